This is an optimization exercise on Yosys and OpenROAD, whose aim is small area and a short achievable clock period, not a production implementation.
Where RTL was checked, it was by simulation tests only, not by an equivalence proof against the original.
The runs stand in the order in which they began. Some may have run side by side, so a run need not build on the results above it, and the first need not be the original design.
Some runs may be left out. An edit can pass the tests and still lose a function that they never use.
The RTL of runs 4, 5 and 7 was laid out without a check of its function.

==> config.mk <==
export PLATFORM = sky130hd
export DESIGN_NAME = lc3_dmem_responder
export DESIGN_NICKNAME = lc3_dmem_responder
export VERILOG_FILES = /design/flow/design.v
export SDC_FILE = /design/flow/constraint.sdc
export NUM_CORES = 4
export LEC_CHECK = 0
export CAP_MARGIN = 20
export CORE_MARGIN = 2
export CORE_UTILIZATION = 40
export SLEW_MARGIN = 20
==> constraint.sdc <==
create_clock -name core_clock -period 5.5 [get_ports {clock}]
set_input_delay 1.1000 -clock core_clock [delete_from_list [all_inputs] [get_ports {clock}]]
set_output_delay 1.1000 -clock core_clock [all_outputs]
set_load 0.01 [all_outputs]
==> design.v <==
module lc3_dmem_responder #(
   parameter int unsigned ADDR_W      = 8,
   parameter int unsigned DATA_W      = 16,
   parameter int unsigned WAIT_CYCLES = 1
) (
   input  logic              clock,
   input  logic              reset,
   input  logic              Data_req,
   input  logic              Data_rd,
   input  logic [15:0]       Data_addr,
   input  logic [DATA_W-1:0] Data_din,
   output logic [DATA_W-1:0] Data_dout,
   output logic              complete_data,
   output logic              busy,
   output logic              access_err
);
   localparam int unsigned DEPTH = 2 ** ADDR_W;    
   localparam int unsigned NQ    = 4;              
   localparam int unsigned QW    = DEPTH / NQ;     
   logic              s1_q, s2_q, busy_q, comp_q, err_q;
   logic              accept_c;
   logic              rd_q, ok_q;
   logic [15:0]       row_q, col_q;
   logic [DATA_W-1:0] din_q;
   logic              wpend_q;
   logic [DATA_W-1:0] dout_q;
   logic [DATA_W-1:0] part_q [NQ];
   logic [DATA_W-1:0] rdata_c;
   logic [DATA_W-1:0] word_q [DEPTH];
   logic [DEPTH-1:0]  sel_c;
   assign accept_c = reset && Data_req && !busy_q;
   always_ff @(posedge clock) begin
      s1_q    <= accept_c;
      s2_q    <= reset && s1_q;
      busy_q  <= accept_c || (reset && s1_q);
      comp_q  <= reset && s2_q;
      err_q   <= reset && s2_q && !ok_q;
      wpend_q <= reset && s1_q && !rd_q && ok_q;
   end
   always_ff @(posedge clock) begin
      if (!busy_q) begin
         rd_q  <= Data_rd;
         ok_q  <= (Data_addr[15:8] == 8'h00);
         din_q <= Data_din;
         for (int i = 0; i < 16; i++) begin
            row_q[i] <= (Data_addr[7:4] == 4'(i));
            col_q[i] <= (Data_addr[3:0] == 4'(i));
         end
      end
   end
   always_comb begin
      for (int w = 0; w < DEPTH; w++) begin
         sel_c[w] = row_q[w / 16] && col_q[w % 16];
      end
   end
   for (genvar w = 0; w < DEPTH; w++) begin : g_word
      always_ff @(posedge clock) begin
         if (wpend_q && sel_c[w]) begin
            word_q[w] <= din_q;
         end
      end
   end
   always_ff @(posedge clock) begin
      for (int q = 0; q < NQ; q++) begin
         logic [DATA_W-1:0] acc;
         acc = '0;
         for (int w = q * QW; w < (q + 1) * QW; w++) begin
            acc = acc | ({DATA_W{sel_c[w]}} & word_q[w]);
         end
         part_q[q] <= acc;
      end
   end
   always_comb begin
      rdata_c = '0;
      for (int q = 0; q < NQ; q++) begin
         rdata_c = rdata_c | part_q[q];
      end
   end
   always_ff @(posedge clock) begin
      if (!reset) begin
         dout_q <= '0;
      end else if (s2_q && rd_q) begin
         dout_q <= ok_q ? rdata_c : '0;
      end
   end
   assign Data_dout     = dout_q;
   assign complete_data = comp_q;
   assign busy          = busy_q;
   assign access_err    = err_q;
endmodule
==> run.sh <==
#!/bin/bash
# synth_recipe.tcl (not shown) runs the flow's synth.tcl, then flattens the netlist and writes it again
# the make line also repeats each setting of config.mk as NAME=value (left out here)
make -C /OpenROAD-flow-scripts/flow DESIGN_CONFIG=/design/flow/config.mk WORK_HOME=/design/flow/orfs CLKGATE_MAP_FILE= SYNTH_SCRIPT=/design/flow/synth_recipe.tcl finish
==> impl_metrics.env, run 1 <==
export IMPL_outcome="finished clean"
export IMPL_cts_tree="done"
export IMPL_timing_clock_skew_ns=0.0760
export IMPL_grt_remaining_overflow=0
export IMPL_synth_seq_area_share_pct=81.8
export IMPL_crit_path_start_kind="flip-flop"
export IMPL_final_cells=13800
export IMPL_netlist_instances=8400
export IMPL_yosys_area_share_simple_pct=3.79
export IMPL_cts_reportedPaths_clkPinSlew_ns=0.06
export IMPL_totalNegativeSetupSlack_ns=0
export IMPL_clock_sinks=4232
export IMPL_route_antenna_remaining_nets=0
export IMPL_crit_type="flip-flop to flip-flop"
export IMPL_yosysWarningCount=3
export IMPL_clock_root_buffer="clkbuf_16"
export IMPL_critical_path_arrival_ns=4.46
export IMPL_slew_headroom_pct=9.43
export IMPL_worst_path_max_fanout=36
export IMPL_drt_first_pass_iters=10
export IMPL_core_box_area_sq_mm=0.385
export IMPL_num_io_pins=55
export IMPL_drive_above_1_share_pct=9.26
export IMPL_synth_compound_gate_area_share_pct=12.3
export IMPL_remaining_drc_errors=0
export IMPL_via_count=85800
export IMPL_wirelength_um=429000
export IMPL_maxCapViolations=0
export IMPL_design_die_area_sq_mm=0.391
export IMPL_number_of_flops_mapped_to_enable_cells_by_yosys=4146
export IMPL_first_iter_violations=13400
export IMPL_timing_final_crit_share_pct=67.0
export IMPL_start_util_pct=40.1
export IMPL_yosys_cell_count_top_type="edfxtp_1"
export IMPL_worst_r2r_path_depth=6
export IMPL_gp_congestion=0.819
export IMPL_ys_ff_latch=4232
export IMPL_timing_final_hold_violations=0
export IMPL_final_period_minus_worst_setup_slack_ns=3.68
export IMPL_initial_antenna_violation_count=27
export IMPL_place_area_sq_mm=0.160
export IMPL_place_inst=13000
export IMPL_core_rowCount=228
export IMPL_synth_top_cells_by_area="edfxtp_1 81%, a22oi_1 6.2%, a22o_1 2.7%"
export IMPL_cts_hold_buffers_added=0
export IMPL_tritoncts_num_buffers=420
export IMPL_netlist_area_sq_mm=0.154
export IMPL_yosysTopAreaCellShare_pct=80.7
export IMPL_cp_end_kind="flip-flop"
export IMPL_synthXorXnorAreaFrac_pct=0
export IMPL_detailedPlacementHpwl_um=235000
export IMPL_die_w_um=625
export IMPL_nNetsFinal=8413
export IMPL_worstHoldPathCells=2
export IMPL_multiplexer_fraction_of_the_synthesized_cell_area_pct=0
export IMPL_netlist_top_cells_count="4146 x edfxtp_1, 1277 x a22oi_1, 484 x a22o_1"
export IMPL_die_span_in_y_um=625
export IMPL_grt_first_pass_wirelength_um=607000
export IMPL_finish_instance_area_sq_mm=0.174
export IMPL_fmax_mhz=271
export IMPL_flow_area_growth_from_synthesis_pct=13.0
export IMPL_min_path_type="flip-flop to flip-flop"
export IMPL_report_final_setup_viol=0
export IMPL_synth_top_flop_cell="edfxtp_1"
export IMPL_timing_worst_slew_pin_value_ns=1.36
export IMPL_synth_top_cell_by_area="edfxtp_1"
export IMPL_cts_htree_levels=5
export IMPL_synth_async_sr_flop_share_pct=0
export IMPL_synth_adder_area_share_pct=0
export IMPL_clk_path_buf_depth=4
export IMPL_port_buffers=54
export IMPL_cts_resized=0
export IMPL_pin_count_of_the_biggest_net_entering_global_routing=174
export IMPL_rsz0062_at_grt="false"
export IMPL_hold_ws_ns=0.463
export IMPL_grt_util_all_layers_pct=21.2
export IMPL_final_max_slew_violation_count=0
export IMPL_vias_per_cell=6.21
export IMPL_synth_fp_nets=8436
export IMPL_insertion_delay_ns=0.99
export IMPL_routedWlPerCell_um=31.1
export IMPL_postCtsSetupRepairBufs=0
export IMPL_via_count_of_the_first_global_routing_pass=82200
export IMPL_synth_comb_area_leader="compound AO/OA/AOI/OAI gates"
export IMPL_synth_avg_cell_area_sq_um=18.4
export IMPL_synth_distinct_cells=33
export IMPL_worst_ep_required_time_ns=6.28
-- cells by family (layout without fill, tap and decap cells) --
kind of cell           count (synthesis)  count (layout)
AO/OA/AOI/OAI                       2327            2327
flip-flops                          4232            4232
other                                  0              15
AND/OR/NAND/NOR                     1073            1073
buffers and inverters                768            1103
-- state kept, by name, summed over array words and instances (netlist names), 16 cells and up --
name,cells
col_q,16
word_q,4096
part_q,64
row_q,16
dout_q,16
din_q,16
-- stage by stage --
step | util (%) | setup WS (ns)
after global placement | 41.7 | 1.92
after global routing | 45.3 | 1.82
after floorplan | - | 1.45
final | 45.3 | 1.82
after detailed placement | 41.7 | 1.94
after CTS | 45.3 | 1.94
-- cell type report --
class | instances | area, sq um
Antenna cell | 15 | 37.5
Clock buffer | 518 | 11100
Clock inverter | 262 | 2870
Fill cell | 32100 | 210000
Inverter | 95 | 357
Multi-Input combinational cell | 3400 | 24900
Sequential cell | 4232 | 126000
Tap cell | 5060 | 6330
Timing Repair Buffer | 228 | 2570
-- critical path: stages, from the launching register on --
cell and delay, ns:
edfxtp_1 0.71, buf_4 0.44, and2_1 0.50, a222oi_1 0.51, nand3_1 0.14, nor3_1 0.94, nand3_1 0.21
-- per-layer routing --
layer  part of all wire, %  wire (um)  vias up  global-route usage (%)
met5                 0.017         75        -                       0
met4                   3.3      14300       12                    6.88
met3                   8.9      38300      671                    3.18
met2                    48     206000     4618                    34.3
met1                    40     171000    44700                    29.5
li1                      -          -    35700                       -
-- layout by cell type, fill, tap and decap left out, types with 18 or more instances in the layout --
| cell type | Yosys | layout |
|---|---|---|
| clkdlybuf4s50_1 | 0 | 54 |
| clkinv_2 | 0 | 90 |
| nand2_1 | 179 | 179 |
| nor2_1 | 20 | 20 |
| clkinvlp_4 | 0 | 22 |
| a221oi_1 | 18 | 18 |
| a22o_1 | 484 | 484 |
| buf_4 | 2 | 115 |
| nor3_1 | 72 | 72 |
| edfxtp_1 | 4146 | 4146 |
| buf_12 | 0 | 56 |
| and2_1 | 37 | 37 |
| dfxtp_1 | 86 | 85 |
| clkinv_1 | 0 | 74 |
| bufinv_16 | 0 | 50 |
| and3_1 | 256 | 255 |
| o21ai_0 | 33 | 33 |
| a222oi_1 | 389 | 389 |
| a32oi_1 | 58 | 58 |
| nand4_1 | 255 | 255 |
| clkbuf_16 | 0 | 425 |
| clkbuf_1 | 438 | 78 |
| nand3_1 | 230 | 230 |
| inv_1 | 95 | 93 |
| a22oi_1 | 1277 | 1277 |
-- path summary, 6_finish.rpt --
| path | startpoint | end | slack (ns) |
|---|---|---|---|
| setup / recovery | col_q[3]$_DFFE_PN_ | part_q[0][8]$_DFF_P_ | 1.82 |
| hold reg to reg | s1_q$_DFF_P_ | s2_q$_DFF_P_ | 0.46 |
| setup reg to reg | col_q[3]$_DFFE_PN_ | part_q[0][8]$_DFF_P_ | 1.82 |
| hold / removal | s1_q$_DFF_P_ | s2_q$_DFF_P_ | 0.46 |
Power of run 1 is not shown: the default activity estimate is doubtful for this run.
==> run 2, diff against run 1 <==
--- a/config.mk
+++ b/config.mk
@@ -7,5 +7,6 @@
 export LEC_CHECK = 0
 export CAP_MARGIN = 20
 export CORE_MARGIN = 2
-export CORE_UTILIZATION = 40
+export CORE_UTILIZATION = 65
+export SETUP_SLACK_MARGIN = 3.0
 export SLEW_MARGIN = 20
==> impl_metrics.env, run 2 <==
export IMPL_crit_path_start_kind="flip-flop"
export IMPL_outcome="finished clean"
export IMPL_clock_root_buffer="clkbuf_16"
export IMPL_synth_top_flop_cell="edfxtp_1"
export IMPL_port_buffers=54
export IMPL_crit_path_start="col_q[15]$_DFFE_PN_"
export IMPL_reg_top3="word_q x4096, part_q x64"
export IMPL_worst_path_max_fanout=88
export IMPL_core_rowCount=178
export IMPL_registers_top_by_ff_count="word_q"
export IMPL_largest_reg_flops=4096
export IMPL_layout_cells_most_common_list="4146 x edfxtp_1, 1151 x a22oi_1, 484 x a22o_1"
export IMPL_cts_reportedPaths_clkPinSlew_ns=0.07
export IMPL_crit_type="flip-flop to flip-flop"
export IMPL_final_max_slew_violation_count=0
export IMPL_rsz0062_at_grt="true"
export IMPL_wirelength_um=463000
export IMPL_insertion_delay_ns=1.00
export IMPL_start_util_pct=65.5
export IMPL_netlist_instances=8400
export IMPL_netlist_top_cells_count="4146 x edfxtp_1, 1277 x a22oi_1, 484 x a22o_1"
export IMPL_netlist_area_sq_mm=0.154
export IMPL_report_final_setup_viol=0
export IMPL_reg2reg_slack_ns=2.54
export IMPL_initial_antenna_violation_count=30
export IMPL_cp_end_kind="flip-flop"
export IMPL_synthXorXnorAreaFrac_pct=0
export IMPL_clk_path_buf_depth=4
export IMPL_synth_fp_nets=8436
export IMPL_slew_headroom_pct=17.1
export IMPL_commonest_non_fill_non_tap_cell_in_the_layout="edfxtp_1"
export IMPL_totalNegativeSetupSlack_ns=0
export IMPL_grt_busiest_layer="met2"
export IMPL_min_path_type="flip-flop to flip-flop"
export IMPL_route_antenna_remaining_nets=0
export IMPL_synth_distinct_cells=33
export IMPL_timing_rr_start="col_q[15]$_DFFE_PN_"
export IMPL_timing_final_hold_violations=0
export IMPL_synth_comb_area_leader="compound AO/OA/AOI/OAI gates"
export IMPL_fmax_mhz=338
export IMPL_routedWlPerCell_um=38.1
export IMPL_num_io_pins=55
export IMPL_synth_top_cells_by_area="edfxtp_1 81%, a22oi_1 6.2%, a22o_1 2.7%"
export IMPL_yosysTopAreaCellShare_pct=80.7
export IMPL_ys_ff_latch=4232
export IMPL_synth_compound_gate_area_share_pct=12.3
export IMPL_core_box_area_sq_mm=0.236
export IMPL_die_span_in_y_um=491
export IMPL_cts_hold_buffers_added=0
export IMPL_vias_per_cell=7.43
export IMPL_synth_top_cell_by_area="edfxtp_1"
export IMPL_globalRouteMet3Util_pct=7.72
export IMPL_worst_ep_required_time_ns=6.32
export IMPL_cts_htree_levels=5
export IMPL_grt_first_pass_wirelength_um=635000
export IMPL_register_area_sq_mm=0.126
export IMPL_number_of_flops_mapped_to_enable_cells_by_yosys=4146
export IMPL_first_iter_violations=16900
export IMPL_timing_worst_slew_pin_value_ns=1.24
export IMPL_yosys_area_share_simple_pct=3.79
export IMPL_timing_clock_skew_ns=0.0351
export IMPL_worst_r2r_path_depth=5
export IMPL_detailedPlacementHpwl_um=225000
export IMPL_grtUsageMet1_pct=53.9
export IMPL_drt_first_pass_iters=10
export IMPL_pin_count_of_the_biggest_net_entering_global_routing=179
export IMPL_synth_adder_area_share_pct=0
export IMPL_maxCapViolations=0
export IMPL_tritoncts_num_buffers=417
export IMPL_synth_seq_area_share_pct=81.8
export IMPL_via_count=90200
export IMPL_die_w_um=491
export IMPL_synth_avg_cell_area_sq_um=18.4
export IMPL_clock_sinks=4232
export IMPL_via_count_of_the_first_global_routing_pass=84300
export IMPL_multi_input_comb_area_sq_mm=0.0264
export IMPL_worst_r2r_endpoint="part_q[1][6]$_DFF_P_"
export IMPL_flow_area_growth_from_synthesis_pct=14.9
export IMPL_yosysWarningCount=3
export IMPL_crit_end="part_q[1][6]$_DFF_P_"
export IMPL_remaining_drc_errors=0
export IMPL_grt_util_all_layers_pct=37.1
export IMPL_design_die_area_sq_mm=0.241
export IMPL_timing_final_crit_share_pct=53.8
export IMPL_critical_path_arrival_ns=3.78
export IMPL_final_period_minus_worst_setup_slack_ns=2.96
export IMPL_cts_tree="done"
export IMPL_yosys_cell_count_top_type="edfxtp_1"
export IMPL_nNetsFinal=8690
export IMPL_grt_remaining_overflow=0
export IMPL_drive_above_1_share_pct=16.2
export IMPL_synth_async_sr_flop_share_pct=0
export IMPL_gp_congestion=0.872
export IMPL_n_fill_cell=13600
export IMPL_multiplexer_fraction_of_the_synthesized_cell_area_pct=0
export IMPL_grt_met2_usage_pct=55.4
-- run 2: cell count changes in the layout (fill, tap and decap cells not counted), sizes merged, moves of 14 or more --
cell           change
clkbuf            +43
bufbuf            +39
bufinv            -18
clkinv            -22
clkdlybuf4s50     -19
buf              +239
clkinvlp          -14
-- run 2: timing repair --
item / CTS / global route
resized for setup: 484 / 273
pin swaps: 147 / 245
setup buffers: 131 / 71
cloned: 55 / 21
endpoints found under the setup margin: 2735 / 1253
-- run 2: worst min-delay path by stage --
stage | start | end | slack, ns | cells past startpoint
6_report | rd_q$_DFFE_PN_ | wpend_q$_DFF_P_ | 0.43 | 1
5_1_grt | rd_q$_DFFE_PN_ | wpend_q$_DFF_P_ | 0.45 | 1
4_1_cts | rd_q$_DFFE_PN_ | wpend_q$_DFF_P_ | 0.43 | 1
3_5_place_dp | rd_q$_DFFE_PN_ | wpend_q$_DFF_P_ | 0.42 | 1
3_3_place_gp | rd_q$_DFFE_PN_ | wpend_q$_DFF_P_ | 0.43 | 1
2_1_floorplan | rd_q$_DFFE_PN_ | wpend_q$_DFF_P_ | 0.42 | 1
-- run 2: logic make-up after synthesis --
logic type | after synthesis
AOI/OAI and AO/OA | 2327
buffers and inverters | 768
DFF | 4232
and+or+nand+nor | 1073
-- run 2: area by class of cell --
cell class	instances	share of cell area, %
timing repair buffer	504	4.12
antenna	18	0.0254
tap	3150	2.22
inverter	95	0.207
clock buffer	544	6.32
clock inverter	204	1.02
sequential	4232	71.2
multi-input combinational	3404	14.9
-- run 2: worst max-delay path, cell delays in order (launching register included) --
cell and delay [ns]:
edfxtp_1 0.46, buf_12 0.25, a22oi_1 0.40, nand4_1 0.25, a222oi_1 0.95, nand3_1 0.20
-- run 2: through the flow --
stage | util, % | cell area (sq um) | hold slack [ns] | worst slack, ns | cells
after floorplan | - | 154000 | 0.417 | 1.45 | 8400
after global placement | 67.0 | 158000 | 0.427 | 1.80 | 11100
after detailed placement | 67.1 | 158000 | 0.421 | 2.08 | 11100
after CTS | 74.3 | 175000 | 0.432 | 2.82 | 12000
after global routing | 75.2 | 177000 | 0.451 | 2.71 | 12100
final | 75.2 | 177000 | 0.431 | 2.54 | 12200
-- run 2: routing by layer --
layer	wire (um)	share of wire, %
met5	142	0.031
met4	23100	5.0
met3	59500	13
met2	213000	46
met1	167000	36
Power of run 2 is not shown: the default activity estimate is doubtful for this run.
==> run 3, diff against run 2 <==
--- a/config.mk
+++ b/config.mk
@@ -7,6 +7,8 @@
 export LEC_CHECK = 0
 export CAP_MARGIN = 20
 export CORE_MARGIN = 2
-export CORE_UTILIZATION = 65
+export CORE_UTILIZATION = 40
+export CTS_CLUSTER_DIAMETER = 60
+export CTS_CLUSTER_SIZE = 30
 export SETUP_SLACK_MARGIN = 3.0
 export SLEW_MARGIN = 20
==> impl_metrics.env, run 3 <==
export IMPL_outcome="finished clean"
export IMPL_reg_top3="word_q x4096, part_q x64"
export IMPL_layout_cells_most_common_list="4146 x edfxtp_1, 1231 x a22oi_1, 483 x a22o_1"
export IMPL_tritoncts_num_buffers=272
export IMPL_gp_congestion=0.819
export IMPL_netlist_instances=8400
export IMPL_flow_area_growth_from_synthesis_pct=13.5
export IMPL_wirelength_um=467000
export IMPL_die_w_um=625
export IMPL_clock_root_buffer="clkbuf_16"
export IMPL_die_span_in_y_um=625
export IMPL_report_final_setup_viol=0
export IMPL_synth_distinct_cells=33
export IMPL_core_rowCount=228
export IMPL_first_iter_violations=15300
export IMPL_via_count=88000
export IMPL_cts_hold_buffers_added=0
export IMPL_netlist_top_cells_count="4146 x edfxtp_1, 1277 x a22oi_1, 484 x a22o_1"
export IMPL_crit_type="flip-flop to flip-flop"
export IMPL_cts_htree_levels=5
export IMPL_commonest_non_fill_non_tap_cell_in_the_layout="edfxtp_1"
export IMPL_rsz0062_at_grt="true"
export IMPL_initial_antenna_violation_count=29
export IMPL_synth_top_cells_by_area="edfxtp_1 81%, a22oi_1 6.2%, a22o_1 2.7%"
export IMPL_port_buffers=54
export IMPL_cts_reportedPaths_clkPinSlew_ns=0.10
export IMPL_detailedPlacementHpwl_um=235000
export IMPL_route_antenna_remaining_nets=0
export IMPL_synth_avg_cell_area_sq_um=18.4
export IMPL_synth_top_cell_by_area="edfxtp_1"
export IMPL_yosysWarningCount=3
export IMPL_synth_fp_nets=8436
export IMPL_worst_ep_required_time_ns=6.29
export IMPL_via_count_of_the_first_global_routing_pass=82300
export IMPL_number_of_flops_mapped_to_enable_cells_by_yosys=4146
export IMPL_vias_per_cell=6.40
export IMPL_timing_final_crit_share_pct=50.0
export IMPL_family_of_cells_with_the_greatest_summed_delay_on_the_critical_path="simple AND/OR/NAND/NOR gates"
export IMPL_insertion_delay_ns=0.95
export IMPL_min_path_type="flip-flop to flip-flop"
export IMPL_maxCapViolations=0
export IMPL_drt_first_pass_iters=9
export IMPL_start_util_pct=40.1
export IMPL_clock_sinks=4232
export IMPL_postLayoutSetupSlackWorst_ns=2.75
export IMPL_timing_clock_skew_ns=0.0524
export IMPL_critical_path_arrival_ns=3.54
export IMPL_cp_buffers_inverters=2
export IMPL_largest_reg_flops=4096
export IMPL_synth_async_sr_flop_share_pct=0
export IMPL_cp_end_kind="flip-flop"
export IMPL_design_die_area_sq_mm=0.391
export IMPL_detailedPlace_worstSlack_ns=1.94
export IMPL_yosys_cell_count_top_type="edfxtp_1"
export IMPL_cp_slowest_stage_delay_ns=0.48
export IMPL_nNetsFinal=8477
export IMPL_crit_chain="buf_8 -> buf_12 -> a22o_1 -> a222oi_1 -> nand4_1 -> nor3_4 -> nand3_1"
export IMPL_netlist_area_sq_mm=0.154
export IMPL_crit_path_start_kind="flip-flop"
export IMPL_reg2reg_slack_ns=2.75
export IMPL_fmax_mhz=364
export IMPL_synth_seq_area_share_pct=81.8
export IMPL_timing_critical_path_slowest_stage_cell="nand4_1"
export IMPL_grt_first_pass_wirelength_um=631000
export IMPL_final_max_slew_violation_count=0
export IMPL_synth_top_flop_cell="edfxtp_1"
export IMPL_yosysTopAreaCellShare_pct=80.7
export IMPL_registers_top_by_ff_count="word_q"
export IMPL_clk_path_buf_depth=4
export IMPL_worst_path_max_fanout=56
export IMPL_grt_remaining_overflow=0
export IMPL_timing_worst_slew_pin_value_ns=1.40
export IMPL_remaining_drc_errors=0
export IMPL_routedWlPerCell_um=34.0
export IMPL_slew_headroom_pct=6.97
export IMPL_totalNegativeSetupSlack_ns=0
export IMPL_grt_util_all_layers_pct=22.4
export IMPL_timing_final_hold_violations=0
export IMPL_final_period_minus_worst_setup_slack_ns=2.75
export IMPL_ys_ff_latch=4232
export IMPL_num_io_pins=55
export IMPL_pin_count_of_the_biggest_net_entering_global_routing=174
export IMPL_cts_tree="done"
export IMPL_core_box_area_sq_mm=0.385
export IMPL_drive_above_1_share_pct=14.5
run 3: metal layers:
layer | global-route usage (%) | share of wire (%) | vias to the layer above
li1 | - | - | 35800
met1 | 30.9 | 38 | 46100
met2 | 36.0 | 48 | 5293
met3 | 3.14 | 9.9 | 730
met4 | 8.49 | 4.2 | 6
met5 | 0 | 0.0086 | -
run 3: area by class of cell:
| class | count | area [sq um] |
|---|---|---|
| multi-input combinational | 3405 | 26200 |
| tap | 5060 | 6330 |
| clock inverter | 196 | 2530 |
| inverter | 95 | 364 |
| fill | 31900 | 210000 |
| antenna | 18 | 45.0 |
| timing repair buffer | 435 | 6280 |
| clock buffer | 299 | 7150 |
| sequential | 4232 | 126000 |
run 3: logic make-up after synthesis:
kind of cell | count (synthesis) | synth area share [%]
flip-flops | 4232 | 81.8
AO/OA/AOI/OAI | 2327 | 12.3
AND/OR/NAND/NOR | 1073 | 3.79
buffers and inverters | 768 | 2.08
run 3: worst min-delay path, stage by stage, from the launching register on:
cell and delay [ns]:
dfxtp_1 0.32, nand2_1 0.08, inv_1 0.05
run 3: final timing paths:
path	start	to	cells after the start
setup / recovery	col_q[11]$_DFFE_PN_	part_q[1][12]$_DFF_P_	7
setup reg to reg	col_q[11]$_DFFE_PN_	part_q[1][12]$_DFF_P_	7
hold reg to reg	s1_q$_DFF_P_	s2_q$_DFF_P_	2
hold / removal	s1_q$_DFF_P_	s2_q$_DFF_P_	2
run 3: timing repair:
action                                   CTS  global route
endpoints found under the setup margin  3764           524
setup buffers                             80            64
cloned                                    42            26
pin swaps                                111           137
resized for setup                        523           190
run 3: per-stage QoR:
step	hold WS [ns]	std cells	area, sq um	utilization (%)
2_1_floorplan	0.417	8400	154000	-
3_3_place_gp	0.447	13000	160000	41.7
3_5_place_dp	0.449	13000	160000	41.7
4_1_cts	0.471	13600	173000	45.0
5_1_grt	0.541	13700	175000	45.5
6_report	0.471	13700	175000	45.5
Power of run 3 is not shown: the default activity estimate is doubtful for this run.
==> run 4, diff against run 3 <==
--- a/design.v
+++ b/design.v
@@ -1,3 +1,20 @@
+module lc3_dmem_bit (
+   input  logic q,
+   input  logic keep,
+   input  logic din,
+   input  logic we,
+   output logic d
+);
+   assign d = (q & keep) | (din & we);
+endmodule
+module lc3_dmem_rd3 (
+   input  logic s0, b0,
+   input  logic s1, b1,
+   input  logic s2, b2,
+   output logic y_n
+);
+   assign y_n = !((s0 & b0) | (s1 & b1) | (s2 & b2));
+endmodule
 module lc3_dmem_responder #(
    parameter int unsigned ADDR_W      = 8,
    parameter int unsigned DATA_W      = 16,
@@ -15,16 +32,19 @@
    output logic              access_err
 );
    localparam int unsigned DEPTH = 2 ** ADDR_W;    
-   localparam int unsigned NQ    = 4;              
+   localparam int unsigned NQ    = 8;              
    localparam int unsigned QW    = DEPTH / NQ;     
+   localparam int unsigned NG    = QW / 3;         
    logic              s1_q, s2_q, busy_q, comp_q, err_q;
    logic              accept_c;
    logic              rd_q, ok_q;
    logic [15:0]       row_q, col_q;
    logic [DATA_W-1:0] din_q;
-   logic              wpend_q;
+   logic              wpend_q;    
+   logic              wkeep_q;    
    logic [DATA_W-1:0] dout_q;
    logic [DATA_W-1:0] part_q [NQ];
+   logic [DATA_W-1:0] part_c [NQ];
    logic [DATA_W-1:0] rdata_c;
    logic [DATA_W-1:0] word_q [DEPTH];
    logic [DEPTH-1:0]  sel_c;
@@ -36,6 +56,7 @@
       comp_q  <= reset && s2_q;
       err_q   <= reset && s2_q && !ok_q;
       wpend_q <= reset && s1_q && !rd_q && ok_q;
+      wkeep_q <= !reset || !s1_q || rd_q || !ok_q;
    end
    always_ff @(posedge clock) begin
       if (!busy_q) begin
@@ -54,20 +75,40 @@
       end
    end
    for (genvar w = 0; w < DEPTH; w++) begin : g_word
+      logic              we_c, keep_c;
+      logic [DATA_W-1:0] d_c;
+      assign we_c   = wpend_q && sel_c[w];
+      assign keep_c = wkeep_q || !sel_c[w];
+      for (genvar b = 0; b < DATA_W; b++) begin : g_bit
+         lc3_dmem_bit u_bit (
+            .q(word_q[w][b]), .keep(keep_c), .din(din_q[b]), .we(we_c),
+            .d(d_c[b])
+         );
+      end
       always_ff @(posedge clock) begin
-         if (wpend_q && sel_c[w]) begin
-            word_q[w] <= din_q;
+         word_q[w] <= d_c;
+      end
+   end
+   for (genvar q = 0; q < NQ; q++) begin : g_quarter
+      for (genvar b = 0; b < DATA_W; b++) begin : g_bit
+         logic [NG-1:0] grp_n;
+         for (genvar g = 0; g < NG; g++) begin : g_grp
+            localparam int unsigned W = q * QW + 3 * g;
+            lc3_dmem_rd3 u_rd (
+               .s0(sel_c[W]),     .b0(word_q[W][b]),
+               .s1(sel_c[W + 1]), .b1(word_q[W + 1][b]),
+               .s2(sel_c[W + 2]), .b2(word_q[W + 2][b]),
+               .y_n(grp_n[g])
+            );
          end
+         assign part_c[q][b] = !(&grp_n) ||
+                               (sel_c[q * QW + QW - 2] && word_q[q * QW + QW - 2][b]) ||
+                               (sel_c[q * QW + QW - 1] && word_q[q * QW + QW - 1][b]);
       end
    end
    always_ff @(posedge clock) begin
       for (int q = 0; q < NQ; q++) begin
-         logic [DATA_W-1:0] acc;
-         acc = '0;
-         for (int w = q * QW; w < (q + 1) * QW; w++) begin
-            acc = acc | ({DATA_W{sel_c[w]}} & word_q[w]);
-         end
-         part_q[q] <= acc;
+         part_q[q] <= part_c[q];
       end
    end
    always_comb begin
--- a/config.mk
+++ b/config.mk
@@ -8,7 +8,7 @@
 export CAP_MARGIN = 20
 export CORE_MARGIN = 2
 export CORE_UTILIZATION = 40
-export CTS_CLUSTER_DIAMETER = 60
-export CTS_CLUSTER_SIZE = 30
 export SETUP_SLACK_MARGIN = 3.0
 export SLEW_MARGIN = 20
+export SYNTH_HIERARCHICAL = 1
+export SYNTH_MINIMUM_KEEP_SIZE = 0
==> impl_metrics.env, run 4 <==
export IMPL_worst_path_max_fanout=17
export IMPL_largest_reg_flops=4096
export IMPL_finish_instance_area_sq_mm=0.177
export IMPL_cts_reportedPaths_clkPinSlew_ns=0.06
export IMPL_multi_input_comb_area_sq_mm=0.0615
export IMPL_cp_end_kind="flip-flop"
export IMPL_outcome="finished clean"
export IMPL_timing_rr_start="col_q[11]$_DFFE_PN_"
export IMPL_commonest_non_fill_non_tap_cell_in_the_layout="dfxtp_1"
export IMPL_yosysTopAreaCellShare_pct=58.1
export IMPL_timing_clock_skew_ns=0.0610
export IMPL_remaining_drc_errors=0
export IMPL_synth_top_flop_cell="dfxtp_1"
export IMPL_critical_path_arrival_ns=3.77
export IMPL_min_path_type="flip-flop to flip-flop"
export IMPL_first_iter_violations=21400
export IMPL_num_io_pins=55
export IMPL_hold_ws_ns=0.434
export IMPL_timing_final_hold_violations=0
export IMPL_report_final_setup_viol=0
export IMPL_synth_fp_nets=11600
export IMPL_place_area_sq_mm=0.154
export IMPL_fmax_mhz=343
export IMPL_worst_r2r_path_depth=8
export IMPL_core_rowCount=222
export IMPL_grt_first_pass_wirelength_um=829000
export IMPL_final_max_slew_violation_count=0
export IMPL_clock_root_buffer="clkbuf_16"
export IMPL_netlist_top_cells_count="4247 x dfxtp_1, 4096 x a22o_1, 1280 x a222oi_1"
export IMPL_insertion_delay_ns=1.00
export IMPL_crit_type="flip-flop to flip-flop"
export IMPL_place_inst=16300
export IMPL_start_util_pct=40.1
export IMPL_n_fill_cell=31800
export IMPL_grt_util_all_layers_pct=29.1
export IMPL_rsz0062_at_grt="true"
export IMPL_tritoncts_num_buffers=439
export IMPL_synth_avg_cell_area_sq_um=12.7
export IMPL_netlist_instances=11500
export IMPL_crit_path_start_kind="flip-flop"
export IMPL_cts_tree="done"
export IMPL_reg_top3="word_q x4096, part_q x128"
export IMPL_yosysWarningCount=13
export IMPL_netlist_area_sq_mm=0.146
export IMPL_vias_per_cell=7.05
export IMPL_route_antenna_remaining_nets=0
export IMPL_initial_antenna_violation_count=44
export IMPL_design_die_area_sq_mm=0.371
export IMPL_nNetsFinal=12500
export IMPL_timing_worst_slew_pin_value_ns=1.32
export IMPL_register_area_sq_mm=0.0866
export IMPL_flow_area_growth_from_synthesis_pct=20.9
export IMPL_synth_top_cell_by_area="dfxtp_1"
export IMPL_registers_top_by_ff_count="word_q"
export IMPL_final_cells=17700
export IMPL_pin_count_of_the_biggest_net_entering_global_routing=139
export IMPL_slew_headroom_pct=11.7
export IMPL_detailedPlacementHpwl_um=329000
export IMPL_synth_top_cells_by_area="dfxtp_1 58%, a22o_1 25%, a222oi_1 8.8%"
export IMPL_via_count=125000
export IMPL_ys_ff_latch=4297
export IMPL_clock_sinks=4297
export IMPL_die_span_in_y_um=609
export IMPL_number_of_flops_mapped_to_enable_cells_by_yosys=50
export IMPL_die_w_um=609
export IMPL_synth_seq_area_share_pct=59.1
export IMPL_synth_distinct_cells=29
export IMPL_totalNegativeSetupSlack_ns=0
export IMPL_reg2reg_slack_ns=2.59
export IMPL_grt_remaining_overflow=0
export IMPL_final_period_minus_worst_setup_slack_ns=2.91
export IMPL_gp_congestion=0.894
export IMPL_min_delay_start="word_q[255][4]$_DFF_P_"
export IMPL_yosys_cell_count_top_type="dfxtp_1"
export IMPL_worst_hold_path_endpoint="part_q[7][4]$_DFF_P_"
export IMPL_core_box_area_sq_mm=0.365
export IMPL_wirelength_um=581000
export IMPL_timing_final_crit_share_pct=53.0
export IMPL_worst_r2r_endpoint="part_q[4][9]$_DFF_P_"
export IMPL_drive_above_1_share_pct=15.5
export IMPL_layout_cells_most_common_list="4228 x dfxtp_1, 4096 x a22o_1, 1280 x a222oi_1"
export IMPL_worstHoldPathCells=2
export IMPL_clk_path_buf_depth=4
export IMPL_worst_ep_required_time_ns=6.36
export IMPL_routedWlPerCell_um=32.7
export IMPL_synth_async_sr_flop_share_pct=0
export IMPL_drt_first_pass_iters=13
export IMPL_maxCapViolations=0
export IMPL_via_count_of_the_first_global_routing_pass=118000
export IMPL_port_buffers=54
export IMPL_cts_htree_levels=5
-- run 4: kinds of logic after synthesis --
kind of cell	after synthesis	share of synthesized area, %
AND/OR/NAND/NOR	1494	5.69
flip-flops	4297	59.1
AO/OA/AOI/OAI	5538	34.6
buffers and inverters	189	0.590
-- run 4: repair_timing --
action                                  4_1_cts  5_1_grt
hold buffers                                  0        0
gates cloned                                 38       27
gates resized for setup                     973      243
endpoints found under the setup margin     4116     1102
pin swaps                                   612      490
setup buffers                               282      175
-- run 4: worst max path at each step --
stage	start	end	slack, ns	cells past startpoint
finish	col_q[11]$_DFFE_PN_	part_q[4][9]$_DFF_P_	2.59	8
global route	col_q[12]$_DFFE_PN_	part_q[4][13]$_DFF_P_	2.60	8
CTS	col_q[9]$_DFFE_PN_	part_q[1][5]$_DFF_P_	2.71	7
detailed placement	col_q[4]$_DFFE_PN_	part_q[4][7]$_DFF_P_	1.61	6
global placement	row_q[2]$_DFFE_PN_	part_q[1][5]$_DFF_P_	1.01	5
floorplan	din_q[0]$_DFFE_PN_	word_q[0][0]$_DFF_P_	0.82	1
-- run 4: cell type report --
class                           count  share of cell area, %
Timing Repair Buffer              681                   4.33
Clock buffer                      666                   7.43
Multi-Input combinational cell   7073                   34.8
Inverter                            3                0.00636
Sequential cell                  4297                   48.9
Antenna cell                       55                 0.0778
Tap cell                         4816                   3.40
Clock inverter                    136                   1.08
-- run 4: Yosys stat by module (local to each module, per instance) --
module / cells / area [sq um]
lc3_dmem_responder: 6142 / 97700
lc3_dmem_rd3: 1 / 10.0
lc3_dmem_bit: 1 / 8.76
-- run 4: metal layers --
layer | wire, um | up-vias | global-route usage [%]
li1 | - | 51900 | -
met3 | 60900 | 1416 | 5.48
met4 | 31900 | 20 | 15.0
met2 | 257000 | 8070 | 44.5
met1 | 231000 | 63500 | 39.1
met5 | 134 | - | 0
-- run 4: through the flow --
step           worst slack, ns  utilization [%]
5_1_grt                   2.60             48.5
2_1_floorplan            0.823                -
3_5_place_dp              1.61             42.2
3_3_place_gp              1.01             42.1
6_report                  2.59             48.5
4_1_cts                   2.71             47.8
-- run 4: worst max-delay path, cell delays in order, from the launching register on --
cell       delay (ns)
edfxtp_1         0.46
buf_12           0.17
buf_16           0.15
buf_16           0.18
and2_2           0.32
a222oi_1         0.63
nand2_1          0.28
a2111oi_4        0.42
nand2_2          0.16
Power of run 4 is not shown: the default activity estimate is doubtful for this run.
==> run 5, diff against run 4 <==
--- a/design.v
+++ b/design.v
@@ -32,13 +32,12 @@
    output logic              access_err
 );
    localparam int unsigned DEPTH = 2 ** ADDR_W;    
-   localparam int unsigned NQ    = 8;              
+   localparam int unsigned NQ    = 4;              
    localparam int unsigned QW    = DEPTH / NQ;     
    localparam int unsigned NG    = QW / 3;         
    logic              s1_q, s2_q, busy_q, comp_q, err_q;
    logic              accept_c;
    logic              rd_q, ok_q;
-   logic [15:0]       row_q, col_q;
    logic [DATA_W-1:0] din_q;
    logic              wpend_q;    
    logic              wkeep_q;    
@@ -47,7 +46,7 @@
    logic [DATA_W-1:0] part_c [NQ];
    logic [DATA_W-1:0] rdata_c;
    logic [DATA_W-1:0] word_q [DEPTH];
-   logic [DEPTH-1:0]  sel_c;
+   logic [DEPTH-1:0]  sel_q;
    assign accept_c = reset && Data_req && !busy_q;
    always_ff @(posedge clock) begin
       s1_q    <= accept_c;
@@ -63,22 +62,16 @@
          rd_q  <= Data_rd;
          ok_q  <= (Data_addr[15:8] == 8'h00);
          din_q <= Data_din;
-         for (int i = 0; i < 16; i++) begin
-            row_q[i] <= (Data_addr[7:4] == 4'(i));
-            col_q[i] <= (Data_addr[3:0] == 4'(i));
+         for (int w = 0; w < DEPTH; w++) begin
+            sel_q[w] <= (Data_addr[7:0] == 8'(w));
          end
-      end
-   end
-   always_comb begin
-      for (int w = 0; w < DEPTH; w++) begin
-         sel_c[w] = row_q[w / 16] && col_q[w % 16];
       end
    end
    for (genvar w = 0; w < DEPTH; w++) begin : g_word
       logic              we_c, keep_c;
       logic [DATA_W-1:0] d_c;
-      assign we_c   = wpend_q && sel_c[w];
-      assign keep_c = wkeep_q || !sel_c[w];
+      assign we_c   = wpend_q && sel_q[w];
+      assign keep_c = wkeep_q || !sel_q[w];
       for (genvar b = 0; b < DATA_W; b++) begin : g_bit
          lc3_dmem_bit u_bit (
             .q(word_q[w][b]), .keep(keep_c), .din(din_q[b]), .we(we_c),
@@ -95,15 +88,14 @@
          for (genvar g = 0; g < NG; g++) begin : g_grp
             localparam int unsigned W = q * QW + 3 * g;
             lc3_dmem_rd3 u_rd (
-               .s0(sel_c[W]),     .b0(word_q[W][b]),
-               .s1(sel_c[W + 1]), .b1(word_q[W + 1][b]),
-               .s2(sel_c[W + 2]), .b2(word_q[W + 2][b]),
+               .s0(sel_q[W]),     .b0(word_q[W][b]),
+               .s1(sel_q[W + 1]), .b1(word_q[W + 1][b]),
+               .s2(sel_q[W + 2]), .b2(word_q[W + 2][b]),
                .y_n(grp_n[g])
             );
          end
          assign part_c[q][b] = !(&grp_n) ||
-                               (sel_c[q * QW + QW - 2] && word_q[q * QW + QW - 2][b]) ||
-                               (sel_c[q * QW + QW - 1] && word_q[q * QW + QW - 1][b]);
+                               (sel_q[q * QW + QW - 1] && word_q[q * QW + QW - 1][b]);
       end
    end
    always_ff @(posedge clock) begin
--- a/config.mk
+++ b/config.mk
@@ -8,7 +8,9 @@
 export CAP_MARGIN = 20
 export CORE_MARGIN = 2
 export CORE_UTILIZATION = 40
-export SETUP_SLACK_MARGIN = 3.0
+export CTS_CLUSTER_DIAMETER = 60
+export CTS_CLUSTER_SIZE = 30
+export SETUP_SLACK_MARGIN = 3.2
 export SLEW_MARGIN = 20
 export SYNTH_HIERARCHICAL = 1
 export SYNTH_MINIMUM_KEEP_SIZE = 0
==> impl_metrics.env, run 5 <==
export IMPL_grt_util_all_layers_pct=27.2
export IMPL_cp_buffers_inverters=4
export IMPL_worst_path_max_fanout=7
export IMPL_largest_reg_flops=4096
export IMPL_yosysTopAreaCellShare_pct=55.9
export IMPL_clk_path_buf_depth=4
export IMPL_registers_top_by_ff_count="word_q"
export IMPL_globalRouteMet3Util_pct=4.42
export IMPL_clock_root_buffer="clkbuf_16"
export IMPL_routedWlPerCell_um=31.3
export IMPL_critical_path_arrival_ns=3.55
export IMPL_vias_per_cell=6.96
export IMPL_synth_seq_area_share_pct=61.4
export IMPL_netlist_top_cells_count="4183 x dfxtp_1, 4096 x a22o_1, 1344 x a222oi_1"
export IMPL_remaining_drc_errors=0
export IMPL_cts_reportedPaths_clkPinSlew_ns=0.10
export IMPL_timing_rr_start="sel_q[39]$_DFFE_PN_"
export IMPL_reg2reg_slack_ns=2.78
export IMPL_crit_path_start="sel_q[39]$_DFFE_PN_"
export IMPL_maxCapViolations=0
export IMPL_yosys_cell_count_top_type="dfxtp_1"
export IMPL_core_rowCount=224
export IMPL_drive_above_1_share_pct=11.3
export IMPL_gp_congestion=0.908
export IMPL_violations="antenna violations"
export IMPL_synth_top_cell_by_area="dfxtp_1"
export IMPL_finish_instance_area_sq_mm=0.174
export IMPL_place_inst=16500
export IMPL_final_max_slew_violation_count=0
export IMPL_synth_top_cells_by_area="dfxtp_1 56%, a22o_1 24%, a222oi_1 9.0%"
export IMPL_crit_chain="buf_12 -> buf_4 -> buf_8 -> a222oi_1 -> nand4_1 -> nor4_2 -> buf_4 -> nand2_2"
export IMPL_outcome="complete, but fails checks"
export IMPL_timing_worst_slew_pin_value_ns=1.47
export IMPL_commonest_non_fill_non_tap_cell_in_the_layout="dfxtp_1"
export IMPL_drt_first_pass_iters=13
export IMPL_first_iter_violations=21000
export IMPL_synth_avg_cell_area_sq_um=13.1
export IMPL_timing_critical_path_slowest_stage_cell="a222oi_1"
export IMPL_num_io_pins=55
export IMPL_design_die_area_sq_mm=0.379
export IMPL_route_antenna_remaining_nets=1
export IMPL_cts_tree="done"
export IMPL_min_path_type="flip-flop to flip-flop"
export IMPL_synth_async_sr_flop_share_pct=0
export IMPL_die_span_in_y_um=616
export IMPL_grt_busiest_layer="met2"
export IMPL_final_period_minus_worst_setup_slack_ns=2.72
export IMPL_netlist_instances=11400
export IMPL_detailedPlacementHpwl_um=327000
export IMPL_family_of_cells_with_the_greatest_summed_delay_on_the_critical_path="simple AND/OR/NAND/NOR gates"
export IMPL_totalNegativeSetupSlack_ns=0
export IMPL_flow_area_growth_from_synthesis_pct=16.2
export IMPL_cp_common_cell="buf_4"
export IMPL_report_final_setup_viol=0
export IMPL_initial_antenna_violation_count=21
export IMPL_nNetsFinal=12300
export IMPL_layout_cells_most_common_list="4163 x dfxtp_1, 4096 x a22o_1, 1344 x a222oi_1"
export IMPL_wirelength_um=549000
export IMPL_grt_first_pass_wirelength_um=796000
export IMPL_clock_sinks=4457
export IMPL_cp_end_kind="flip-flop"
export IMPL_port_buffers=54
export IMPL_final_cells=17500
export IMPL_cts_hold_buffers_added=0
export IMPL_grt_met2_usage_pct=41.3
export IMPL_tritoncts_num_buffers=276
export IMPL_yosysWarningCount=13
export IMPL_postLayoutSetupSlackWorst_ns=2.78
export IMPL_timing_final_crit_share_pct=49.4
export IMPL_fmax_mhz=368
export IMPL_netlist_area_sq_mm=0.150
export IMPL_via_count=122000
export IMPL_number_of_flops_mapped_to_enable_cells_by_yosys=274
export IMPL_ys_ff_latch=4457
export IMPL_start_util_pct=40.2
export IMPL_synth_distinct_cells=24
export IMPL_crit_path_start_kind="flip-flop"
export IMPL_via_count_of_the_first_global_routing_pass=115000
export IMPL_grtUsageMet1_pct=38.5
export IMPL_timing_clock_skew_ns=0.0639
export IMPL_detailedPlace_worstSlack_ns=2.06
export IMPL_die_w_um=616
export IMPL_core_box_area_sq_mm=0.372
export IMPL_crit_type="flip-flop to flip-flop"
export IMPL_place_area_sq_mm=0.157
export IMPL_synth_fp_nets=11500
export IMPL_timing_final_hold_violations=0
export IMPL_grt_remaining_overflow=0
export IMPL_slew_headroom_pct=2.16
export IMPL_rsz0062_at_grt="true"
export IMPL_reg_top3="word_q x4096, sel_q x256, part_q x64"
export IMPL_cts_htree_levels=5
export IMPL_pin_count_of_the_biggest_net_entering_global_routing=135
export IMPL_synth_top_flop_cell="dfxtp_1"
export IMPL_cp_slowest_stage_delay_ns=0.71
export IMPL_insertion_delay_ns=0.97
export IMPL_min_delay_start="ok_q$_DFFE_PN_"
export IMPL_worst_ep_required_time_ns=6.34
[run 5: cell types whose count changed after synthesis, sizes merged, moves of 77 or more]
cell	change
nand3	+77
nor2	+242
nand2	-241
a2111oi	-128
and3	-256
clkbuf	-93
edfxtp	+224
[run 5: per-stage QoR]
stage,hold WS [ns],util (%)
2_1_floorplan,0.422,-
5_1_grt,0.497,46.7
6_report,0.464,46.7
4_1_cts,0.459,46.4
3_5_place_dp,0.449,42.2
3_3_place_gp,0.439,42.2
[run 5: cell type report]
cell class / count / area, sq um
Multi-Input combinational cell: 6888 / 58500
Timing Repair Buffer: 669 / 7510
Inverter: 3 / 15.0
Tap cell: 4972 / 6220
Sequential cell: 4457 / 92000
Antenna cell: 9 / 22.5
Clock buffer: 313 / 7350
Clock inverter: 191 / 2450
Fill cell: 32800 / 198000
Timing Repair inverter: 1 / 5.00
[run 5: worst paths after layout]
check | cells after the start | end
worst min-delay path | 1 | err_q$_DFF_P_
worst max register to register | 8 | part_q[0][3]$_DFF_P_
worst max-delay path | 8 | part_q[0][3]$_DFF_P_
worst min register to register | 1 | err_q$_DFF_P_
[run 5: cell families (layout without fill, tap and decap cells)]
family / after synthesis / in the layout / synth area share, %
simple gates: 1367 / 1367 / 4.97
compound gates: 5521 / 5521 / 33.3
other cells: 0 / 9 / 0
buf+inv: 102 / 1177 / 0.311
flops: 4457 / 4457 / 61.4
[run 5: modules after synthesis, one instance, submodules excluded]
| module | cells inside | flops+latches |
|---|---|---|
| lc3_dmem_responder | 6007 | 4457 |
| lc3_dmem_bit | 1 | 0 |
| lc3_dmem_rd3 | 1 | 0 |
[run 5: what timing repair did]
| action | in CTS | in global routing |
|---|---|---|
| pin swaps | 141 | 138 |
| endpoints found under the setup margin | 3371 | 1277 |
| gates resized for setup | 327 | 128 |
| setup buffers | 440 | 75 |
| gates cloned | 1 | 3 |
| hold endpoints to repair | 0 | 0 |
[run 5: routing by layer]
layer  vias to the layer above  wire length, um
li1                      51500                -
met1                     62300           227000
met2                      7087           242000
met3                      1077            55600
met4                        12            24300
met5                         -               75
Power of run 5 is not shown: the default activity estimate is doubtful for this run.
==> run 6, diff against run 5 <==
==> design.v: back to that of run 1 <==
--- a/config.mk
+++ b/config.mk
@@ -8,9 +8,5 @@
 export CAP_MARGIN = 20
 export CORE_MARGIN = 2
 export CORE_UTILIZATION = 40
-export CTS_CLUSTER_DIAMETER = 60
-export CTS_CLUSTER_SIZE = 30
-export SETUP_SLACK_MARGIN = 3.2
+export SETUP_SLACK_MARGIN = 3.0
 export SLEW_MARGIN = 20
-export SYNTH_HIERARCHICAL = 1
-export SYNTH_MINIMUM_KEEP_SIZE = 0
==> impl_metrics.env, run 6 <==
export IMPL_yosysWarningCount=3
export IMPL_synth_distinct_cells=33
export IMPL_worst_ep_required_time_ns=6.30
export IMPL_number_of_flops_mapped_to_enable_cells_by_yosys=4146
export IMPL_drive_above_1_share_pct=15.3
export IMPL_synth_top_cell_by_area="edfxtp_1"
export IMPL_die_span_in_y_um=625
export IMPL_route_antenna_remaining_nets=0
export IMPL_tritoncts_num_buffers=420
export IMPL_remaining_drc_errors=0
export IMPL_grt_util_all_layers_pct=22.5
export IMPL_via_count_of_the_first_global_routing_pass=83600
export IMPL_yosys_area_share_simple_pct=3.79
export IMPL_reg_top3="word_q x4096, part_q x64"
export IMPL_layout_cells_most_common_list="4146 x edfxtp_1, 1244 x a22oi_1, 481 x a22o_1"
export IMPL_timing_final_hold_violations=0
export IMPL_synth_adder_area_share_pct=0
export IMPL_timing_clock_skew_ns=0.0637
export IMPL_registers_top_by_ff_count="word_q"
export IMPL_synthXorXnorAreaFrac_pct=0
export IMPL_via_count=88800
export IMPL_grt_remaining_overflow=0
export IMPL_timing_final_crit_share_pct=49.2
export IMPL_detailedPlace_worstSlack_ns=1.94
export IMPL_synth_comb_area_leader="compound AO/OA/AOI/OAI gates"
export IMPL_rsz0062_at_grt="true"
export IMPL_final_period_minus_worst_setup_slack_ns=2.71
export IMPL_report_final_setup_viol=0
export IMPL_insertion_delay_ns=0.99
export IMPL_outcome="finished clean"
export IMPL_slew_headroom_pct=5.00
export IMPL_synth_top_flop_cell="edfxtp_1"
export IMPL_wirelength_um=469000
export IMPL_synth_fp_nets=8436
export IMPL_core_rowCount=228
export IMPL_first_iter_violations=15500
export IMPL_port_buffers=54
export IMPL_crit_type="flip-flop to flip-flop"
export IMPL_critical_path_arrival_ns=3.51
export IMPL_gp_congestion=0.819
export IMPL_num_io_pins=55
export IMPL_cts_reportedPaths_clkPinSlew_ns=0.06
export IMPL_final_max_slew_violation_count=0
export IMPL_maxCapViolations=0
export IMPL_nNetsFinal=8596
export IMPL_yosys_cell_count_top_type="edfxtp_1"
export IMPL_cts_tree="done"
export IMPL_routedWlPerCell_um=33.5
export IMPL_commonest_non_fill_non_tap_cell_in_the_layout="edfxtp_1"
export IMPL_synth_top_cells_by_area="edfxtp_1 81%, a22oi_1 6.2%, a22o_1 2.7%"
export IMPL_drt_first_pass_iters=14
export IMPL_worst_path_max_fanout=8
export IMPL_die_w_um=625
export IMPL_synth_async_sr_flop_share_pct=0
export IMPL_ys_ff_latch=4232
export IMPL_multiplexer_fraction_of_the_synthesized_cell_area_pct=0
export IMPL_cts_htree_levels=5
export IMPL_clock_root_buffer="clkbuf_16"
export IMPL_clk_path_buf_depth=4
export IMPL_netlist_top_cells_count="4146 x edfxtp_1, 1277 x a22oi_1, 484 x a22o_1"
export IMPL_start_util_pct=40.1
export IMPL_netlist_area_sq_mm=0.154
export IMPL_initial_antenna_violation_count=30
export IMPL_core_box_area_sq_mm=0.385
export IMPL_timing_worst_slew_pin_value_ns=1.43
export IMPL_cts_hold_buffers_added=0
export IMPL_clock_sinks=4232
export IMPL_grt_first_pass_wirelength_um=636000
export IMPL_design_die_area_sq_mm=0.391
export IMPL_flow_area_growth_from_synthesis_pct=16.0
export IMPL_crit_path_start_kind="flip-flop"
export IMPL_synth_avg_cell_area_sq_um=18.4
export IMPL_synth_seq_area_share_pct=81.8
export IMPL_detailedPlacementHpwl_um=235000
export IMPL_fmax_mhz=369
export IMPL_synth_compound_gate_area_share_pct=12.3
export IMPL_min_path_type="flip-flop to flip-flop"
export IMPL_postLayoutSetupSlackWorst_ns=2.79
export IMPL_hold_ws_ns=0.467
export IMPL_pin_count_of_the_biggest_net_entering_global_routing=174
export IMPL_yosysTopAreaCellShare_pct=80.7
export IMPL_vias_per_cell=6.35
export IMPL_netlist_instances=8400
export IMPL_cp_end_kind="flip-flop"
export IMPL_totalNegativeSetupSlack_ns=0
export IMPL_largest_reg_flops=4096
## run 6: cell count changes after synthesis, moves of 236 or more
cell | before | now
clkbuf_1 | 63 | 438
and3_1 | 0 | 256
nand2b_1 | 256 | 8
edfxtp_1 | 274 | 4146
nor2_1 | 262 | 20
and2_1 | 273 | 37
a22o_1 | 4096 | 484
a222oi_1 | 1344 | 389
a22oi_1 | 0 | 1277
dfxtp_1 | 4183 | 86
## run 6: logic make-up (layout without fill, tap and decap cells)
logic type,Yosys count,after routing
AO/OA/AOI/OAI,2327,2327
buffers and inverters,768,1282
flip-flops,4232,4232
other,0,12
AND/OR/NAND/NOR,1073,1077
## run 6: area by class of cell
| cell class | count | area, sq um |
|---|---|---|
| fillers | 31600 | 206000 |
| flip-flops and latches | 4232 | 126000 |
| multi-input cells | 3404 | 26100 |
| clock buffers | 518 | 11100 |
| well taps | 5060 | 6330 |
| repair buffers | 407 | 5870 |
| clock inverters | 262 | 2870 |
| inverters | 95 | 364 |
| diodes | 12 | 30.0 |
## run 6: through the flow
stage	utilization, %	cells	instance area [sq um]
2_1_floorplan	-	8400	154000
3_3_place_gp	41.7	13000	160000
3_5_place_dp	41.7	13000	160000
4_1_cts	46.1	13900	177000
5_1_grt	46.5	14000	179000
6_report	46.5	14000	179000
## run 6: worst paths after layout
| path | depth (start not counted) | startpoint | to | slack [ns] |
|---|---|---|---|---|
| max | 8 | col_q[13]$_DFFE_PN_ | part_q[0][0]$_DFF_P_ | 2.79 |
| min | 2 | s1_q$_DFF_P_ | s2_q$_DFF_P_ | 0.47 |
| max reg2reg | 8 | col_q[13]$_DFFE_PN_ | part_q[0][0]$_DFF_P_ | 2.79 |
| min reg2reg | 2 | s1_q$_DFF_P_ | s2_q$_DFF_P_ | 0.47 |
## run 6: metal layers
metal | global-route usage [%] | part of all wire [%] | up-vias
li1 | - | - | 36200
met1 | 30.8 | 38 | 46200
met2 | 36.4 | 48 | 5618
met3 | 3.63 | 10 | 801
met4 | 8.23 | 4.2 | 12
met5 | 0.185 | 0.033 | -
## run 6: repair_timing
item | CTS | global route
resized for setup | 514 | 151
gates cloned | 40 | 21
pin swaps | 129 | 94
setup buffers | 73 | 48
setup endpoints to repair | 3779 | 650
## run 6: worst max-delay path, cell delays in order (launching register included)
cell      delay, ns
edfxtp_1       0.41
buf_6          0.14
buf_12         0.14
buf_12         0.15
and2_4         0.22
a222oi_1       0.55
nand4_1        0.32
nor3_4         0.41
nand3_4        0.16
Power of run 6 is not shown: the default activity estimate is doubtful for this run.
==> run 7, diff against run 6 <==
==> design.v (replaced) <==
module lc3_dmem_bit (
   input  logic q,
   input  logic keep,
   input  logic din,
   input  logic we,
   output logic d
);
   assign d = (q & keep) | (din & we);
endmodule
module lc3_dmem_rd3 (
   input  logic s0, b0,
   input  logic s1, b1,
   input  logic s2, b2,
   output logic y_n
);
   assign y_n = !((s0 & b0) | (s1 & b1) | (s2 & b2));
endmodule
module lc3_dmem_responder #(
   parameter int unsigned ADDR_W      = 8,
   parameter int unsigned DATA_W      = 16,
   parameter int unsigned WAIT_CYCLES = 1
) (
   input  logic              clock,
   input  logic              reset,
   input  logic              Data_req,
   input  logic              Data_rd,
   input  logic [15:0]       Data_addr,
   input  logic [DATA_W-1:0] Data_din,
   output logic [DATA_W-1:0] Data_dout,
   output logic              complete_data,
   output logic              busy,
   output logic              access_err
);
   localparam int unsigned DEPTH = 2 ** ADDR_W;    
   localparam int unsigned NQ    = 8;              
   localparam int unsigned QW    = DEPTH / NQ;     
   localparam int unsigned NG    = QW / 3;         
   logic              s1_q, s2_q, busy_q, comp_q, err_q;
   logic              accept_c;
   logic              rd_q, ok_q;
   logic [DATA_W-1:0] din_q;
   logic              wpend_q;    
   logic              wkeep_q;    
   logic [DATA_W-1:0] dout_q;
   logic [DATA_W-1:0] part_q [NQ];
   logic [DATA_W-1:0] part_c [NQ];
   logic [DATA_W-1:0] rdata_c;
   logic [DATA_W-1:0] word_q [DEPTH];
   logic [DEPTH-1:0]  sel_q;
   assign accept_c = reset && Data_req && !busy_q;
   always_ff @(posedge clock) begin
      s1_q    <= accept_c;
      s2_q    <= reset && s1_q;
      busy_q  <= accept_c || (reset && s1_q);
      comp_q  <= reset && s2_q;
      err_q   <= reset && s2_q && !ok_q;
      wpend_q <= reset && s1_q && !rd_q && ok_q;
      wkeep_q <= !reset || !s1_q || rd_q || !ok_q;
   end
   always_ff @(posedge clock) begin
      if (!busy_q) begin
         rd_q  <= Data_rd;
         ok_q  <= (Data_addr[15:8] == 8'h00);
         din_q <= Data_din;
         for (int w = 0; w < DEPTH; w++) begin
            sel_q[w] <= (Data_addr[7:0] == 8'(w));
         end
      end
   end
   for (genvar w = 0; w < DEPTH; w++) begin : g_word
      logic              we_c, keep_c;
      logic [DATA_W-1:0] d_c;
      assign we_c   = wpend_q && sel_q[w];
      assign keep_c = wkeep_q || !sel_q[w];
      for (genvar b = 0; b < DATA_W; b++) begin : g_bit
         lc3_dmem_bit u_bit (
            .q(word_q[w][b]), .keep(keep_c), .din(din_q[b]), .we(we_c),
            .d(d_c[b])
         );
      end
      always_ff @(posedge clock) begin
         word_q[w] <= d_c;
      end
   end
   for (genvar q = 0; q < NQ; q++) begin : g_quarter
      for (genvar b = 0; b < DATA_W; b++) begin : g_bit
         logic [NG-1:0] grp_n;
         for (genvar g = 0; g < NG; g++) begin : g_grp
            localparam int unsigned W = q * QW + 3 * g;
            lc3_dmem_rd3 u_rd (
               .s0(sel_q[W]),     .b0(word_q[W][b]),
               .s1(sel_q[W + 1]), .b1(word_q[W + 1][b]),
               .s2(sel_q[W + 2]), .b2(word_q[W + 2][b]),
               .y_n(grp_n[g])
            );
         end
         assign part_c[q][b] = !(&grp_n) ||
                               (sel_q[q * QW + QW - 2] && word_q[q * QW + QW - 2][b]) ||
                               (sel_q[q * QW + QW - 1] && word_q[q * QW + QW - 1][b]);
      end
   end
   always_ff @(posedge clock) begin
      for (int q = 0; q < NQ; q++) begin
         part_q[q] <= part_c[q];
      end
   end
   always_comb begin
      rdata_c = '0;
      for (int q = 0; q < NQ; q++) begin
         rdata_c = rdata_c | part_q[q];
      end
   end
   always_ff @(posedge clock) begin
      if (!reset) begin
         dout_q <= '0;
      end else if (s2_q && rd_q) begin
         dout_q <= ok_q ? rdata_c : '0;
      end
   end
   assign Data_dout     = dout_q;
   assign complete_data = comp_q;
   assign busy          = busy_q;
   assign access_err    = err_q;
endmodule
--- a/config.mk
+++ b/config.mk
@@ -8,5 +8,9 @@
 export CAP_MARGIN = 20
 export CORE_MARGIN = 2
 export CORE_UTILIZATION = 40
+export CTS_CLUSTER_DIAMETER = 60
+export CTS_CLUSTER_SIZE = 30
 export SETUP_SLACK_MARGIN = 3.0
 export SLEW_MARGIN = 20
+export SYNTH_HIERARCHICAL = 1
+export SYNTH_MINIMUM_KEEP_SIZE = 0
==> impl_metrics.env, run 7 <==
export IMPL_outcome="finished clean"
export IMPL_maxCapViolations=0
export IMPL_yosysTopAreaCellShare_pct=56.2
export IMPL_finish_instance_area_sq_mm=0.174
export IMPL_initial_antenna_violation_count=26
export IMPL_hold_ws_ns=0.461
export IMPL_worstHoldPathCells=1
export IMPL_port_buffers=54
export IMPL_worst_hold_path_endpoint="s1_q$_DFF_P_"
export IMPL_synth_seq_area_share_pct=61.7
export IMPL_clk_path_buf_depth=4
export IMPL_detailedPlacementHpwl_um=324000
export IMPL_worst_ep_required_time_ns=6.19
export IMPL_route_antenna_remaining_nets=0
export IMPL_core_rowCount=225
export IMPL_fmax_mhz=369
export IMPL_place_inst=16600
export IMPL_design_die_area_sq_mm=0.383
export IMPL_nNetsFinal=12200
export IMPL_die_w_um=619
export IMPL_netlist_top_cells_count="4247 x dfxtp_1, 4096 x a22o_1, 1280 x a222oi_1"
export IMPL_globalRouteMet3Util_pct=4.65
export IMPL_via_count_of_the_first_global_routing_pass=114000
export IMPL_synth_distinct_cells=26
export IMPL_gp_congestion=0.895
export IMPL_crit_chain="buf_12 -> buf_4 -> a222oi_1 -> nand4_1 -> nor2_2 -> nand4_1"
export IMPL_remaining_drc_errors=0
export IMPL_final_max_slew_violation_count=0
export IMPL_flow_area_growth_from_synthesis_pct=15.3
export IMPL_synth_top_cell_by_area="dfxtp_1"
export IMPL_grt_util_all_layers_pct=26.8
export IMPL_final_period_minus_worst_setup_slack_ns=2.71
export IMPL_rsz0062_at_grt="true"
export IMPL_largest_reg_flops=4096
export IMPL_cts_tree="done"
export IMPL_cts_reportedPaths_clkPinSlew_ns=0.10
export IMPL_n_fill_cell=33200
export IMPL_report_final_setup_viol=0
export IMPL_grt_remaining_overflow=0
export IMPL_grt_busiest_layer="met2"
export IMPL_synth_top_cells_by_area="dfxtp_1 56%, a22o_1 24%, a222oi_1 8.5%"
export IMPL_num_io_pins=55
export IMPL_clock_sinks=4521
export IMPL_pin_count_of_the_biggest_net_entering_global_routing=146
export IMPL_core_box_area_sq_mm=0.376
export IMPL_grt_first_pass_wirelength_um=790000
export IMPL_final_cells=17500
export IMPL_synth_avg_cell_area_sq_um=13.1
export IMPL_critical_path_arrival_ns=3.40
export IMPL_grt_met2_usage_pct=40.9
export IMPL_yosys_cell_count_top_type="dfxtp_1"
export IMPL_reg_top3="word_q x4096, sel_q x256, part_q x128"
export IMPL_cp_end_kind="flip-flop"
export IMPL_insertion_delay_ns=0.99
export IMPL_drive_above_1_share_pct=9.34
export IMPL_synth_async_sr_flop_share_pct=0
export IMPL_cp_slowest_stage_delay_ns=0.60
export IMPL_place_area_sq_mm=0.158
export IMPL_timing_worst_slew_pin_value_ns=1.31
export IMPL_number_of_flops_mapped_to_enable_cells_by_yosys=274
export IMPL_worst_r2r_path_depth=6
export IMPL_crit_path_start_kind="flip-flop"
export IMPL_yosysWarningCount=13
export IMPL_registers_top_by_ff_count="word_q"
export IMPL_timing_final_crit_share_pct=49.3
export IMPL_cp_common_cell="nand4_1"
export IMPL_totalNegativeSetupSlack_ns=0
export IMPL_ys_ff_latch=4521
export IMPL_synth_fp_nets=11600
export IMPL_timing_clock_skew_ns=0.0501
export IMPL_first_iter_violations=21100
export IMPL_synth_top_flop_cell="dfxtp_1"
export IMPL_wirelength_um=545000
export IMPL_routedWlPerCell_um=31.2
export IMPL_grtUsageMet1_pct=37.6
export IMPL_timing_final_hold_violations=0
export IMPL_timing_rr_start="sel_q[251]$_DFFE_PN_"
export IMPL_cts_hold_buffers_added=0
export IMPL_slew_headroom_pct=12.4
export IMPL_vias_per_cell=6.94
export IMPL_start_util_pct=40.2
export IMPL_cts_htree_levels=5
export IMPL_die_span_in_y_um=619
export IMPL_tritoncts_num_buffers=319
export IMPL_netlist_area_sq_mm=0.151
export IMPL_via_count=121000
export IMPL_drt_first_pass_iters=10
export IMPL_timing_critical_path_slowest_stage_cell="a222oi_1"
export IMPL_commonest_non_fill_non_tap_cell_in_the_layout="dfxtp_1"
export IMPL_worst_r2r_endpoint="part_q[7][7]$_DFF_P_"
export IMPL_crit_type="flip-flop to flip-flop"
export IMPL_worst_path_max_fanout=13
export IMPL_min_path_type="flip-flop to flip-flop"
export IMPL_min_delay_start="busy_q$_DFF_P_"
export IMPL_layout_cells_most_common_list="4228 x dfxtp_1, 4096 x a22o_1, 1280 x a222oi_1"
export IMPL_reg2reg_slack_ns=2.79
export IMPL_clock_root_buffer="clkbuf_16"
export IMPL_netlist_instances=11600
-- run 7: changes by cell type in the layout (fill, tap and decap cells not counted), moves of 132 or more --
| cell | delta |
|---|---|
| nor2_1 | +358 |
| nand4_1 | +132 |
| nand3_1 | -213 |
| a22oi_1 | -1116 |
| edfxtp_1 | -3872 |
| dfxtp_1 | +4161 |
| and2_1 | +217 |
| nand2_1 | -167 |
| nand2b_1 | +135 |
| a22o_1 | +3615 |
| and3_2 | -197 |
| a222oi_1 | +891 |
-- run 7: logic make-up after synthesis --
logic type             after synthesis  synth area share [%]
AND/OR/NAND/NOR                   1366                  4.98
AO/OA/AOI/OAI                     5538                  33.0
flip-flops                        4521                  61.7
buffers and inverters              125                 0.376
-- run 7: what timing repair did --
action / 4_1_cts / 5_1_grt
pin swaps: 19 / 30
setup buffers: 187 / 119
gates resized for setup: 197 / 90
setup endpoints to repair: 3424 / 585
hold endpoints to repair: 0 / 0
cloned: 1 / 0
-- run 7: per-layer routing --
metal | vias up | share of wire [%]
li1 | 51300 | -
met1 | 61900 | 41
met2 | 6987 | 44
met3 | 1015 | 9.8
met4 | 18 | 4.3
met5 | - | 0.020
-- run 7: worst max-delay path by stage --
stage / to / slack (ns) / from
floorplan: din_q[0]$_DFFE_PN_ / 0.65 / busy_q$_DFF_P_
global placement: sel_q[107]$_DFFE_PN_ / 2.03 / Data_addr[3]
detailed placement: sel_q[187]$_DFFE_PN_ / 2.04 / Data_addr[3]
CTS: Data_dout[3] / 2.78 / dout_q[3]$_SDFFE_PN0P_
global route: part_q[7][8]$_DFF_P_ / 2.80 / sel_q[251]$_DFFE_PN_
finish: part_q[7][7]$_DFF_P_ / 2.79 / sel_q[251]$_DFFE_PN_
-- run 7: stage by stage --
step | utilization, % | setup slack, ns
6_report | 46.4 | 2.79
5_1_grt | 46.4 | 2.80
4_1_cts | 45.9 | 2.78
3_5_place_dp | 42.2 | 2.04
3_3_place_gp | 42.1 | 2.03
2_1_floorplan | - | 0.654
-- run 7: modules after synthesis (local to each module, per instance) --
module / copies in the design / area, sq um / cells / flip-flops and latches
lc3_dmem_rd3: 1280 / 10.0 / 1 / 0
lc3_dmem_responder: 1 / 103000 / 6174 / 4521
lc3_dmem_bit: 4096 / 8.76 / 1 / 0
-- run 7: area by class of cell --
cell class                      instances  area, sq um  area share [%]
Clock buffer                          355         8450            4.85
Sequential cell                      4521        93300            53.5
Multi-Input combinational cell       6904        57800            33.2
Tap cell                             4994         6250            3.58
Antenna cell                           11         27.5          0.0158
Inverter                                3         15.0         0.00861
Timing Repair Buffer                  435         5110            2.93
Clock inverter                        239         3350            1.92
-- run 7: critical path: cells and delay by family, from the launching register on --
kind            cells  cell delay [ns]
compound gates      1             0.60
simple gates        3             1.09
flops               1             0.42
buf+inv             2             0.31
Power of run 7 is not shown: the default activity estimate is doubtful for this run.
==> run 8, diff against run 7 <==
--- a/design.v
+++ b/design.v
@@ -37,41 +37,40 @@
    localparam int unsigned NG    = QW / 3;         
    logic              s1_q, s2_q, busy_q, comp_q, err_q;
    logic              accept_c;
-   logic              rd_q, ok_q;
+   logic              rd1_q, ok1_q, rd2_q, ok2_q;
+   logic [DEPTH-1:0]  sel_q;
    logic [DATA_W-1:0] din_q;
-   logic              wpend_q;    
-   logic              wkeep_q;    
+   logic              wr_c, hold_c;
    logic [DATA_W-1:0] dout_q;
    logic [DATA_W-1:0] part_q [NQ];
    logic [DATA_W-1:0] part_c [NQ];
    logic [DATA_W-1:0] rdata_c;
    logic [DATA_W-1:0] word_q [DEPTH];
-   logic [DEPTH-1:0]  sel_q;
    assign accept_c = reset && Data_req && !busy_q;
    always_ff @(posedge clock) begin
-      s1_q    <= accept_c;
-      s2_q    <= reset && s1_q;
-      busy_q  <= accept_c || (reset && s1_q);
-      comp_q  <= reset && s2_q;
-      err_q   <= reset && s2_q && !ok_q;
-      wpend_q <= reset && s1_q && !rd_q && ok_q;
-      wkeep_q <= !reset || !s1_q || rd_q || !ok_q;
+      s1_q   <= accept_c;
+      s2_q   <= reset && s1_q;
+      busy_q <= accept_c || (reset && s1_q);
+      comp_q <= reset && s2_q;
+      err_q  <= reset && s2_q && !ok2_q;
    end
    always_ff @(posedge clock) begin
-      if (!busy_q) begin
-         rd_q  <= Data_rd;
-         ok_q  <= (Data_addr[15:8] == 8'h00);
-         din_q <= Data_din;
-         for (int w = 0; w < DEPTH; w++) begin
-            sel_q[w] <= (Data_addr[7:0] == 8'(w));
-         end
+      rd1_q <= Data_rd;
+      ok1_q <= (Data_addr[15:8] == 8'h00);
+      din_q <= Data_din;
+      for (int w = 0; w < DEPTH; w++) begin
+         sel_q[w] <= (Data_addr[7:0] == 8'(w));
       end
+      rd2_q <= rd1_q;
+      ok2_q <= ok1_q;
    end
+   assign wr_c   = reset && s1_q && !rd1_q && ok1_q;
+   assign hold_c = !reset || !s1_q || rd1_q || !ok1_q;
    for (genvar w = 0; w < DEPTH; w++) begin : g_word
       logic              we_c, keep_c;
       logic [DATA_W-1:0] d_c;
-      assign we_c   = wpend_q && sel_q[w];
-      assign keep_c = wkeep_q || !sel_q[w];
+      assign we_c   = wr_c && sel_q[w];
+      assign keep_c = hold_c || !sel_q[w];
       for (genvar b = 0; b < DATA_W; b++) begin : g_bit
          lc3_dmem_bit u_bit (
             .q(word_q[w][b]), .keep(keep_c), .din(din_q[b]), .we(we_c),
@@ -82,7 +81,7 @@
          word_q[w] <= d_c;
       end
    end
-   for (genvar q = 0; q < NQ; q++) begin : g_quarter
+   for (genvar q = 0; q < NQ; q++) begin : g_part
       for (genvar b = 0; b < DATA_W; b++) begin : g_bit
          logic [NG-1:0] grp_n;
          for (genvar g = 0; g < NG; g++) begin : g_grp
@@ -113,8 +112,8 @@
    always_ff @(posedge clock) begin
       if (!reset) begin
          dout_q <= '0;
-      end else if (s2_q && rd_q) begin
-         dout_q <= ok_q ? rdata_c : '0;
+      end else if (s2_q && rd2_q) begin
+         dout_q <= ok2_q ? rdata_c : '0;
       end
    end
    assign Data_dout     = dout_q;
==> impl_metrics.env, run 8 <==
export IMPL_port_buffers=54
export IMPL_synth_fp_nets=11600
export IMPL_crit_chain="clkdlybuf4s50_1 -> nor2_1 -> nand2_2 -> nor2_1"
export IMPL_netlist_area_sq_mm=0.148
export IMPL_finish_instance_area_sq_mm=0.168
export IMPL_synth_async_sr_flop_share_pct=0
export IMPL_ys_ff_latch=4521
export IMPL_yosysWarningCount=13
export IMPL_drt_first_pass_iters=12
export IMPL_clk_path_buf_depth=4
export IMPL_worstHoldPathCells=0
export IMPL_register_area_sq_mm=0.0906
export IMPL_cts_reportedPaths_clkPinSlew_ns=0.08
export IMPL_cp_buffers_inverters=1
export IMPL_maxCapViolations=0
export IMPL_design_die_area_sq_mm=0.374
export IMPL_reg_top3="word_q x4096, sel_q x256, part_q x128"
export IMPL_worst_r2r_path_depth=4
export IMPL_crit_path_start_kind="input pin"
export IMPL_layout_cells_most_common_list="4473 x dfxtp_1, 4096 x a22o_1, 1280 x a222oi_1"
export IMPL_timing_rr_start="sel_q[47]$_DFF_P_"
export IMPL_synth_distinct_cells=24
export IMPL_timing_critical_path_slowest_stage_cell="clkdlybuf4s50_1"
export IMPL_n_fill_cell=32700
export IMPL_totalNegativeSetupSlack_ns=0
export IMPL_min_delay_start="ok1_q$_DFF_P_"
export IMPL_worst_hold_path_endpoint="ok2_q$_DFF_P_"
export IMPL_hold_ws_ns=0.363
export IMPL_registers_top_by_ff_count="word_q"
export IMPL_commonest_non_fill_non_tap_cell_in_the_layout="dfxtp_1"
export IMPL_cts_tree="done"
export IMPL_remaining_drc_errors=0
export IMPL_final_max_slew_violation_count=0
export IMPL_reg2reg_slack_ns=2.87
export IMPL_critical_path_arrival_ns=3.44
export IMPL_grt_remaining_overflow=0
export IMPL_multi_input_comb_area_sq_mm=0.0581
export IMPL_min_path_type="flip-flop to flip-flop"
export IMPL_synth_top_cells_by_area="dfxtp_1 61%, a22o_1 24%, a222oi_1 8.7%"
export IMPL_timing_clock_skew_ns=0.0752
export IMPL_timing_final_hold_violations=0
export IMPL_routedWlPerCell_um=31.3
export IMPL_initial_antenna_violation_count=19
export IMPL_fmax_mhz=377
export IMPL_worst_ep_required_time_ns=6.28
export IMPL_route_antenna_remaining_nets=0
export IMPL_wirelength_um=531000
export IMPL_number_of_flops_mapped_to_enable_cells_by_yosys=0
export IMPL_timing_worst_slew_pin_value_ns=1.31
export IMPL_final_period_minus_worst_setup_slack_ns=2.65
export IMPL_cts_htree_levels=5
export IMPL_outcome="finished clean"
export IMPL_synth_seq_area_share_pct=61.2
export IMPL_worst_path_max_fanout=16
export IMPL_rsz0062_at_grt="true"
export IMPL_flow_area_growth_from_synthesis_pct=13.5
export IMPL_insertion_delay_ns=0.98
export IMPL_die_span_in_y_um=612
export IMPL_yosys_cell_count_top_type="dfxtp_1"
export IMPL_core_box_area_sq_mm=0.368
export IMPL_grt_first_pass_wirelength_um=769000
export IMPL_timing_final_crit_share_pct=48.2
export IMPL_grt_util_all_layers_pct=26.6
export IMPL_first_iter_violations=19400
export IMPL_start_util_pct=40.1
export IMPL_place_area_sq_mm=0.155
export IMPL_cp_end_kind="flip-flop"
export IMPL_cp_slowest_stage_delay_ns=0.64
export IMPL_report_final_setup_viol=0
export IMPL_synth_top_flop_cell="dfxtp_1"
export IMPL_clock_sinks=4521
export IMPL_vias_per_cell=6.99
export IMPL_netlist_top_cells_count="4521 x dfxtp_1, 4096 x a22o_1, 1280 x a222oi_1"
export IMPL_cp_common_cell="nor2_1"
export IMPL_die_w_um=612
export IMPL_via_count=119000
export IMPL_synth_avg_cell_area_sq_um=12.8
export IMPL_num_io_pins=55
export IMPL_via_count_of_the_first_global_routing_pass=111000
export IMPL_tritoncts_num_buffers=296
export IMPL_pin_count_of_the_biggest_net_entering_global_routing=131
export IMPL_core_rowCount=223
export IMPL_netlist_instances=11500
export IMPL_drive_above_1_share_pct=9.33
export IMPL_yosysTopAreaCellShare_pct=61.2
export IMPL_largest_reg_flops=4096
export IMPL_family_of_cells_with_the_greatest_summed_delay_on_the_critical_path="simple AND/OR/NAND/NOR gates"
export IMPL_nNetsFinal=11900
export IMPL_crit_type="input pin to flip-flop"
export IMPL_worst_r2r_endpoint="part_q[1][15]$_DFF_P_"
export IMPL_synth_top_cell_by_area="dfxtp_1"
export IMPL_detailedPlacementHpwl_um=311000
export IMPL_slew_headroom_pct=12.7
export IMPL_clock_root_buffer="clkbuf_16"
export IMPL_gp_congestion=0.878
[run 8: changes by cell type after synthesis, sizes merged]
cell	before	now
dfxtp	4247	4521
nand2b	256	0
clkbuf	65	79
inv	3	1
edfxtp	274	0
nand2	20	276
buf	57	43
and2b	8	0
nor2b	1	9
[run 8: layer usage]
metal / GRT usage, % / up-vias / part of all wire (%)
met4: 11.0 / 12 / 4.3
li1: - / 50400 / -
met5: 0 / - / 0.013
met3: 4.08 / 936 / 9.1
met2: 39.9 / 6854 / 44
met1: 38.1 / 60600 / 43
[run 8: metrics by stage]
step	setup WS, ns	utilization, %	cells
2_1_floorplan	2.95	-	11500
3_3_place_gp	1.26	42.2	16400
3_5_place_dp	1.28	42.2	16400
4_1_cts	2.63	45.5	17000
6_report	2.85	45.6	17000
5_1_grt	2.87	45.6	17000
[run 8: kinds of logic after synthesis]
family                 synth area share, %
AOI/OAI and AO/OA                     33.7
buffers and inverters                0.405
DFF                                   61.2
and+or+nand+nor                       4.65
[run 8: worst register-to-register path: stages (launching register included)]
cell      delay [ns]
dfxtp_4         0.43
a222oi_1        0.72
nand4_1         0.51
nor2_4          0.32
nand4_1         0.37
[run 8: what timing repair did]
action / in CTS / in global routing
gates cloned: 12 / 0
hold buffers: 0 / 0
setup buffers: 19 / 8
endpoints found under the setup margin: 3772 / 1753
pin swaps: 17 / 21
hold endpoints to repair: 0 / 0
gates resized for setup: 404 / 103
[run 8: Yosys stat by module (local to each module, per instance)]
module	times used	area [sq um]	cells	flops+latches
lc3_dmem_responder	1	99200	6172	4521
lc3_dmem_rd3	1280	10.0	1	0
lc3_dmem_bit	4096	8.76	1	0
[run 8: final cells by class]
type                    count  share of cell area [%]
diodes                     11                  0.0164
clock buffers             325                    4.63
clock inverters           218                    1.86
inverters                   1                 0.00224
multi-input cells        6906                    34.6
flip-flops and latches   4521                    54.0
well taps                4837                    3.61
repair buffers            170                    1.29
[run 8: worst max path at each step]
stage	startpoint	endpoint	slack [ns]	cells after the start
2_1_floorplan	reset	word_q[150][0]$_DFF_P_	2.95	6
3_3_place_gp	Data_addr[0]	sel_q[108]$_DFF_P_	1.26	5
3_5_place_dp	reset	word_q[239][6]$_DFF_P_	1.28	7
4_1_cts	comp_q$_DFF_P_	complete_data	2.63	1
5_1_grt	dout_q[11]$_SDFFE_PN0P_	Data_dout[11]	2.87	1
6_report	Data_addr[5]	sel_q[139]$_DFF_P_	2.85	4
Power of run 8 is not shown: the default activity estimate is doubtful for this run.
==> run 9, diff against run 8 <==
==> flow/run.sh (new file) <==
#!/bin/bash
# Standard layout, with the clock tree built from larger sink clusters and
# without dummy loads on the leaf buffers.
set -e
export CTS_ARGS="-sink_clustering_enable -repair_clock_nets -sink_clustering_size 30 -sink_clustering_max_diameter 60 -dont_use_dummy_load"
bash standard.sh > standard.log 2>&1
==> standard.sh (new file) <==
#!/bin/bash
# synth_recipe.tcl (not shown) runs the flow's synth.tcl, then flattens the netlist and writes it again
# the make line also repeats each setting of config.mk as NAME=value (left out here)
make -C /OpenROAD-flow-scripts/flow DESIGN_CONFIG=/design/flow/config.mk WORK_HOME=/design/flow/orfs CLKGATE_MAP_FILE= SYNTH_SCRIPT=/design/flow/synth_recipe.tcl "${@:-finish}"
--- a/config.mk
+++ b/config.mk
@@ -8,8 +8,6 @@
 export CAP_MARGIN = 20
 export CORE_MARGIN = 2
 export CORE_UTILIZATION = 40
-export CTS_CLUSTER_DIAMETER = 60
-export CTS_CLUSTER_SIZE = 30
 export SETUP_SLACK_MARGIN = 3.0
 export SLEW_MARGIN = 20
 export SYNTH_HIERARCHICAL = 1
removed: run.sh
==> impl_metrics.env, run 9 <==
export IMPL_core_rowCount=223
export IMPL_synth_top_cells_by_area="dfxtp_1 61%, a22o_1 24%, a222oi_1 8.7%"
export IMPL_timing_final_crit_share_pct=47.5
export IMPL_final_period_minus_worst_setup_slack_ns=2.61
export IMPL_drive_above_1_share_pct=8.07
export IMPL_report_final_setup_viol=0
export IMPL_crit_path_start_kind="flip-flop"
export IMPL_ys_ff_latch=4521
export IMPL_totalNegativeSetupSlack_ns=0
export IMPL_largest_reg_flops=4096
export IMPL_route_antenna_remaining_nets=0
export IMPL_flow_area_growth_from_synthesis_pct=11.5
export IMPL_netlist_area_sq_mm=0.148
export IMPL_outcome="finished clean"
export IMPL_remaining_drc_errors=0
export IMPL_slew_headroom_pct=10.9
export IMPL_reg2reg_slack_ns=2.89
export IMPL_core_box_area_sq_mm=0.368
export IMPL_gp_congestion=0.878
export IMPL_place_area_sq_mm=0.155
export IMPL_insertion_delay_ns=0.97
export IMPL_n_fill_cell=33000
export IMPL_fmax_mhz=383
export IMPL_multiplexer_fraction_of_the_synthesized_cell_area_pct=0
export IMPL_timing_worst_slew_pin_value_ns=1.34
export IMPL_worst_ep_required_time_ns=6.16
export IMPL_wirelength_um=533000
export IMPL_synth_top_cell_by_area="dfxtp_1"
export IMPL_port_buffers=54
export IMPL_grt_remaining_overflow=0
export IMPL_place_inst=16400
export IMPL_synth_avg_cell_area_sq_um=12.8
export IMPL_globalRouteMet3Util_pct=4.44
export IMPL_routedWlPerCell_um=31.8
export IMPL_cts_hold_buffers_added=0
export IMPL_grt_first_pass_wirelength_um=770000
export IMPL_number_of_flops_mapped_to_enable_cells_by_yosys=0
export IMPL_tritoncts_num_buffers=296
export IMPL_netlist_instances=11500
export IMPL_via_count=118000
export IMPL_synth_seq_area_share_pct=61.2
export IMPL_synth_comb_area_leader="compound AO/OA/AOI/OAI gates"
export IMPL_synth_async_sr_flop_share_pct=0
export IMPL_commonest_non_fill_non_tap_cell_in_the_layout="dfxtp_1"
export IMPL_die_span_in_y_um=612
export IMPL_finish_instance_area_sq_mm=0.165
export IMPL_nNetsFinal=11900
export IMPL_worst_path_max_fanout=18
export IMPL_yosysWarningCount=13
export IMPL_grt_busiest_layer="met2"
export IMPL_vias_per_cell=7.06
export IMPL_cts_htree_levels=5
export IMPL_critical_path_arrival_ns=3.27
export IMPL_synth_distinct_cells=24
export IMPL_design_die_area_sq_mm=0.374
export IMPL_num_io_pins=55
export IMPL_first_iter_violations=19000
export IMPL_netlist_top_cells_count="4521 x dfxtp_1, 4096 x a22o_1, 1280 x a222oi_1"
export IMPL_detailedPlacementHpwl_um=311000
export IMPL_clk_path_buf_depth=4
export IMPL_die_w_um=612
export IMPL_rsz0062_at_grt="true"
export IMPL_min_path_type="flip-flop to flip-flop"
export IMPL_reg_top3="word_q x4096, sel_q x256, part_q x128"
export IMPL_cts_reportedPaths_clkPinSlew_ns=0.09
export IMPL_timing_final_hold_violations=0
export IMPL_synth_top_flop_cell="dfxtp_1"
export IMPL_layout_cells_most_common_list="4468 x dfxtp_1, 4096 x a22o_1, 1280 x a222oi_1"
export IMPL_grtUsageMet1_pct=38.0
export IMPL_initial_antenna_violation_count=26
export IMPL_synth_adder_area_share_pct=0
export IMPL_yosysTopAreaCellShare_pct=61.2
export IMPL_registers_top_by_ff_count="word_q"
export IMPL_yosys_cell_count_top_type="dfxtp_1"
export IMPL_crit_type="flip-flop to flip-flop"
export IMPL_via_count_of_the_first_global_routing_pass=111000
export IMPL_cts_tree="done"
export IMPL_final_cells=16800
export IMPL_cp_end_kind="flip-flop"
export IMPL_grt_util_all_layers_pct=26.7
export IMPL_synth_compound_gate_area_share_pct=33.7
export IMPL_final_max_slew_violation_count=0
export IMPL_grt_met2_usage_pct=40.0
export IMPL_clock_sinks=4521
export IMPL_yosys_area_share_simple_pct=4.65
export IMPL_pin_count_of_the_biggest_net_entering_global_routing=131
export IMPL_drt_first_pass_iters=13
export IMPL_synthXorXnorAreaFrac_pct=0
export IMPL_clock_root_buffer="clkbuf_16"
export IMPL_timing_clock_skew_ns=0.130
export IMPL_maxCapViolations=0
export IMPL_synth_fp_nets=11600
export IMPL_start_util_pct=40.1
==> run 9: critical path: stages, from the launching register on <==
cell,delay [ns]
dfxtp_2,0.45
a222oi_1,0.68
nand4_1,0.50
nor2_4,0.31
nand4_1,0.38
==> run 9: logic make-up after synthesis <==
kind of cell | count (synthesis)
AND/OR/NAND/NOR | 1366
buffers and inverters | 123
AO/OA/AOI/OAI | 5538
flip-flops | 4521
==> run 9: path summary, 6_finish.rpt <==
kind / depth (start not counted) / to / start
worst max-delay path: 4 / part_q[1][15]$_DFF_P_ / sel_q[49]$_DFF_P_
worst min-delay path: 0 / ok2_q$_DFF_P_ / ok1_q$_DFF_P_
worst max register to register: 4 / part_q[1][15]$_DFF_P_ / sel_q[49]$_DFF_P_
worst min register to register: 0 / ok2_q$_DFF_P_ / ok1_q$_DFF_P_
==> run 9: area by class of cell <==
type | count | area (sq um) | share of cell area [%]
multi-input combinational | 6910 | 58400 | 35.4
sequential | 4521 | 90600 | 55.0
inverter | 1 | 3.75 | 0.00228
clock buffer | 296 | 7410 | 4.49
tap | 4837 | 6050 | 3.67
timing repair buffer | 177 | 2380 | 1.44
antenna | 11 | 27.5 | 0.0167
==> run 9: per-layer routing <==
metal | part of all wire [%] | up-vias | wire (um)
li1 | - | 50100 | -
met1 | 43 | 60300 | 228000
met2 | 44 | 6856 | 233000
met3 | 9.2 | 982 | 49000
met4 | 4.3 | 14 | 23100
met5 | 0.016 | - | 86
==> run 9: what timing repair did <==
item,4_1_cts,5_1_grt
resized for setup,477,154
pin swaps,19,20
cloned,19,1
setup buffers,21,9
setup endpoints to repair,3836,1119
==> run 9: per-module statistics from Yosys (local to each module, per instance) <==
module | cells | times used | area [sq um] | flops+latches
lc3_dmem_bit | 1 | 4096 | 8.76 | 0
lc3_dmem_rd3 | 1 | 1280 | 10.0 | 0
lc3_dmem_responder | 6172 | 1 | 99200 | 4521
==> run 9: per-stage QoR <==
step                      hold slack, ns  setup WS [ns]  utilization (%)
after CTS                          0.360           2.66             44.6
after global placement             0.347           1.26             42.2
after detailed placement           0.354           1.28             42.2
final                              0.358           2.89             44.8
after global routing               0.374           2.88             44.8
after floorplan                    0.332           2.95                -
Power of run 9 is not shown: the default activity estimate is doubtful for this run.
==> run 10, diff against run 9 <==
--- a/config.mk
+++ b/config.mk
@@ -8,6 +8,7 @@
 export CAP_MARGIN = 20
 export CORE_MARGIN = 2
 export CORE_UTILIZATION = 40
+export PLACE_DENSITY = 0.8
 export SETUP_SLACK_MARGIN = 3.0
 export SLEW_MARGIN = 20
 export SYNTH_HIERARCHICAL = 1
==> impl_metrics.env, run 10 <==
export IMPL_worst_r2r_endpoint="part_q[0][13]$_DFF_P_"
export IMPL_place_inst=16400
export IMPL_route_antenna_remaining_nets=0
export IMPL_die_w_um=612
export IMPL_start_util_pct=40.1
export IMPL_min_path_type="flip-flop to flip-flop"
export IMPL_reg2reg_slack_ns=2.85
export IMPL_grt_first_pass_wirelength_um=703000
export IMPL_ys_ff_latch=4521
export IMPL_remaining_drc_errors=0
export IMPL_clk_path_buf_depth=4
export IMPL_cp_buffers_inverters=1
export IMPL_outcome="finished clean"
export IMPL_grt_util_all_layers_pct=23.9
export IMPL_port_buffers=54
export IMPL_synth_async_sr_flop_share_pct=0
export IMPL_crit_path_start_kind="flip-flop"
export IMPL_design_die_area_sq_mm=0.374
export IMPL_drt_first_pass_iters=8
export IMPL_insertion_delay_ns=0.94
export IMPL_worstHoldPathCells=1
export IMPL_min_delay_start="dout_q[8]$_SDFFE_PN0P_"
export IMPL_cts_reportedPaths_clkPinSlew_ns=0.10
export IMPL_nNetsFinal=11800
export IMPL_commonest_non_fill_non_tap_cell_in_the_layout="dfxtp_1"
export IMPL_cp_slowest_stage_delay_ns=0.45
export IMPL_synth_seq_area_share_pct=61.2
export IMPL_maxCapViolations=0
export IMPL_number_of_flops_mapped_to_enable_cells_by_yosys=0
export IMPL_report_final_setup_viol=0
export IMPL_wirelength_um=483000
export IMPL_final_period_minus_worst_setup_slack_ns=2.70
export IMPL_initial_antenna_violation_count=18
export IMPL_cp_end_kind="output pin"
export IMPL_worst_path_max_fanout=3
export IMPL_netlist_area_sq_mm=0.148
export IMPL_clock_root_buffer="clkbuf_16"
export IMPL_yosys_cell_count_top_type="dfxtp_1"
export IMPL_flow_area_growth_from_synthesis_pct=9.54
export IMPL_critical_path_arrival_ns=1.60
export IMPL_netlist_instances=11500
export IMPL_timing_rr_start="sel_q[28]$_DFF_P_"
export IMPL_totalNegativeSetupSlack_ns=0
export IMPL_netlist_top_cells_count="4521 x dfxtp_1, 4096 x a22o_1, 1280 x a222oi_1"
export IMPL_yosysTopAreaCellShare_pct=61.2
export IMPL_routedWlPerCell_um=29.0
export IMPL_final_max_slew_violation_count=0
export IMPL_registers_top_by_ff_count="word_q"
export IMPL_final_cells=16600
export IMPL_timing_critical_path_slowest_stage_cell="dfxtp_4"
export IMPL_detailedPlacementHpwl_um=278000
export IMPL_synth_top_flop_cell="dfxtp_1"
export IMPL_via_count_of_the_first_global_routing_pass=108000
export IMPL_largest_reg_flops=4096
export IMPL_crit_type="flip-flop to output pin"
export IMPL_cts_hold_buffers_added=0
export IMPL_n_fill_cell=33100
export IMPL_synth_distinct_cells=24
export IMPL_tritoncts_num_buffers=207
export IMPL_timing_final_crit_share_pct=49.0
export IMPL_yosysWarningCount=13
export IMPL_gp_congestion=0.915
export IMPL_drive_above_1_share_pct=7.65
export IMPL_family_of_cells_with_the_greatest_summed_delay_on_the_critical_path="flip-flops"
export IMPL_core_box_area_sq_mm=0.368
export IMPL_num_io_pins=55
export IMPL_fin_util_pct=44.0
export IMPL_timing_worst_slew_pin_value_ns=1.47
export IMPL_timing_final_hold_violations=0
export IMPL_worst_ep_required_time_ns=4.40
export IMPL_die_span_in_y_um=612
export IMPL_worst_r2r_path_depth=4
export IMPL_rsz0062_at_grt="true"
export IMPL_synth_top_cells_by_area="dfxtp_1 61%, a22o_1 24%, a222oi_1 8.7%"
export IMPL_synth_top_cell_by_area="dfxtp_1"
export IMPL_cts_tree="done"
export IMPL_vias_per_cell=7.07
export IMPL_timing_clock_skew_ns=0.111
export IMPL_first_iter_violations=21600
export IMPL_layout_cells_most_common_list="4480 x dfxtp_1, 4096 x a22o_1, 1280 x a222oi_1"
export IMPL_synth_fp_nets=11600
export IMPL_fmax_mhz=371
export IMPL_cts_htree_levels=4
export IMPL_via_count=118000
export IMPL_crit_chain="buf_2"
export IMPL_crit_path_start="busy_q$_DFF_P_"
export IMPL_synth_avg_cell_area_sq_um=12.8
export IMPL_grt_remaining_overflow=0
export IMPL_reg_top3="word_q x4096, sel_q x256, part_q x128"
export IMPL_clock_sinks=4521
export IMPL_worst_hold_path_endpoint="dout_q[8]$_SDFFE_PN0P_"
export IMPL_pin_count_of_the_biggest_net_entering_global_routing=144
export IMPL_slew_headroom_pct=2.26
export IMPL_core_rowCount=223
run 10: cell types whose count changed in the layout (fill, tap and decap cells not counted), moves of 12 or more:
cell       before   now
and2_1         77    20
dfxtp_1      4468  4480
buf_4          65    47
nand2_2       161   232
and2_4         54    27
clkbuf_16     297   212
and2_2        132   210
nand2_1        37     9
nand2_4        70    35
run 10: cells by family (layout without fill, tap and decap cells):
logic type	after synthesis	count (layout)	share of synthesized area, %
and+or+nand+nor	1366	1366	4.65
buffers and inverters	123	362	0.405
DFF	4521	4521	61.2
AOI/OAI and AO/OA	5538	5538	33.7
other	0	19	0
run 10: cell type report:
type | instances | area (sq um) | area share [%]
clock buffers | 207 | 5180 | 3.20
diodes | 19 | 47.5 | 0.0294
well taps | 4837 | 6050 | 3.74
repair buffers | 154 | 1970 | 1.22
inverters | 1 | 3.75 | 0.00232
flip-flops and latches | 4521 | 90600 | 55.9
multi-input cells | 6904 | 58100 | 35.9
run 10: how the worst max path moves through the flow:
stage                             end  slack (ns)  depth (start not counted)
6_report                         busy        2.80                          1
5_1_grt                          busy        2.81                          1
4_1_cts                          busy        2.36                          1
3_5_place_dp   word_q[49][14]$_DFF_P_        1.31                          6
3_3_place_gp       sel_q[220]$_DFF_P_        1.32                          4
2_1_floorplan  word_q[150][0]$_DFF_P_        2.95                          6
run 10: through the flow:
stage,cell area (sq um),setup WS (ns),hold slack (ns)
2_1_floorplan,148000,2.95,0.332
6_report,162000,2.80,0.447
3_3_place_gp,155000,1.32,0.434
4_1_cts,161000,2.36,0.450
5_1_grt,162000,2.81,0.455
3_5_place_dp,155000,1.31,0.444
run 10: timing repair:
action                     4_1_cts  5_1_grt
gates cloned                     6        9
gates resized for setup        462      135
setup endpoints to repair     4196     3620
setup buffers                    8        0
pin swaps                        6       10
run 10: metal layers:
layer  track usage, %  vias to the layer above  share of wire [%]
met5                0                        -              0.018
met4             12.7                       14                6.1
met3             4.49                     1287                 12
met2             35.5                     7874                 43
met1             32.8                    58500                 39
li1                 -                    49900                  -
run 10: Yosys stat by module, one instance, submodules excluded:
module              copies in the design  cells  cell area (sq um)  flip-flops and latches
lc3_dmem_responder                     1   6172              99200                    4521
lc3_dmem_bit                        4096      1               8.76                       0
lc3_dmem_rd3                        1280      1               10.0                       0
Power of run 10 is not shown: the default activity estimate is doubtful for this run.
==> run 11, diff against run 10 <==
==> flow/run.sh (replaced) <==
#!/bin/bash
# Standard layout, with the clock tree built from larger sink clusters and
# without dummy loads on the leaf buffers, and port buffers of the buf family
# (so that repair can size them).
set -e
export CTS_ARGS="-sink_clustering_enable -repair_clock_nets -sink_clustering_size 30 -sink_clustering_max_diameter 60 -dont_use_dummy_load"
export BUFFER_PORTS_ARGS="-buffer_cell sky130_fd_sc_hd__buf_4"
bash standard.sh > standard.log 2>&1
--- a/config.mk
+++ b/config.mk
@@ -7,8 +7,7 @@
 export LEC_CHECK = 0
 export CAP_MARGIN = 20
 export CORE_MARGIN = 2
-export CORE_UTILIZATION = 40
-export PLACE_DENSITY = 0.8
+export CORE_UTILIZATION = 60
 export SETUP_SLACK_MARGIN = 3.0
 export SLEW_MARGIN = 20
 export SYNTH_HIERARCHICAL = 1
==> impl_metrics.env, run 11 <==
export IMPL_number_of_flops_mapped_to_enable_cells_by_yosys=0
export IMPL_via_count_of_the_first_global_routing_pass=108000
export IMPL_initial_antenna_violation_count=26
export IMPL_flow_area_growth_from_synthesis_pct=7.96
export IMPL_route_antenna_remaining_nets=0
export IMPL_yosysTopAreaCellShare_pct=61.2
export IMPL_cp_end_kind="flip-flop"
export IMPL_slew_headroom_pct=13.9
export IMPL_report_final_setup_viol=0
export IMPL_netlist_instances=11500
export IMPL_crit_chain="a222oi_1 -> nand4_1 -> nor2_1 -> nand4_1"
export IMPL_start_util_pct=60.2
export IMPL_cts_htree_levels=4
export IMPL_yosys_area_share_simple_pct=4.65
export IMPL_outcome="finished clean"
export IMPL_wirelength_um=497000
export IMPL_netlist_area_sq_mm=0.148
export IMPL_grt_first_pass_wirelength_um=728000
export IMPL_timing_critical_path_slowest_stage_cell="a222oi_1"
export IMPL_worst_ep_required_time_ns=6.09
export IMPL_grt_util_all_layers_pct=37.5
export IMPL_yosys_cell_count_top_type="dfxtp_1"
export IMPL_synthXorXnorAreaFrac_pct=0
export IMPL_port_buffers=54
export IMPL_drive_above_1_share_pct=7.74
export IMPL_synth_distinct_cells=24
export IMPL_timing_final_crit_share_pct=48.9
export IMPL_min_path_type="input pin to flip-flop"
export IMPL_worst_r2r_endpoint="part_q[3][4]$_DFF_P_"
export IMPL_timing_worst_slew_pin_value_ns=1.28
export IMPL_multiplexer_fraction_of_the_synthesized_cell_area_pct=0
export IMPL_insertion_delay_ns=0.93
export IMPL_cts_tree="done"
export IMPL_worst_path_max_fanout=18
export IMPL_synth_compound_gate_area_share_pct=33.7
export IMPL_synth_top_cell_by_area="dfxtp_1"
export IMPL_registers_top_by_ff_count="word_q"
export IMPL_pin_count_of_the_biggest_net_entering_global_routing=136
export IMPL_routedWlPerCell_um=33.1
export IMPL_crit_type="flip-flop to flip-flop"
export IMPL_nNetsFinal=11800
export IMPL_remaining_drc_errors=0
export IMPL_synth_adder_area_share_pct=0
export IMPL_clk_path_buf_depth=3
export IMPL_design_die_area_sq_mm=0.250
export IMPL_yosysWarningCount=13
export IMPL_synth_fp_nets=11600
export IMPL_fmax_mhz=372
export IMPL_core_box_area_sq_mm=0.245
export IMPL_critical_path_arrival_ns=3.28
export IMPL_reg2reg_slack_ns=2.81
export IMPL_first_iter_violations=21000
export IMPL_grt_remaining_overflow=0
export IMPL_synth_top_flop_cell="dfxtp_1"
export IMPL_worst_hold_path_endpoint="din_q[11]$_DFF_P_"
export IMPL_worstHoldPathCells=1
export IMPL_min_delay_start="Data_din[11]"
export IMPL_synth_avg_cell_area_sq_um=12.8
export IMPL_final_period_minus_worst_setup_slack_ns=2.69
export IMPL_clock_sinks=4521
export IMPL_clock_root_buffer="clkbuf_16"
export IMPL_worst_r2r_path_depth=4
export IMPL_totalNegativeSetupSlack_ns=0
export IMPL_timing_rr_start="sel_q[108]$_DFF_P_"
export IMPL_synth_comb_area_leader="compound AO/OA/AOI/OAI gates"
export IMPL_detailedPlacementHpwl_um=296000
export IMPL_die_span_in_y_um=500
export IMPL_largest_reg_flops=4096
export IMPL_core_rowCount=182
export IMPL_ys_ff_latch=4521
export IMPL_gp_congestion=0.894
export IMPL_layout_cells_most_common_list="4458 x dfxtp_1, 4096 x a22o_1, 1280 x a222oi_1"
export IMPL_synth_seq_area_share_pct=61.2
export IMPL_rsz0062_at_grt="true"
export IMPL_drt_first_pass_iters=10
export IMPL_cp_common_cell="nand4_1"
export IMPL_final_max_slew_violation_count=0
export IMPL_n_fill_cell=18500
export IMPL_tritoncts_num_buffers=219
export IMPL_synth_top_cells_by_area="dfxtp_1 61%, a22o_1 24%, a222oi_1 8.7%"
export IMPL_cts_hold_buffers_added=0
export IMPL_maxCapViolations=0
export IMPL_timing_clock_skew_ns=0.0776
export IMPL_num_io_pins=55
export IMPL_timing_final_hold_violations=0
export IMPL_cts_reportedPaths_clkPinSlew_ns=0.11
export IMPL_reg_top3="word_q x4096, sel_q x256, part_q x128"
export IMPL_netlist_top_cells_count="4521 x dfxtp_1, 4096 x a22o_1, 1280 x a222oi_1"
export IMPL_vias_per_cell=7.80
export IMPL_synth_async_sr_flop_share_pct=0
export IMPL_crit_path_start_kind="flip-flop"
export IMPL_cp_slowest_stage_delay_ns=0.74
export IMPL_commonest_non_fill_non_tap_cell_in_the_layout="dfxtp_1"
export IMPL_via_count=117000
export IMPL_die_w_um=500
run 11: worst max-delay path by stage:
stage / start / end
after floorplan: reset / word_q[150][0]$_DFF_P_
after global placement: Data_addr[2] / sel_q[55]$_DFF_P_
after detailed placement: reset / word_q[8][15]$_DFF_P_
after CTS: dout_q[15]$_SDFFE_PN0P_ / Data_dout[15]
after global routing: dout_q[4]$_SDFFE_PN0P_ / Data_dout[4]
final: sel_q[108]$_DFF_P_ / part_q[3][4]$_DFF_P_
run 11: Yosys stat by module, one instance, submodules excluded:
module	flip-flops and latches	cells	area, sq um
lc3_dmem_bit	0	1	8.76
lc3_dmem_responder	4521	6172	99200
lc3_dmem_rd3	0	1	10.0
run 11: cell families after synthesis:
| group | count (synthesis) |
|---|---|
| buffers and inverters | 123 |
| AOI/OAI and AO/OA | 5538 |
| DFF | 4521 |
| and+or+nand+nor | 1366 |
run 11: cell type report:
type | instances | area [sq um] | share of cell area (%)
inverter | 1 | 3.75 | 0.00235
multi-input combinational | 6904 | 57800 | 36.2
sequential | 4521 | 90600 | 56.8
tap | 3220 | 4030 | 2.52
clock buffer | 219 | 5480 | 3.43
timing repair buffer | 144 | 1610 | 1.01
antenna | 12 | 30.0 | 0.0188
run 11: repair_timing:
item,4_1_cts,5_1_grt
resized for setup,232,201
endpoints found under the setup margin,2146,2913
endpoints found under the hold margin,0,0
pin swaps,20,23
setup buffers,0,6
gates cloned,1,0
run 11: routing by layer:
layer	wire [um]	track usage [%]	up-vias
li1	-	-	49900
met1	204000	53.5	59200
met2	218000	56.1	7026
met3	52200	7.02	977
met4	23000	15.1	16
met5	80	0	-
run 11: critical path, delay by kind of cell, from the launching register on:
kind	cells	cell delay, ns
AND/OR/NAND/NOR	3	1.21
AO/OA/AOI/OAI	1	0.74
flip-flops	1	0.45
run 11: stage by stage:
stage          hold slack, ns  worst slack [ns]  area [sq um]  std cells  utilization (%)
6_report                0.283              2.81        160000      15000             65.0
3_3_place_gp            0.353              1.72        153000      14800             62.4
3_5_place_dp            0.356              1.74        153000      14800             62.4
2_1_floorplan           0.332              2.95        148000      11500                -
4_1_cts                 0.246              2.92        159000      15000             64.8
5_1_grt                 0.256              2.91        160000      15000             65.0
Power of run 11 is not shown: the default activity estimate is doubtful for this run.
==> run 12, diff against run 11 <==
==> flow/run.sh (replaced) <==
#!/bin/bash
# Standard layout, with the clock tree built from larger sink clusters and
# without dummy loads on the leaf buffers.
set -e
export CTS_ARGS="-sink_clustering_enable -repair_clock_nets -sink_clustering_size 30 -sink_clustering_max_diameter 60 -dont_use_dummy_load"
bash standard.sh > standard.log 2>&1
==> impl_metrics.env, run 12 <==
export IMPL_fmax_mhz=374
export IMPL_synth_adder_area_share_pct=0
export IMPL_synth_top_cells_by_area="dfxtp_1 61%, a22o_1 24%, a222oi_1 8.7%"
export IMPL_clk_path_buf_depth=3
export IMPL_synth_async_sr_flop_share_pct=0
export IMPL_critical_path_arrival_ns=3.34
export IMPL_rsz0062_at_grt="true"
export IMPL_flow_area_growth_from_synthesis_pct=8.57
export IMPL_port_buffers=54
export IMPL_pin_count_of_the_biggest_net_entering_global_routing=132
export IMPL_num_io_pins=55
export IMPL_nNetsFinal=11900
export IMPL_synth_fp_nets=11600
export IMPL_synth_avg_cell_area_sq_um=12.8
export IMPL_min_delay_start="ok1_q$_DFF_P_"
export IMPL_slew_headroom_pct=18.8
export IMPL_min_path_type="flip-flop to flip-flop"
export IMPL_worstHoldPathCells=0
export IMPL_remaining_drc_errors=0
export IMPL_grt_first_pass_wirelength_um=734000
export IMPL_yosys_cell_count_top_type="dfxtp_1"
export IMPL_timing_worst_slew_pin_value_ns=1.21
export IMPL_drt_first_pass_iters=10
export IMPL_grt_util_all_layers_pct=37.9
export IMPL_drive_above_1_share_pct=8.04
export IMPL_maxCapViolations=0
export IMPL_detailedPlacementHpwl_um=302000
export IMPL_timing_final_hold_violations=0
export IMPL_registers_top_by_ff_count="word_q"
export IMPL_yosysTopAreaCellShare_pct=61.2
export IMPL_cts_reportedPaths_clkPinSlew_ns=0.11
export IMPL_route_antenna_remaining_nets=0
export IMPL_netlist_top_cells_count="4521 x dfxtp_1, 4096 x a22o_1, 1280 x a222oi_1"
export IMPL_clock_root_buffer="clkbuf_16"
export IMPL_final_cells=15100
export IMPL_synth_comb_area_leader="compound AO/OA/AOI/OAI gates"
export IMPL_number_of_flops_mapped_to_enable_cells_by_yosys=0
export IMPL_start_util_pct=60.2
export IMPL_core_box_area_sq_mm=0.245
export IMPL_die_span_in_y_um=500
export IMPL_cp_slowest_stage_delay_ns=0.77
export IMPL_crit_chain="a222oi_1 -> nand4_1 -> nor2_1 -> nand4_1"
export IMPL_via_count_of_the_first_global_routing_pass=109000
export IMPL_via_count=118000
export IMPL_synth_seq_area_share_pct=61.2
export IMPL_tritoncts_num_buffers=220
export IMPL_synthXorXnorAreaFrac_pct=0
export IMPL_wirelength_um=504000
export IMPL_worst_ep_required_time_ns=6.17
export IMPL_multiplexer_fraction_of_the_synthesized_cell_area_pct=0
export IMPL_design_die_area_sq_mm=0.250
export IMPL_netlist_instances=11500
export IMPL_gp_congestion=0.911
export IMPL_yosysWarningCount=13
export IMPL_worst_path_max_fanout=18
export IMPL_timing_critical_path_slowest_stage_cell="a222oi_1"
export IMPL_final_period_minus_worst_setup_slack_ns=2.67
export IMPL_routedWlPerCell_um=33.5
export IMPL_postLayoutSetupSlackWorst_ns=2.83
export IMPL_synth_distinct_cells=24
export IMPL_grt_remaining_overflow=0
export IMPL_cts_htree_levels=4
export IMPL_timing_final_crit_share_pct=48.6
export IMPL_worst_hold_path_endpoint="ok2_q$_DFF_P_"
export IMPL_timing_clock_skew_ns=0.0776
export IMPL_outcome="finished clean"
export IMPL_die_w_um=500
export IMPL_insertion_delay_ns=0.92
export IMPL_cts_tree="done"
export IMPL_commonest_non_fill_non_tap_cell_in_the_layout="dfxtp_1"
export IMPL_crit_path_start_kind="flip-flop"
export IMPL_netlist_area_sq_mm=0.148
export IMPL_cp_common_cell="nand4_1"
export IMPL_totalNegativeSetupSlack_ns=0
export IMPL_vias_per_cell=7.85
export IMPL_worst_r2r_endpoint="part_q[6][5]$_DFF_P_"
export IMPL_core_rowCount=182
export IMPL_reg2reg_slack_ns=2.83
export IMPL_detailedPlace_worstSlack_ns=1.44
export IMPL_ys_ff_latch=4521
export IMPL_crit_type="flip-flop to flip-flop"
export IMPL_timing_rr_start="sel_q[201]$_DFF_P_"
export IMPL_place_inst=14800
export IMPL_report_final_setup_viol=0
export IMPL_final_max_slew_violation_count=0
export IMPL_largest_reg_flops=4096
export IMPL_synth_top_flop_cell="dfxtp_1"
export IMPL_reg_top3="word_q x4096, sel_q x256, part_q x128"
export IMPL_cts_hold_buffers_added=0
export IMPL_layout_cells_most_common_list="4454 x dfxtp_1, 4096 x a22o_1, 1280 x a222oi_1"
export IMPL_synth_top_cell_by_area="dfxtp_1"
export IMPL_yosys_area_share_simple_pct=4.65
export IMPL_worst_r2r_path_depth=4
export IMPL_cp_end_kind="flip-flop"
export IMPL_synth_compound_gate_area_share_pct=33.7
export IMPL_initial_antenna_violation_count=25
export IMPL_first_iter_violations=20800
export IMPL_clock_sinks=4521
## run 12: cell counts after synthesis
Identical to the previous run, type by type.
## run 12: layout make-up
cell class,instances,area (sq um)
Sequential cell,4521,90700
Timing Repair Buffer,178,2210
Antenna cell,14,35.0
Clock buffer,220,5510
Inverter,1,3.75
Tap cell,3220,4030
Fill cell,18400,85000
Multi-Input combinational cell,6905,58100
## run 12: modules after synthesis (local to each module, per instance)
module | times used | flops+latches | cells inside | area (sq um)
lc3_dmem_rd3 | 1280 | 0 | 1 | 10.0
lc3_dmem_bit | 4096 | 0 | 1 | 8.76
lc3_dmem_responder | 1 | 4521 | 6172 | 99200
## run 12: critical path: cells and delay by family, from the launching register on
kind            cells  cell delay (ns)
simple gates        3             1.10
compound gates      1             0.77
flops               1             0.55
## run 12: logic make-up (layout without fill, tap and decap cells)
| logic type | count (synthesis) | in the layout |
|---|---|---|
| AO/OA/AOI/OAI | 5538 | 5538 |
| flip-flops | 4521 | 4521 |
| AND/OR/NAND/NOR | 1366 | 1367 |
| other | 0 | 14 |
| buffers and inverters | 123 | 399 |
## run 12: stage by stage
step	area, sq um	hold slack, ns	utilization (%)
CTS	160000	0.377	65.0
floorplan	148000	0.332	-
global placement	153000	0.338	62.5
finish	161000	0.373	65.4
global route	160000	0.388	65.4
detailed placement	153000	0.357	62.5
## run 12: worst max-delay path by stage
| stage | from | end | slack [ns] | depth (start not counted) |
|---|---|---|---|---|
| 4_1_cts | comp_q$_DFF_P_ | complete_data | 2.76 | 1 |
| 3_3_place_gp | Data_addr[1] | sel_q[14]$_DFF_P_ | 1.57 | 4 |
| 5_1_grt | reset | word_q[251][7]$_DFF_P_ | 2.85 | 8 |
| 3_5_place_dp | Data_addr[1] | sel_q[14]$_DFF_P_ | 1.44 | 4 |
| 2_1_floorplan | reset | word_q[150][0]$_DFF_P_ | 2.95 | 6 |
| 6_report | sel_q[201]$_DFF_P_ | part_q[6][5]$_DFF_P_ | 2.83 | 4 |
## run 12: what timing repair did
item | in CTS | in global routing
setup buffers | 11 | 14
pin swaps | 20 | 37
endpoints found under the setup margin | 4097 | 3407
cloned | 7 | 2
resized for setup | 330 | 319
## run 12: routing by layer
metal	part of all wire (%)	up-vias	global-route usage, %
met4	4.6	18	15.6
met1	41	59800	54.9
met3	11	996	6.77
li1	-	50000	-
met5	0.031	-	0
met2	43	7358	55.8
Power of run 12 is not shown: the default activity estimate is doubtful for this run.
==> run 13, diff against run 12 <==
--- a/design.v
+++ b/design.v
@@ -32,7 +32,7 @@
    output logic              access_err
 );
    localparam int unsigned DEPTH = 2 ** ADDR_W;    
-   localparam int unsigned NQ    = 8;              
+   localparam int unsigned NQ    = 16;             
    localparam int unsigned QW    = DEPTH / NQ;     
    localparam int unsigned NG    = QW / 3;         
    logic              s1_q, s2_q, busy_q, comp_q, err_q;
@@ -94,7 +94,6 @@
             );
          end
          assign part_c[q][b] = !(&grp_n) ||
-                               (sel_q[q * QW + QW - 2] && word_q[q * QW + QW - 2][b]) ||
                                (sel_q[q * QW + QW - 1] && word_q[q * QW + QW - 1][b]);
       end
    end
==> flow/run.sh (replaced) <==
#!/bin/bash
# Standard layout, with the clock tree built from larger sink clusters and
# without dummy loads on the leaf buffers, and port buffers of the buf family
# (so that repair can size them).
set -e
export CTS_ARGS="-sink_clustering_enable -repair_clock_nets -sink_clustering_size 30 -sink_clustering_max_diameter 60 -dont_use_dummy_load"
export BUFFER_PORTS_ARGS="-buffer_cell sky130_fd_sc_hd__buf_4"
bash standard.sh > standard.log 2>&1
--- a/config.mk
+++ b/config.mk
@@ -5,10 +5,10 @@
 export SDC_FILE = /design/flow/constraint.sdc
 export NUM_CORES = 4
 export LEC_CHECK = 0
-export CAP_MARGIN = 20
+export CAP_MARGIN = 35
 export CORE_MARGIN = 2
 export CORE_UTILIZATION = 60
 export SETUP_SLACK_MARGIN = 3.0
-export SLEW_MARGIN = 20
+export SLEW_MARGIN = 35
 export SYNTH_HIERARCHICAL = 1
 export SYNTH_MINIMUM_KEEP_SIZE = 0
==> impl_metrics.env, run 13 <==
export IMPL_clk_path_buf_depth=3
export IMPL_netlist_area_sq_mm=0.151
export IMPL_die_span_in_y_um=505
export IMPL_fmax_mhz=395
export IMPL_core_box_area_sq_mm=0.249
export IMPL_pin_count_of_the_biggest_net_entering_global_routing=122
export IMPL_number_of_flops_mapped_to_enable_cells_by_yosys=0
export IMPL_drive_above_1_share_pct=4.13
export IMPL_synth_distinct_cells=21
export IMPL_netlist_instances=11800
export IMPL_timing_clock_skew_ns=0.0776
export IMPL_min_path_type="input pin to flip-flop"
export IMPL_design_die_area_sq_mm=0.255
export IMPL_via_count=119000
export IMPL_wirelength_um=503000
export IMPL_crit_type="flip-flop to flip-flop"
export IMPL_yosysTopAreaCellShare_pct=61.8
export IMPL_synth_async_sr_flop_share_pct=0
export IMPL_die_w_um=505
export IMPL_num_io_pins=55
export IMPL_n_fill_cell=18900
export IMPL_yosys_cell_count_top_type="dfxtp_1"
export IMPL_grt_first_pass_wirelength_um=735000
export IMPL_remaining_drc_errors=0
export IMPL_final_cells=15500
export IMPL_cts_reportedPaths_clkPinSlew_ns=0.11
export IMPL_multi_input_comb_area_sq_mm=0.0574
export IMPL_layout_cells_most_common_list="4615 x dfxtp_1, 4112 x a22o_1, 1280 x a222oi_1"
export IMPL_core_rowCount=183
export IMPL_registers_top_by_ff_count="word_q"
export IMPL_clock_sinks=4649
export IMPL_final_period_minus_worst_setup_slack_ns=2.53
export IMPL_vias_per_cell=7.70
export IMPL_drt_first_pass_iters=11
export IMPL_totalNegativeSetupSlack_ns=0
export IMPL_worst_ep_required_time_ns=6.01
export IMPL_commonest_non_fill_non_tap_cell_in_the_layout="dfxtp_1"
export IMPL_register_area_sq_mm=0.0932
export IMPL_cts_tree="done"
export IMPL_yosysWarningCount=13
export IMPL_gp_congestion=0.942
export IMPL_worst_r2r_path_depth=4
export IMPL_grtUsageMet1_pct=53.0
export IMPL_timing_rr_start="sel_q[124]$_DFF_P_"
export IMPL_globalRouteMet3Util_pct=7.29
export IMPL_initial_antenna_violation_count=29
export IMPL_first_iter_violations=20300
export IMPL_reg_top3="word_q x4096, part_q x256, sel_q x256"
export IMPL_timing_worst_slew_pin_value_ns=1.08
export IMPL_largest_reg_flops=4096
export IMPL_ys_ff_latch=4649
export IMPL_outcome="finished clean"
export IMPL_final_max_slew_violation_count=0
export IMPL_port_buffers=54
export IMPL_critical_path_arrival_ns=3.04
export IMPL_min_delay_start="Data_din[15]"
export IMPL_worst_path_max_fanout=18
export IMPL_flow_area_growth_from_synthesis_pct=7.67
export IMPL_rsz0062_at_grt="true"
export IMPL_synth_top_cell_by_area="dfxtp_1"
export IMPL_grt_busiest_layer="met2"
export IMPL_grt_remaining_overflow=0
export IMPL_detailedPlacementHpwl_um=305000
export IMPL_start_util_pct=60.4
export IMPL_clock_root_buffer="clkbuf_16"
export IMPL_netlist_top_cells_count="4649 x dfxtp_1, 4112 x a22o_1, 1280 x a222oi_1"
export IMPL_timing_final_hold_violations=0
export IMPL_hold_ws_ns=0.267
export IMPL_timing_final_crit_share_pct=46.1
export IMPL_reg2reg_slack_ns=2.97
export IMPL_synth_avg_cell_area_sq_um=12.7
export IMPL_slew_headroom_pct=27.7
export IMPL_report_final_setup_viol=0
export IMPL_routedWlPerCell_um=32.5
export IMPL_crit_path_start_kind="flip-flop"
export IMPL_grt_met2_usage_pct=55.0
export IMPL_insertion_delay_ns=0.92
export IMPL_maxCapViolations=0
export IMPL_synth_top_cells_by_area="dfxtp_1 62%, a22o_1 24%, a222oi_1 8.5%"
export IMPL_worst_r2r_endpoint="part_q[7][14]$_DFF_P_"
export IMPL_route_antenna_remaining_nets=0
export IMPL_tritoncts_num_buffers=222
export IMPL_cts_htree_levels=4
export IMPL_cp_end_kind="flip-flop"
export IMPL_place_inst=15200
export IMPL_via_count_of_the_first_global_routing_pass=111000
export IMPL_grt_util_all_layers_pct=37.2
export IMPL_synth_fp_nets=11900
export IMPL_synth_seq_area_share_pct=61.8
export IMPL_nNetsFinal=12200
export IMPL_synth_top_flop_cell="dfxtp_1"
export IMPL_worst_hold_path_endpoint="din_q[15]$_DFF_P_"
export IMPL_worstHoldPathCells=1
## run 13: changes by cell type after synthesis, moves of 9 or more
cell / before / now
a21o_1: 16 / 0
a21oi_1: 16 / 256
a22o_1: 4096 / 4112
a22oi_1: 128 / 0
buf_1: 10 / 0
buf_2: 8 / 32
buf_4: 23 / 3
clkbuf_1: 59 / 68
dfxtp_1: 4521 / 4649
nand2_1: 276 / 532
nand4_1: 387 / 274
nor2_1: 390 / 262
nor4_1: 32 / 64
## run 13: cells by family after synthesis
group | synth area share, %
buf+inv | 0.360
flops | 61.8
compound gates | 33.3
simple gates | 4.55
## run 13: layout make-up
type                    instances  share of cell area, %
flip-flops and latches       4649                   57.5
multi-input cells            7064                   35.4
diodes                         17                 0.0262
repair buffers                176                   1.13
clock buffers                 222                   3.43
well taps                    3330                   2.57
inverters                       1                0.00231
## run 13: modules after synthesis (local to each module, per instance)
module / copies in the design / cells inside / cell area [sq um]
lc3_dmem_responder: 1 / 6461 / 102000
lc3_dmem_bit: 4096 / 1 / 8.76
lc3_dmem_rd3: 1280 / 1 / 10.0
## run 13: how the worst max path moves through the flow
stage                              end               startpoint
2_1_floorplan   word_q[180][0]$_DFF_P_                    reset
3_3_place_gp   word_q[184][12]$_DFF_P_                    reset
3_5_place_dp   word_q[184][10]$_DFF_P_                    reset
4_1_cts                  Data_dout[10]  dout_q[10]$_SDFFE_PN0P_
5_1_grt                  Data_dout[10]  dout_q[10]$_SDFFE_PN0P_
6_report         part_q[7][14]$_DFF_P_       sel_q[124]$_DFF_P_
## run 13: stage by stage
stage               worst slack, ns  cell area [sq um]  util (%)
finish                         2.97             162000      65.1
CTS                            2.98             162000      65.0
global placement               1.73             156000      62.7
detailed placement             1.93             156000      62.8
global route                   2.99             162000      65.1
floorplan                      2.99             151000         -
## run 13: routing by layer
layer	up-vias	routed length (um)	part of all wire, %
li1	50700	-	-
met1	60300	207000	41
met2	7006	219000	44
met3	1027	52800	10
met4	8	23600	4.7
met5	-	55	0.011
## run 13: worst max-delay path: stages, from the launching register on
cell and delay, ns:
dfxtp_1 0.54, a222oi_1 0.53, nand2_1 0.18, a21oi_1 0.29, nand4_1 0.57
## run 13: timing repair
action,CTS,global route
resized for setup,32,3
setup endpoints to repair,1875,16
hold buffers,0,0
setup buffers,6,0
pin swaps,2,1
Power of run 13 is not shown: the default activity estimate is doubtful for this run.
==> run 14, diff against run 13 <==
--- a/config.mk
+++ b/config.mk
@@ -8,7 +8,7 @@
 export CAP_MARGIN = 35
 export CORE_MARGIN = 2
 export CORE_UTILIZATION = 60
-export SETUP_SLACK_MARGIN = 3.0
+export SETUP_SLACK_MARGIN = 3.1
 export SLEW_MARGIN = 35
 export SYNTH_HIERARCHICAL = 1
 export SYNTH_MINIMUM_KEEP_SIZE = 0
==> impl_metrics.env, run 14 <==
export IMPL_outcome="finished clean"
export IMPL_synth_top_cells_by_area="dfxtp_1 62%, a22o_1 24%, a222oi_1 8.5%"
export IMPL_routedWlPerCell_um=32.3
export IMPL_n_fill_cell=18900
export IMPL_commonest_non_fill_non_tap_cell_in_the_layout="dfxtp_1"
export IMPL_gp_congestion=0.889
export IMPL_flow_area_growth_from_synthesis_pct=8.12
export IMPL_final_max_slew_violation_count=0
export IMPL_largest_reg_flops=4096
export IMPL_vias_per_cell=7.68
export IMPL_worst_ep_required_time_ns=4.40
export IMPL_via_count=119000
export IMPL_registers_top_by_ff_count="word_q"
export IMPL_reg2reg_slack_ns=3.13
export IMPL_fmax_mhz=402
export IMPL_synth_top_cell_by_area="dfxtp_1"
export IMPL_cts_reportedPaths_clkPinSlew_ns=0.11
export IMPL_die_w_um=505
export IMPL_core_box_area_sq_mm=0.249
export IMPL_drt_first_pass_iters=13
export IMPL_nNetsFinal=12100
export IMPL_via_count_of_the_first_global_routing_pass=111000
export IMPL_insertion_delay_ns=0.94
export IMPL_maxCapViolations=0
export IMPL_family_of_cells_with_the_greatest_summed_delay_on_the_critical_path="flip-flops"
export IMPL_cp_buffers_inverters=1
export IMPL_report_final_setup_viol=0
export IMPL_remaining_drc_errors=0
export IMPL_rsz0062_at_grt="true"
export IMPL_grt_util_all_layers_pct=36.8
export IMPL_cts_htree_levels=4
export IMPL_synth_seq_area_share_pct=61.8
export IMPL_timing_critical_path_slowest_stage_cell="dfxtp_2"
export IMPL_ys_ff_latch=4649
export IMPL_clock_root_buffer="clkbuf_16"
export IMPL_netlist_area_sq_mm=0.151
export IMPL_netlist_top_cells_count="4649 x dfxtp_1, 4112 x a22o_1, 1280 x a222oi_1"
export IMPL_timing_final_hold_violations=0
export IMPL_port_buffers=54
export IMPL_wirelength_um=498000
export IMPL_synth_fp_nets=11900
export IMPL_synth_top_flop_cell="dfxtp_1"
export IMPL_cp_end_kind="output pin"
export IMPL_min_path_type="input pin to flip-flop"
export IMPL_die_span_in_y_um=505
export IMPL_clk_path_buf_depth=3
export IMPL_synth_avg_cell_area_sq_um=12.7
export IMPL_synth_async_sr_flop_share_pct=0
export IMPL_worst_path_max_fanout=2
export IMPL_yosysWarningCount=13
export IMPL_grt_remaining_overflow=0
export IMPL_design_die_area_sq_mm=0.255
export IMPL_timing_final_crit_share_pct=45.2
export IMPL_clock_sinks=4649
export IMPL_crit_chain="buf_6"
export IMPL_route_antenna_remaining_nets=0
export IMPL_critical_path_arrival_ns=1.39
export IMPL_initial_antenna_violation_count=25
export IMPL_core_rowCount=183
export IMPL_timing_worst_slew_pin_value_ns=1.08
export IMPL_yosys_cell_count_top_type="dfxtp_1"
export IMPL_num_io_pins=55
export IMPL_layout_cells_most_common_list="4612 x dfxtp_1, 4112 x a22o_1, 1280 x a222oi_1"
export IMPL_slew_headroom_pct=28.2
export IMPL_register_area_sq_mm=0.0932
export IMPL_reg_top3="word_q x4096, part_q x256, sel_q x256"
export IMPL_crit_path_start_kind="flip-flop"
export IMPL_grt_first_pass_wirelength_um=730000
export IMPL_fin_util_pct=65.4
export IMPL_number_of_flops_mapped_to_enable_cells_by_yosys=0
export IMPL_cp_slowest_stage_delay_ns=0.36
export IMPL_first_iter_violations=19900
export IMPL_timing_clock_skew_ns=0.0844
export IMPL_yosysTopAreaCellShare_pct=61.8
export IMPL_tritoncts_num_buffers=226
export IMPL_netlist_instances=11800
export IMPL_cts_tree="done"
export IMPL_synth_distinct_cells=21
export IMPL_drive_above_1_share_pct=6.47
export IMPL_pin_count_of_the_biggest_net_entering_global_routing=134
export IMPL_multi_input_comb_area_sq_mm=0.0580
export IMPL_detailedPlacementHpwl_um=295000
export IMPL_start_util_pct=60.4
export IMPL_totalNegativeSetupSlack_ns=0
export IMPL_final_period_minus_worst_setup_slack_ns=2.49
export IMPL_crit_type="flip-flop to output pin"
-- run 14: cell types whose count changed in the layout (fill, tap and decap cells not counted), sizes merged --
cell,delta
buf,-17
clkbuf,+4
diode,-1
-- run 14: worst paths after layout --
kind,start,to,cells after the start
worst min-delay path,Data_din[4],din_q[4]$_DFF_P_,1
worst max-delay path,dout_q[14]$_SDFFE_PN0P_,Data_dout[14],1
worst min register to register,ok1_q$_DFF_P_,ok2_q$_DFF_P_,0
worst max register to register,s1_q$_DFF_P_,word_q[251][6]$_DFF_P_,7
-- run 14: routing by layer --
metal,vias up,part of all wire [%],track usage (%)
met2,6942,44,54.8
li1,50700,-,-
met1,59900,41,52.3
met4,12,5.1,17.0
met5,-,0.014,0
met3,1042,10,6.14
-- run 14: per-module statistics from Yosys, one instance, submodules excluded --
module,times used,cells inside,area [sq um]
lc3_dmem_bit,4096,1,8.76
lc3_dmem_responder,1,6461,102000
lc3_dmem_rd3,1280,1,10.0
-- run 14: layout make-up --
type                            instances  share of cell area (%)
Timing Repair Buffer                  159                    1.11
Clock buffer                          226                    3.47
Sequential cell                      4649                    57.2
Inverter                                1                 0.00231
Multi-Input combinational cell       7064                    35.6
Tap cell                             3330                    2.56
Antenna cell                           16                  0.0246
-- run 14: what timing repair did --
action | CTS | global route
setup buffers | 4 | 0
resized for setup | 100 | 120
endpoints found under the setup margin | 2401 | 1379
pin swaps | 1 | 2
hold buffers | 0 | 0
-- run 14: cells by family after synthesis --
logic type,Yosys count,share of synthesized area [%]
DFF,4649,61.8
and+or+nand+nor,1414,4.55
buffers and inverters,124,0.360
AOI/OAI and AO/OA,5650,33.3
-- run 14: stage by stage --
stage | area, sq um | worst slack, ns | hold WS [ns] | cells
final | 163000 | 3.01 | 0.300 | 15400
after global routing | 163000 | 2.95 | 0.264 | 15400
after CTS | 162000 | 2.97 | 0.261 | 15400
after detailed placement | 157000 | 1.93 | 0.349 | 15200
after global placement | 156000 | 1.51 | 0.346 | 15200
after floorplan | 151000 | 3.01 | 0.332 | 11800
Power of run 14 is not shown: the default activity estimate is doubtful for this run.
==> run 15, diff against run 14 <==
--- a/config.mk
+++ b/config.mk
@@ -7,8 +7,8 @@
 export LEC_CHECK = 0
 export CAP_MARGIN = 35
 export CORE_MARGIN = 2
-export CORE_UTILIZATION = 60
-export SETUP_SLACK_MARGIN = 3.1
+export CORE_UTILIZATION = 70
+export SETUP_SLACK_MARGIN = 3.0
 export SLEW_MARGIN = 35
 export SYNTH_HIERARCHICAL = 1
 export SYNTH_MINIMUM_KEEP_SIZE = 0
==> impl_metrics.env, run 15 <==
export IMPL_outcome="finished clean"
export IMPL_drive_above_1_share_pct=3.84
export IMPL_yosys_cell_count_top_type="dfxtp_1"
export IMPL_fin_util_pct=75.3
export IMPL_first_iter_violations=23000
export IMPL_fmax_mhz=396
export IMPL_totalNegativeSetupSlack_ns=0
export IMPL_netlist_top_cells_count="4649 x dfxtp_1, 4112 x a22o_1, 1280 x a222oi_1"
export IMPL_synth_distinct_cells=21
export IMPL_gp_congestion=0.914
export IMPL_rsz0062_at_grt="true"
export IMPL_timing_final_crit_share_pct=45.9
export IMPL_cts_reportedPaths_clkPinSlew_ns=0.11
export IMPL_cts_tree="done"
export IMPL_synth_fp_nets=11900
export IMPL_route_antenna_remaining_nets=0
export IMPL_crit_type="flip-flop to output pin"
export IMPL_slew_headroom_pct=24.6
export IMPL_netlist_instances=11800
export IMPL_final_max_slew_violation_count=0
export IMPL_final_period_minus_worst_setup_slack_ns=2.52
export IMPL_flow_area_growth_from_synthesis_pct=7.08
export IMPL_timing_worst_slew_pin_value_ns=1.12
export IMPL_worst_path_max_fanout=2
export IMPL_tritoncts_num_buffers=207
export IMPL_ys_ff_latch=4649
export IMPL_cp_buffers_inverters=1
export IMPL_n_fill_cell=14000
export IMPL_clk_path_buf_depth=3
export IMPL_wirelength_um=485000
export IMPL_remaining_drc_errors=0
export IMPL_design_die_area_sq_mm=0.219
export IMPL_vias_per_cell=8.02
export IMPL_drt_first_pass_iters=11
export IMPL_timing_critical_path_slowest_stage_cell="dfxtp_4"
export IMPL_detailedPlace_worstSlack_ns=1.80
export IMPL_cp_slowest_stage_delay_ns=0.40
export IMPL_reg_top3="word_q x4096, part_q x256, sel_q x256"
export IMPL_core_rowCount=170
export IMPL_grt_first_pass_wirelength_um=713000
export IMPL_timing_clock_skew_ns=0.0611
export IMPL_start_util_pct=70.3
export IMPL_family_of_cells_with_the_greatest_summed_delay_on_the_critical_path="flip-flops"
export IMPL_registers_top_by_ff_count="word_q"
export IMPL_core_box_area_sq_mm=0.214
export IMPL_via_count=120000
export IMPL_die_span_in_y_um=468
export IMPL_maxCapViolations=0
export IMPL_critical_path_arrival_ns=1.42
export IMPL_insertion_delay_ns=0.92
export IMPL_commonest_non_fill_non_tap_cell_in_the_layout="dfxtp_1"
export IMPL_initial_antenna_violation_count=35
export IMPL_postLayoutSetupSlackWorst_ns=2.98
export IMPL_crit_path_start_kind="flip-flop"
export IMPL_synth_avg_cell_area_sq_um=12.7
export IMPL_synth_async_sr_flop_share_pct=0
export IMPL_routedWlPerCell_um=32.4
export IMPL_synth_top_cells_by_area="dfxtp_1 62%, a22o_1 24%, a222oi_1 8.5%"
export IMPL_detailedPlacementHpwl_um=291000
export IMPL_grt_remaining_overflow=0
export IMPL_synth_seq_area_share_pct=61.8
export IMPL_largest_reg_flops=4096
export IMPL_die_w_um=468
export IMPL_nNetsFinal=12100
export IMPL_report_final_setup_viol=0
export IMPL_timing_final_hold_violations=0
export IMPL_clock_sinks=4649
export IMPL_worst_ep_required_time_ns=4.40
export IMPL_number_of_flops_mapped_to_enable_cells_by_yosys=0
export IMPL_cts_hold_buffers_added=0
export IMPL_via_count_of_the_first_global_routing_pass=111000
export IMPL_clock_root_buffer="clkbuf_16"
export IMPL_yosysTopAreaCellShare_pct=61.8
export IMPL_cts_htree_levels=4
export IMPL_layout_cells_most_common_list="4617 x dfxtp_1, 4112 x a22o_1, 1280 x a222oi_1"
export IMPL_min_path_type="input pin to flip-flop"
export IMPL_pin_count_of_the_biggest_net_entering_global_routing=145
export IMPL_synth_top_cell_by_area="dfxtp_1"
export IMPL_synth_top_flop_cell="dfxtp_1"
export IMPL_cp_end_kind="output pin"
export IMPL_yosysWarningCount=13
export IMPL_netlist_area_sq_mm=0.151
export IMPL_grt_util_all_layers_pct=42.0
export IMPL_crit_chain="buf_6"
export IMPL_port_buffers=54
export IMPL_num_io_pins=55
run 15: worst paths after layout:
kind / startpoint / end / slack, ns / depth (start not counted)
setup / recovery: dout_q[9]$_SDFFE_PN0P_ / Data_dout[9] / 2.98 / 1
setup reg to reg: sel_q[236]$_DFF_P_ / part_q[14][7]$_DFF_P_ / 3.02 / 4
hold reg to reg: ok1_q$_DFF_P_ / ok2_q$_DFF_P_ / 0.39 / 0
hold / removal: Data_rd / rd1_q$_DFF_P_ / 0.31 / 1
run 15: cells by family (layout without fill, tap and decap cells):
kind of cell,count (synthesis),in the layout,share of synthesized area [%]
buf+inv,124,371,0.360
other cells,0,29,0
flops,4649,4649,61.8
compound gates,5650,5650,33.3
simple gates,1414,1414,4.55
run 15: metrics by stage:
stage                     hold slack, ns  instance area [sq um]  std cells
after detailed placement           0.362                 156000      14700
after global routing               0.278                 161000      14900
after CTS                          0.274                 161000      14900
after global placement             0.346                 155000      14700
after floorplan                    0.332                 151000      11800
final                              0.308                 161000      15000
run 15: cell type report:
| class | count | area, sq um | share of cell area, % |
|---|---|---|---|
| flip-flops and latches | 4649 | 93200 | 57.8 |
| diodes | 29 | 72.6 | 0.0450 |
| clock buffers | 207 | 5180 | 3.21 |
| repair buffers | 163 | 1890 | 1.17 |
| inverters | 1 | 3.75 | 0.00233 |
| well taps | 2838 | 3550 | 2.20 |
| multi-input cells | 7064 | 57400 | 35.6 |
run 15: timing repair:
| action | CTS | global route |
|---|---|---|
| setup buffers | 4 | 0 |
| pin swaps | 1 | 0 |
| endpoints found under the setup margin | 3195 | 7 |
| gates resized for setup | 39 | 1 |
| cloned | 0 | 0 |
run 15: worst register-to-register path, cell delays in order, from the launching register on:
cell	delay, ns
dfxtp_1	0.55
a222oi_1	0.72
nand2_1	0.21
a21oi_1	0.38
nand4_1	0.38
run 15: per-layer routing:
metal	GRT usage (%)	share of wire [%]
met5	0	0.055
met4	20.9	5.5
met3	9.93	12
met2	61.3	43
met1	58.5	39
run 15: Yosys stat by module, one instance, submodules excluded:
module | copies in the design | cells
lc3_dmem_responder | 1 | 6461
lc3_dmem_rd3 | 1280 | 1
lc3_dmem_bit | 4096 | 1
Power of run 15 is not shown: the default activity estimate is doubtful for this run.
==> run 16, diff against run 15 <==
--- a/config.mk
+++ b/config.mk
@@ -7,8 +7,8 @@
 export LEC_CHECK = 0
 export CAP_MARGIN = 35
 export CORE_MARGIN = 2
-export CORE_UTILIZATION = 70
-export SETUP_SLACK_MARGIN = 3.0
+export CORE_UTILIZATION = 60
+export SETUP_SLACK_MARGIN = 3.2
 export SLEW_MARGIN = 35
 export SYNTH_HIERARCHICAL = 1
 export SYNTH_MINIMUM_KEEP_SIZE = 0
==> impl_metrics.env, run 16 <==
export IMPL_outcome="finished clean"
export IMPL_synth_avg_cell_area_sq_um=12.7
export IMPL_design_die_area_sq_mm=0.255
export IMPL_flow_area_growth_from_synthesis_pct=8.38
export IMPL_critical_path_arrival_ns=1.37
export IMPL_wirelength_um=496000
export IMPL_timing_critical_path_slowest_stage_cell="dfxtp_2"
export IMPL_routedWlPerCell_um=32.2
export IMPL_yosys_cell_count_top_type="dfxtp_1"
export IMPL_num_io_pins=55
export IMPL_synth_top_flop_cell="dfxtp_1"
export IMPL_synth_adder_area_share_pct=0
export IMPL_timing_clock_skew_ns=0.0833
export IMPL_drive_above_1_share_pct=8.09
export IMPL_rsz0062_at_grt="true"
export IMPL_timing_final_crit_share_pct=44.9
export IMPL_initial_antenna_violation_count=27
export IMPL_worst_ep_required_time_ns=4.40
export IMPL_synth_fp_nets=11900
export IMPL_totalNegativeSetupSlack_ns=0
export IMPL_worst_path_max_fanout=2
export IMPL_ys_ff_latch=4649
export IMPL_synth_async_sr_flop_share_pct=0
export IMPL_core_rowCount=183
export IMPL_nNetsFinal=12100
export IMPL_final_period_minus_worst_setup_slack_ns=2.47
export IMPL_largest_reg_flops=4096
export IMPL_family_of_cells_with_the_greatest_summed_delay_on_the_critical_path="flip-flops"
export IMPL_grt_first_pass_wirelength_um=728000
export IMPL_report_final_setup_viol=0
export IMPL_yosysTopAreaCellShare_pct=61.8
export IMPL_first_iter_violations=19900
export IMPL_cp_slowest_stage_delay_ns=0.36
export IMPL_remaining_drc_errors=0
export IMPL_cp_end_kind="output pin"
export IMPL_synth_distinct_cells=21
export IMPL_yosys_area_share_simple_pct=4.55
export IMPL_tritoncts_num_buffers=223
export IMPL_crit_type="flip-flop to output pin"
export IMPL_synthXorXnorAreaFrac_pct=0
export IMPL_synth_top_cell_by_area="dfxtp_1"
export IMPL_via_count=118000
export IMPL_reg_top3="word_q x4096, part_q x256, sel_q x256"
export IMPL_vias_per_cell=7.66
export IMPL_crit_path_start_kind="flip-flop"
export IMPL_die_w_um=505
export IMPL_route_antenna_remaining_nets=0
export IMPL_number_of_flops_mapped_to_enable_cells_by_yosys=0
export IMPL_start_util_pct=60.4
export IMPL_cts_tree="done"
export IMPL_yosysWarningCount=13
export IMPL_n_fill_cell=18800
export IMPL_crit_chain="buf_6"
export IMPL_synth_compound_gate_area_share_pct=33.3
export IMPL_min_path_type="input pin to flip-flop"
export IMPL_port_buffers=54
export IMPL_fin_util_pct=65.5
export IMPL_cp_buffers_inverters=1
export IMPL_final_max_slew_violation_count=0
export IMPL_multi_input_comb_area_sq_mm=0.0586
export IMPL_via_count_of_the_first_global_routing_pass=111000
export IMPL_cts_hold_buffers_added=0
export IMPL_core_box_area_sq_mm=0.249
export IMPL_die_span_in_y_um=505
export IMPL_netlist_instances=11800
export IMPL_commonest_non_fill_non_tap_cell_in_the_layout="dfxtp_1"
export IMPL_slew_headroom_pct=21.0
export IMPL_cts_htree_levels=4
export IMPL_multiplexer_fraction_of_the_synthesized_cell_area_pct=0
export IMPL_synth_seq_area_share_pct=61.8
export IMPL_fmax_mhz=405
export IMPL_drt_first_pass_iters=13
export IMPL_gp_congestion=0.914
export IMPL_timing_worst_slew_pin_value_ns=1.18
export IMPL_register_area_sq_mm=0.0932
export IMPL_timing_final_hold_violations=0
export IMPL_clk_path_buf_depth=3
export IMPL_cts_reportedPaths_clkPinSlew_ns=0.09
export IMPL_clock_root_buffer="clkbuf_16"
export IMPL_detailedPlacementHpwl_um=294000
export IMPL_pin_count_of_the_biggest_net_entering_global_routing=143
export IMPL_synth_top_cells_by_area="dfxtp_1 62%, a22o_1 24%, a222oi_1 8.5%"
export IMPL_netlist_top_cells_count="4649 x dfxtp_1, 4112 x a22o_1, 1280 x a222oi_1"
export IMPL_maxCapViolations=0
export IMPL_grt_remaining_overflow=0
export IMPL_registers_top_by_ff_count="word_q"
export IMPL_grt_util_all_layers_pct=36.6
export IMPL_synth_comb_area_leader="compound AO/OA/AOI/OAI gates"
export IMPL_netlist_area_sq_mm=0.151
export IMPL_layout_cells_most_common_list="4609 x dfxtp_1, 4112 x a22o_1, 1280 x a222oi_1"
export IMPL_clock_sinks=4649
export IMPL_insertion_delay_ns=0.94
==> run 16: cell counts after synthesis <==
Identical to the previous run, type by type.
==> run 16: layer usage <==
metal,track usage (%),vias to the layer above,routed length [um]
li1,-,50600,-
met1,52.3,59600,204000
met2,54.3,6902,217000
met3,6.96,1046,50900
met4,15.5,10,23800
met5,0,-,64
==> run 16: final timing paths <==
kind,from,end,slack (ns),depth (start not counted)
worst max-delay path,dout_q[6]$_SDFFE_PN0P_,Data_dout[6],3.03,1
worst min-delay path,Data_din[2],din_q[2]$_DFF_P_,0.27,1
worst max register to register,s1_q$_DFF_P_,word_q[208][14]$_DFF_P_,3.04,6
worst min register to register,ok1_q$_DFF_P_,ok2_q$_DFF_P_,0.36,0
==> run 16: cell families after synthesis <==
family          count (synthesis)
flops                        4649
buf+inv                       124
compound gates               5650
simple gates                 1414
==> run 16: final cells by class <==
type | instances | share of cell area [%]
Antenna cell | 15 | 0.0230
Clock buffer | 223 | 3.42
Tap cell | 3330 | 2.55
Multi-Input combinational cell | 7064 | 35.9
Timing Repair Buffer | 142 | 1.01
Inverter | 1 | 0.00230
Sequential cell | 4649 | 57.1
==> run 16: timing repair <==
item	in CTS	in global routing
gates resized for setup	369	87
setup buffers	2	1
cloned	0	0
pin swaps	0	2
setup endpoints to repair	3284	3546
==> run 16: through the flow <==
stage                     setup WS (ns)  cell area (sq um)  std cells  hold slack [ns]
after floorplan                    3.01             151000      11800            0.332
after global placement             2.05             156000      15200            0.344
after detailed placement           2.03             157000      15200            0.340
after CTS                          3.00             163000      15400            0.260
after global routing               2.98             163000      15400            0.241
final                              3.03             163000      15400            0.274
==> run 16: per-module statistics from Yosys, one instance, submodules excluded <==
module,copies in the design,flip-flops and latches,cells
lc3_dmem_responder,1,4649,6461
lc3_dmem_rd3,1280,0,1
lc3_dmem_bit,4096,0,1
Power of run 16 is not shown: the default activity estimate is doubtful for this run.

[separate check: timing with driven ports]
How much do the figures lean on ideal ports? The routed layouts below were timed once more, with nothing changed but the port constraints.
Step 1, drivers: a clkbuf_16 drives clock and a buf_2 each remaining input, both assumed.
Step 2 times the ports against the registers' clock, not the clock port: input delays grow and output delays shrink by t, the midpoint of the rising clock arrivals with the driver on.
Slacks: ideal ports / drivers / drivers and shift; pairs: ideal ports / drivers.
run	shift t [ns]	setup WS [ns]	worst register clock-pin slew, ns	pins driven straight from the clock port
run 1	1.060	1.816 / 1.816 / 1.816	0.07 / 0.07	1
run 2	1.081	2.541 / 2.541 / 2.541	0.07 / 0.07	1
run 3	1.028	2.752 / 2.752 / 2.343	0.11 / 0.11	1
run 4	1.090	2.586 / 2.586 / 2.236	0.07 / 0.07	1
run 5	1.042	2.782 / 2.782 / 2.013	0.11 / 0.11	1
run 6	1.066	2.792 / 2.787 / 2.401	0.07 / 0.07	1
run 7	1.075	2.788 / 2.736 / 1.891	0.11 / 0.11	1
run 8	1.050	2.847 / 2.790 / 1.836	0.11 / 0.11	1
run 9	1.012	2.887 / 2.813 / 1.883	0.11 / 0.11	1
run 10	0.983	2.805 / 2.708 / 1.983	0.12 / 0.12	1
run 11	0.997	2.811 / 2.811 / 2.042	0.12 / 0.12	1
run 12	0.984	2.828 / 2.828 / 2.008	0.12 / 0.12	1
run 13	0.988	2.966 / 2.930 / 2.047	0.12 / 0.12	1
run 14	0.987	3.013 / 2.929 / 2.164	0.12 / 0.12	1
run 15	0.970	2.977 / 2.894 / 2.167	0.11 / 0.11	1
run 16	0.986	3.030 / 2.946 / 2.143	0.12 / 0.12	1
The setup slack of run 8, which loses most, moves by -0.057 ns with the drivers and by -1.011 ns with both steps.
